What follows belongs to an exercise in optimizing a design on an open flow for small area; a production flow would make more cautious choices.
RTL that was checked went through simulation tests only; none was proved equivalent to the original.
Runs are listed by start time; runs that overlapped did not see each other's results, and the first one shown may already differ from the original design.
The series may have gaps, and a smaller design here may also do less where the tests do not look.
For runs 2 to 5, only the layout was checked, not whether the RTL still works.

`flow/design.v`:
```
`timescale 1ns/1ps
package motorPkg;
    localparam int numPhases = 3;
    localparam int numSteps = 6;
    typedef logic [2:0] stepIdxT;
    typedef logic [11:0] pwmLenT;
    typedef logic [15:0] levelT;
    typedef struct packed {
        logic   enable;
        pwmLenT pwmLen;
        pwmLenT pwmMin;
    } timingCfgT;
    typedef struct packed {
        stepIdxT stepIdx;
        logic    stepStart;
        logic    stepEnd;
    } stepStatusT;
    typedef struct packed {
        logic signed [15:0] lost;
        logic               valid;
    } phaseLostT;
endpackage
`timescale 1ns/1ps
package regPkg;
    typedef logic [5:0] regAddrT;
    localparam regAddrT ctrlAddr = 6'd0;
    localparam regAddrT stepLenAddr = 6'd1;
    localparam regAddrT levelBase = 6'd16;
    localparam regAddrT levelStride = 6'd8;
    typedef struct packed {
        logic [6:0]     pad;
        logic           enable;
        logic [11:0] pwmMin;
        logic [11:0] pwmLen;
    } ctrlViewT;
    typedef struct packed {
        logic [7:0]  pad;
        logic [23:0] stepLen;
    } stepViewT;
    typedef struct packed {
        logic [15:0]     pad;
        logic [15:0] level;
    } levelViewT;
    typedef union packed {
        ctrlViewT  ctrlView;
        stepViewT  stepView;
        levelViewT levelView;
    } regWordT;
endpackage
`timescale 1ns/1ps
module motorRegs (
    input  logic                clk,
    input  logic                rstN,
    input  logic                regWe,
    input  regPkg::regAddrT     regAddr,
    input  regPkg::regWordT     regWdata,
    input  motorPkg::stepIdxT   stepIdx,
    output motorPkg::timingCfgT timingCfg,
    output logic [23:0]         stepLen,
    output logic [motorPkg::numPhases*16-1:0] levels
);
    motorPkg::levelT   levelTable [motorPkg::numPhases][motorPkg::numSteps];
    regPkg::regAddrT   levelOff;
    int unsigned       levelPhase;
    motorPkg::stepIdxT levelStep;
    logic              levelHit;
    always_comb begin
        levelOff = regAddr - regPkg::levelBase;
        levelPhase = levelOff / regPkg::levelStride;
        levelStep = motorPkg::stepIdxT'(levelOff % regPkg::levelStride);
        levelHit = (regAddr >= regPkg::levelBase)
            && (levelOff < regPkg::regAddrT'(motorPkg::numPhases * regPkg::levelStride))
            && (levelStep < motorPkg::stepIdxT'(motorPkg::numSteps));
    end
    always_ff @(posedge clk) begin
        if (!rstN) begin
            timingCfg <= '0;
            stepLen <= '0;
            for (int p = 0; p < motorPkg::numPhases; p++) begin
                for (int s = 0; s < motorPkg::numSteps; s++) begin
                    levelTable[p][s] <= '0;
                end
            end
        end else if (regWe) begin
            if (regAddr == regPkg::ctrlAddr) begin
                timingCfg.enable <= regWdata.ctrlView.enable;
                timingCfg.pwmLen <= regWdata.ctrlView.pwmLen;
                timingCfg.pwmMin <= regWdata.ctrlView.pwmMin;
            end else if (regAddr == regPkg::stepLenAddr) begin
                stepLen <= regWdata.stepView.stepLen;
            end else if (levelHit) begin
                levelTable[levelPhase][levelStep] <= regWdata.levelView.level;
            end
        end
    end
    always_comb begin
        for (int p = 0; p < motorPkg::numPhases; p++) begin
            levels[p*16 +: 16] = levelTable[p][stepIdx];
        end
    end
endmodule
`timescale 1ns/1ps
module stepSequencer (
    input  logic                 clk,
    input  logic                 rstN,
    input  motorPkg::timingCfgT  timingCfg,
    input  logic [23:0]          stepLen,
    output motorPkg::stepStatusT stepStatus
);
    logic [23:0]       cycleCnt;
    logic [23:0]       lastCnt;
    motorPkg::stepIdxT stepIdx;
    logic              stepStart;
    logic              stepEnd;
    assign lastCnt = (stepLen < 24'd2) ? 24'd1 : stepLen - 24'd1;
    assign stepStart = timingCfg.enable && (cycleCnt == '0);
    assign stepEnd = timingCfg.enable && (cycleCnt >= lastCnt);
    always_ff @(posedge clk) begin
        if (!rstN) begin
            cycleCnt <= '0;
            stepIdx <= '0;
        end else if (!timingCfg.enable) begin
            cycleCnt <= '0;
            stepIdx <= '0;
        end else if (stepEnd) begin
            cycleCnt <= '0;
            if (stepIdx == motorPkg::stepIdxT'(motorPkg::numSteps - 1)) begin
                stepIdx <= '0;
            end else begin
                stepIdx <= stepIdx + motorPkg::stepIdxT'(1);
            end
        end else begin
            cycleCnt <= cycleCnt + 24'd1;
        end
    end
    always_comb begin
        stepStatus.stepIdx = stepIdx;
        stepStatus.stepStart = stepStart;
        stepStatus.stepEnd = stepEnd;
    end
endmodule
`timescale 1ns/1ps
module pwmGenerator (
    input  logic                 clk,
    input  logic                 rstN,
    input  motorPkg::timingCfgT  timingCfg,
    input  motorPkg::stepStatusT stepStatus,
    input  motorPkg::levelT      level,
    output logic                 pwm,
    output motorPkg::phaseLostT  phaseLost
);
    motorPkg::pwmLenT periodCnt;
    logic             reload;
    logic             reloadQ;
    logic             periodStart;
    logic [15:0]      remainder;
    logic [15:0]      sum;
    logic             loadPulse;
    logic [15:0]      pulseCnt;
    logic [15:0]      wanted;
    logic [15:0]      delivered;
    logic [15:0]      deliveredNow;
    logic             enable;
    logic             stepEnd;
    assign enable = timingCfg.enable;
    assign stepEnd = stepStatus.stepEnd;
    assign reload = (periodCnt == motorPkg::pwmLenT'(1)) || stepEnd
        || (level == '0) || !enable;
    always_ff @(posedge clk) begin
        if (!rstN) begin
            periodCnt <= '0;
            reloadQ <= 1'b0;
        end else begin
            reloadQ <= reload;
            if (reload) begin
                periodCnt <= timingCfg.pwmLen;
            end else begin
                periodCnt <= periodCnt - motorPkg::pwmLenT'(1);
            end
        end
    end
    assign periodStart = reloadQ && !reload;
    assign sum = remainder + level;
    assign loadPulse = (sum >= {4'd0, timingCfg.pwmMin});
    always_ff @(posedge clk) begin
        if (!rstN) begin
            remainder <= '0;
        end else if (!enable || stepEnd) begin
            remainder <= '0;
        end else if (periodStart) begin
            remainder <= loadPulse ? '0 : sum;
        end
    end
    always_ff @(posedge clk) begin
        if (!rstN) begin
            pulseCnt <= '0;
        end else if (!enable) begin
            pulseCnt <= '0;
        end else if (periodStart && loadPulse) begin
            pulseCnt <= sum;
        end else if (pulseCnt != '0) begin
            pulseCnt <= pulseCnt - 16'd1;
        end
    end
    assign pwm = (pulseCnt != '0);
    assign deliveredNow = delivered + {15'd0, pwm};
    always_ff @(posedge clk) begin
        if (!rstN) begin
            wanted <= '0;
            delivered <= '0;
        end else if (!enable || stepEnd) begin
            wanted <= '0;
            delivered <= '0;
        end else begin
            if (periodStart) begin
                wanted <= wanted + level;
            end
            delivered <= deliveredNow;
        end
    end
    always_ff @(posedge clk) begin
        if (!rstN) begin
            phaseLost.lost <= '0;
            phaseLost.valid <= 1'b0;
        end else begin
            phaseLost.valid <= stepEnd;
            if (stepEnd) begin
                phaseLost.lost <= $signed(wanted - deliveredNow);
            end
        end
    end
endmodule
`timescale 1ns/1ps
module motorPwmTop (
    input  logic        clk,
    input  logic        rstN,
    input  logic        regWe,
    input  logic [5:0]  regAddr,
    input  logic [31:0] regWdata,
    output logic [2:0]  pwm,
    output logic [2:0]  stepIdx,
    output logic        stepStart,
    output logic        stepEnd,
    output logic [47:0] lost,
    output logic [2:0]  lostValid
);
    motorPkg::timingCfgT  timingCfg;
    logic [23:0]          stepLen;
    logic [47:0]          levels;
    motorPkg::stepStatusT stepStatus;
    motorRegs regs0 (
        .clk       (clk),
        .rstN      (rstN),
        .regWe     (regWe),
        .regAddr   (regAddr),
        .regWdata  (regWdata),
        .stepIdx   (stepStatus.stepIdx),
        .timingCfg (timingCfg),
        .stepLen   (stepLen),
        .levels    (levels)
    );
    stepSequencer seq0 (
        .clk        (clk),
        .rstN       (rstN),
        .timingCfg  (timingCfg),
        .stepLen    (stepLen),
        .stepStatus (stepStatus)
    );
    assign stepIdx = stepStatus.stepIdx;
    assign stepStart = stepStatus.stepStart;
    assign stepEnd = stepStatus.stepEnd;
    for (genvar p = 0; p < motorPkg::numPhases; p++) begin : genPhase
        motorPkg::phaseLostT phaseLost;
        pwmGenerator gen (
            .clk        (clk),
            .rstN       (rstN),
            .timingCfg  (timingCfg),
            .stepStatus (stepStatus),
            .level      (levels[p*16 +: 16]),
            .pwm        (pwm[p]),
            .phaseLost  (phaseLost)
        );
        assign lost[p*16 +: 16] = phaseLost.lost;
        assign lostValid[p] = phaseLost.valid;
    end
endmodule
```
`flow/run.sh`:
```
#!/bin/bash
# synth_recipe.tcl (not shown) runs the flow's synth.tcl, then flattens the netlist and writes it again
# the make line also repeats each setting of config.mk as NAME=value (left out here)
make -C /OpenROAD-flow-scripts/flow DESIGN_CONFIG=/design/flow/config.mk WORK_HOME=/design/flow/orfs CLKGATE_MAP_FILE= SYNTH_SCRIPT=/design/flow/synth_recipe.tcl finish
```
`flow/config.mk`:
```
export PLATFORM = sky130hd
export DESIGN_NAME = motorPwmTop
export DESIGN_NICKNAME = motorPwmTop
export VERILOG_FILES = /design/flow/design.v
export SDC_FILE = /design/flow/constraint.sdc
export NUM_CORES = 4
export LEC_CHECK = 0
export CAP_MARGIN = 20
export CORE_MARGIN = 2
export CORE_UTILIZATION = 40
export SLEW_MARGIN = 20
```
`flow/constraint.sdc`:
```
create_clock -name core_clock -period 8.0 [get_ports {clk}]
set_input_delay 1.6000 -clock core_clock [delete_from_list [all_inputs] [get_ports {clk}]]
set_output_delay 1.6000 -clock core_clock [all_outputs]
set_load 0.01 [all_outputs]
```
==> results of run 1 <==
## registers in the layout (all words and copies together) (netlist names), named ones only
signal,count
seq0.stepIdx,3
regs0.stepLen,24
regs0.levelTable,320
genPhase.gen.phaseLost,49
regs0.timingCfg,25
genPhase.gen.remainder,48
genPhase.gen.periodCnt,36
genPhase.gen.reloadQ,3
genPhase.gen.delivered,48
genPhase.gen.pulseCnt,48
seq0.cycleCnt,24
genPhase.gen.wanted,48
## cell usage in the layout (no fill, tap or decap), drive strengths merged, types with 8 or more instances in the layout
master | Yosys | final
and3 | 103 | 103
clkdlybuf4s50 | 0 | 91
nand4 | 26 | 26
a22o | 25 | 25
buf | 57 | 69
nor2 | 556 | 556
and2 | 18 | 18
a21boi | 9 | 9
o21ai | 109 | 109
clkbuf | 123 | 114
nor2b | 24 | 24
clkinv | 1 | 16
nor4 | 51 | 51
a211oi | 40 | 40
o31ai | 25 | 25
o21a | 17 | 17
nor3 | 72 | 72
o211ai | 12 | 12
edfxtp | 320 | 320
a31oi | 19 | 19
ha | 221 | 221
nand3b | 10 | 10
inv | 126 | 131
dfxtp | 359 | 359
mux2 | 15 | 15
xor2 | 105 | 105
mux2i | 46 | 46
mux4 | 143 | 143
a21o | 46 | 46
fa | 10 | 10
or2 | 9 | 9
nand2b | 23 | 23
a21oi | 222 | 222
a31o | 8 | 8
xnor2 | 137 | 137
nand2 | 437 | 437
nand3 | 107 | 107
or4 | 17 | 17
or3 | 31 | 31
## tightest hold or removal path: stages (launching register included)
cell and delay, ns:
dfxtp_1 0.30, nand2_1 0.05, a21oi_1 0.05
## through the flow
| step | hold WS, ns | instance area [um^2] |
|---|---|---|
| 3_3_place_gp | 0.439 | 40000 |
| 4_1_cts | 0.451 | 42600 |
| 3_5_place_dp | 0.444 | 40000 |
| 5_1_grt | 0.468 | 42600 |
| 2_1_floorplan | 0.429 | 37700 |
| 6_report | 0.449 | 42600 |
## area by class of cell
class	count	area share (%)
timing repair buffer	160	3.39
tap	1254	3.68
clock buffer	114	5.33
clock inverter	28	0.767
sequential	679	39.5
multi-input combinational	2790	46.3
inverter	127	1.13
## path summary, 6_finish.rpt
check	startpoint	end	slack, ns	cells past startpoint
worst min-delay path	genPhase[2].gen.phaseLost[8]$_SDFFE_PN0P_	genPhase[2].gen.phaseLost[8]$_SDFFE_PN0P_	0.45	2
worst max-delay path	regs0.stepLen[7]$_SDFFE_PN0P_	stepEnd	1.00	14
worst max register to register	seq0.stepIdx[1]$_SDFFE_PN0P_	genPhase[1].gen.remainder[0]$_SDFFE_PP0N_	1.61	21
worst min register to register	genPhase[2].gen.phaseLost[8]$_SDFFE_PN0P_	genPhase[2].gen.phaseLost[8]$_SDFFE_PN0P_	0.45	2
## cells by family after synthesis
logic type | count (synthesis) | synth area share [%]
AND/OR/NAND/NOR | 1511 | 18.2
flip-flops | 679 | 44.5
AO/OA/AOI/OAI | 602 | 10.2
buffers and inverters | 307 | 3.42
XOR/XNOR | 242 | 5.62
adder cells (fa/ha/maj) | 231 | 7.86
multiplexers | 204 | 10.2
## layer usage
layer / global-route usage (%) / share of wire, % / vias to the layer above
li1: - / - / 13800
met1: 29.6 / 45 / 13800
met2: 34.6 / 45 / 956
met3: 3.55 / 6.7 / 184
met4: 7.51 / 3.5 / 0
met5: 0 / 0 / -
==> flow_metrics.py, run 1 <==
metrics = {
    "outcome": {
        "status": "no timing/DRC/antenna violations",
    },
    "cts": {
        "insertion_delay_ns": 0.64,
        "clk_pin_slew_worst_paths_ns": 0.06,
        "htreeDepth": 3,
        "cts_buffer_depth": 3,
        "cts_made_buffers": 78,
        "cts_resized": 0,
        "cts_tree": "built",
        "clock-sinks": 679,
        "root_buffer": "clkbuf_16",
        "cts_hold_buf": 0,
        "postCtsSetupRepairBufs": 0,
    },
    "global_routing": {
        "grt_pass1_wl_um": 163000,
        "overflow": 0,
        "antenna_found_initial": 2,
        "grt_max_degree": 82,
        "first_global_vias": 27800,
        "track_usage_pct": 21.6,
    },
    "cells_and_area": {
        "finalNonFillerCells": 5152,
        "multi_input_area_um2": 19700,
        "area_delta_synth_final_pct": 12.9,
        "nets": 4108,
        "utilization_pct": 45.6,
        "fillers": 8905,
        "drive_gt1_share_pct": 9.80,
        "regArea_um2": 16800,
        "n_antenna_cell": 0,
    },
    "routing": {
        "wl_per_cell_um": 20.6,
        "drtIter0Drc": 2473,
        "drt.antenna.violating_nets": 0,
        "first_pass_iters": 5,
        "vias": 28800,
        "drt-vias-per-instance": 5.59,
        "drc_errors": 0,
        "drt-total-wl_um": 106000,
    },
    "place": {
        "pre_cts_slack_ns": 1.46,
        "dp.cells": 5009,
        "place_hpwl_um": 76500,
        "gp_congestion": 0.898,
        "io_buffers": 92,
    },
    "timing": {
        "finalClockSkew_ns": 0.0196,
        "rsz0062_at_grt": "no",
        "fin_setup_tns_ns": 0,
        "min_period_ns": 7.00,
        "setup_violations": 0,
        "hold_viol_final": 0,
        "fin_ws_ns": 1.00,
        "slew_viol_final": 0,
        "max_slew_margin_pct": 23.6,
        "timing.fmax_ghz": 0.143,
        "post-route-period-util_pct": 87.5,
        "worst_slew_pin_slew_ns": 1.11,
    },
    "die": {
        "die_y_um": 311,
        "dieArea_um2": 96800,
        "initial_core_util_pct": 40.4,
        "num_rows": 112,
        "core-area_um2": 93300,
        "die_x_um": 311,
        "ios": 100,
    },
    "flow_run": {
        "drv_cap": 0,
    },
    "logic_synthesis": {
        "yosys_warnings": 3,
        "synthTopCellsByCount": "555 x nor2_1, 437 x nand2_1, 359 x dfxtp_1, 320 x edfxtp_1, 222 x a21oi_1",
        "yosysMostFrequentCell": "nor2_1",
        "avgSynthCellArea_um2": 9.99,
        "synthFlopType": "dfxtp_1",
        "syn_inst": 3776,
        "syn-num-nets": 4048,
        "synthDistinctLibCells": 83,
        "synth_top_area_share_pct": 25.5,
        "synth_edf_count": 320,
        "ys_ff_latch": 679,
        "seq_area_frac_synth_pct": 44.5,
        "synth_area_leaders": "edfxtp_1 25%, dfxtp_1 19%, mux4_2 8.5%",
        "ys_async_sr_fraction_pct": 0,
        "synth_top_area_cell": "edfxtp_1",
        "mappedNetlistArea_um2": 37700,
    },
    "worst_setup_path": {
        "cpLargestDelayFamily": "simple AND/OR/NAND/NOR gates",
        "cp-start-kind": "register",
        "crit_slowest_cell": "o31ai_4",
        "crit_fanout": 17,
        "arrival_ns": 5.40,
        "cp-end-kind": "output port",
        "crit_type": "register to output port",
        "cp_cell_sequence": "or4_1 -> nor3_1 -> nand3_1 -> buf_4 -> nand2_1 -> ha_1 -> a21oi_1 -> a21boi_0 -> o41ai_1 -> o21ai_0 -> o31ai_4 -> or2_2 -> clkinv_1 -> clkdlybuf4s50_1",
        "critical-path-max-stage-delay_ns": 0.59,
        "cp_num_buf_inv": 3,
        "crit_required_ns": 6.40,
    },
    "min_path": {
        "worstHoldPathType": "register to register",
    },
}
Power of run 1 is not shown: the default activity estimate is doubtful for this run.
==> run 2: changes to the inputs <==
==> flow/design.v (replaced) <==
`timescale 1ns/1ps
package motorPkg;
    localparam int numPhases = 3;
    localparam int numSteps = 6;
    typedef logic [2:0] stepIdxT;
    typedef logic [11:0] pwmLenT;
    typedef logic [15:0] levelT;
    typedef struct packed {
        logic   enable;
        pwmLenT pwmLen;
        pwmLenT pwmMin;
    } timingCfgT;
    typedef struct packed {
        stepIdxT stepIdx;
        logic    stepStart;
        logic    stepEnd;
    } stepStatusT;
    typedef struct packed {
        logic signed [15:0] lost;
        logic               valid;
    } phaseLostT;
endpackage
`timescale 1ns/1ps
package regPkg;
    typedef logic [5:0] regAddrT;
    localparam regAddrT ctrlAddr = 6'd0;
    localparam regAddrT stepLenAddr = 6'd1;
    localparam regAddrT levelBase = 6'd16;
    localparam regAddrT levelStride = 6'd8;
    typedef struct packed {
        logic [6:0]     pad;
        logic           enable;
        logic [11:0] pwmMin;
        logic [11:0] pwmLen;
    } ctrlViewT;
    typedef struct packed {
        logic [7:0]  pad;
        logic [23:0] stepLen;
    } stepViewT;
    typedef struct packed {
        logic [15:0]     pad;
        logic [15:0] level;
    } levelViewT;
    typedef union packed {
        ctrlViewT  ctrlView;
        stepViewT  stepView;
        levelViewT levelView;
    } regWordT;
endpackage
`timescale 1ns/1ps
module motorRegs (
    input  logic                clk,
    input  logic                rstN,
    input  logic                regWe,
    input  logic [5:0]          regAddr,
    input  logic [31:0]         regWdata,
    input  logic [2:0]          stepIdx,
    output logic                enable,
    output logic [11:0]         pwmLen,
    output logic [11:0]         pwmMin,
    output logic [23:0]         stepLen,
    output logic [47:0]         levels
);
    logic [15:0] levelTable [3][6];
    logic [31:0] wdata;
    assign wdata = regWdata & {32{rstN}};
    always_ff @(posedge clk) begin
        if (!rstN || (regWe && regAddr == 6'd0)) begin
            pwmLen <= wdata[11:0];
            pwmMin <= wdata[23:12];
            enable <= wdata[24];
        end
    end
    always_ff @(posedge clk) begin
        if (!rstN || (regWe && regAddr == 6'd1)) begin
            stepLen <= wdata[23:0];
        end
    end
    for (genvar p = 0; p < 3; p++) begin : genPhase
        for (genvar s = 0; s < 6; s++) begin : genStep
            always_ff @(posedge clk) begin
                if (!rstN || (regWe && regAddr == 6'(16 + 8 * p + s))) begin
                    levelTable[p][s] <= wdata[15:0];
                end
            end
        end
        assign levels[p*16 +: 16] = levelTable[p][stepIdx];
    end
endmodule
`timescale 1ns/1ps
module stepSequencer (
    input  logic        clk,
    input  logic        rstN,
    input  logic        enable,
    input  logic [23:0] stepLen,
    output logic [2:0]  stepIdx,
    output logic        stepStart,
    output logic        stepEnd
);
    logic [23:0] cycleCnt;
    logic [23:0] cycleInc;
    logic [24:0] incCarry;
    logic [24:0] cmpCarry;
    logic        cycleZero;
    assign incCarry[0] = 1'b1;
    for (genvar i = 0; i < 24; i++) begin : genInc
        assign cycleInc[i] = cycleCnt[i] ^ incCarry[i];
        assign incCarry[i+1] = incCarry[i] & cycleCnt[i];
    end
    assign cmpCarry[0] = 1'b1;
    for (genvar i = 0; i < 24; i++) begin : genCmp
        assign cmpCarry[i+1] = (cycleInc[i] & !stepLen[i])
            | (cmpCarry[i] & (cycleInc[i] | !stepLen[i]));
    end
    assign cycleZero = (cycleCnt == '0);
    assign stepStart = enable && cycleZero;
    assign stepEnd = enable && !cycleZero && cmpCarry[24];
    always_ff @(posedge clk) begin
        if (!enable || stepEnd) begin
            cycleCnt <= '0;
        end else begin
            cycleCnt <= cycleInc;
        end
    end
    always_ff @(posedge clk) begin
        if (!rstN || !enable) begin
            stepIdx <= '0;
        end else if (stepEnd) begin
            stepIdx <= (stepIdx == 3'd5) ? 3'd0 : stepIdx + 3'd1;
        end
    end
endmodule
`timescale 1ns/1ps
module pwmGenerator (
    input  logic        clk,
    input  logic        rstN,
    input  logic        enable,
    input  logic [11:0] pwmLen,
    input  logic [11:0] pwmMin,
    input  logic        stepEnd,
    input  logic [15:0] level,
    output logic        pwm,
    output logic [15:0] lost
);
    logic [11:0] periodCnt;
    logic [11:0] periodDec;
    logic [12:0] periodBorrow;
    logic        reload;
    logic        reloadQ;
    logic        periodStart;
    logic [11:0] remainder;
    logic [15:0] sum;
    logic [16:0] sumCarry;
    logic [12:0] minCarry;
    logic        loadPulse;
    logic [15:0] pulseCnt;
    logic [15:0] pulseDec;
    logic [16:0] pulseBorrow;
    logic [15:0] balance;
    logic        owed;
    logic [15:0] addend;
    logic [15:0] balanceNext;
    logic [16:0] balanceCarry;
    assign periodBorrow[0] = 1'b1;
    for (genvar i = 0; i < 12; i++) begin : genPeriod
        assign periodDec[i] = periodCnt[i] ^ periodBorrow[i];
        assign periodBorrow[i+1] = periodBorrow[i] & !periodCnt[i];
    end
    assign reload = (periodCnt == 12'd1) || stepEnd || (level == '0) || !enable;
    always_ff @(posedge clk) begin
        reloadQ <= reload;
        periodCnt <= reload ? pwmLen : periodDec;
    end
    assign periodStart = reloadQ && !reload;
    assign sumCarry[0] = 1'b0;
    for (genvar i = 0; i < 16; i++) begin : genSum
        if (i < 12) begin : genFull
            assign sum[i] = remainder[i] ^ level[i] ^ sumCarry[i];
            assign sumCarry[i+1] = (remainder[i] & level[i])
                | (sumCarry[i] & (remainder[i] ^ level[i]));
        end else begin : genHalf
            assign sum[i] = level[i] ^ sumCarry[i];
            assign sumCarry[i+1] = level[i] & sumCarry[i];
        end
    end
    assign minCarry[0] = 1'b1;
    for (genvar i = 0; i < 12; i++) begin : genMin
        assign minCarry[i+1] = (sum[i] & !pwmMin[i])
            | (minCarry[i] & (sum[i] | !pwmMin[i]));
    end
    assign loadPulse = minCarry[12] || (sum[15:12] != '0);
    always_ff @(posedge clk) begin
        if (!enable || stepEnd || (periodStart && loadPulse)) begin
            remainder <= '0;
        end else if (periodStart) begin
            remainder <= sum[11:0];
        end
    end
    assign pulseBorrow[0] = 1'b1;
    for (genvar i = 0; i < 16; i++) begin : genPulse
        assign pulseDec[i] = pulseCnt[i] ^ pulseBorrow[i];
        assign pulseBorrow[i+1] = pulseBorrow[i] & !pulseCnt[i];
    end
    assign pwm = !pulseBorrow[16];
    always_ff @(posedge clk) begin
        if (!rstN || !enable) begin
            pulseCnt <= '0;
        end else if (periodStart && loadPulse) begin
            pulseCnt <= sum;
        end else if (pwm) begin
            pulseCnt <= pulseDec;
        end
    end
    assign addend = periodStart ? level : {{15{pwm | owed}}, pwm ^ owed};
    assign balanceCarry[0] = 1'b0;
    for (genvar i = 0; i < 16; i++) begin : genBalance
        assign balanceNext[i] = balance[i] ^ addend[i] ^ balanceCarry[i];
        assign balanceCarry[i+1] = (balance[i] & addend[i])
            | (balanceCarry[i] & (balance[i] ^ addend[i]));
    end
    always_ff @(posedge clk) begin
        owed <= periodStart && pwm;
        if (!enable || stepEnd) begin
            balance <= '0;
        end else begin
            balance <= balanceNext;
        end
    end
    always_ff @(posedge clk) begin
        if (!rstN || stepEnd) begin
            lost <= balanceNext & {16{rstN}};
        end
    end
endmodule
`timescale 1ns/1ps
module motorPwmTop (
    input  logic        clk,
    input  logic        rstN,
    input  logic        regWe,
    input  logic [5:0]  regAddr,
    input  logic [31:0] regWdata,
    output logic [2:0]  pwm,
    output logic [2:0]  stepIdx,
    output logic        stepStart,
    output logic        stepEnd,
    output logic [47:0] lost,
    output logic [2:0]  lostValid
);
    logic        enable;
    logic [11:0] pwmLen;
    logic [11:0] pwmMin;
    logic [23:0] stepLen;
    logic [47:0] levels;
    logic        reportValid;
    motorRegs regs0 (
        .clk      (clk),
        .rstN     (rstN),
        .regWe    (regWe),
        .regAddr  (regAddr),
        .regWdata (regWdata),
        .stepIdx  (stepIdx),
        .enable   (enable),
        .pwmLen   (pwmLen),
        .pwmMin   (pwmMin),
        .stepLen  (stepLen),
        .levels   (levels)
    );
    stepSequencer seq0 (
        .clk       (clk),
        .rstN      (rstN),
        .enable    (enable),
        .stepLen   (stepLen),
        .stepIdx   (stepIdx),
        .stepStart (stepStart),
        .stepEnd   (stepEnd)
    );
    always_ff @(posedge clk) begin
        if (!rstN) begin
            reportValid <= 1'b0;
        end else begin
            reportValid <= stepEnd;
        end
    end
    assign lostValid = {3{reportValid}};
    for (genvar p = 0; p < 3; p++) begin : genPhase
        pwmGenerator gen (
            .clk     (clk),
            .rstN    (rstN),
            .enable  (enable),
            .pwmLen  (pwmLen),
            .pwmMin  (pwmMin),
            .stepEnd (stepEnd),
            .level   (levels[p*16 +: 16]),
            .pwm     (pwm[p]),
            .lost    (lost[p*16 +: 16])
        );
    end
endmodule
==> flow_metrics.py, run 2 <==
metrics = {
    "cts": {
        "cts_tree": "built",
        "clock-sinks": 587,
        "cts_made_buffers": 66,
        "cts_hold_buf": 0,
        "cts_buffer_depth": 3,
        "htreeDepth": 3,
        "root_buffer": "clkbuf_16",
        "clk_pin_slew_worst_paths_ns": 0.06,
        "insertion_delay_ns": 0.62,
    },
    "cells_and_area": {
        "nets": 3049,
        "final_area_um2": 36200,
        "drive_gt1_share_pct": 25.7,
        "layout_commonest_cell": "edfxtp_1",
        "n_antenna_cell": 0,
        "mostFrequentLayoutCells": "385 x edfxtp_1, 320 x buf_4, 197 x dfxtp_1",
        "largest_register_ffs": 288,
        "utilization_pct": 51.0,
        "area_delta_synth_final_pct": 26.7,
        "fillers": 6180,
        "regMostFlops": "regs0.levelTable",
    },
    "place": {
        "place_hpwl_um": 64200,
        "gp_congestion": 0.917,
        "io_buffers": 92,
        "dpl_cell_area_um2": 33200,
        "pre_cts_slack_ns": -3.37,
    },
    "worst_setup_path": {
        "crit_fanout": 3,
        "crit_type": "register to register",
        "crit_slowest_cell": "or3_4",
        "arrival_ns": 11.57,
        "crit_top_cell": "ha_4",
        "crit_required_ns": 8.44,
        "cp-end-kind": "register",
        "cp-start-kind": "register",
        "critical-path-max-stage-delay_ns": 0.40,
    },
    "timing": {
        "hold_ws_ns": 0.455,
        "fin_ws_ns": -3.13,
        "hold_viol_final": 0,
        "max_slew_margin_pct": 27.2,
        "slew_viol_final": 0,
        "timing.fmax_ghz": 0.0898,
        "post-route-period-util_pct": 139,
        "worst_slew_pin_slew_ns": 1.09,
        "setup_violations": 59,
        "rsz0062_at_grt": "yes",
        "min_period_ns": 11.13,
        "finalClockSkew_ns": 0.0290,
    },
    "logic_synthesis": {
        "ys_async_sr_fraction_pct": 0,
        "syn-num-nets": 2674,
        "synthDistinctLibCells": 95,
        "yosys_warnings": 5,
        "synth_area_leaders": "edfxtp_1 40%, dfxtp_1 14%, ha_1 5.5%",
        "mappedNetlistArea_um2": 28600,
        "synth_top_area_cell": "edfxtp_1",
        "avgSynthCellArea_um2": 11.8,
        "seq_area_frac_synth_pct": 54.6,
        "ys_ff_latch": 587,
        "synth_top_area_share_pct": 40.4,
        "yosysMostFrequentCell": "edfxtp_1",
        "synth_edf_count": 385,
        "synthFlopType": "edfxtp_1",
        "syn_inst": 2432,
        "synthTopCellsByCount": "385 x edfxtp_1, 202 x dfxtp_1, 185 x inv_1, 180 x nand2_1, 157 x o21ai_0",
    },
    "routing": {
        "drc_errors": 0,
        "vias": 21800,
        "drt-total-wl_um": 93500,
        "first_pass_iters": 7,
        "drt-vias-per-instance": 5.73,
        "drtIter0Drc": 2270,
        "wl_per_cell_um": 24.6,
        "drt.antenna.violating_nets": 0,
    },
    "min_path": {
        "worstHoldPathType": "register to register",
    },
    "global_routing": {
        "grt_pass1_wl_um": 137000,
        "grt_max_degree": 69,
        "overflow": 0,
        "antenna_found_initial": 2,
        "first_global_vias": 21600,
        "track_usage_pct": 24.7,
    },
    "die": {
        "die_y_um": 271,
        "initial_core_util_pct": 40.2,
        "core-area_um2": 71100,
        "dieArea_um2": 73700,
        "ios": 100,
        "num_rows": 98,
        "die_x_um": 271,
    },
    "outcome": {
        "violatedChecks": "setup timing",
        "status": "finished with violations",
    },
    "flow_run": {
        "drv_cap": 0,
    },
}
## run 2: changes by cell type after synthesis, moves of 65 or more
cell and delta:
xor2_1 -100, nor2_1 -446, nand2_1 -257, nand3_1 -69, and3_1 -97, ha_1 -95
dfxtp_1 -157, and2_1 +101, fa_1 +65, xnor2_1 -128, edfxtp_1 +65, mux4_2 -140
a21oi_1 -134
## run 2: path summary, 6_finish.rpt
check / start / to / slack, ns / cells past startpoint
worst max-delay path: seq0.cycleCnt[0]$_SDFF_PP0_ / genPhase[1].gen.lost[15]$_DFFE_PP_ / -3.13 / 50
worst min-delay path: genPhase[2].gen.remainder[7]$_SDFFE_PP0P_ / genPhase[2].gen.remainder[7]$_SDFFE_PP0P_ / 0.45 / 2
worst max register to register: seq0.cycleCnt[0]$_SDFF_PP0_ / genPhase[1].gen.lost[15]$_DFFE_PP_ / -3.13 / 50
worst min register to register: genPhase[2].gen.remainder[7]$_SDFFE_PP0P_ / genPhase[2].gen.remainder[7]$_SDFFE_PP0P_ / 0.45 / 2
## run 2: layer usage
layer | GRT usage, % | up-vias | part of all wire (%) | wire length (um)
li1 | - | 9680 | - | -
met1 | 32.6 | 10900 | 41 | 37900
met2 | 40.8 | 1030 | 48 | 44500
met3 | 3.97 | 233 | 7.9 | 7410
met4 | 9.20 | 2 | 3.9 | 3680
met5 | 0 | - | 0.011 | 10
## run 2: worst max-delay path: cells and delay by family (launching register included)
kind / cells / cell delay, ns
simple gates: 5 / 0.99
buf+inv: 3 / 0.39
xor+xnor: 1 / 0.07
compound gates: 3 / 0.43
flops: 1 / 0.35
fa+ha+maj: 38 / 8.71
## run 2: kinds of logic after synthesis
group	after synthesis	share of synthesized area, %
simple gates	606	11.0
compound gates	593	14.3
flops	587	54.6
buf+inv	342	5.49
fa+ha+maj	211	11.1
mux	79	3.12
xor+xnor	14	0.429
## run 2: timing repair
item / in CTS / in global routing
cloned: 1 / 6
pin swaps: 76 / 32
setup buffers: 9 / 21
setup endpoints to repair: 147 / 148
gates resized for setup: 77 / 99
## run 2: stage by stage
step                std cells  setup TNS (ns)
global placement         3657         -140.85
CTS                      3781         -108.71
detailed placement       3657         -154.59
finish                   3803         -103.50
floorplan                2432         -100.94
global route             3803         -120.30
## run 2: cell type report
class                           instances  area, um^2  area share [%]
Sequential cell                       587       15600            43.1
Timing Repair Buffer                  461        4130            11.4
Inverter                              187         707            1.95
Clock buffer                           90        1770            4.89
Multi-Input combinational cell       1504       12600            34.7
Clock inverter                         24         236           0.652
Tap cell                              950        1190            3.28
Power of run 2 is not shown: the default activity estimate is doubtful for this run.
==> run 3: changes to the inputs <==
--- a/flow/config.mk
+++ b/flow/config.mk
@@ -5,6 +5,7 @@
 export SDC_FILE = /design/flow/constraint.sdc
 export NUM_CORES = 4
 export LEC_CHECK = 0
+export ABC_AREA = 1
 export CAP_MARGIN = 20
 export CORE_MARGIN = 2
 export CORE_UTILIZATION = 40
==> flow_metrics.py, run 3 <==
metrics = {
    "global_routing": {
        "gr-usage-met1_pct": 31.5,
        "first_global_vias": 21900,
        "met2_usage_pct": 40.9,
        "grt.busiest_layer": "met2",
        "grt_pass1_wl_um": 134000,
        "grt_max_degree": 53,
        "track_usage_pct": 24.6,
        "overflow": 0,
        "antenna_found_initial": 0,
        "use_met3_pct": 4.06,
    },
    "logic_synthesis": {
        "syn-num-nets": 2987,
        "ys_ff_latch": 587,
        "yosysMostFrequentCell": "nand2_1",
        "synthDistinctLibCells": 66,
        "synthSimpleGateAreaFrac_pct": 14.2,
        "yosys.area_share.xor_xnor_pct": 0.403,
        "synth_compound_area_share_pct": 11.2,
        "synth_comb_area_leader": "simple AND/OR/NAND/NOR gates",
        "yosys_warnings": 5,
        "mappedNetlistArea_um2": 28300,
        "avgSynthCellArea_um2": 10.3,
        "synth_top_area_share_pct": 40.9,
        "ys_async_sr_fraction_pct": 0,
        "synth_area_leaders": "edfxtp_1 41%, dfxtp_1 14%, nand2_1 6.3%",
        "synth_top_area_cell": "edfxtp_1",
        "seq_area_frac_synth_pct": 55.2,
        "synth_edf_count": 385,
        "synth_mux_area_share_pct": 0,
        "synthFlopType": "edfxtp_1",
        "synthTopCellsByCount": "478 x nand2_1, 424 x inv_1, 385 x edfxtp_1, 215 x nor2_1, 202 x dfxtp_1",
        "syn_inst": 2745,
        "synth_adder_area_share_pct": 10.9,
    },
    "worst_setup_path": {
        "crit_slowest_cell": "fa_2",
        "reg2regPathDepth": 52,
        "cp_num_buf_inv": 4,
        "endpoint": "genPhase[2].gen.lost[15]$_DFFE_PP_",
        "cp-start-kind": "register",
        "critical-path-max-stage-delay_ns": 0.39,
        "crit_fanout": 4,
        "cp-end-kind": "register",
        "crit_top_cell": "ha_4",
        "crit_type": "register to register",
        "rr_endpoint": "genPhase[2].gen.lost[15]$_DFFE_PP_",
        "arrival_ns": 10.71,
        "r2r_start": "seq0.cycleCnt[1]$_SDFF_PP0_",
        "crit_required_ns": 8.34,
        "cpLargestDelayFamily": "adder cells",
        "reg2reg_setup_slack_ns": -2.37,
        "crit_start": "seq0.cycleCnt[1]$_SDFF_PP0_",
        "path_depth": 52,
    },
    "cells_and_area": {
        "largest_register_ffs": 288,
        "finalNonFillerCells": 4148,
        "utilization_pct": 51.0,
        "fillers": 6256,
        "regMostFlops": "regs0.levelTable",
        "drive_gt1_share_pct": 23.0,
        "area_delta_synth_final_pct": 26.3,
        "layout_commonest_cell": "nand2_1",
        "n_antenna_cell": 0,
        "nets": 3397,
        "mostFrequentLayoutCells": "470 x nand2_1, 405 x inv_1, 385 x edfxtp_1",
        "final_area_um2": 35700,
    },
    "place": {
        "place_hpwl_um": 64600,
        "dp.cells": 4002,
        "gp_congestion": 0.927,
        "dpl_cell_area_um2": 32900,
        "io_buffers": 92,
    },
    "die": {
        "die_x_um": 270,
        "core-area_um2": 70000,
        "die_y_um": 270,
        "ios": 100,
        "initial_core_util_pct": 40.4,
        "dieArea_um2": 72800,
        "num_rows": 97,
    },
    "timing": {
        "post-route-period-util_pct": 130,
        "timing.fmax_ghz": 0.0964,
        "fin_setup_tns_ns": -65.25,
        "fin_ws_ns": -2.37,
        "min_period_ns": 10.37,
        "worst_slew_pin_slew_ns": 1.14,
        "max_slew_margin_pct": 23.2,
        "finalClockSkew_ns": 0.0147,
        "hold_viol_final": 0,
        "slew_viol_final": 0,
        "rsz0062_at_grt": "yes",
        "setup_violations": 48,
    },
    "cts": {
        "cts_hold_buf": 0,
        "cts_buffer_depth": 3,
        "clk_pin_slew_worst_paths_ns": 0.06,
        "insertion_delay_ns": 0.61,
        "clock-sinks": 587,
        "root_buffer": "clkbuf_16",
        "htreeDepth": 3,
        "cts_tree": "built",
        "cts_made_buffers": 67,
    },
    "routing": {
        "drtIter0Drc": 1767,
        "drt-total-wl_um": 89100,
        "wl_per_cell_um": 21.5,
        "drt-vias-per-instance": 5.14,
        "first_pass_iters": 7,
        "drt.antenna.violating_nets": 0,
        "drc_errors": 0,
        "vias": 21300,
    },
    "flow_run": {
        "drv_cap": 0,
    },
    "outcome": {
        "violatedChecks": "setup timing",
        "status": "finished with violations",
    },
    "min_path": {
        "worstHoldPathType": "register to register",
    },
}
-- run 3: changes by cell type after synthesis, moves of 28 or more --
| cell | change |
|---|---|
| o21ai_0 | -62 |
| nand2_1 | +298 |
| nor2_1 | +106 |
| a211oi_1 | -28 |
| mux2i_1 | -49 |
| nand3_1 | +43 |
| a21oi_1 | +30 |
| and2_1 | -118 |
| inv_1 | +239 |
-- run 3: what timing repair did --
action / CTS / global route
pin swaps: 15 / 19
resized for setup: 38 / 57
cloned: 0 / 3
setup buffers: 17 / 6
endpoints found under the setup margin: 132 / 138
-- run 3: how the worst min path moves through the flow --
stage,end,start,cells past startpoint
after floorplan,seq0.cycleCnt[0]$_SDFF_PP0_,seq0.cycleCnt[0]$_SDFF_PP0_,1
after global placement,genPhase[2].gen.remainder[8]$_SDFFE_PP0P_,genPhase[2].gen.remainder[8]$_SDFFE_PP0P_,2
after detailed placement,genPhase[2].gen.remainder[2]$_SDFFE_PP0P_,genPhase[2].gen.remainder[2]$_SDFFE_PP0P_,2
after CTS,genPhase[2].gen.remainder[10]$_SDFFE_PP0P_,genPhase[2].gen.remainder[10]$_SDFFE_PP0P_,2
after global routing,genPhase[2].gen.remainder[4]$_SDFFE_PP0P_,genPhase[2].gen.remainder[4]$_SDFFE_PP0P_,2
final,genPhase[0].gen.remainder[5]$_SDFFE_PP0P_,genPhase[0].gen.remainder[5]$_SDFFE_PP0P_,2
-- run 3: routing by layer --
metal | wire (um) | share of wire [%]
met5 | 0 | 0
met4 | 4530 | 5.1
met3 | 5500 | 6.2
met2 | 41600 | 47
met1 | 37400 | 42
-- run 3: area by class of cell --
type / instances / area (um^2) / share of cell area [%]
flip-flops and latches: 587 / 15600 / 43.7
repair buffers: 445 / 3830 / 10.7
well taps: 940 / 1180 / 3.29
clock inverters: 43 / 439 / 1.23
inverters: 458 / 1740 / 4.88
multi-input cells: 1596 / 11100 / 31.0
clock buffers: 79 / 1820 / 5.09
-- run 3: tightest hold or removal path, stage by stage, from the launching register on --
cell,delay [ns]
dfxtp_1,0.31
nand2_1,0.07
a21oi_2,0.05
-- run 3: logic make-up (layout without fill, tap and decap cells) --
logic type	count (synthesis)	after routing
flip-flops	587	587
adder cells (fa/ha/maj)	201	201
buffers and inverters	563	1025
AND/OR/NAND/NOR	904	905
AO/OA/AOI/OAI	477	477
XOR/XNOR	13	13
-- run 3: through the flow --
stage,setup WS (ns),hold WS [ns]
after floorplan,-2.34,0.432
after CTS,-2.39,0.464
after global routing,-2.75,0.477
final,-2.37,0.465
after detailed placement,-2.35,0.454
after global placement,-2.26,0.451
Power of run 3 is not shown: the default activity estimate is doubtful for this run.
==> run 4: changes to the inputs <==
==> flow/flow/run.sh (new file) <==
#!/bin/bash
bash standard.sh > standard.log 2>&1
==> flow/standard.sh (new file) <==
#!/bin/bash
# synth_recipe.tcl (not shown) runs the flow's synth.tcl, then flattens the netlist and writes it again
# the make line also repeats each setting of config.mk as NAME=value (left out here)
make -C /OpenROAD-flow-scripts/flow DESIGN_CONFIG=/design/flow/config.mk WORK_HOME=/design/flow/orfs CLKGATE_MAP_FILE= SYNTH_SCRIPT=/design/flow/synth_recipe.tcl "${@:-finish}"
--- a/flow/config.mk
+++ b/flow/config.mk
@@ -5,7 +5,6 @@
 export SDC_FILE = /design/flow/constraint.sdc
 export NUM_CORES = 4
 export LEC_CHECK = 0
-export ABC_AREA = 1
 export CAP_MARGIN = 20
 export CORE_MARGIN = 2
 export CORE_UTILIZATION = 40
removed: flow/run.sh
==> flow_metrics.py, run 4 <==
metrics = {
    "timing": {
        "finalClockSkew_ns": 0.0290,
        "post-route-period-util_pct": 139,
        "hold_viol_final": 0,
        "worst_slew_pin_slew_ns": 1.09,
        "timing.fmax_ghz": 0.0898,
        "setup_violations": 59,
        "slew_viol_final": 0,
        "max_slew_margin_pct": 27.2,
        "fin_ws_ns": -3.13,
        "min_period_ns": 11.13,
        "rsz0062_at_grt": "yes",
    },
    "logic_synthesis": {
        "synthTopCellsByCount": "385 x edfxtp_1, 202 x dfxtp_1, 185 x inv_1, 180 x nand2_1, 157 x o21ai_0",
        "synthDistinctLibCells": 95,
        "yosysMostFrequentCell": "edfxtp_1",
        "seq_area_frac_synth_pct": 54.6,
        "synth_top_area_share_pct": 40.4,
        "synthFlopType": "edfxtp_1",
        "synth_compound_area_share_pct": 14.3,
        "mappedNetlistArea_um2": 28600,
        "syn_inst": 2432,
        "syn-num-nets": 2674,
        "synth_adder_area_share_pct": 11.1,
        "ys_ff_latch": 587,
        "synth_mux_area_share_pct": 3.12,
        "ys_async_sr_fraction_pct": 0,
        "avgSynthCellArea_um2": 11.8,
        "synth_top_area_cell": "edfxtp_1",
        "synth_edf_count": 385,
        "yosys.area_share.xor_xnor_pct": 0.429,
        "synth_area_leaders": "edfxtp_1 40%, dfxtp_1 14%, ha_1 5.5%",
        "synth_comb_area_leader": "compound AO/OA/AOI/OAI gates",
        "synthSimpleGateAreaFrac_pct": 11.0,
        "yosys_warnings": 5,
    },
    "place": {
        "gp_congestion": 0.917,
        "dp.cells": 3657,
        "io_buffers": 92,
        "pre_cts_slack_ns": -3.37,
        "place_hpwl_um": 64200,
        "dpl_cell_area_um2": 33200,
    },
    "global_routing": {
        "track_usage_pct": 24.7,
        "first_global_vias": 21600,
        "grt_max_degree": 69,
        "antenna_found_initial": 2,
        "grt_pass1_wl_um": 137000,
        "overflow": 0,
    },
    "routing": {
        "drc_errors": 0,
        "first_pass_iters": 7,
        "drtIter0Drc": 2270,
        "vias": 21800,
        "drt-total-wl_um": 93500,
        "drt.antenna.violating_nets": 0,
        "wl_per_cell_um": 24.6,
        "drt-vias-per-instance": 5.73,
    },
    "die": {
        "dieArea_um2": 73700,
        "die_x_um": 271,
        "die_y_um": 271,
        "ios": 100,
        "core-area_um2": 71100,
        "initial_core_util_pct": 40.2,
        "num_rows": 98,
    },
    "min_path": {
        "hp-start": "genPhase[2].gen.remainder[7]$_SDFFE_PP0P_",
        "min_to": "genPhase[2].gen.remainder[7]$_SDFFE_PP0P_",
        "worstHoldPathType": "register to register",
        "whs_path_depth": 2,
    },
    "worst_setup_path": {
        "crit_slowest_cell": "or3_4",
        "reg2reg_setup_slack_ns": -3.13,
        "critical-path-max-stage-delay_ns": 0.40,
        "crit_top_cell": "ha_4",
        "r2r_start": "seq0.cycleCnt[0]$_SDFF_PP0_",
        "crit_required_ns": 8.44,
        "crit_fanout": 3,
        "reg2regPathDepth": 50,
        "crit_type": "register to register",
        "arrival_ns": 11.57,
        "rr_endpoint": "genPhase[1].gen.lost[15]$_DFFE_PP_",
        "cp-start-kind": "register",
        "cp-end-kind": "register",
    },
    "cells_and_area": {
        "fillers": 6180,
        "area_delta_synth_final_pct": 26.7,
        "drive_gt1_share_pct": 25.7,
        "mostFrequentLayoutCells": "385 x edfxtp_1, 320 x buf_4, 197 x dfxtp_1",
        "largest_register_ffs": 288,
        "final_area_um2": 36200,
        "layout_commonest_cell": "edfxtp_1",
        "n_antenna_cell": 0,
        "regMostFlops": "regs0.levelTable",
        "finalNonFillerCells": 3803,
        "nets": 3049,
    },
    "cts": {
        "clk_pin_slew_worst_paths_ns": 0.06,
        "insertion_delay_ns": 0.62,
        "clock-sinks": 587,
        "cts_made_buffers": 66,
        "cts_hold_buf": 0,
        "root_buffer": "clkbuf_16",
        "cts_buffer_depth": 3,
        "htreeDepth": 3,
        "cts_tree": "built",
    },
    "outcome": {
        "violatedChecks": "setup timing",
        "status": "finished with violations",
    },
    "flow_run": {
        "drv_cap": 0,
    },
}
## run 4: cell families (layout without fill, tap and decap cells)
logic type      after synthesis  in the layout
xor+xnor                     14             14
compound gates              593            594
buf+inv                     342            762
simple gates                606            606
mux                          79             79
fa+ha+maj                   211            211
flops                       587            587
## run 4: worst max-delay path by stage
| stage | start | endpoint | cells past startpoint | slack, ns |
|---|---|---|---|---|
| floorplan | seq0.cycleCnt[0]$_SDFF_PP0_ | genPhase[2].gen.lost[15]$_DFFE_PP_ | 51 | -3.14 |
| global placement | seq0.cycleCnt[0]$_SDFF_PP0_ | genPhase[1].gen.lost[15]$_DFFE_PP_ | 50 | -3.19 |
| detailed placement | seq0.cycleCnt[1]$_SDFF_PP0_ | genPhase[1].gen.lost[15]$_DFFE_PP_ | 50 | -3.37 |
| CTS | seq0.cycleCnt[0]$_SDFF_PP0_ | genPhase[1].gen.lost[15]$_DFFE_PP_ | 50 | -3.32 |
| global route | seq0.cycleCnt[0]$_SDFF_PP0_ | genPhase[1].gen.lost[15]$_DFFE_PP_ | 49 | -3.39 |
| finish | seq0.cycleCnt[0]$_SDFF_PP0_ | genPhase[1].gen.lost[15]$_DFFE_PP_ | 50 | -3.13 |
## run 4: critical path: cells and delay by family (launching register included)
| kind | cells | cell delay [ns] |
|---|---|---|
| flops | 1 | 0.35 |
| xor+xnor | 1 | 0.07 |
| fa+ha+maj | 38 | 8.71 |
| buf+inv | 3 | 0.39 |
| simple gates | 5 | 0.99 |
| compound gates | 3 | 0.43 |
## run 4: metal layers
| layer | global-route usage, % | part of all wire (%) |
|---|---|---|
| met2 | 40.8 | 48 |
| met4 | 9.20 | 3.9 |
| met3 | 3.97 | 7.9 |
| met5 | 0 | 0.011 |
| met1 | 32.6 | 41 |
## run 4: what timing repair did
item | in CTS | in global routing
pin swaps | 76 | 32
endpoints found under the setup margin | 147 | 148
gates resized for setup | 77 | 99
setup buffers | 9 | 21
gates cloned | 1 | 6
endpoints found under the hold margin | 0 | 0
## run 4: cell type report
class | instances | area (um^2) | area share [%]
clock buffers | 90 | 1770 | 4.89
inverters | 187 | 707 | 1.95
well taps | 950 | 1190 | 3.28
flip-flops and latches | 587 | 15600 | 43.1
multi-input cells | 1504 | 12600 | 34.7
clock inverters | 24 | 236 | 0.652
repair buffers | 461 | 4130 | 11.4
## run 4: stage by stage
stage / hold WS [ns] / util [%] / setup TNS, ns
2_1_floorplan: 0.432 / - / -100.94
3_3_place_gp: 0.440 / 46.6 / -140.85
3_5_place_dp: 0.446 / 46.6 / -154.59
4_1_cts: 0.454 / 50.0 / -108.71
5_1_grt: 0.468 / 51.0 / -120.30
6_report: 0.455 / 51.0 / -103.50
Power of run 4 is not shown: the default activity estimate is doubtful for this run.
==> run 5: changes to the inputs <==
--- a/flow/design.v
+++ b/flow/design.v
@@ -97,29 +97,29 @@
     output logic        stepStart,
     output logic        stepEnd
 );
-    logic [23:0] cycleCnt;
-    logic [23:0] cycleInc;
+    logic [23:0] countP1;
+    logic [23:0] countInc;
     logic [24:0] incCarry;
     logic [24:0] cmpCarry;
-    logic        cycleZero;
+    logic        firstCycle;
     assign incCarry[0] = 1'b1;
     for (genvar i = 0; i < 24; i++) begin : genInc
-        assign cycleInc[i] = cycleCnt[i] ^ incCarry[i];
-        assign incCarry[i+1] = incCarry[i] & cycleCnt[i];
+        assign countInc[i] = countP1[i] ^ incCarry[i];
+        assign incCarry[i+1] = incCarry[i] & countP1[i];
     end
     assign cmpCarry[0] = 1'b1;
     for (genvar i = 0; i < 24; i++) begin : genCmp
-        assign cmpCarry[i+1] = (cycleInc[i] & !stepLen[i])
-            | (cmpCarry[i] & (cycleInc[i] | !stepLen[i]));
-    end
-    assign cycleZero = (cycleCnt == '0);
-    assign stepStart = enable && cycleZero;
-    assign stepEnd = enable && !cycleZero && cmpCarry[24];
+        assign cmpCarry[i+1] = (countP1[i] & !stepLen[i])
+            | (cmpCarry[i] & (countP1[i] | !stepLen[i]));
+    end
+    assign firstCycle = (countP1 == 24'd1);
+    assign stepStart = enable && firstCycle;
+    assign stepEnd = enable && !firstCycle && cmpCarry[24];
     always_ff @(posedge clk) begin
         if (!enable || stepEnd) begin
-            cycleCnt <= '0;
+            countP1 <= 24'd1;
         end else begin
-            cycleCnt <= cycleInc;
+            countP1 <= countInc;
         end
     end
     always_ff @(posedge clk) begin
==> flow/flow/run.sh (replaced) <==
#!/bin/bash
# Standard layout, with synthesis mapping the logic for area: no full-adder
# extraction and an area-oriented ABC script. Registers are untouched.
set -euo pipefail
here=$(pwd)
export MY_ABC_SCRIPT=$here/flow/area.abc
bash standard.sh SYNTH_SCRIPT=$here/flow/mysynth.tcl ADDER_MAP_FILE= finish > standard.log 2>&1
==> flow/flow/area.abc (new file) <==
&get -n
&st
&dch
&nf -R 1000
&put
topo
dnsize -c
==> flow/flow/mysynth.tcl (new file) <==
proc synth {args} { yosys synth -nofsm -noshare {*}$args }
set fh [open $::env(SCRIPTS_DIR)/synth.tcl]
set txt [read $fh]
close $fh
if {[info exists ::env(MY_ABC_SCRIPT)] && $::env(MY_ABC_SCRIPT) ne ""} {
  set txt [string map [list {log_cmd abc {*}$abc_args} {log_cmd abc -script $::env(MY_ABC_SCRIPT) {*}[lrange $abc_args 2 end]}] $txt]
}
eval $txt
# left out here: clear keep_hierarchy, flatten, clean up, hide names made inside functions, write 1_2_yosys.v
==> flow_metrics.py, run 5 <==
metrics = {
    "routing": {
        "drc_errors": 0,
        "drt-total-wl_um": 72700,
        "drt-vias-per-instance": 5.39,
        "first_pass_iters": 5,
        "met2_length_um": 34900,
        "wl_met3_um": 4880,
        "highest_layer": "met4",
        "met1Wirelength_um": 30900,
        "vias": 18900,
        "drt.antenna.violating_nets": 0,
        "drtIter0Drc": 1591,
        "wl_per_cell_um": 20.7,
    },
    "timing": {
        "timing.fmax_ghz": 0.0756,
        "finalClockSkew_ns": 0.0219,
        "max_slew_margin_pct": 20.3,
        "setup_violations": 298,
        "rsz0062_at_grt": "yes",
        "slew_viol_final": 0,
        "post-route-period-util_pct": 165,
        "min_period_ns": 13.23,
        "worst_slew_pin_slew_ns": 1.18,
        "hold_ws_ns": 0.486,
        "hold_viol_final": 0,
        "fin_ws_ns": -5.23,
    },
    "global_routing": {
        "first_global_vias": 18500,
        "track_usage_pct": 22.0,
        "overflow": 0,
        "grt_max_degree": 51,
        "grt_pass1_wl_um": 108000,
        "antenna_found_initial": 4,
    },
    "die": {
        "num_rows": 91,
        "ios": 100,
        "die_y_um": 255,
        "initial_core_util_pct": 40.6,
        "die_x_um": 255,
        "dieArea_um2": 64900,
        "core-area_um2": 61900,
    },
    "cells_and_area": {
        "utilization_pct": 53.3,
        "area_delta_synth_final_pct": 31.2,
        "largest_register_ffs": 288,
        "drive_gt1_share_pct": 22.4,
        "layout_commonest_cell": "edfxtp_1",
        "regArea_um2": 15600,
        "mostFrequentLayoutCells": "385 x edfxtp_1, 342 x buf_4, 246 x nor2_1",
        "nets": 2659,
        "multi_input_area_um2": 9810,
        "n_antenna_cell": 0,
        "fillers": 5309,
        "regMostFlops": "regs0.levelTable",
        "finalNonFillerCells": 3508,
    },
    "logic_synthesis": {
        "synthFlopType": "edfxtp_1",
        "ys_async_sr_fraction_pct": 0,
        "synth_edf_count": 385,
        "syn-num-nets": 2137,
        "yosysMostFrequentCell": "edfxtp_1",
        "avgSynthCellArea_um2": 12.0,
        "synth_top_area_cell": "edfxtp_1",
        "synthTopCellsByCount": "385 x edfxtp_1, 253 x nor2_1, 202 x dfxtp_1, 148 x xnor2_1, 119 x a21oi_1",
        "mappedNetlistArea_um2": 25200,
        "yosys_warnings": 5,
        "synth_area_leaders": "edfxtp_1 46%, dfxtp_1 16%, xnor2_1 5.2%",
        "synth_top_area_share_pct": 46.0,
        "seq_area_frac_synth_pct": 62.0,
        "synthDistinctLibCells": 46,
        "ys_ff_latch": 587,
        "syn_inst": 2096,
    },
    "cts": {
        "clk_pin_slew_worst_paths_ns": 0.06,
        "root_buffer": "clkbuf_16",
        "cts_hold_buf": 0,
        "insertion_delay_ns": 0.65,
        "cts_made_buffers": 61,
        "cts_tree": "built",
        "clock-sinks": 587,
        "htreeDepth": 2,
        "cts_buffer_depth": 3,
    },
    "worst_setup_path": {
        "crit_slowest_cell": "edfxtp_1",
        "arrival_ns": 13.59,
        "crit_top_cell": "maj3_2",
        "cp-start-kind": "register",
        "critical-path-max-stage-delay_ns": 0.35,
        "crit_type": "register to register",
        "crit_required_ns": 8.36,
        "reg2reg_setup_slack_ns": -5.23,
        "cp-end-kind": "register",
        "crit_fanout": 5,
    },
    "place": {
        "io_buffers": 92,
        "gp_congestion": 0.835,
        "place_hpwl_um": 49500,
        "dp.cells": 3349,
    },
    "min_path": {
        "worstHoldPathType": "register to register",
    },
    "flow_run": {
        "drv_cap": 0,
    },
    "outcome": {
        "status": "finished with violations",
        "violatedChecks": "setup timing",
    },
}
[run 5: cell count changes in the layout (fill, tap and decap cells not counted), moves of 56 or more]
| cell | previous run | this run |
|---|---|---|
| o21ai_0 | 135 | 45 |
| inv_1 | 174 | 0 |
| xor2_1 | 2 | 70 |
| and2_0 | 0 | 56 |
| ha_1 | 88 | 0 |
| nor2_1 | 104 | 246 |
| maj3_1 | 8 | 64 |
| clkinv_1 | 6 | 77 |
| nand2_1 | 173 | 77 |
| and2_1 | 116 | 21 |
| fa_2 | 69 | 0 |
| xnor2_1 | 7 | 127 |
[run 5: timing repair]
item / 4_1_cts / 5_1_grt
cloned: 0 / 4
gates resized for setup: 21 / 108
setup buffers: 8 / 31
pin swaps: 3 / 58
setup endpoints to repair: 298 / 298
[run 5: worst paths after layout]
path,start,endpoint,depth (start not counted)
max,regs0.stepLen[0]$_DFFE_PP_,genPhase[0].gen.lost[15]$_DFFE_PP_,48
min,genPhase[1].gen.remainder[3]$_SDFFE_PP0P_,genPhase[1].gen.remainder[3]$_SDFFE_PP0P_,2
max reg2reg,regs0.stepLen[0]$_DFFE_PP_,genPhase[0].gen.lost[15]$_DFFE_PP_,48
min reg2reg,genPhase[1].gen.remainder[3]$_SDFFE_PP0P_,genPhase[1].gen.remainder[3]$_SDFFE_PP0P_,2
[run 5: area by class of cell]
cell class	instances	area share [%]
Sequential cell	587	47.3
Multi-Input combinational cell	1433	29.7
Timing Repair Buffer	465	12.3
Clock buffer	72	4.84
Tap cell	837	3.17
Clock inverter	44	1.81
Inverter	70	0.812
[run 5: logic make-up (layout without fill, tap and decap cells)]
family | after synthesis | after routing | synth area share, %
AOI/OAI and AO/OA | 441 | 441 | 11.5
muxes | 20 | 20 | 0.836
buffers and inverters | 76 | 651 | 1.22
and+or+nand+nor | 644 | 644 | 12.4
adders and majority gates | 108 | 108 | 4.30
xor gates and xnor gates | 220 | 220 | 7.66
DFF | 587 | 587 | 62.0
[run 5: metrics by stage]
stage | instance area (um^2) | setup slack, ns | TNS [ns]
2_1_floorplan | 25300 | -5.86 | -656.48
3_3_place_gp | 30000 | -5.02 | -430.40
3_5_place_dp | 30000 | -5.16 | -458.71
4_1_cts | 32300 | -5.16 | -456.73
5_1_grt | 33000 | -5.70 | -509.80
6_report | 33000 | -5.23 | -413.58
[run 5: per-layer routing]
metal | global-route usage, % | up-vias
li1 | - | 8879
met1 | 29.2 | 9316
met2 | 37.1 | 586
met3 | 3.58 | 117
met4 | 6.28 | 0
met5 | 0 | -
[run 5: critical path: cells and delay by family, from the launching register on]
kind                     cells  cell delay, ns
AO/OA/AOI/OAI                3            0.49
XOR/XNOR                     2            0.32
buffers and inverters        1            0.08
flip-flops                   1            0.35
AND/OR/NAND/NOR              6            0.64
adder cells (fa/ha/maj)     36           11.02
Power of run 5 is not shown: the default activity estimate is doubtful for this run.
==> run 6: changes to the inputs <==
--- a/flow/design.v
+++ b/flow/design.v
@@ -5,21 +5,39 @@
     typedef logic [2:0] stepIdxT;
     typedef logic [11:0] pwmLenT;
     typedef logic [15:0] levelT;
-    typedef struct packed {
-        logic   enable;
-        pwmLenT pwmLen;
-        pwmLenT pwmMin;
-    } timingCfgT;
-    typedef struct packed {
-        stepIdxT stepIdx;
-        logic    stepStart;
-        logic    stepEnd;
-    } stepStatusT;
-    typedef struct packed {
-        logic signed [15:0] lost;
-        logic               valid;
-    } phaseLostT;
 endpackage
+module carryChain #(
+    parameter int N = 16
+) (
+    input  logic [N-1:0] g,
+    input  logic [N-1:0] p,
+    input  logic         cin,
+    output logic [N:0]   carry
+);
+    localparam int NG = (N + 3) / 4;
+    logic [NG:0] groupCarry;
+    assign groupCarry[0] = cin;
+    for (genvar k = 0; k < NG; k++) begin : genGroup
+        localparam int LO = 4 * k;
+        localparam int HI = (4 * k + 3 < N - 1) ? 4 * k + 3 : N - 1;
+        logic groupG;
+        logic groupP;
+        always_comb begin
+            groupG = 1'b0;
+            groupP = 1'b1;
+            for (int i = LO; i <= HI; i++) begin
+                groupG = g[i] | (p[i] & groupG);
+                groupP = groupP & p[i];
+            end
+        end
+        assign groupCarry[k+1] = groupG | (groupP & groupCarry[k]);
+        assign carry[LO] = groupCarry[k];
+        for (genvar i = LO; i < HI; i++) begin : genInner
+            assign carry[i+1] = g[i] | (p[i] & carry[i]);
+        end
+    end
+    assign carry[N] = groupCarry[NG];
+endmodule
 `timescale 1ns/1ps
 package regPkg;
     typedef logic [5:0] regAddrT;
@@ -107,11 +125,12 @@
         assign countInc[i] = countP1[i] ^ incCarry[i];
         assign incCarry[i+1] = incCarry[i] & countP1[i];
     end
-    assign cmpCarry[0] = 1'b1;
-    for (genvar i = 0; i < 24; i++) begin : genCmp
-        assign cmpCarry[i+1] = (countP1[i] & !stepLen[i])
-            | (cmpCarry[i] & (countP1[i] | !stepLen[i]));
-    end
+    carryChain #(.N(24)) cmp0 (
+        .g     (countP1 & ~stepLen),
+        .p     (countP1 | ~stepLen),
+        .cin   (1'b1),
+        .carry (cmpCarry)
+    );
     assign firstCycle = (countP1 == 24'd1);
     assign stepStart = enable && firstCycle;
     assign stepEnd = enable && !firstCycle && cmpCarry[24];
@@ -172,22 +191,21 @@
         periodCnt <= reload ? pwmLen : periodDec;
     end
     assign periodStart = reloadQ && !reload;
-    assign sumCarry[0] = 1'b0;
-    for (genvar i = 0; i < 16; i++) begin : genSum
-        if (i < 12) begin : genFull
-            assign sum[i] = remainder[i] ^ level[i] ^ sumCarry[i];
-            assign sumCarry[i+1] = (remainder[i] & level[i])
-                | (sumCarry[i] & (remainder[i] ^ level[i]));
-        end else begin : genHalf
-            assign sum[i] = level[i] ^ sumCarry[i];
-            assign sumCarry[i+1] = level[i] & sumCarry[i];
-        end
-    end
-    assign minCarry[0] = 1'b1;
-    for (genvar i = 0; i < 12; i++) begin : genMin
-        assign minCarry[i+1] = (sum[i] & !pwmMin[i])
-            | (minCarry[i] & (sum[i] | !pwmMin[i]));
-    end
+    logic [15:0] remWide;
+    assign remWide = {4'd0, remainder};
+    carryChain #(.N(16)) sumChain (
+        .g     (remWide & level),
+        .p     (remWide ^ level),
+        .cin   (1'b0),
+        .carry (sumCarry)
+    );
+    assign sum = remWide ^ level ^ sumCarry[15:0];
+    carryChain #(.N(12)) minChain (
+        .g     (sum[11:0] & ~pwmMin),
+        .p     (sum[11:0] | ~pwmMin),
+        .cin   (1'b1),
+        .carry (minCarry)
+    );
     assign loadPulse = minCarry[12] || (sum[15:12] != '0);
     always_ff @(posedge clk) begin
         if (!enable || stepEnd || (periodStart && loadPulse)) begin
@@ -201,7 +219,7 @@
         assign pulseDec[i] = pulseCnt[i] ^ pulseBorrow[i];
         assign pulseBorrow[i+1] = pulseBorrow[i] & !pulseCnt[i];
     end
-    assign pwm = !pulseBorrow[16];
+    assign pwm = (pulseCnt != '0);
     always_ff @(posedge clk) begin
         if (!rstN || !enable) begin
             pulseCnt <= '0;
@@ -212,12 +230,13 @@
         end
     end
     assign addend = periodStart ? level : {{15{pwm | owed}}, pwm ^ owed};
-    assign balanceCarry[0] = 1'b0;
-    for (genvar i = 0; i < 16; i++) begin : genBalance
-        assign balanceNext[i] = balance[i] ^ addend[i] ^ balanceCarry[i];
-        assign balanceCarry[i+1] = (balance[i] & addend[i])
-            | (balanceCarry[i] & (balance[i] ^ addend[i]));
-    end
+    carryChain #(.N(16)) balanceChain (
+        .g     (balance & addend),
+        .p     (balance ^ addend),
+        .cin   (1'b0),
+        .carry (balanceCarry)
+    );
+    assign balanceNext = balance ^ addend ^ balanceCarry[15:0];
     always_ff @(posedge clk) begin
         owed <= periodStart && pwm;
         if (!enable || stepEnd) begin
==> flow/run.sh (new file) <==
#!/bin/bash
# synth_recipe.tcl (not shown) runs the flow's synth.tcl, then flattens the netlist and writes it again
# the make line also repeats each setting of config.mk as NAME=value (left out here)
make -C /OpenROAD-flow-scripts/flow DESIGN_CONFIG=/design/flow/config.mk WORK_HOME=/design/flow/orfs CLKGATE_MAP_FILE= SYNTH_SCRIPT=/design/flow/synth_recipe.tcl finish
--- a/flow/config.mk
+++ b/flow/config.mk
@@ -5,7 +5,9 @@
 export SDC_FILE = /design/flow/constraint.sdc
 export NUM_CORES = 4
 export LEC_CHECK = 0
+export ABC_AREA = 1
 export CAP_MARGIN = 20
 export CORE_MARGIN = 2
 export CORE_UTILIZATION = 40
+export GPL_TIMING_DRIVEN = 0
 export SLEW_MARGIN = 20
removed: flow/flow/run.sh
removed: flow/flow/area.abc
removed: flow/flow/mysynth.tcl
removed: flow/standard.sh
==> flow_metrics.py, run 6 <==
metrics = {
    "outcome": {
        "status": "no timing/DRC/antenna violations",
    },
    "routing": {
        "drc_errors": 0,
        "drt.antenna.violating_nets": 0,
        "drt-total-wl_um": 89600,
        "first_pass_iters": 5,
        "vias": 22700,
        "wl_per_cell_um": 20.3,
        "drt-vias-per-instance": 5.13,
        "drtIter0Drc": 2093,
    },
    "logic_synthesis": {
        "avgSynthCellArea_um2": 9.19,
        "seq_area_frac_synth_pct": 52.9,
        "synthDistinctLibCells": 50,
        "synth_top_area_cell": "edfxtp_1",
        "synthTopCellsByCount": "830 x nand2_1, 459 x inv_1, 385 x edfxtp_1, 344 x nor2_1, 202 x dfxtp_1",
        "yosys.area_share.xor_xnor_pct": 0.831,
        "yosys_warnings": 8,
        "synth_mux_area_share_pct": 0,
        "synth_top_area_share_pct": 39.2,
        "synth_compound_area_share_pct": 8.32,
        "ys_ff_latch": 587,
        "mappedNetlistArea_um2": 29500,
        "synth_adder_area_share_pct": 11.6,
        "ys_async_sr_fraction_pct": 0,
        "yosysMostFrequentCell": "nand2_1",
        "syn-num-nets": 3487,
        "syn_inst": 3212,
        "synth_edf_count": 385,
        "synth_comb_area_leader": "simple AND/OR/NAND/NOR gates",
        "synthFlopType": "edfxtp_1",
        "synthSimpleGateAreaFrac_pct": 18.6,
        "synth_area_leaders": "edfxtp_1 39%, dfxtp_1 14%, nand2_1 11%",
    },
    "cells_and_area": {
        "fillers": 6924,
        "largest_register_ffs": 288,
        "finalNonFillerCells": 4416,
        "utilization_pct": 47.4,
        "regMostFlops": "regs0.levelTable",
        "area_delta_synth_final_pct": 17.1,
        "n_antenna_cell": 0,
        "drive_gt1_share_pct": 9.66,
        "layout_commonest_cell": "nand2_1",
        "mostFrequentLayoutCells": "814 x nand2_1, 456 x inv_1, 385 x edfxtp_1",
        "nets": 3680,
    },
    "worst_setup_path": {
        "reg2regPathDepth": 43,
        "reg2reg_setup_slack_ns": 0.41,
        "crit_type": "register to register",
        "rr_endpoint": "genPhase[2].gen.lost[15]$_DFFE_PP_",
        "arrival_ns": 8.06,
        "crit_slowest_cell": "fa_1",
        "cp-end-kind": "register",
        "crit_top_cell": "nand2_1",
        "r2r_start": "seq0.stepIdx[0]$_SDFFE_PP0P_",
        "critical-path-max-stage-delay_ns": 0.45,
        "crit_required_ns": 8.47,
        "cp-start-kind": "register",
        "crit_fanout": 10,
    },
    "timing": {
        "post-route-period-util_pct": 94.9,
        "worst_slew_pin_slew_ns": 1.17,
        "timing.fmax_ghz": 0.132,
        "hold_ws_ns": 0.453,
        "setup_violations": 0,
        "max_slew_margin_pct": 21.6,
        "slew_viol_final": 0,
        "rsz0062_at_grt": "yes",
        "min_period_ns": 7.59,
        "hold_viol_final": 0,
        "finalClockSkew_ns": 0.0254,
    },
    "global_routing": {
        "track_usage_pct": 23.5,
        "overflow": 0,
        "antenna_found_initial": 1,
        "grt_pass1_wl_um": 132000,
        "grt_max_degree": 49,
        "first_global_vias": 21400,
    },
    "cts": {
        "insertion_delay_ns": 0.66,
        "clk_pin_slew_worst_paths_ns": 0.06,
        "cts_made_buffers": 61,
        "root_buffer": "clkbuf_16",
        "htreeDepth": 2,
        "clock-sinks": 587,
        "cts_tree": "built",
        "cts_buffer_depth": 3,
    },
    "min_path": {
        "whs_path_depth": 1,
        "hp-start": "seq0.countP1[0]$_SDFF_PP1_",
        "worstHoldPathType": "register to register",
        "min_to": "seq0.countP1[0]$_SDFF_PP1_",
    },
    "place": {
        "gp_congestion": 0.947,
        "place_hpwl_um": 65700,
        "dp.cells": 4283,
        "io_buffers": 90,
    },
    "die": {
        "core-area_um2": 73000,
        "die_x_um": 276,
        "initial_core_util_pct": 40.5,
        "dieArea_um2": 76000,
        "ios": 100,
        "num_rows": 99,
        "die_y_um": 276,
    },
    "flow_run": {
        "drv_cap": 0,
    },
}
## run 6: changes by cell type after synthesis, sizes merged, moves of 49 or more
cell / before / now
fa: 0 / 63
a22oi: 106 / 5
buf: 6 / 55
xor2: 72 / 7
and2: 80 / 2
o21ai: 81 / 208
nor2: 253 / 368
ha: 0 / 171
nand2: 90 / 842
clkinv: 70 / 3
maj3: 108 / 1
inv: 0 / 472
xnor2: 148 / 21
## run 6: layer usage
layer / vias to the layer above / global-route usage (%) / wire [um]
li1: 10800 / - / -
met1: 10700 / 31.2 / 37200
met2: 989 / 37.8 / 40600
met3: 207 / 4.14 / 7680
met4: 0 / 9.96 / 4120
met5: - / 0 / 0
## run 6: area by class of cell
cell class | count | area [um^2] | share of cell area (%)
Tap cell | 959 | 1200 | 3.47
Clock inverter | 34 | 323 | 0.934
Timing Repair Buffer | 131 | 1380 | 4.00
Sequential cell | 587 | 15600 | 45.2
Buffer | 96 | 563 | 1.63
Multi-Input combinational cell | 2053 | 12000 | 34.6
Clock buffer | 81 | 1730 | 4.99
Inverter | 475 | 1800 | 5.21
## run 6: worst max-delay path by stage
stage | cells past startpoint | end | startpoint
6_report | 43 | genPhase[2].gen.lost[15]$_DFFE_PP_ | seq0.stepIdx[0]$_SDFFE_PP0P_
5_1_grt | 44 | genPhase[1].gen.lost[15]$_DFFE_PP_ | seq0.stepIdx[2]$_SDFFE_PP0P_
4_1_cts | 42 | genPhase[1].gen.lost[15]$_DFFE_PP_ | seq0.stepIdx[2]$_SDFFE_PP0P_
3_5_place_dp | 43 | genPhase[1].gen.lost[15]$_DFFE_PP_ | seq0.stepIdx[2]$_SDFFE_PP0P_
3_3_place_gp | 43 | genPhase[1].gen.lost[15]$_DFFE_PP_ | seq0.stepIdx[2]$_SDFFE_PP0P_
2_1_floorplan | 43 | genPhase[1].gen.lost[15]$_DFFE_PP_ | seq0.stepIdx[2]$_SDFFE_PP0P_
## run 6: repair_timing
action | 4_1_cts | 5_1_grt
cloned | 0 | 0
setup endpoints to repair | 62 | 43
resized for setup | 27 | 79
setup buffers | 0 | 19
pin swaps | 1 | 10
hold buffers | 0 | 0
## run 6: worst max-delay path, delay by kind of cell, from the launching register on
| kind | cells | cell delay [ns] |
|---|---|---|
| compound gates | 9 | 1.04 |
| xor+xnor | 1 | 0.20 |
| fa+ha+maj | 7 | 2.25 |
| buf+inv | 9 | 1.44 |
| flops | 1 | 0.31 |
| simple gates | 17 | 2.14 |
## run 6: logic make-up (layout without fill, tap and decap cells)
logic type / count (synthesis) / after routing
XOR/XNOR: 28 / 28
adder cells (fa/ha/maj): 235 / 235
AO/OA/AOI/OAI: 453 / 453
flip-flops: 587 / 587
buffers and inverters: 572 / 817
AND/OR/NAND/NOR: 1337 / 1337
## run 6: through the flow
step	TNS, ns	worst slack, ns	area, um^2
after floorplan	0	1.13	29500
after global placement	-9.47	-0.774	31600
after detailed placement	-10.40	-0.755	32100
after CTS	0	0.000322	34200
after global routing	-0.0446	-0.0295	34600
final	0	0.411	34600
Power of run 6 is not shown: the default activity estimate is doubtful for this run.
==> run 7: changes to the inputs <==
==> flow/flow/run.sh (new file) <==
#!/bin/bash
# Standard layout, with synthesis mapping the logic for area: no full-adder
# extraction and an area-oriented ABC script. Registers are untouched.
set -euo pipefail
here=$(pwd)
export MY_ABC_SCRIPT=$here/flow/area.abc
bash standard.sh SYNTH_SCRIPT=$here/flow/mysynth.tcl ADDER_MAP_FILE= finish > standard.log 2>&1
==> flow/flow/area.abc (new file) <==
&get -n
&st
&dch
&nf -R 1000
&put
topo
dnsize -c
==> flow/flow/mysynth.tcl (new file) <==
proc synth {args} { yosys synth -nofsm -noshare {*}$args }
set fh [open $::env(SCRIPTS_DIR)/synth.tcl]
set txt [read $fh]
close $fh
if {[info exists ::env(MY_ABC_SCRIPT)] && $::env(MY_ABC_SCRIPT) ne ""} {
  set txt [string map [list {log_cmd abc {*}$abc_args} {log_cmd abc -script $::env(MY_ABC_SCRIPT) {*}[lrange $abc_args 2 end]}] $txt]
}
eval $txt
# left out here: clear keep_hierarchy, flatten, clean up, hide names made inside functions, write 1_2_yosys.v
==> flow/standard.sh (new file) <==
#!/bin/bash
# synth_recipe.tcl (not shown) runs the flow's synth.tcl, then flattens the netlist and writes it again
# the make line also repeats each setting of config.mk as NAME=value (left out here)
make -C /OpenROAD-flow-scripts/flow DESIGN_CONFIG=/design/flow/config.mk WORK_HOME=/design/flow/orfs CLKGATE_MAP_FILE= SYNTH_SCRIPT=/design/flow/synth_recipe.tcl "${@:-finish}"
--- a/flow/config.mk
+++ b/flow/config.mk
@@ -5,7 +5,6 @@
 export SDC_FILE = /design/flow/constraint.sdc
 export NUM_CORES = 4
 export LEC_CHECK = 0
-export ABC_AREA = 1
 export CAP_MARGIN = 20
 export CORE_MARGIN = 2
 export CORE_UTILIZATION = 40
removed: flow/run.sh
==> flow_metrics.py, run 7 <==
metrics = {
    "timing": {
        "rsz0062_at_grt": "no",
        "setup_violations": 0,
        "slew_viol_final": 0,
        "post-route-period-util_pct": 94.8,
        "timing.fmax_ghz": 0.132,
        "min_period_ns": 7.58,
        "worst_slew_pin_slew_ns": 1.18,
        "hold_viol_final": 0,
        "finalClockSkew_ns": 0.0273,
        "max_slew_margin_pct": 20.7,
    },
    "cells_and_area": {
        "final_area_um2": 30500,
        "drive_gt1_share_pct": 8.95,
        "largest_register_ffs": 288,
        "layout_commonest_cell": "edfxtp_1",
        "nets": 2450,
        "regMostFlops": "regs0.levelTable",
        "area_delta_synth_final_pct": 20.3,
        "mostFrequentLayoutCells": "385 x edfxtp_1, 288 x nor2_1, 199 x dfxtp_1",
    },
    "cts": {
        "cts_buffer_depth": 3,
        "htreeDepth": 2,
        "cts_hold_buf": 0,
        "clk_pin_slew_worst_paths_ns": 0.06,
        "cts_made_buffers": 61,
        "insertion_delay_ns": 0.64,
        "cts_tree": "built",
        "root_buffer": "clkbuf_16",
        "clock-sinks": 587,
    },
    "worst_setup_path": {
        "crit_required_ns": 8.55,
        "cp-start-kind": "register",
        "crit_fanout": 22,
        "crit_type": "register to register",
        "cp-end-kind": "register",
        "arrival_ns": 8.13,
    },
    "place": {
        "dpl_cell_area_um2": 28200,
        "io_buffers": 92,
        "gp_congestion": 0.834,
        "place_hpwl_um": 48000,
    },
    "routing": {
        "wl_per_cell_um": 21.0,
        "drt-total-wl_um": 69600,
        "drtIter0Drc": 1725,
        "drt-vias-per-instance": 5.50,
        "vias": 18200,
        "drt.antenna.violating_nets": 0,
        "first_pass_iters": 6,
        "drc_errors": 0,
    },
    "logic_synthesis": {
        "mappedNetlistArea_um2": 25400,
        "yosysMostFrequentCell": "edfxtp_1",
        "ys_ff_latch": 587,
        "synth_area_leaders": "edfxtp_1 46%, dfxtp_1 16%, xnor2_1 5.3%",
        "ys_async_sr_fraction_pct": 0,
        "synth_top_area_share_pct": 45.6,
        "syn-num-nets": 2235,
        "synthFlopType": "edfxtp_1",
        "synth_edf_count": 385,
        "syn_inst": 2194,
        "synthDistinctLibCells": 57,
        "synthTopCellsByCount": "385 x edfxtp_1, 293 x nor2_1, 202 x dfxtp_1, 154 x xnor2_1, 143 x a21oi_1",
        "avgSynthCellArea_um2": 11.6,
        "yosys_warnings": 8,
        "synth_top_area_cell": "edfxtp_1",
        "seq_area_frac_synth_pct": 61.5,
    },
    "flow_run": {
        "drv_cap": 0,
    },
    "die": {
        "core-area_um2": 62900,
        "dieArea_um2": 65500,
        "num_rows": 92,
        "die_x_um": 256,
        "initial_core_util_pct": 40.4,
        "die_y_um": 256,
        "ios": 100,
    },
    "global_routing": {
        "grt_pass1_wl_um": 105000,
        "grt.busiest_layer": "met2",
        "overflow": 0,
        "use_met3_pct": 2.95,
        "antenna_found_initial": 0,
        "track_usage_pct": 20.9,
        "grt_max_degree": 49,
        "met2_usage_pct": 33.9,
        "gr-usage-met1_pct": 28.6,
        "first_global_vias": 17400,
    },
    "min_path": {
        "worstHoldPathType": "register to register",
    },
    "outcome": {
        "status": "no timing/DRC/antenna violations",
    },
}
[run 7: cell count changes in the layout (fill, tap and decap cells not counted), sizes merged, moves of 72 or more]
cell,before,now
nand2,842,112
inv,471,2
ha,171,0
xnor2,21,154
o21ai,208,102
and2,2,84
a22oi,5,80
nor2,368,294
xor2,7,79
[run 7: logic make-up after synthesis]
| kind of cell | after synthesis | synth area share, % |
|---|---|---|
| adder cells (fa/ha/maj) | 44 | 1.74 |
| AND/OR/NAND/NOR | 720 | 13.5 |
| buffers and inverters | 78 | 1.24 |
| flip-flops | 587 | 61.5 |
| XOR/XNOR | 233 | 8.04 |
| AO/OA/AOI/OAI | 523 | 13.6 |
| multiplexers | 9 | 0.380 |
[run 7: what timing repair did]
action / CTS / global route
setup buffers: 10 / 9
hold endpoints to repair: 0 / 0
pin swaps: 5 / 5
gates cloned: 4 / 0
gates resized for setup: 25 / 11
endpoints found under the setup margin: 79 / 43
[run 7: final cells by class]
type,instances,area [um^2]
antenna,2,5.00
buffer,6,45.0
clock buffer,81,1670
clock inverter,32,309
fill,5591,32300
inverter,72,275
multi-input combinational,1533,9890
sequential,587,15600
tap,846,1060
timing repair buffer,148,1650
[run 7: final timing paths]
path / from / endpoint / slack [ns] / depth (start not counted)
setup reg to reg: seq0.stepIdx[1]$_SDFFE_PP0P_ / genPhase[0].gen.pulseCnt[7]$_SDFFE_PP0P_ / 0.42 / 26
hold reg to reg: seq0.countP1[0]$_SDFF_PP1_ / seq0.countP1[0]$_SDFF_PP1_ / 0.46 / 1
hold / removal: seq0.countP1[0]$_SDFF_PP1_ / seq0.countP1[0]$_SDFF_PP1_ / 0.46 / 1
setup / recovery: seq0.stepIdx[1]$_SDFFE_PP0P_ / genPhase[0].gen.pulseCnt[7]$_SDFFE_PP0P_ / 0.42 / 26
[run 7: metrics by stage]
step                      setup slack [ns]  hold WS [ns]  cells  setup TNS [ns]  utilization (%)
final                                0.419         0.457   3307               0             48.5
after global routing               0.00597         0.474   3305               0             48.5
after CTS                           0.0145         0.455   3296               0             48.4
after detailed placement             -1.89         0.438   3169          -56.58             44.9
after global placement               -3.19         0.439   3132         -282.02             43.6
after floorplan                     0.0577         0.411   2194               0                -
[run 7: worst max-delay path, stage by stage, from the launching register on]
cell and delay, ns:
dfxtp_2 0.56, nand2_1 0.22, nor2_4 0.21, buf_16 0.17, buf_16 0.18, a222oi_1 0.12
and3_1 0.19, a21oi_1 0.37, xnor2_1 0.21, o21ai_0 0.18, maj3_1 0.42, maj3_1 0.41
maj3_1 0.41, maj3_1 0.41, maj3_1 0.39, nor2b_1 0.14, a21oi_1 0.20, or2_0 0.18
nand2_1 0.10, maj3_1 0.40, maj3_1 0.38, xor2_1 0.20, o21ai_0 0.49, o21ai_4 0.16
and2_2 0.30, nand2b_1 0.23, a211oi_1 0.23
[run 7: per-layer routing]
| layer | routed length (um) | part of all wire, % |
|---|---|---|
| met1 | 30600 | 44 |
| met2 | 32300 | 46 |
| met3 | 4180 | 6.0 |
| met4 | 2490 | 3.6 |
| met5 | 0 | 0 |
Power of run 7 is not shown: the default activity estimate is doubtful for this run.
==> run 8: changes to the inputs <==
==> flow/flow/run.sh (replaced) <==
#!/bin/bash
# Standard layout, with synthesis mapping the logic for area (no full-adder
# extraction, an area-oriented ABC script; registers untouched), small port
# buffers and a clock tree of small buffers without dummy loads.
set -euo pipefail
here=$(pwd)
export MY_ABC_SCRIPT=$here/flow/area.abc
bash standard.sh \
  SYNTH_SCRIPT=$here/flow/mysynth.tcl \
  ADDER_MAP_FILE= \
  "BUFFER_PORTS_ARGS=-buffer_cell sky130_fd_sc_hd__buf_1" \
  "CTS_ARGS=-sink_clustering_enable -repair_clock_nets -dont_use_dummy_load -buf_list {sky130_fd_sc_hd__clkbuf_4 sky130_fd_sc_hd__clkbuf_8}" \
  finish > standard.log 2>&1
==> flow/flow/area.abc (replaced) <==
&get -n
&st
&deepsyn -T 120
&st
&dch
&nf -R 1000 -p
&put
topo
dnsize -c
==> flow_metrics.py, run 8 <==
metrics = {
    "logic_synthesis": {
        "synthFlopType": "edfxtp_1",
        "syn-num-nets": 2040,
        "syn_inst": 1999,
        "synth_top_area_share_pct": 47.3,
        "synthTopCellsByCount": "385 x edfxtp_1, 202 x dfxtp_1, 200 x nor2_1, 111 x nand2_1, 105 x xnor2_1",
        "mappedNetlistArea_um2": 24400,
        "synth_area_leaders": "edfxtp_1 47%, dfxtp_1 17%, xnor2_1 3.8%",
        "yosysMostFrequentCell": "edfxtp_1",
        "ys_async_sr_fraction_pct": 0,
        "seq_area_frac_synth_pct": 63.9,
        "synthDistinctLibCells": 52,
        "synth_top_area_cell": "edfxtp_1",
        "avgSynthCellArea_um2": 12.2,
        "yosys_warnings": 8,
        "ys_ff_latch": 587,
        "synth_edf_count": 385,
    },
    "cells_and_area": {
        "regMostFlops": "regs0.levelTable",
        "largest_register_ffs": 288,
        "utilization_pct": 47.5,
        "nets": 2309,
        "mostFrequentLayoutCells": "385 x edfxtp_1, 199 x dfxtp_1, 194 x nor2_1",
        "drive_gt1_share_pct": 11.3,
        "layout_commonest_cell": "edfxtp_1",
        "area_delta_synth_final_pct": 17.5,
    },
    "cts": {
        "clk_pin_slew_worst_paths_ns": 0.05,
        "htreeDepth": 3,
        "cts_made_buffers": 96,
        "insertion_delay_ns": 0.69,
        "cts_buffer_depth": 3,
        "root_buffer": "clkbuf_8",
        "clock-sinks": 587,
        "cts_hold_buf": 0,
        "cts_tree": "built",
    },
    "worst_setup_path": {
        "crit_top_cell": "maj3_1",
        "cp-end-kind": "register",
        "cp_num_buf_inv": 3,
        "r2r_start": "seq0.stepIdx[1]$_SDFFE_PP0P_",
        "cpLargestDelayFamily": "adder cells",
        "rr_endpoint": "genPhase[2].gen.pulseCnt[9]$_SDFFE_PP0P_",
        "reg2reg_setup_slack_ns": 0.27,
        "crit_type": "register to register",
        "critical-path-max-stage-delay_ns": 0.44,
        "crit_slowest_cell": "dfxtp_4",
        "cp-start-kind": "register",
        "reg2regPathDepth": 27,
        "endpoint": "genPhase[2].gen.pulseCnt[9]$_SDFFE_PP0P_",
        "crit_fanout": 19,
        "crit_start": "seq0.stepIdx[1]$_SDFFE_PP0P_",
        "path_depth": 27,
        "crit_required_ns": 8.51,
        "arrival_ns": 8.24,
    },
    "global_routing": {
        "grt_pass1_wl_um": 104000,
        "antenna_found_initial": 2,
        "met2_usage_pct": 35.7,
        "gr-usage-met1_pct": 28.6,
        "use_met3_pct": 4.33,
        "track_usage_pct": 21.9,
        "grt_max_degree": 49,
        "first_global_vias": 17100,
        "grt.busiest_layer": "met2",
        "overflow": 0,
    },
    "outcome": {
        "status": "no timing/DRC/antenna violations",
    },
    "timing": {
        "rsz0062_at_grt": "yes",
        "timing.fmax_ghz": 0.129,
        "slew_viol_final": 0,
        "post-route-period-util_pct": 96.6,
        "hold_viol_final": 0,
        "worst_slew_pin_slew_ns": 1.12,
        "min_period_ns": 7.73,
        "setup_violations": 0,
        "finalClockSkew_ns": 0.0600,
        "max_slew_margin_pct": 25.1,
    },
    "die": {
        "core-area_um2": 60400,
        "dieArea_um2": 63100,
        "initial_core_util_pct": 40.5,
        "die_x_um": 251,
        "die_y_um": 251,
        "num_rows": 90,
        "ios": 100,
    },
    "flow_run": {
        "drv_cap": 0,
    },
    "routing": {
        "drt-total-wl_um": 69400,
        "drt-vias-per-instance": 5.75,
        "wl_per_cell_um": 22.8,
        "drt.antenna.violating_nets": 0,
        "drc_errors": 0,
        "drtIter0Drc": 1716,
        "vias": 17500,
        "first_pass_iters": 6,
    },
    "place": {
        "place_hpwl_um": 46600,
        "gp_congestion": 0.841,
        "io_buffers": 92,
    },
    "min_path": {
        "worstHoldPathType": "register to register",
    },
}
==> run 8: cell count changes in the layout (fill, tap and decap cells not counted), moves of 31 or more <==
cell and change:
nor2_1 -94, xnor2_1 -51, clkdlybuf4s50_1 -91, buf_1 +91
and2_0 -36, o21a_1 +33, a222oi_1 +31, nor3_1 +39
clkbuf_8 +89, a21oi_1 -78, nor2b_1 +61, clkinv_1 -42
o22ai_1 +41, clkbuf_16 -61
==> run 8: cell families (layout without fill, tap and decap cells) <==
group                    Yosys count  after routing  share of synthesized area [%]
other                              0              1                              0
XOR/XNOR                         176            176                           6.31
adder cells (fa/ha/maj)           53             53                           2.17
AND/OR/NAND/NOR                  690            697                           13.9
AO/OA/AOI/OAI                    442            443                           12.7
buffers and inverters             44            303                          0.768
flip-flops                       587            587                           63.9
multiplexers                       7              7                          0.318
==> run 8: final cells by class <==
type | instances | area [um^2]
multi-input cells | 1376 | 9230
repair buffers | 163 | 1370
clock buffers | 96 | 1320
inverters | 38 | 143
well taps | 782 | 978
diodes | 1 | 2.50
plain buffers | 6 | 45.0
flip-flops and latches | 587 | 15600
fillers | 5328 | 31700
==> run 8: worst min path at each step <==
| stage | startpoint | end | slack (ns) | depth (start not counted) |
|---|---|---|---|---|
| after floorplan | seq0.countP1[0]$_SDFF_PP1_ | seq0.countP1[0]$_SDFF_PP1_ | 0.42 | 1 |
| after global placement | genPhase[1].gen.reloadQ$_DFF_P_ | genPhase[1].gen.owed$_DFF_P_ | 0.46 | 1 |
| after detailed placement | seq0.countP1[0]$_SDFF_PP1_ | seq0.countP1[0]$_SDFF_PP1_ | 0.46 | 1 |
| after CTS | seq0.countP1[0]$_SDFF_PP1_ | seq0.countP1[0]$_SDFF_PP1_ | 0.48 | 1 |
| after global routing | seq0.countP1[0]$_SDFF_PP1_ | seq0.countP1[0]$_SDFF_PP1_ | 0.50 | 1 |
| final | seq0.countP1[0]$_SDFF_PP1_ | seq0.countP1[0]$_SDFF_PP1_ | 0.47 | 1 |
==> run 8: stage by stage <==
stage                     std cells  setup TNS (ns)  hold slack [ns]  instance area, um^2  setup WS [ns]
after global placement         2873         -691.41            0.455                25800          -2.79
after global routing           3049          -0.115            0.504                28700        -0.0849
final                          3049               0            0.475                28700          0.270
after detailed placement       2908          -59.55            0.463                26800          -1.92
after CTS                      3023               0            0.479                28400        0.00263
after floorplan                1999         -0.0347            0.422                24500        -0.0347
==> run 8: layer usage <==
metal | share of wire [%] | up-vias | routed length [um]
met4 | 3.2 | 0 | 2220
met3 | 7.6 | 109 | 5310
met2 | 47 | 632 | 32800
li1 | - | 8107 | -
met5 | 0 | - | 0
met1 | 42 | 8681 | 29000
==> run 8: timing repair <==
| item | CTS | global route |
|---|---|---|
| cloned | 8 | 0 |
| pin swaps | 10 | 22 |
| setup buffers | 11 | 25 |
| endpoints found under the hold margin | 0 | 0 |
| setup endpoints to repair | 120 | 80 |
| gates resized for setup | 19 | 49 |
Power of run 8 is not shown: the default activity estimate is doubtful for this run.
==> run 9: changes to the inputs <==
--- a/flow/design.v
+++ b/flow/design.v
@@ -94,6 +94,13 @@
             stepLen <= wdata[23:0];
         end
     end
+    logic [5:0] stepSel;
+    assign stepSel[0] = !stepIdx[2] && !stepIdx[1] && !stepIdx[0];
+    assign stepSel[1] = !stepIdx[2] && !stepIdx[1] &&  stepIdx[0];
+    assign stepSel[2] = !stepIdx[2] &&  stepIdx[1] && !stepIdx[0];
+    assign stepSel[3] = !stepIdx[2] &&  stepIdx[1] &&  stepIdx[0];
+    assign stepSel[4] =  stepIdx[2] && !stepIdx[0];
+    assign stepSel[5] =  stepIdx[2] &&  stepIdx[0];
     for (genvar p = 0; p < 3; p++) begin : genPhase
         for (genvar s = 0; s < 6; s++) begin : genStep
             always_ff @(posedge clk) begin
@@ -102,7 +109,10 @@
                 end
             end
         end
-        assign levels[p*16 +: 16] = levelTable[p][stepIdx];
+        assign levels[p*16 +: 16] =
+              ({16{stepSel[0]}} & levelTable[p][0]) | ({16{stepSel[1]}} & levelTable[p][1])
+            | ({16{stepSel[2]}} & levelTable[p][2]) | ({16{stepSel[3]}} & levelTable[p][3])
+            | ({16{stepSel[4]}} & levelTable[p][4]) | ({16{stepSel[5]}} & levelTable[p][5]);
     end
 endmodule
 `timescale 1ns/1ps
@@ -214,7 +224,7 @@
             remainder <= sum[11:0];
         end
     end
-    assign pulseBorrow[0] = 1'b1;
+    assign pulseBorrow[0] = pwm;
     for (genvar i = 0; i < 16; i++) begin : genPulse
         assign pulseDec[i] = pulseCnt[i] ^ pulseBorrow[i];
         assign pulseBorrow[i+1] = pulseBorrow[i] & !pulseCnt[i];
@@ -225,7 +235,7 @@
             pulseCnt <= '0;
         end else if (periodStart && loadPulse) begin
             pulseCnt <= sum;
-        end else if (pwm) begin
+        end else begin
             pulseCnt <= pulseDec;
         end
     end
--- a/flow/flow/run.sh
+++ b/flow/flow/run.sh
@@ -9,5 +9,5 @@
   SYNTH_SCRIPT=$here/flow/mysynth.tcl \
   ADDER_MAP_FILE= \
   "BUFFER_PORTS_ARGS=-buffer_cell sky130_fd_sc_hd__buf_1" \
-  "CTS_ARGS=-sink_clustering_enable -repair_clock_nets -dont_use_dummy_load -buf_list {sky130_fd_sc_hd__clkbuf_4 sky130_fd_sc_hd__clkbuf_8}" \
+  "CTS_ARGS=-sink_clustering_enable -repair_clock_nets -dont_use_dummy_load -buf_list {sky130_fd_sc_hd__clkbuf_4} -sink_clustering_size 8 -sink_clustering_max_diameter 50" \
   finish > standard.log 2>&1
--- a/flow/config.mk
+++ b/flow/config.mk
@@ -5,8 +5,8 @@
 export SDC_FILE = /design/flow/constraint.sdc
 export NUM_CORES = 4
 export LEC_CHECK = 0
-export CAP_MARGIN = 20
+export CAP_MARGIN = 0
 export CORE_MARGIN = 2
 export CORE_UTILIZATION = 40
 export GPL_TIMING_DRIVEN = 0
-export SLEW_MARGIN = 20
+export SLEW_MARGIN = 0
==> flow_metrics.py, run 9 <==
metrics = {
    "cts": {
        "cts_tree": "built",
        "htreeDepth": 3,
        "cts_buffer_depth": 3,
        "clock-sinks": 587,
        "cts_made_buffers": 84,
        "cts_hold_buf": 0,
        "insertion_delay_ns": 0.84,
        "clk_pin_slew_worst_paths_ns": 0.10,
        "root_buffer": "clkbuf_4",
    },
    "cells_and_area": {
        "final_area_um2": 28000,
        "mostFrequentLayoutCells": "385 x edfxtp_1, 199 x dfxtp_1, 198 x nor2_1",
        "drive_gt1_share_pct": 14.8,
        "regMostFlops": "regs0.levelTable",
        "largest_register_ffs": 288,
        "fillers": 5425,
        "layout_commonest_cell": "edfxtp_1",
        "area_delta_synth_final_pct": 15.8,
        "utilization_pct": 46.7,
        "nets": 2338,
    },
    "routing": {
        "drtIter0Drc": 1336,
        "drt-vias-per-instance": 5.52,
        "first_pass_iters": 6,
        "wl_per_cell_um": 20.9,
        "drt-total-wl_um": 64300,
        "drc_errors": 0,
        "drt.antenna.violating_nets": 0,
        "vias": 17000,
    },
    "timing": {
        "max_slew_margin_pct": 4.64,
        "min_period_ns": 8.75,
        "slew_viol_final": 0,
        "timing.fmax_ghz": 0.114,
        "post-route-period-util_pct": 109,
        "worst_slew_pin_slew_ns": 1.43,
        "finalClockSkew_ns": 0.0887,
        "setup_violations": 8,
        "rsz0062_at_grt": "yes",
        "hold_ws_ns": 0.472,
        "fin_ws_ns": -0.752,
        "hold_viol_final": 0,
    },
    "logic_synthesis": {
        "ys_ff_latch": 587,
        "synthDistinctLibCells": 51,
        "synth_top_area_cell": "edfxtp_1",
        "synthTopCellsByCount": "385 x edfxtp_1, 202 x dfxtp_1, 200 x nor2_1, 136 x xnor2_1, 119 x nand2_1",
        "syn-num-nets": 2029,
        "synth_area_leaders": "edfxtp_1 48%, dfxtp_1 17%, xnor2_1 4.9%",
        "yosysMostFrequentCell": "edfxtp_1",
        "synth_edf_count": 385,
        "synthFlopType": "edfxtp_1",
        "avgSynthCellArea_um2": 12.2,
        "synth_top_area_share_pct": 47.8,
        "mappedNetlistArea_um2": 24200,
        "ys_async_sr_fraction_pct": 0,
        "yosys_warnings": 8,
        "seq_area_frac_synth_pct": 64.5,
        "syn_inst": 1988,
    },
    "die": {
        "dieArea_um2": 62500,
        "num_rows": 90,
        "core-area_um2": 60000,
        "ios": 100,
        "initial_core_util_pct": 40.3,
        "die_x_um": 250,
        "die_y_um": 250,
    },
    "global_routing": {
        "overflow": 0,
        "track_usage_pct": 20.2,
        "antenna_found_initial": 2,
        "grt_max_degree": 56,
        "grt_pass1_wl_um": 96300,
        "first_global_vias": 16500,
    },
    "worst_setup_path": {
        "crit_type": "register to register",
        "cp_num_buf_inv": 33,
        "crit_fanout": 6,
        "arrival_ns": 9.33,
        "crit_slowest_cell": "dfxtp_1",
        "cp-start-kind": "register",
        "cpLargestDelayFamily": "buffers and inverters",
        "reg2reg_setup_slack_ns": -0.75,
        "cp-end-kind": "register",
        "crit_required_ns": 8.58,
        "crit_top_cell": "buf_4",
        "critical-path-max-stage-delay_ns": 0.46,
    },
    "place": {
        "dpl_cell_area_um2": 26200,
        "gp_congestion": 0.796,
        "io_buffers": 92,
        "place_hpwl_um": 41000,
        "pre_cts_slack_ns": -2.09,
    },
    "min_path": {
        "worstHoldPathType": "register to register",
    },
    "outcome": {
        "violatedChecks": "setup timing",
        "status": "finished with violations",
    },
    "flow_run": {
        "drv_cap": 0,
    },
}
[run 9: changes by cell type in the layout (fill, tap and decap cells not counted), moves of 24 or more]
cell | previous run | this run
a222oi_1 | 63 | 34
a22oi_1 | 51 | 12
and2_0 | 35 | 59
buf_4 | 40 | 94
clkbuf_4 | 0 | 84
clkbuf_8 | 96 | 0
nor3_1 | 86 | 57
o21a_1 | 56 | 23
o22ai_1 | 52 | 110
xnor2_1 | 103 | 131
[run 9: routing by layer]
layer | wire length (um) | part of all wire [%] | GRT usage, %
met1 | 27200 | 42 | 26.1
met2 | 30100 | 47 | 32.5
met3 | 4380 | 6.8 | 4.03
met4 | 2530 | 3.9 | 9.62
met5 | 0 | 0 | 0
[run 9: final cells by class]
class / instances / area, um^2 / area share (%)
flip-flops and latches: 587 / 15600 / 55.7
multi-input cells: 1344 / 8960 / 32.0
repair buffers: 218 / 1580 / 5.64
well taps: 782 / 978 / 3.49
clock buffers: 84 / 631 / 2.25
inverters: 56 / 213 / 0.759
plain buffers: 6 / 45.0 / 0.161
diodes: 1 / 2.50 / 0.00893
[run 9: worst min-delay path: stages (launching register included)]
cell and delay [ns]:
dfxtp_1 0.34, nand2_1 0.05, o21ai_0 0.06
[run 9: worst paths after layout]
path                                             startpoint                                         to  cells past startpoint
setup / recovery                 seq0.countP1[0]$_SDFF_PP1_          genPhase[2].gen.lost[3]$_DFFE_PP_                     61
hold / removal    genPhase[2].gen.remainder[5]$_SDFFE_PP0P_  genPhase[2].gen.remainder[5]$_SDFFE_PP0P_                      2
setup reg to reg                 seq0.countP1[0]$_SDFF_PP1_          genPhase[2].gen.lost[3]$_DFFE_PP_                     61
hold reg to reg   genPhase[2].gen.remainder[5]$_SDFFE_PP0P_  genPhase[2].gen.remainder[5]$_SDFFE_PP0P_                      2
[run 9: timing repair]
item / 4_1_cts / 5_1_grt
setup endpoints to repair: 74 / 54
pin swaps: 29 / 41
setup buffers: 60 / 33
gates cloned: 4 / 1
gates resized for setup: 66 / 46
[run 9: stage by stage]
stage / TNS (ns) / cells
after floorplan: -9.05 / 1988
after global placement: -520.29 / 2862
after detailed placement: -52.25 / 2894
after CTS: -4.73 / 3042
after global routing: -12.32 / 3078
final: -4.47 / 3078
[run 9: cells by family after synthesis]
kind of cell / after synthesis / synth area share, %
simple gates: 666 / 13.7
flops: 587 / 64.5
compound gates: 404 / 10.6
xor+xnor: 202 / 7.31
fa+ha+maj: 63 / 2.61
buf+inv: 62 / 1.06
mux: 4 / 0.186
Power of run 9 is not shown: the default activity estimate is doubtful for this run.
==> run 10: changes to the inputs <==
--- a/flow/design.v
+++ b/flow/design.v
@@ -94,13 +94,6 @@
             stepLen <= wdata[23:0];
         end
     end
-    logic [5:0] stepSel;
-    assign stepSel[0] = !stepIdx[2] && !stepIdx[1] && !stepIdx[0];
-    assign stepSel[1] = !stepIdx[2] && !stepIdx[1] &&  stepIdx[0];
-    assign stepSel[2] = !stepIdx[2] &&  stepIdx[1] && !stepIdx[0];
-    assign stepSel[3] = !stepIdx[2] &&  stepIdx[1] &&  stepIdx[0];
-    assign stepSel[4] =  stepIdx[2] && !stepIdx[0];
-    assign stepSel[5] =  stepIdx[2] &&  stepIdx[0];
     for (genvar p = 0; p < 3; p++) begin : genPhase
         for (genvar s = 0; s < 6; s++) begin : genStep
             always_ff @(posedge clk) begin
@@ -109,10 +102,7 @@
                 end
             end
         end
-        assign levels[p*16 +: 16] =
-              ({16{stepSel[0]}} & levelTable[p][0]) | ({16{stepSel[1]}} & levelTable[p][1])
-            | ({16{stepSel[2]}} & levelTable[p][2]) | ({16{stepSel[3]}} & levelTable[p][3])
-            | ({16{stepSel[4]}} & levelTable[p][4]) | ({16{stepSel[5]}} & levelTable[p][5]);
+        assign levels[p*16 +: 16] = levelTable[p][stepIdx];
     end
 endmodule
 `timescale 1ns/1ps
@@ -224,7 +214,7 @@
             remainder <= sum[11:0];
         end
     end
-    assign pulseBorrow[0] = pwm;
+    assign pulseBorrow[0] = 1'b1;
     for (genvar i = 0; i < 16; i++) begin : genPulse
         assign pulseDec[i] = pulseCnt[i] ^ pulseBorrow[i];
         assign pulseBorrow[i+1] = pulseBorrow[i] & !pulseCnt[i];
@@ -235,7 +225,7 @@
             pulseCnt <= '0;
         end else if (periodStart && loadPulse) begin
             pulseCnt <= sum;
-        end else begin
+        end else if (pwm) begin
             pulseCnt <= pulseDec;
         end
     end
--- a/flow/config.mk
+++ b/flow/config.mk
@@ -5,8 +5,8 @@
 export SDC_FILE = /design/flow/constraint.sdc
 export NUM_CORES = 4
 export LEC_CHECK = 0
-export CAP_MARGIN = 0
+export CAP_MARGIN = 20
 export CORE_MARGIN = 2
 export CORE_UTILIZATION = 40
 export GPL_TIMING_DRIVEN = 0
-export SLEW_MARGIN = 0
+export SLEW_MARGIN = 20
==> flow_metrics.py, run 10 <==
metrics = {
    "logic_synthesis": {
        "synth_edf_count": 385,
        "avgSynthCellArea_um2": 12.2,
        "yosysMostFrequentCell": "edfxtp_1",
        "yosys_warnings": 8,
        "synth_top_area_cell": "edfxtp_1",
        "synthFlopType": "edfxtp_1",
        "synthDistinctLibCells": 52,
        "seq_area_frac_synth_pct": 63.9,
        "synth_top_area_share_pct": 47.3,
        "synthTopCellsByCount": "385 x edfxtp_1, 202 x dfxtp_1, 200 x nor2_1, 111 x nand2_1, 105 x xnor2_1",
        "syn-num-nets": 2040,
        "mappedNetlistArea_um2": 24400,
        "ys_async_sr_fraction_pct": 0,
        "synth_area_leaders": "edfxtp_1 47%, dfxtp_1 17%, xnor2_1 3.8%",
        "syn_inst": 1999,
        "ys_ff_latch": 587,
    },
    "global_routing": {
        "overflow": 0,
        "antenna_found_initial": 3,
        "grt_max_degree": 49,
        "first_global_vias": 17000,
        "grt_pass1_wl_um": 103000,
        "track_usage_pct": 21.9,
    },
    "routing": {
        "vias": 17500,
        "drt.antenna.violating_nets": 0,
        "first_pass_iters": 8,
        "drt-total-wl_um": 69500,
        "wl_per_cell_um": 22.9,
        "drc_errors": 0,
        "drt-vias-per-instance": 5.74,
        "drtIter0Drc": 1888,
    },
    "cts": {
        "cts_tree": "built",
        "clock-sinks": 587,
        "clk_pin_slew_worst_paths_ns": 0.09,
        "cts_buffer_depth": 3,
        "cts_made_buffers": 85,
        "htreeDepth": 3,
        "insertion_delay_ns": 0.89,
        "root_buffer": "clkbuf_4",
    },
    "worst_setup_path": {
        "reg2regPathDepth": 27,
        "crit_top_cell": "maj3_1",
        "cp-end-kind": "register",
        "r2r_start": "seq0.stepIdx[1]$_SDFFE_PP0P_",
        "crit_slowest_cell": "dfxtp_4",
        "reg2reg_setup_slack_ns": 0.28,
        "rr_endpoint": "genPhase[2].gen.pulseCnt[1]$_SDFFE_PP0P_",
        "cp-start-kind": "register",
        "crit_fanout": 19,
        "critical-path-max-stage-delay_ns": 0.45,
        "crit_type": "register to register",
        "arrival_ns": 8.41,
        "cpLargestDelayFamily": "adder cells",
        "cp_num_buf_inv": 3,
        "crit_required_ns": 8.69,
    },
    "timing": {
        "post-route-period-util_pct": 96.5,
        "timing.fmax_ghz": 0.130,
        "setup_violations": 0,
        "worst_slew_pin_slew_ns": 1.13,
        "max_slew_margin_pct": 24.8,
        "min_period_ns": 7.72,
        "fin_setup_tns_ns": 0,
        "hold_ws_ns": 0.488,
        "slew_viol_final": 0,
        "hold_viol_final": 0,
        "finalClockSkew_ns": 0.117,
    },
    "cells_and_area": {
        "drive_gt1_share_pct": 11.0,
        "utilization_pct": 46.4,
        "mostFrequentLayoutCells": "385 x edfxtp_1, 198 x dfxtp_1, 194 x nor2_1",
        "regMostFlops": "regs0.levelTable",
        "area_delta_synth_final_pct": 14.7,
        "finalNonFillerCells": 3040,
        "nets": 2300,
        "layout_commonest_cell": "edfxtp_1",
        "fillers": 5417,
        "largest_register_ffs": 288,
    },
    "die": {
        "die_x_um": 251,
        "dieArea_um2": 63100,
        "initial_core_util_pct": 40.5,
        "core-area_um2": 60400,
        "die_y_um": 251,
        "ios": 100,
        "num_rows": 90,
    },
    "place": {
        "io_buffers": 92,
        "place_hpwl_um": 46600,
        "gp_congestion": 0.841,
        "dp.cells": 2908,
    },
    "min_path": {
        "hp-start": "seq0.countP1[0]$_SDFF_PP1_",
        "min_to": "seq0.countP1[0]$_SDFF_PP1_",
        "whs_path_depth": 1,
        "worstHoldPathType": "register to register",
    },
    "outcome": {
        "status": "no timing/DRC/antenna violations",
    },
    "flow_run": {
        "drv_cap": 0,
    },
}
-- run 10: cells by family after synthesis --
kind of cell	count (synthesis)	share of synthesized area [%]
fa+ha+maj	53	2.17
buf+inv	44	0.768
compound gates	442	12.7
xor+xnor	176	6.31
flops	587	63.9
simple gates	690	13.9
mux	7	0.318
-- run 10: worst reg2reg max path: stages, from the launching register on --
cell,delay (ns)
dfxtp_4,0.45
nand2b_4,0.24
nor2b_4,0.07
buf_16,0.16
buf_16,0.17
a222oi_1,0.32
nand3_2,0.28
xor2_1,0.25
a32o_1,0.31
maj3_1,0.40
maj3_1,0.41
maj3_1,0.41
maj3_1,0.41
maj3_1,0.41
maj3_1,0.41
maj3_1,0.40
maj3_1,0.41
maj3_1,0.39
nand2b_1,0.17
o21ai_2,0.10
nand2b_1,0.18
nor2b_1,0.07
and2_0,0.19
a22o_1,0.21
a21o_2,0.30
nand4_1,0.15
buf_4,0.18
o22ai_1,0.09
-- run 10: area by class of cell --
class,instances,area [um^2],area share (%)
inverters,38,143,0.509
repair buffers,165,1390,4.94
well taps,782,978,3.49
multi-input cells,1376,9210,32.9
flip-flops and latches,587,15600,55.7
plain buffers,6,45.0,0.161
diodes,1,2.50,0.00893
clock buffers,85,638,2.28
-- run 10: how the worst max path moves through the flow --
| stage | from | to | slack, ns | cells past startpoint |
|---|---|---|---|---|
| 2_1_floorplan | regs0.stepLen[1]$_DFFE_PP_ | genPhase[2].gen.lost[15]$_DFFE_PP_ | -0.03 | 43 |
| 3_3_place_gp | seq0.stepIdx[0]$_SDFFE_PP0P_ | genPhase[0].gen.lost[15]$_DFFE_PP_ | -2.79 | 29 |
| 3_5_place_dp | seq0.countP1[2]$_SDFF_PP0_ | genPhase[1].gen.lost[15]$_DFFE_PP_ | -1.92 | 44 |
| 4_1_cts | seq0.stepIdx[2]$_SDFFE_PP0P_ | genPhase[1].gen.lost[15]$_DFFE_PP_ | -0.05 | 34 |
| 5_1_grt | seq0.countP1[2]$_SDFF_PP0_ | genPhase[1].gen.lost[15]$_DFFE_PP_ | -0.14 | 44 |
| 6_report | seq0.stepIdx[1]$_SDFFE_PP0P_ | genPhase[2].gen.pulseCnt[1]$_SDFFE_PP0P_ | 0.28 | 27 |
-- run 10: per-layer routing --
layer  part of all wire, %  track usage [%]
met5                     0                0
met4                   3.2             8.54
met3                   6.9             4.36
met2                    48             35.7
met1                    42             28.7
-- run 10: metrics by stage --
step / setup slack, ns / area [um^2]
after floorplan: -0.0347 / 24500
after global placement: -2.79 / 25800
after detailed placement: -1.92 / 26800
after CTS: -0.0545 / 27600
after global routing: -0.135 / 28000
final: 0.282 / 28000
-- run 10: repair_timing --
| action | in CTS | in global routing |
|---|---|---|
| gates cloned | 7 | 1 |
| pin swaps | 10 | 24 |
| setup endpoints to repair | 121 | 80 |
| gates resized for setup | 17 | 49 |
| hold buffers | 0 | 0 |
| setup buffers | 10 | 28 |
Power of run 10 is not shown: the default activity estimate is doubtful for this run.
==> run 11: changes to the inputs <==
--- a/flow/design.v
+++ b/flow/design.v
@@ -94,6 +94,13 @@
             stepLen <= wdata[23:0];
         end
     end
+    logic [5:0] stepSel;
+    assign stepSel[0] = !stepIdx[2] && !stepIdx[1] && !stepIdx[0];
+    assign stepSel[1] = !stepIdx[2] && !stepIdx[1] &&  stepIdx[0];
+    assign stepSel[2] = !stepIdx[2] &&  stepIdx[1] && !stepIdx[0];
+    assign stepSel[3] = !stepIdx[2] &&  stepIdx[1] &&  stepIdx[0];
+    assign stepSel[4] =  stepIdx[2] && !stepIdx[0];
+    assign stepSel[5] =  stepIdx[2] &&  stepIdx[0];
     for (genvar p = 0; p < 3; p++) begin : genPhase
         for (genvar s = 0; s < 6; s++) begin : genStep
             always_ff @(posedge clk) begin
@@ -102,7 +109,10 @@
                 end
             end
         end
-        assign levels[p*16 +: 16] = levelTable[p][stepIdx];
+        assign levels[p*16 +: 16] =
+              ({16{stepSel[0]}} & levelTable[p][0]) | ({16{stepSel[1]}} & levelTable[p][1])
+            | ({16{stepSel[2]}} & levelTable[p][2]) | ({16{stepSel[3]}} & levelTable[p][3])
+            | ({16{stepSel[4]}} & levelTable[p][4]) | ({16{stepSel[5]}} & levelTable[p][5]);
     end
 endmodule
 `timescale 1ns/1ps
@@ -214,7 +224,7 @@
             remainder <= sum[11:0];
         end
     end
-    assign pulseBorrow[0] = 1'b1;
+    assign pulseBorrow[0] = pwm;
     for (genvar i = 0; i < 16; i++) begin : genPulse
         assign pulseDec[i] = pulseCnt[i] ^ pulseBorrow[i];
         assign pulseBorrow[i+1] = pulseBorrow[i] & !pulseCnt[i];
@@ -225,7 +235,7 @@
             pulseCnt <= '0;
         end else if (periodStart && loadPulse) begin
             pulseCnt <= sum;
-        end else if (pwm) begin
+        end else begin
             pulseCnt <= pulseDec;
         end
     end
==> flow/flow/area.abc (replaced) <==
&get -n
&st
&dch
&nf -R 1000
&put
topo
dnsize -c
==> flow_metrics.py, run 11 <==
metrics = {
    "outcome": {
        "status": "no timing/DRC/antenna violations",
    },
    "timing": {
        "min_period_ns": 7.58,
        "hold_viol_final": 0,
        "slew_viol_final": 0,
        "setup_violations": 0,
        "rsz0062_at_grt": "no",
        "finalClockSkew_ns": 0.0937,
        "worst_slew_pin_slew_ns": 1.15,
        "max_slew_margin_pct": 23.5,
        "post-route-period-util_pct": 94.7,
        "timing.fmax_ghz": 0.132,
    },
    "logic_synthesis": {
        "synthDistinctLibCells": 52,
        "ys_ff_latch": 587,
        "seq_area_frac_synth_pct": 63.3,
        "avgSynthCellArea_um2": 12.1,
        "synthFlopType": "edfxtp_1",
        "ys_async_sr_fraction_pct": 0,
        "syn-num-nets": 2082,
        "mappedNetlistArea_um2": 24600,
        "synth_edf_count": 385,
        "yosysMostFrequentCell": "edfxtp_1",
        "synth_area_leaders": "edfxtp_1 47%, dfxtp_1 16%, xnor2_1 4.5%",
        "syn_inst": 2041,
        "yosys_warnings": 8,
        "synthTopCellsByCount": "385 x edfxtp_1, 241 x nor2_1, 202 x dfxtp_1, 140 x nand2_1, 128 x xnor2_1",
        "synth_top_area_cell": "edfxtp_1",
        "synth_top_area_share_pct": 46.9,
    },
    "cells_and_area": {
        "final_area_um2": 27600,
        "mostFrequentLayoutCells": "385 x edfxtp_1, 239 x nor2_1, 200 x dfxtp_1",
        "finalNonFillerCells": 3059,
        "layout_commonest_cell": "edfxtp_1",
        "area_delta_synth_final_pct": 12.1,
        "regMostFlops": "regs0.levelTable",
        "drive_gt1_share_pct": 8.62,
        "nets": 2318,
        "largest_register_ffs": 288,
    },
    "cts": {
        "clock-sinks": 587,
        "root_buffer": "clkbuf_4",
        "clk_pin_slew_worst_paths_ns": 0.09,
        "cts_hold_buf": 0,
        "htreeDepth": 3,
        "cts_tree": "built",
        "cts_buffer_depth": 3,
        "cts_made_buffers": 87,
        "insertion_delay_ns": 0.85,
    },
    "routing": {
        "drt-total-wl_um": 65000,
        "wl_met3_um": 4700,
        "met2_length_um": 30900,
        "drc_errors": 0,
        "highest_layer": "met5",
        "drt.antenna.violating_nets": 0,
        "drt-vias-per-instance": 5.64,
        "wl_per_cell_um": 21.3,
        "first_pass_iters": 8,
        "drtIter0Drc": 1736,
        "met1Wirelength_um": 27700,
        "vias": 17300,
    },
    "worst_setup_path": {
        "crit_slowest_cell": "and3_4",
        "cpLargestDelayFamily": "simple AND/OR/NAND/NOR gates",
        "crit_type": "register to register",
        "reg2regPathDepth": 32,
        "reg2reg_setup_slack_ns": 0.42,
        "r2r_start": "seq0.countP1[0]$_SDFF_PP1_",
        "crit_fanout": 32,
        "endpoint": "genPhase[0].gen.lost[15]$_DFFE_PP_",
        "rr_endpoint": "genPhase[0].gen.lost[15]$_DFFE_PP_",
        "cp-end-kind": "register",
        "cp_num_buf_inv": 2,
        "crit_top_cell": "maj3_1",
        "crit_start": "seq0.countP1[0]$_SDFF_PP1_",
        "critical-path-max-stage-delay_ns": 0.47,
        "cp-start-kind": "register",
        "arrival_ns": 8.16,
        "path_depth": 32,
        "crit_required_ns": 8.58,
    },
    "die": {
        "ios": 100,
        "core-area_um2": 60600,
        "die_x_um": 252,
        "num_rows": 90,
        "die_y_um": 252,
        "dieArea_um2": 63600,
        "initial_core_util_pct": 40.7,
    },
    "place": {
        "place_hpwl_um": 42400,
        "dpl_cell_area_um2": 26800,
        "io_buffers": 92,
        "dp.cells": 2952,
        "gp_congestion": 0.848,
    },
    "global_routing": {
        "grt_pass1_wl_um": 98600,
        "overflow": 0,
        "first_global_vias": 17100,
        "antenna_found_initial": 7,
        "grt_max_degree": 52,
        "track_usage_pct": 20.3,
    },
    "flow_run": {
        "drv_cap": 0,
    },
    "min_path": {
        "worstHoldPathType": "register to register",
    },
}
-- run 11: worst min-delay path by stage --
stage | start | end | slack (ns) | cells after the start
CTS | seq0.countP1[0]$_SDFF_PP1_ | seq0.countP1[0]$_SDFF_PP1_ | 0.45 | 1
finish | seq0.countP1[0]$_SDFF_PP1_ | seq0.countP1[0]$_SDFF_PP1_ | 0.45 | 1
global placement | seq0.countP1[0]$_SDFF_PP1_ | seq0.countP1[0]$_SDFF_PP1_ | 0.42 | 1
detailed placement | seq0.countP1[0]$_SDFF_PP1_ | seq0.countP1[0]$_SDFF_PP1_ | 0.43 | 1
global route | seq0.countP1[0]$_SDFF_PP1_ | seq0.countP1[0]$_SDFF_PP1_ | 0.47 | 1
floorplan | seq0.countP1[0]$_SDFF_PP1_ | seq0.countP1[0]$_SDFF_PP1_ | 0.41 | 1
-- run 11: cells by family after synthesis --
group | after synthesis | synth area share, %
xor+xnor | 218 | 7.75
compound gates | 425 | 12.1
fa+ha+maj | 53 | 2.15
mux | 4 | 0.178
simple gates | 695 | 13.5
flops | 587 | 63.3
buf+inv | 59 | 0.990
-- run 11: what timing repair did --
item	in CTS	in global routing
setup buffers	0	12
cloned	2	4
pin swaps	0	3
hold endpoints to repair	0	0
setup endpoints to repair	41	49
resized for setup	12	10
-- run 11: layer usage --
layer / vias up / global-route usage, %
met3: 105 / 4.16
met5: - / 0
met2: 558 / 34.1
met1: 8415 / 26.1
met4: 10 / 7.19
li1: 8173 / -
-- run 11: layout make-up --
type / count / area [um^2]
fill: 5547 / 33000
sequential: 587 / 15600
multi-input combinational: 1401 / 9080
timing repair buffer: 141 / 1060
tap: 782 / 978
clock buffer: 87 / 653
inverter: 53 / 200
buffer: 6 / 45.0
antenna: 2 / 5.00
-- run 11: metrics by stage --
step                      utilization [%]  TNS (ns)  hold slack [ns]  setup WS, ns
after floorplan                         -         0            0.406        0.0158
after global placement               42.9   -368.62            0.424         -3.16
after detailed placement             44.2    -15.50            0.425         -1.12
after CTS                            45.3         0            0.447        0.0114
after global routing                 45.6         0            0.471        0.0312
final                                45.6         0            0.446         0.425
Power of run 11 is not shown: the default activity estimate is doubtful for this run.
==> run 12: changes to the inputs <==
--- a/flow/flow/run.sh
+++ b/flow/flow/run.sh
@@ -8,6 +8,7 @@
 bash standard.sh \
   SYNTH_SCRIPT=$here/flow/mysynth.tcl \
   ADDER_MAP_FILE= \
+  RECOVER_POWER=100 \
   "BUFFER_PORTS_ARGS=-buffer_cell sky130_fd_sc_hd__buf_1" \
   "CTS_ARGS=-sink_clustering_enable -repair_clock_nets -dont_use_dummy_load -buf_list {sky130_fd_sc_hd__clkbuf_4} -sink_clustering_size 8 -sink_clustering_max_diameter 50" \
   finish > standard.log 2>&1
==> flow/config.mk (replaced) <==
export PLATFORM = sky130hd
export DESIGN_NAME = motorPwmTop
export DESIGN_NICKNAME = motorPwmTop
export VERILOG_FILES = /design/flow/design.v
export SDC_FILE = /design/flow/constraint.sdc
export NUM_CORES = 4
export LEC_CHECK = 0
export CAP_MARGIN = 0
export CORE_MARGIN = 2
export CORE_UTILIZATION = 70
export GPL_TIMING_DRIVEN = 0
export SLEW_MARGIN = 0
==> flow_metrics.py, run 12 <==
metrics = {
    "logic_synthesis": {
        "synth_top_area_share_pct": 46.9,
        "mappedNetlistArea_um2": 24600,
        "synth_area_leaders": "edfxtp_1 47%, dfxtp_1 16%, xnor2_1 4.5%",
        "synthDistinctLibCells": 52,
        "syn-num-nets": 2082,
        "syn_inst": 2041,
        "ys_ff_latch": 587,
        "synthTopCellsByCount": "385 x edfxtp_1, 241 x nor2_1, 202 x dfxtp_1, 140 x nand2_1, 128 x xnor2_1",
        "synth_top_area_cell": "edfxtp_1",
        "seq_area_frac_synth_pct": 63.3,
        "yosysMostFrequentCell": "edfxtp_1",
        "synth_edf_count": 385,
        "ys_async_sr_fraction_pct": 0,
        "synthFlopType": "edfxtp_1",
        "yosys_warnings": 8,
        "avgSynthCellArea_um2": 12.1,
    },
    "global_routing": {
        "track_usage_pct": 34.0,
        "grt_max_degree": 49,
        "first_global_vias": 17100,
        "grt_pass1_wl_um": 94300,
        "overflow": 0,
        "antenna_found_initial": 1,
    },
    "die": {
        "dieArea_um2": 36700,
        "initial_core_util_pct": 71.2,
        "die_y_um": 192,
        "core-area_um2": 34600,
        "num_rows": 68,
        "die_x_um": 192,
        "ios": 100,
    },
    "routing": {
        "first_pass_iters": 9,
        "vias": 17700,
        "highest_layer": "met4",
        "drt-vias-per-instance": 6.53,
        "wl_met3_um": 6180,
        "met2_length_um": 29100,
        "drc_errors": 0,
        "met1Wirelength_um": 24400,
        "drt.antenna.violating_nets": 0,
        "wl_per_cell_um": 22.6,
        "drt-total-wl_um": 61400,
        "drtIter0Drc": 2200,
    },
    "worst_setup_path": {
        "crit_required_ns": 8.64,
        "arrival_ns": 8.39,
        "cp-end-kind": "register",
        "r2r_start": "seq0.stepIdx[0]$_SDFFE_PP0P_",
        "cp-start-kind": "register",
        "crit_type": "register to register",
        "crit_start": "seq0.stepIdx[0]$_SDFFE_PP0P_",
        "crit_fanout": 24,
    },
    "outcome": {
        "status": "finished with violations",
        "violatedChecks": "capacitance limit, slew limit",
    },
    "min_path": {
        "hp-start": "seq0.countP1[0]$_SDFF_PP1_",
        "worstHoldPathType": "register to register",
    },
    "timing": {
        "slew_viol_final": 181,
        "setup_violations": 0,
        "hold_ws_ns": 0.493,
        "worst_slew_pin_slew_ns": 4.40,
        "max_slew_margin_pct": -196,
        "fin_setup_tns_ns": 0,
        "timing.fmax_ghz": 0.129,
        "rsz0062_at_grt": "no",
        "min_period_ns": 7.75,
        "post-route-period-util_pct": 96.8,
        "finalClockSkew_ns": 0.103,
        "hold_viol_final": 0,
    },
    "place": {
        "place_hpwl_um": 40200,
        "io_buffers": 92,
        "gp_congestion": 0.851,
    },
    "cells_and_area": {
        "area_delta_synth_final_pct": 8.25,
        "layout_commonest_cell": "edfxtp_1",
        "regMostFlops": "regs0.levelTable",
        "drive_gt1_share_pct": 5.67,
        "utilization_pct": 77.0,
        "nets": 2300,
        "mostFrequentLayoutCells": "385 x edfxtp_1, 240 x nor2_1, 202 x dfxtp_1",
        "largest_register_ffs": 288,
    },
    "cts": {
        "clk_pin_slew_worst_paths_ns": 0.10,
        "clock-sinks": 587,
        "cts_made_buffers": 83,
        "root_buffer": "clkbuf_4",
        "cts_buffer_depth": 3,
        "insertion_delay_ns": 0.83,
        "cts_hold_buf": 0,
        "cts_tree": "built",
        "htreeDepth": 3,
    },
    "flow_run": {
        "drv_cap": 6,
    },
}
[run 12: cell counts after synthesis]
Identical to the previous run, type by type.
[run 12: final timing paths]
path	to	slack (ns)	depth (start not counted)
min reg2reg	seq0.countP1[0]$_SDFF_PP1_	0.49	1
max	genPhase[0].gen.remainder[3]$_SDFFE_PP0P_	0.25	24
min	seq0.countP1[0]$_SDFF_PP1_	0.49	1
max reg2reg	genPhase[0].gen.remainder[3]$_SDFFE_PP0P_	0.25	24
[run 12: routing by layer]
layer | global-route usage, % | vias to the layer above
met5 | 0 | -
met4 | 11.1 | 0
met3 | 6.14 | 142
met2 | 54.7 | 989
met1 | 47.4 | 8467
li1 | - | 8110
[run 12: layout make-up]
type | count | area [um^2]
fillers | 2264 | 7950
inverters | 53 | 211
well taps | 455 | 569
flip-flops and latches | 587 | 15600
plain buffers | 6 | 45.0
clock buffers | 83 | 623
multi-input cells | 1398 | 8920
repair buffers | 130 | 706
diodes | 1 | 2.50
[run 12: worst max-delay path, stage by stage (launching register included)]
cell and delay [ns]:
dfxtp_1 0.49, nor3_4 0.76, buf_16 0.24, buf_16 0.18
a222oi_1 0.11, nand2_1 0.34, xor2_1 0.17, a32o_1 0.32
maj3_1 0.40, maj3_1 0.41, maj3_1 0.41, maj3_1 0.41
maj3_1 0.41, a21oi_1 0.34, o21ai_0 0.23, nand2_1 0.11
nand2_1 0.10, maj3_1 0.38, xor2_1 0.20, a221oi_1 0.28
nor2_1 0.09, nor2_1 0.36, buf_8 0.24, nand2b_1 0.48
a211oi_1 0.11
[run 12: kinds of logic after synthesis]
kind of cell,share of synthesized area [%]
flip-flops,63.3
buffers and inverters,0.990
adder cells (fa/ha/maj),2.15
multiplexers,0.178
AND/OR/NAND/NOR,13.5
AO/OA/AOI/OAI,12.1
XOR/XNOR,7.75
[run 12: per-stage QoR]
stage | area (um^2) | std cells | setup WS [ns]
final | 26700 | 2713 | 0.252
after global routing | 26700 | 2713 | 0.0104
after CTS | 27000 | 2707 | 0.122
after detailed placement | 26300 | 2622 | -2.78
after global placement | 25600 | 2588 | -2.59
after floorplan | 24700 | 2041 | 0.0158
[run 12: what timing repair did]
item	4_1_cts	5_1_grt
setup buffers	0	4
cloned	2	1
endpoints found under the setup margin	102	25
pin swaps	0	2
hold endpoints to repair	0	0
gates resized for setup	15	11
Power of run 12 is not shown: the default activity estimate is doubtful for this run.
==> run 13: changes to the inputs <==
--- a/flow/config.mk
+++ b/flow/config.mk
@@ -5,8 +5,8 @@
 export SDC_FILE = /design/flow/constraint.sdc
 export NUM_CORES = 4
 export LEC_CHECK = 0
-export CAP_MARGIN = 0
+export CAP_MARGIN = 20
 export CORE_MARGIN = 2
 export CORE_UTILIZATION = 70
 export GPL_TIMING_DRIVEN = 0
-export SLEW_MARGIN = 0
+export SLEW_MARGIN = 20
==> flow_metrics.py, run 13 <==
metrics = {
    "global_routing": {
        "first_global_vias": 16800,
        "grt_max_degree": 49,
        "overflow": 0,
        "grt_pass1_wl_um": 93200,
        "track_usage_pct": 33.7,
        "antenna_found_initial": 1,
    },
    "min_path": {
        "worstHoldPathType": "register to register",
    },
    "timing": {
        "finalClockSkew_ns": 0.103,
        "setup_violations": 0,
        "min_period_ns": 7.66,
        "post-route-period-util_pct": 95.8,
        "worst_slew_pin_slew_ns": 2.39,
        "hold_ws_ns": 0.486,
        "max_slew_margin_pct": -59.7,
        "hold_viol_final": 0,
        "timing.fmax_ghz": 0.130,
        "slew_viol_final": 161,
    },
    "worst_setup_path": {
        "cp_num_buf_inv": 3,
        "cpLargestDelayFamily": "adder cells",
        "cp-end-kind": "register",
        "crit_slowest_cell": "nor3_4",
        "crit_required_ns": 8.60,
        "critical-path-max-stage-delay_ns": 0.71,
        "cp_cell_sequence": "nor3_4 -> buf_8 -> buf_8 -> a222oi_1 -> nand2_1 -> xor2_1 -> a32o_1 -> maj3_1 -> maj3_1 -> maj3_1 -> maj3_1 -> maj3_1 -> a21oi_1 -> o21ai_0 -> nand2_1 -> nand2_1 -> maj3_1 -> xor2_1 -> a221oi_1 -> nor2_1 -> nor2_2 -> buf_6 -> nand2b_1 -> a211oi_1",
        "crit_top_cell": "maj3_1",
        "cp-start-kind": "register",
        "crit_fanout": 21,
        "arrival_ns": 8.27,
        "crit_type": "register to register",
    },
    "cts": {
        "insertion_delay_ns": 0.84,
        "root_buffer": "clkbuf_4",
        "cts_made_buffers": 83,
        "cts_tree": "built",
        "htreeDepth": 3,
        "cts_buffer_depth": 3,
        "clock-sinks": 587,
        "clk_pin_slew_worst_paths_ns": 0.09,
    },
    "die": {
        "die_y_um": 192,
        "dieArea_um2": 36700,
        "die_x_um": 192,
        "num_rows": 68,
        "core-area_um2": 34600,
        "ios": 100,
        "initial_core_util_pct": 71.2,
    },
    "outcome": {
        "violatedChecks": "capacitance limit, slew limit",
        "status": "finished with violations",
    },
    "place": {
        "gp_congestion": 0.851,
        "io_buffers": 92,
        "dpl_cell_area_um2": 26300,
        "place_hpwl_um": 41000,
    },
    "routing": {
        "drt-total-wl_um": 61200,
        "drc_errors": 0,
        "met1Wirelength_um": 24600,
        "drt-vias-per-instance": 6.52,
        "drt.antenna.violating_nets": 0,
        "first_pass_iters": 7,
        "wl_met3_um": 5690,
        "vias": 17700,
        "drtIter0Drc": 2017,
        "met2_length_um": 28600,
        "wl_per_cell_um": 22.5,
        "highest_layer": "met4",
    },
    "logic_synthesis": {
        "mappedNetlistArea_um2": 24600,
        "syn-num-nets": 2082,
        "avgSynthCellArea_um2": 12.1,
        "yosysMostFrequentCell": "edfxtp_1",
        "synthTopCellsByCount": "385 x edfxtp_1, 241 x nor2_1, 202 x dfxtp_1, 140 x nand2_1, 128 x xnor2_1",
        "syn_inst": 2041,
        "synth_edf_count": 385,
        "synthFlopType": "edfxtp_1",
        "seq_area_frac_synth_pct": 63.3,
        "ys_async_sr_fraction_pct": 0,
        "ys_ff_latch": 587,
        "synthDistinctLibCells": 52,
        "synth_area_leaders": "edfxtp_1 47%, dfxtp_1 16%, xnor2_1 4.5%",
        "yosys_warnings": 8,
        "synth_top_area_share_pct": 46.9,
        "synth_top_area_cell": "edfxtp_1",
    },
    "cells_and_area": {
        "multi_input_area_um2": 8940,
        "final_area_um2": 26700,
        "fillers": 2271,
        "drive_gt1_share_pct": 5.88,
        "layout_commonest_cell": "edfxtp_1",
        "regMostFlops": "regs0.levelTable",
        "area_delta_synth_final_pct": 8.31,
        "mostFrequentLayoutCells": "385 x edfxtp_1, 239 x nor2_1, 202 x dfxtp_1",
        "regArea_um2": 15600,
        "largest_register_ffs": 288,
        "utilization_pct": 77.1,
        "nets": 2303,
    },
    "flow_run": {
        "drv_cap": 8,
    },
}
-- run 13: path summary, 6_finish.rpt --
kind	from	endpoint	slack (ns)	cells past startpoint
setup / recovery	seq0.stepIdx[0]$_SDFFE_PP0P_	genPhase[0].gen.remainder[5]$_SDFFE_PP0P_	0.34	24
setup reg to reg	seq0.stepIdx[0]$_SDFFE_PP0P_	genPhase[0].gen.remainder[5]$_SDFFE_PP0P_	0.34	24
hold reg to reg	seq0.countP1[0]$_SDFF_PP1_	seq0.countP1[0]$_SDFF_PP1_	0.49	1
hold / removal	seq0.countP1[0]$_SDFF_PP1_	seq0.countP1[0]$_SDFF_PP1_	0.49	1
-- run 13: logic make-up after synthesis --
| group | share of synthesized area (%) |
|---|---|
| AND/OR/NAND/NOR | 13.5 |
| AO/OA/AOI/OAI | 12.1 |
| adder cells (fa/ha/maj) | 2.15 |
| XOR/XNOR | 7.75 |
| multiplexers | 0.178 |
| buffers and inverters | 0.990 |
| flip-flops | 63.3 |
-- run 13: cell type report --
class                           instances  share of cell area [%]
Clock buffer                           83                    2.33
Buffer                                  6                   0.169
Inverter                               53                   0.792
Antenna cell                            1                 0.00937
Sequential cell                       587                    58.5
Tap cell                              455                    2.13
Timing Repair Buffer                  133                    2.60
Multi-Input combinational cell       1398                    33.5
-- run 13: timing repair --
action                                  CTS  global route
pin swaps                                 0             2
hold buffers                              0             0
setup buffers                             0             2
cloned                                    2             1
resized for setup                        11            13
endpoints found under the setup margin   61            51
-- run 13: routing by layer --
| metal | global-route usage [%] | vias to the layer above |
|---|---|---|
| met4 | 13.9 | 0 |
| li1 | - | 8143 |
| met5 | 0 | - |
| met1 | 46.6 | 8509 |
| met3 | 5.85 | 162 |
| met2 | 53.6 | 897 |
-- run 13: per-stage QoR --
step           setup TNS, ns  cells  setup slack [ns]
6_report                   0   2716             0.336
5_1_grt              -0.0585   2716           -0.0183
4_1_cts                    0   2712            0.0137
3_5_place_dp          -32.21   2627             -1.46
3_3_place_gp         -299.05   2588             -2.59
2_1_floorplan              0   2041            0.0158
Power of run 13 is not shown: the default activity estimate is doubtful for this run.
==> run 14: changes to the inputs <==
--- a/flow/flow/run.sh
+++ b/flow/flow/run.sh
@@ -8,7 +8,6 @@
 bash standard.sh \
   SYNTH_SCRIPT=$here/flow/mysynth.tcl \
   ADDER_MAP_FILE= \
-  RECOVER_POWER=100 \
   "BUFFER_PORTS_ARGS=-buffer_cell sky130_fd_sc_hd__buf_1" \
   "CTS_ARGS=-sink_clustering_enable -repair_clock_nets -dont_use_dummy_load -buf_list {sky130_fd_sc_hd__clkbuf_4} -sink_clustering_size 8 -sink_clustering_max_diameter 50" \
   finish > standard.log 2>&1
--- a/flow/config.mk
+++ b/flow/config.mk
@@ -5,8 +5,8 @@
 export SDC_FILE = /design/flow/constraint.sdc
 export NUM_CORES = 4
 export LEC_CHECK = 0
-export CAP_MARGIN = 20
+export CAP_MARGIN = 0
 export CORE_MARGIN = 2
 export CORE_UTILIZATION = 70
 export GPL_TIMING_DRIVEN = 0
-export SLEW_MARGIN = 20
+export SLEW_MARGIN = 0
==> flow_metrics.py, run 14 <==
metrics = {
    "flow_run": {
        "drv_cap": 0,
    },
    "routing": {
        "drt.antenna.violating_nets": 0,
        "drtIter0Drc": 2366,
        "drc_errors": 0,
        "first_pass_iters": 9,
        "wl_per_cell_um": 22.7,
        "drt-total-wl_um": 61500,
        "vias": 17700,
        "drt-vias-per-instance": 6.54,
    },
    "timing": {
        "rsz0062_at_grt": "no",
        "worst_slew_pin_slew_ns": 1.44,
        "hold_viol_final": 0,
        "max_slew_margin_pct": 4.08,
        "setup_violations": 0,
        "fin_setup_tns_ns": 0,
        "post-route-period-util_pct": 94.7,
        "finalClockSkew_ns": 0.0995,
        "slew_viol_final": 0,
        "min_period_ns": 7.58,
        "timing.fmax_ghz": 0.132,
    },
    "cts": {
        "clk_pin_slew_worst_paths_ns": 0.09,
        "clock-sinks": 587,
        "insertion_delay_ns": 0.83,
        "cts_tree": "built",
        "root_buffer": "clkbuf_4",
        "cts_buffer_depth": 3,
        "htreeDepth": 3,
        "cts_made_buffers": 83,
    },
    "logic_synthesis": {
        "yosys_warnings": 8,
        "synthTopCellsByCount": "385 x edfxtp_1, 241 x nor2_1, 202 x dfxtp_1, 140 x nand2_1, 128 x xnor2_1",
        "ys_ff_latch": 587,
        "syn_inst": 2041,
        "synth_edf_count": 385,
        "synthDistinctLibCells": 52,
        "yosysMostFrequentCell": "edfxtp_1",
        "synthFlopType": "edfxtp_1",
        "synth_area_leaders": "edfxtp_1 47%, dfxtp_1 16%, xnor2_1 4.5%",
        "mappedNetlistArea_um2": 24600,
        "seq_area_frac_synth_pct": 63.3,
        "synth_top_area_share_pct": 46.9,
        "syn-num-nets": 2082,
        "ys_async_sr_fraction_pct": 0,
        "avgSynthCellArea_um2": 12.1,
        "synth_top_area_cell": "edfxtp_1",
    },
    "global_routing": {
        "first_global_vias": 17100,
        "use_met3_pct": 6.14,
        "antenna_found_initial": 1,
        "grt.busiest_layer": "met2",
        "met2_usage_pct": 54.7,
        "track_usage_pct": 34.0,
        "overflow": 0,
        "gr-usage-met1_pct": 47.4,
        "grt_pass1_wl_um": 94300,
        "grt_max_degree": 49,
    },
    "cells_and_area": {
        "mostFrequentLayoutCells": "385 x edfxtp_1, 239 x nor2_1, 202 x dfxtp_1",
        "multi_input_area_um2": 9030,
        "fillers": 2202,
        "drive_gt1_share_pct": 7.80,
        "regMostFlops": "regs0.levelTable",
        "layout_commonest_cell": "edfxtp_1",
        "area_delta_synth_final_pct": 9.79,
        "largest_register_ffs": 288,
        "nets": 2300,
        "utilization_pct": 78.1,
        "regArea_um2": 15600,
    },
    "worst_setup_path": {
        "crit_type": "register to register",
        "crit_required_ns": 8.64,
        "cp-end-kind": "register",
        "cpLargestDelayFamily": "adder cells",
        "reg2regPathDepth": 24,
        "crit_slowest_cell": "nor3_4",
        "path_depth": 24,
        "crit_fanout": 24,
        "cp_cell_sequence": "nor3_4 -> buf_16 -> buf_16 -> a222oi_1 -> nand2_1 -> xor2_1 -> a32o_1 -> maj3_1 -> maj3_1 -> maj3_1 -> maj3_1 -> maj3_1 -> a21oi_1 -> o21ai_0 -> nand2_1 -> nand2_1 -> maj3_1 -> xor2_1 -> a221oi_1 -> nor2_1 -> nor2_2 -> buf_8 -> nand2b_1 -> a211oi_1",
        "critical-path-max-stage-delay_ns": 0.75,
        "cp_num_buf_inv": 3,
        "cp-start-kind": "register",
        "arrival_ns": 8.22,
        "crit_top_cell": "maj3_1",
    },
    "min_path": {
        "whs_path_depth": 1,
        "worstHoldPathType": "register to register",
    },
    "place": {
        "io_buffers": 92,
        "place_hpwl_um": 40200,
        "gp_congestion": 0.851,
    },
    "die": {
        "die_y_um": 192,
        "ios": 100,
        "initial_core_util_pct": 71.2,
        "dieArea_um2": 36700,
        "num_rows": 68,
        "core-area_um2": 34600,
        "die_x_um": 192,
    },
    "outcome": {
        "status": "no timing/DRC/antenna violations",
    },
}
run 14: cell families after synthesis:
group / after synthesis / share of synthesized area (%)
fa+ha+maj: 53 / 2.15
buf+inv: 59 / 0.990
simple gates: 695 / 13.5
compound gates: 425 / 12.1
mux: 4 / 0.178
xor+xnor: 218 / 7.75
flops: 587 / 63.3
run 14: per-stage QoR:
stage / setup slack (ns) / hold slack (ns) / area (um^2) / instances
2_1_floorplan: 0.0158 / 0.406 / 24700 / 2041
3_3_place_gp: -2.59 / 0.433 / 25600 / 2588
3_5_place_dp: -2.78 / 0.456 / 26300 / 2622
4_1_cts: 0.122 / 0.488 / 27000 / 2707
5_1_grt: 0.00568 / 0.507 / 27100 / 2713
6_report: 0.422 / 0.494 / 27100 / 2713
run 14: path summary, 6_finish.rpt:
check | start | endpoint | slack, ns
setup / recovery | seq0.stepIdx[0]$_SDFFE_PP0P_ | genPhase[0].gen.remainder[6]$_SDFFE_PP0P_ | 0.42
hold / removal | seq0.countP1[0]$_SDFF_PP1_ | seq0.countP1[0]$_SDFF_PP1_ | 0.49
setup reg to reg | seq0.stepIdx[0]$_SDFFE_PP0P_ | genPhase[0].gen.remainder[6]$_SDFFE_PP0P_ | 0.42
hold reg to reg | seq0.countP1[0]$_SDFF_PP1_ | seq0.countP1[0]$_SDFF_PP1_ | 0.49
run 14: layer usage:
metal,up-vias,wire length [um]
met5,-,0
met4,0,1640
met3,124,6110
met2,976,29200
met1,8512,24600
li1,8122,-
run 14: timing repair:
action                                  4_1_cts  5_1_grt
pin swaps                                     0        2
gates resized for setup                      15       11
setup buffers                                 0        4
endpoints found under the setup margin      102       25
cloned                                        2        1
hold endpoints to repair                      0        0
hold buffers                                  0        0
run 14: final cells by class:
type | instances | area share (%)
antenna | 1 | 0.00925
buffer | 6 | 0.166
clock buffer | 83 | 2.30
inverter | 53 | 0.781
multi-input combinational | 1398 | 33.4
sequential | 587 | 57.7
tap | 455 | 2.10
timing repair buffer | 130 | 3.61
run 14: worst reg2reg max path, cell delays in order, from the launching register on:
cell and delay [ns]:
dfxtp_1 0.49, nor3_4 0.75, buf_16 0.24, buf_16 0.19, a222oi_1 0.12, nand2_1 0.32, xor2_1 0.17, a32o_1 0.32
maj3_1 0.40, maj3_1 0.41, maj3_1 0.41, maj3_1 0.41, maj3_1 0.41, a21oi_1 0.35, o21ai_0 0.22, nand2_1 0.11
nand2_1 0.11, maj3_1 0.38, xor2_1 0.20, a221oi_1 0.28, nor2_1 0.10, nor2_2 0.24, buf_8 0.23, nand2b_1 0.49
a211oi_1 0.11
Power of run 14 is not shown: the default activity estimate is doubtful for this run.
==> run 15: changes to the inputs <==
--- a/flow/config.mk
+++ b/flow/config.mk
@@ -7,6 +7,6 @@
 export LEC_CHECK = 0
 export CAP_MARGIN = 0
 export CORE_MARGIN = 2
-export CORE_UTILIZATION = 70
+export CORE_UTILIZATION = 60
 export GPL_TIMING_DRIVEN = 0
 export SLEW_MARGIN = 0
==> flow_metrics.py, run 15 <==
metrics = {
    "outcome": {
        "status": "no timing/DRC/antenna violations",
    },
    "die": {
        "dieArea_um2": 42700,
        "die_y_um": 207,
        "core-area_um2": 40600,
        "initial_core_util_pct": 60.6,
        "num_rows": 74,
        "ios": 100,
        "die_x_um": 207,
    },
    "logic_synthesis": {
        "synth_edf_count": 385,
        "synthTopCellsByCount": "385 x edfxtp_1, 241 x nor2_1, 202 x dfxtp_1, 140 x nand2_1, 128 x xnor2_1",
        "yosysMostFrequentCell": "edfxtp_1",
        "synth_top_area_cell": "edfxtp_1",
        "mappedNetlistArea_um2": 24600,
        "syn-num-nets": 2082,
        "synth_top_area_share_pct": 46.9,
        "avgSynthCellArea_um2": 12.1,
        "synthFlopType": "edfxtp_1",
        "syn_inst": 2041,
        "synthDistinctLibCells": 52,
        "ys_ff_latch": 587,
        "seq_area_frac_synth_pct": 63.3,
        "ys_async_sr_fraction_pct": 0,
        "yosys_warnings": 8,
        "synth_area_leaders": "edfxtp_1 47%, dfxtp_1 16%, xnor2_1 4.5%",
    },
    "cts": {
        "root_buffer": "clkbuf_4",
        "cts_buffer_depth": 3,
        "insertion_delay_ns": 0.81,
        "cts_tree": "built",
        "clock-sinks": 587,
        "htreeDepth": 3,
        "cts_made_buffers": 84,
        "clk_pin_slew_worst_paths_ns": 0.09,
    },
    "worst_setup_path": {
        "critical-path-max-stage-delay_ns": 0.85,
        "reg2reg_setup_slack_ns": 0.49,
        "cp_num_buf_inv": 1,
        "rr_endpoint": "genPhase[2].gen.remainder[11]$_SDFFE_PP0P_",
        "cp_cell_sequence": "nor3_4 -> a222oi_1 -> nand2_1 -> xor2_1 -> a32o_1 -> maj3_1 -> maj3_1 -> maj3_1 -> maj3_1 -> maj3_1 -> and2_0 -> nor2_1 -> clkinv_1 -> maj3_1 -> maj3_1 -> maj3_1 -> maj3_1 -> a21oi_1 -> o21a_2 -> nand2b_2 -> nor2_1",
        "crit_type": "register to register",
        "crit_required_ns": 8.62,
        "crit_fanout": 29,
        "path_depth": 21,
        "arrival_ns": 8.13,
        "crit_start": "seq0.stepIdx[0]$_SDFFE_PP0P_",
        "crit_slowest_cell": "nor3_4",
        "crit_top_cell": "maj3_1",
        "cp-end-kind": "register",
        "reg2regPathDepth": 21,
        "r2r_start": "seq0.stepIdx[0]$_SDFFE_PP0P_",
        "endpoint": "genPhase[2].gen.remainder[11]$_SDFFE_PP0P_",
        "cpLargestDelayFamily": "adder cells",
        "cp-start-kind": "register",
    },
    "cells_and_area": {
        "area_delta_synth_final_pct": 10.2,
        "final_area_um2": 27200,
        "mostFrequentLayoutCells": "385 x edfxtp_1, 239 x nor2_1, 202 x dfxtp_1",
        "utilization_pct": 66.8,
        "finalNonFillerCells": 2796,
        "largest_register_ffs": 288,
        "nets": 2306,
        "regMostFlops": "regs0.levelTable",
        "drive_gt1_share_pct": 8.09,
        "layout_commonest_cell": "edfxtp_1",
    },
    "global_routing": {
        "grt_max_degree": 49,
        "grt_pass1_wl_um": 91500,
        "first_global_vias": 16300,
        "antenna_found_initial": 2,
        "track_usage_pct": 28.5,
        "overflow": 0,
    },
    "timing": {
        "finalClockSkew_ns": 0.101,
        "post-route-period-util_pct": 93.9,
        "hold_viol_final": 0,
        "slew_viol_final": 0,
        "timing.fmax_ghz": 0.133,
        "setup_violations": 0,
        "max_slew_margin_pct": 3.91,
        "fin_ws_ns": 0.488,
        "min_period_ns": 7.51,
        "rsz0062_at_grt": "no",
        "worst_slew_pin_slew_ns": 1.44,
    },
    "place": {
        "dp.cells": 2699,
        "gp_congestion": 0.849,
        "io_buffers": 92,
        "pre_cts_slack_ns": -2.74,
        "place_hpwl_um": 40000,
        "dpl_cell_area_um2": 26400,
    },
    "routing": {
        "drt-vias-per-instance": 6.18,
        "drtIter0Drc": 1785,
        "wl_per_cell_um": 21.8,
        "drc_errors": 0,
        "first_pass_iters": 8,
        "vias": 17300,
        "drt-total-wl_um": 60900,
        "drt.antenna.violating_nets": 0,
    },
    "flow_run": {
        "drv_cap": 0,
    },
    "min_path": {
        "worstHoldPathType": "register to register",
    },
}
run 15: repair_timing:
item	in CTS	in global routing
hold buffers	0	0
resized for setup	15	13
endpoints found under the setup margin	102	37
pin swaps	0	3
setup buffers	0	7
cloned	2	2
run 15: metrics by stage:
| step | setup TNS, ns | hold WS [ns] |
|---|---|---|
| floorplan | 0 | 0.406 |
| global placement | -320.73 | 0.433 |
| detailed placement | -140.81 | 0.435 |
| CTS | 0 | 0.463 |
| global route | 0 | 0.489 |
| finish | 0 | 0.465 |
run 15: cell type report:
class | count | area [um^2]
clock buffers | 84 | 631
well taps | 532 | 666
flip-flops and latches | 587 | 15600
diodes | 1 | 2.50
multi-input cells | 1399 | 9030
plain buffers | 6 | 45.0
fillers | 3081 | 13500
inverters | 53 | 206
repair buffers | 134 | 977
run 15: worst min-delay path by stage:
stage	from	slack, ns	to	cells past startpoint
CTS	seq0.countP1[0]$_SDFF_PP1_	0.46	seq0.countP1[0]$_SDFF_PP1_	1
finish	seq0.countP1[0]$_SDFF_PP1_	0.47	seq0.countP1[0]$_SDFF_PP1_	1
global route	seq0.countP1[0]$_SDFF_PP1_	0.49	seq0.countP1[0]$_SDFF_PP1_	1
global placement	seq0.countP1[0]$_SDFF_PP1_	0.43	seq0.countP1[0]$_SDFF_PP1_	1
floorplan	seq0.countP1[0]$_SDFF_PP1_	0.41	seq0.countP1[0]$_SDFF_PP1_	1
detailed placement	seq0.countP1[0]$_SDFF_PP1_	0.44	seq0.countP1[0]$_SDFF_PP1_	1
run 15: logic make-up (layout without fill, tap and decap cells):
logic type / after synthesis / in the layout / share of synthesized area [%]
AOI/OAI and AO/OA: 425 / 425 / 12.1
xor gates and xnor gates: 218 / 218 / 7.75
adders and majority gates: 53 / 53 / 2.15
buffers and inverters: 59 / 277 / 0.990
DFF: 587 / 587 / 63.3
muxes: 4 / 4 / 0.178
other: 0 / 1 / 0
and+or+nand+nor: 695 / 699 / 13.5
run 15: layer usage:
layer  global-route usage, %  share of wire [%]  routed length, um
met1                    40.6                 44              26700
met3                    4.85                7.4               4500
met5                       0                  0                  0
met4                    8.88                2.9               1740
met2                    45.1                 46              28000
Power of run 15 is not shown: the default activity estimate is doubtful for this run.
==> run 16: changes to the inputs <==
--- a/flow/flow/run.sh
+++ b/flow/flow/run.sh
@@ -9,5 +9,5 @@
   SYNTH_SCRIPT=$here/flow/mysynth.tcl \
   ADDER_MAP_FILE= \
   "BUFFER_PORTS_ARGS=-buffer_cell sky130_fd_sc_hd__buf_1" \
-  "CTS_ARGS=-sink_clustering_enable -repair_clock_nets -dont_use_dummy_load -buf_list {sky130_fd_sc_hd__clkbuf_4} -sink_clustering_size 8 -sink_clustering_max_diameter 50" \
+  "CTS_ARGS=-sink_clustering_enable -repair_clock_nets -dont_use_dummy_load -buf_list {sky130_fd_sc_hd__clkbuf_4} -sink_clustering_size 10 -sink_clustering_max_diameter 40" \
   finish > standard.log 2>&1
==> flow_metrics.py, run 16 <==
metrics = {
    "timing": {
        "worst_slew_pin_slew_ns": 1.42,
        "rsz0062_at_grt": "yes",
        "hold_ws_ns": 0.470,
        "fin_ws_ns": 0.460,
        "slew_viol_final": 0,
        "hold_viol_final": 0,
        "fin_setup_tns_ns": 0,
        "finalClockSkew_ns": 0.0980,
        "max_slew_margin_pct": 5.14,
        "timing.fmax_ghz": 0.133,
        "setup_violations": 0,
        "post-route-period-util_pct": 94.2,
        "min_period_ns": 7.54,
    },
    "logic_synthesis": {
        "syn_inst": 2041,
        "synth_top_area_cell": "edfxtp_1",
        "yosys_warnings": 8,
        "yosysMostFrequentCell": "edfxtp_1",
        "synthTopCellsByCount": "385 x edfxtp_1, 241 x nor2_1, 202 x dfxtp_1, 140 x nand2_1, 128 x xnor2_1",
        "synthFlopType": "edfxtp_1",
        "seq_area_frac_synth_pct": 63.3,
        "mappedNetlistArea_um2": 24600,
        "avgSynthCellArea_um2": 12.1,
        "ys_async_sr_fraction_pct": 0,
        "syn-num-nets": 2082,
        "synth_edf_count": 385,
        "synthDistinctLibCells": 52,
        "synth_top_area_share_pct": 46.9,
        "synth_area_leaders": "edfxtp_1 47%, dfxtp_1 16%, xnor2_1 4.5%",
        "ys_ff_latch": 587,
    },
    "worst_setup_path": {
        "crit_start": "seq0.countP1[0]$_SDFF_PP1_",
        "r2r_start": "seq0.countP1[0]$_SDFF_PP1_",
        "cp-start-kind": "register",
        "cpLargestDelayFamily": "simple AND/OR/NAND/NOR gates",
        "reg2reg_setup_slack_ns": 0.46,
        "crit_fanout": 31,
        "cp-end-kind": "register",
        "critical-path-max-stage-delay_ns": 0.44,
        "crit_slowest_cell": "and3_4",
        "crit_type": "register to register",
        "arrival_ns": 8.05,
        "crit_top_cell": "maj3_1",
        "crit_required_ns": 8.51,
        "cp_num_buf_inv": 1,
    },
    "global_routing": {
        "antenna_found_initial": 2,
        "overflow": 0,
        "grt_pass1_wl_um": 91400,
        "track_usage_pct": 28.6,
        "grt_max_degree": 49,
        "first_global_vias": 16300,
    },
    "cts": {
        "clock-sinks": 587,
        "htreeDepth": 3,
        "insertion_delay_ns": 0.82,
        "cts_tree": "built",
        "clk_pin_slew_worst_paths_ns": 0.10,
        "cts_buffer_depth": 3,
        "cts_made_buffers": 81,
        "root_buffer": "clkbuf_4",
    },
    "flow_run": {
        "drv_cap": 0,
    },
    "cells_and_area": {
        "multi_input_area_um2": 9040,
        "mostFrequentLayoutCells": "385 x edfxtp_1, 239 x nor2_1, 202 x dfxtp_1",
        "area_delta_synth_final_pct": 10.2,
        "layout_commonest_cell": "edfxtp_1",
        "drive_gt1_share_pct": 7.92,
        "fillers": 3071,
        "largest_register_ffs": 288,
        "regMostFlops": "regs0.levelTable",
        "utilization_pct": 66.8,
        "regArea_um2": 15600,
        "nets": 2302,
    },
    "place": {
        "gp_congestion": 0.849,
        "place_hpwl_um": 40000,
        "pre_cts_slack_ns": -2.74,
        "io_buffers": 92,
    },
    "routing": {
        "drc_errors": 0,
        "drt-total-wl_um": 61100,
        "first_pass_iters": 7,
        "drt-vias-per-instance": 6.18,
        "drtIter0Drc": 1850,
        "drt.antenna.violating_nets": 0,
        "vias": 17300,
        "wl_per_cell_um": 21.9,
    },
    "die": {
        "die_y_um": 207,
        "core-area_um2": 40600,
        "initial_core_util_pct": 60.6,
        "ios": 100,
        "die_x_um": 207,
        "num_rows": 74,
        "dieArea_um2": 42700,
    },
    "outcome": {
        "status": "no timing/DRC/antenna violations",
    },
    "min_path": {
        "hp-start": "seq0.countP1[0]$_SDFF_PP1_",
        "worstHoldPathType": "register to register",
    },
}
run 16: changes by cell type in the layout (fill, tap and decap cells not counted), sizes merged:
cell and change:
clkbuf -3, buf -1
run 16: worst paths after layout:
check,to,cells past startpoint
min,seq0.countP1[0]$_SDFF_PP1_,1
max reg2reg,genPhase[1].gen.lost[15]$_DFFE_PP_,31
max,genPhase[1].gen.lost[15]$_DFFE_PP_,31
min reg2reg,seq0.countP1[0]$_SDFF_PP1_,1
run 16: worst register-to-register path, delay by kind of cell, from the launching register on:
kind	cells	cell delay, ns
AOI/OAI and AO/OA	9	1.35
DFF	1	0.37
buffers and inverters	1	0.35
xor gates and xnor gates	1	0.16
and+or+nand+nor	14	2.59
adders and majority gates	6	2.41
run 16: logic make-up after synthesis:
kind of cell / synth area share [%]
simple gates: 13.5
flops: 63.3
compound gates: 12.1
xor+xnor: 7.75
buf+inv: 0.990
fa+ha+maj: 2.15
mux: 0.178
run 16: cell type report:
cell class	instances	share of cell area (%)
clock buffers	81	2.24
inverters	53	0.760
diodes	1	0.00922
flip-flops and latches	587	57.5
plain buffers	6	0.166
well taps	532	2.45
multi-input cells	1399	33.3
repair buffers	133	3.62
run 16: metrics by stage:
stage / instances / cell area, um^2
2_1_floorplan: 2041 / 24700
3_3_place_gp: 2665 / 25700
3_5_place_dp: 2699 / 26400
4_1_cts: 2782 / 27000
5_1_grt: 2792 / 27200
6_report: 2792 / 27200
run 16: repair_timing:
item,in CTS,in global routing
pin swaps,0,3
setup endpoints to repair,102,38
setup buffers,0,6
hold buffers,0,0
resized for setup,16,12
cloned,2,2
run 16: per-layer routing:
layer,vias up,track usage (%),routed length [um]
met2,645,45.0,28200
met5,-,0,0
met3,113,5.09,4550
met1,8363,40.4,26600
met4,0,9.62,1770
li1,8135,-,-
Power of run 16 is not shown: the default activity estimate is doubtful for this run.
==> run 17: changes to the inputs <==
--- a/flow/flow/run.sh
+++ b/flow/flow/run.sh
@@ -9,5 +9,5 @@
   SYNTH_SCRIPT=$here/flow/mysynth.tcl \
   ADDER_MAP_FILE= \
   "BUFFER_PORTS_ARGS=-buffer_cell sky130_fd_sc_hd__buf_1" \
-  "CTS_ARGS=-sink_clustering_enable -repair_clock_nets -dont_use_dummy_load -buf_list {sky130_fd_sc_hd__clkbuf_4} -sink_clustering_size 10 -sink_clustering_max_diameter 40" \
+  "CTS_ARGS=-sink_clustering_enable -repair_clock_nets -dont_use_dummy_load -buf_list {sky130_fd_sc_hd__clkbuf_2} -sink_clustering_size 5 -sink_clustering_max_diameter 40" \
   finish > standard.log 2>&1
==> flow_metrics.py, run 17 <==
metrics = {
    "place": {
        "place_hpwl_um": 40000,
        "io_buffers": 92,
        "gp_congestion": 0.849,
    },
    "routing": {
        "drtIter0Drc": 1719,
        "drt.antenna.violating_nets": 0,
        "wl_per_cell_um": 21.5,
        "drt-total-wl_um": 61300,
        "vias": 17500,
        "first_pass_iters": 8,
        "drc_errors": 0,
        "drt-vias-per-instance": 6.12,
    },
    "worst_setup_path": {
        "crit_top_cell": "maj3_1",
        "crit_required_ns": 8.93,
        "crit_slowest_cell": "and3_4",
        "arrival_ns": 8.48,
        "cp-end-kind": "register",
        "r2r_start": "seq0.countP1[0]$_SDFF_PP1_",
        "reg2regPathDepth": 31,
        "crit_fanout": 31,
        "rr_endpoint": "genPhase[1].gen.lost[15]$_DFFE_PP_",
        "crit_type": "register to register",
        "cp-start-kind": "register",
        "critical-path-max-stage-delay_ns": 0.44,
        "reg2reg_setup_slack_ns": 0.45,
    },
    "die": {
        "core-area_um2": 40600,
        "initial_core_util_pct": 60.6,
        "ios": 100,
        "die_y_um": 207,
        "dieArea_um2": 42700,
        "num_rows": 74,
        "die_x_um": 207,
    },
    "cts": {
        "cts_tree": "built",
        "insertion_delay_ns": 1.30,
        "clk_pin_slew_worst_paths_ns": 0.09,
        "root_buffer": "clkbuf_2",
        "clock-sinks": 587,
        "cts_made_buffers": 137,
        "htreeDepth": 4,
        "cts_hold_buf": 0,
        "cts_buffer_depth": 3,
    },
    "global_routing": {
        "grt_pass1_wl_um": 92600,
        "track_usage_pct": 29.2,
        "first_global_vias": 16800,
        "grt_max_degree": 49,
        "overflow": 0,
        "antenna_found_initial": 2,
    },
    "min_path": {
        "whs_path_depth": 1,
        "hp-start": "seq0.countP1[0]$_SDFF_PP1_",
        "min_to": "seq0.countP1[0]$_SDFF_PP1_",
        "worstHoldPathType": "register to register",
    },
    "logic_synthesis": {
        "synth_area_leaders": "edfxtp_1 47%, dfxtp_1 16%, xnor2_1 4.5%",
        "yosys_warnings": 8,
        "synth_top_area_share_pct": 46.9,
        "yosysMostFrequentCell": "edfxtp_1",
        "syn-num-nets": 2082,
        "ys_async_sr_fraction_pct": 0,
        "avgSynthCellArea_um2": 12.1,
        "mappedNetlistArea_um2": 24600,
        "synthDistinctLibCells": 52,
        "synth_edf_count": 385,
        "synthTopCellsByCount": "385 x edfxtp_1, 241 x nor2_1, 202 x dfxtp_1, 140 x nand2_1, 128 x xnor2_1",
        "syn_inst": 2041,
        "ys_ff_latch": 587,
        "seq_area_frac_synth_pct": 63.3,
        "synth_top_area_cell": "edfxtp_1",
        "synthFlopType": "edfxtp_1",
    },
    "cells_and_area": {
        "nets": 2360,
        "regMostFlops": "regs0.levelTable",
        "area_delta_synth_final_pct": 10.5,
        "drive_gt1_share_pct": 10.2,
        "mostFrequentLayoutCells": "385 x edfxtp_1, 239 x nor2_1, 202 x dfxtp_1",
        "largest_register_ffs": 288,
        "layout_commonest_cell": "edfxtp_1",
    },
    "timing": {
        "setup_violations": 0,
        "post-route-period-util_pct": 94.4,
        "finalClockSkew_ns": 0.128,
        "min_period_ns": 7.55,
        "timing.fmax_ghz": 0.132,
        "slew_viol_final": 0,
        "hold_ws_ns": 0.464,
        "hold_viol_final": 0,
        "worst_slew_pin_slew_ns": 1.44,
        "max_slew_margin_pct": 4.11,
    },
    "outcome": {
        "status": "no timing/DRC/antenna violations",
    },
    "flow_run": {
        "drv_cap": 0,
    },
}
==> run 17: cell count changes in the layout (fill, tap and decap cells not counted), sizes merged <==
cell | before | now
buf | 139 | 142
nor2b | 26 | 25
clkbuf | 81 | 137
diode | 1 | 4
==> run 17: timing repair <==
item | 4_1_cts | 5_1_grt
cloned | 2 | 1
setup buffers | 0 | 9
setup endpoints to repair | 102 | 38
pin swaps | 0 | 2
gates resized for setup | 15 | 12
==> run 17: metal layers <==
layer | up-vias | global-route usage, % | routed length (um)
met5 | - | 0 | 0
met4 | 0 | 12.5 | 1630
met3 | 95 | 6.61 | 4800
met2 | 676 | 45.1 | 28400
met1 | 8449 | 40.0 | 26500
li1 | 8249 | - | -
==> run 17: how the worst max path moves through the flow <==
stage / from / to / slack (ns) / cells after the start
after CTS: seq0.countP1[0]$_SDFF_PP1_ / genPhase[1].gen.lost[15]$_DFFE_PP_ / 0.08 / 29
final: seq0.countP1[0]$_SDFF_PP1_ / genPhase[1].gen.lost[15]$_DFFE_PP_ / 0.45 / 31
after detailed placement: seq0.countP1[6]$_SDFF_PP0_ / genPhase[1].gen.lost[15]$_DFFE_PP_ / -2.74 / 30
after global routing: seq0.stepIdx[2]$_SDFFE_PP0P_ / genPhase[1].gen.remainder[5]$_SDFFE_PP0P_ / -0.009 / 23
after global placement: seq0.countP1[6]$_SDFF_PP0_ / genPhase[1].gen.lost[15]$_DFFE_PP_ / -2.65 / 30
after floorplan: seq0.stepIdx[0]$_SDFFE_PP0P_ / genPhase[1].gen.remainder[1]$_SDFFE_PP0P_ / 0.02 / 20
==> run 17: kinds of logic after synthesis <==
family | count (synthesis) | share of synthesized area [%]
AO/OA/AOI/OAI | 425 | 12.1
XOR/XNOR | 218 | 7.75
adder cells (fa/ha/maj) | 53 | 2.15
buffers and inverters | 59 | 0.990
flip-flops | 587 | 63.3
multiplexers | 4 | 0.178
AND/OR/NAND/NOR | 695 | 13.5
==> run 17: worst max-delay path: cells and delay by family, from the launching register on <==
kind / cells / cell delay (ns)
flops: 1 / 0.36
buf+inv: 1 / 0.32
compound gates: 9 / 1.37
simple gates: 14 / 2.56
xor+xnor: 1 / 0.16
fa+ha+maj: 6 / 2.41
==> run 17: layout make-up <==
cell class                 count  area [um^2]
antenna                        4         10.0
tap                          532          666
inverter                      53          206
fill                        3100        13400
buffer                         6         45.0
timing repair buffer         136          992
multi-input combinational   1398         9020
sequential                   587        15600
clock buffer                 137          686
==> run 17: metrics by stage <==
stage	area (um^2)	utilization (%)	setup TNS, ns	std cells	worst slack, ns
after floorplan	24700	-	0	2041	0.0158
after global placement	25700	63.2	-320.73	2665	-2.65
after detailed placement	26400	64.9	-140.81	2699	-2.74
after CTS	27100	66.7	0	2838	0.0786
after global routing	27200	67.0	-0.00919	2852	-0.00919
final	27200	67.0	0	2853	0.451
Power of run 17 is not shown: the default activity estimate is doubtful for this run.

[what the ideal ports hide]
The results above use ideal ports. As a check the final layouts listed here were re-extracted and re-timed, cells and wires unchanged. Step 1 (the two cells are an assumption about what drives the block):
set clk [get_ports {clk}]
set_driving_cell -lib_cell sky130_fd_sc_hd__clkbuf_16 $clk
set_driving_cell -lib_cell sky130_fd_sc_hd__buf_2 [delete_from_list [all_inputs] $clk]
Step 2 adds t to the input delays and takes it off the output delays; t is the mean of the earliest and latest rising clock arrival at the registers after step 1. Input paths then give back, and output paths get back, about the clock's delay inside the block. Three values: no drivers, after step 1, after step 2; two values: the first two.
run | t (ns) | setup slack, ns | worst register clock-pin slew, ns | worst slew at a driven data input, ns | pins driven straight from the clock port
run 1 | 0.699 | 1.001 / 0.931 / 1.427 | 0.06 / 0.06 | 0.11 | 1
run 2 | 0.666 | -3.130 / -3.130 / -3.130 | 0.06 / 0.06 | 0.04 | 1
run 3 | 0.663 | -2.373 / -2.373 / -2.373 | 0.06 / 0.06 | 0.04 | 1
run 4 | 0.666 | -3.130 / -3.130 / -3.130 | 0.06 / 0.06 | 0.04 | 1
run 5 | 0.700 | -5.230 / -5.230 / -5.230 | 0.07 / 0.07 | 0.04 | 1
run 6 | 0.709 | 0.411 / 0.411 / 0.411 | 0.07 / 0.07 | 0.03 | 1
run 7 | 0.694 | 0.419 / 0.419 / 0.419 | 0.07 / 0.07 | 0.05 | 1
run 8 | 0.723 | 0.270 / 0.270 / 0.270 | 0.07 / 0.07 | 0.03 | 1
run 9 | 0.853 | -0.752 / -0.752 / -0.752 | 0.10 / 0.10 | 0.04 | 1
run 10 | 0.887 | 0.282 / 0.282 / 0.282 | 0.11 / 0.11 | 0.03 | 1
run 11 | 0.857 | 0.425 / 0.425 / 0.425 | 0.10 / 0.10 | 0.09 | 1
run 12 | 0.825 | 0.252 / 0.252 / 0.252 | 0.10 / 0.10 | 0.03 | 1
run 13 | 0.840 | 0.336 / 0.336 / 0.336 | 0.10 / 0.10 | 0.03 | 1
run 14 | 0.831 | 0.422 / 0.422 / 0.422 | 0.10 / 0.10 | 0.03 | 1
run 15 | 0.808 | 0.488 / 0.488 / 0.488 | 0.11 / 0.11 | 0.04 | 1
run 16 | 0.821 | 0.460 / 0.460 / 0.460 | 0.11 / 0.11 | 0.04 | 1
run 17 | 1.284 | 0.451 / 0.451 / 0.451 | 0.11 / 0.11 | 0.04 | 1
